This is an optimization exercise on Yosys and OpenROAD, whose aim is small area, a short achievable clock period and few clock cycles per item, not a production implementation.
Only simulation tests tie the RTL to the original design; equivalence was not proved.
Order is by start time. A run may have started before the one above it ended, and the first run may already hold edits.
The series may have gaps, and a smaller design here may also do less where the tests do not look.
Power is estimated from default activity; no workload was simulated.

File: flow/run.sh
#!/bin/bash
# synth_recipe.tcl (not shown) runs the flow's synth.tcl, then flattens the netlist and writes it again
# the make line also repeats each setting of config.mk as NAME=value (left out here)
make -C /OpenROAD-flow-scripts/flow DESIGN_CONFIG=/design/flow/config.mk WORK_HOME=/design/flow/orfs CLKGATE_MAP_FILE= SYNTH_SCRIPT=/design/flow/synth_recipe.tcl finish
File: flow/config.mk
export PLATFORM = sky130hd
export DESIGN_NAME = alu_unit_top
export DESIGN_NICKNAME = alu_unit_top
export VERILOG_FILES = /design/flow/design.v
export SDC_FILE = /design/flow/constraint.sdc
export NUM_CORES = 4
export LEC_CHECK = 0
export CAP_MARGIN = 20
export CORE_MARGIN = 2
export CORE_UTILIZATION = 40
export SLEW_MARGIN = 20
File: flow/constraint.sdc
create_clock -name core_clock -period 11.5 [get_ports {clk}]
set_input_delay 2.3000 -clock core_clock [delete_from_list [all_inputs] [get_ports {clk}]]
set_output_delay 2.3000 -clock core_clock [all_outputs]
set_load 0.01 [all_outputs]
File: flow/design.v
package alu_isa_pkg;
    localparam int word_width = 32;
    localparam int div_steps = 32;
    localparam int div_cnt_width = $clog2(div_steps);
    typedef logic [word_width-1:0] word_t;
    typedef enum logic [4:0] {
        OP_ADDU,
        OP_SUBU,
        OP_AND,
        OP_OR,
        OP_XOR,
        OP_NOR,
        OP_SLT,
        OP_SLTU,
        OP_SLL,
        OP_SRL,
        OP_SRA,
        OP_MULT,
        OP_MULTU,
        OP_DIV,
        OP_DIVU,
        OP_MFHI,
        OP_MFLO,
        OP_MTHI,
        OP_MTLO
    } alu_op_e;
endpackage
package alu_link_pkg;
    typedef struct packed {
        logic [4:0]                           op;
        logic [31:0] src_a;
        logic [31:0] src_b;
    } alu_cmd_t;
    typedef struct packed {
        logic                                 done;
        logic [31:0] result;
    } alu_resp_t;
    typedef struct packed {
        logic [31:0] dividend;
        logic [31:0] divisor;
        logic                                 is_signed;
    } div_req_t;
endpackage
module req_port (
    input  logic                   clk,
    input  logic                   rst,
    input  logic                   req_i,
    input  alu_link_pkg::alu_cmd_t cmd_i,
    input  logic                   release_i,
    output logic                   start_o,
    output alu_link_pkg::alu_cmd_t cmd_o
);
    logic idle_q;
    logic accept;
    assign accept = req_i && idle_q;
    always_ff @(posedge clk) begin
        if (rst) begin
            idle_q  <= 1'b1;
            start_o <= 1'b0;
        end else begin
            start_o <= 1'b0;
            if (accept) begin
                start_o <= 1'b1;
                idle_q  <= 1'b0;
            end else if (release_i) begin
                idle_q <= 1'b1;
            end
        end
    end
    always_ff @(posedge clk) begin
        if (accept) begin
            cmd_o <= cmd_i;
        end
    end
endmodule
module div_iter (
    input  logic                   clk,
    input  logic                   rst,
    input  logic                   start_i,
    input  alu_link_pkg::div_req_t req_i,
    output logic                   done_o,
    output alu_isa_pkg::word_t     quotient_o,
    output alu_isa_pkg::word_t     remainder_o
);
    typedef enum logic [1:0] {
        DIV_IDLE,
        DIV_ZERO,
        DIV_RUN,
        DIV_FIX
    } div_state_e;
    div_state_e               state_q;
    logic [alu_isa_pkg::div_cnt_width-1:0] step_q;
    alu_isa_pkg::word_t rem_q;
    alu_isa_pkg::word_t quot_q;
    alu_isa_pkg::word_t dvsr_q;
    logic  neg_quot_q;
    logic  neg_rem_q;
    logic          dividend_neg;
    logic          divisor_neg;
    alu_isa_pkg::word_t         dividend_mag;
    alu_isa_pkg::word_t         divisor_mag;
    logic [alu_isa_pkg::word_width:0] shifted;
    logic [alu_isa_pkg::word_width:0] diff;
    assign dividend_neg = req_i.is_signed && req_i.dividend[alu_isa_pkg::word_width-1];
    assign divisor_neg  = req_i.is_signed && req_i.divisor[alu_isa_pkg::word_width-1];
    assign dividend_mag = dividend_neg ? -req_i.dividend : req_i.dividend;
    assign divisor_mag  = divisor_neg ? -req_i.divisor : req_i.divisor;
    assign shifted = {rem_q, quot_q[alu_isa_pkg::word_width-1]};
    assign diff    = shifted - {1'b0, dvsr_q};
    always_ff @(posedge clk) begin
        if (rst) begin
            state_q <= DIV_IDLE;
            step_q  <= '0;
        end else begin
            case (state_q)
                DIV_IDLE: begin
                    step_q <= '0;
                    if (start_i) begin
                        state_q <= (req_i.divisor == '0) ? DIV_ZERO : DIV_RUN;
                    end
                end
                DIV_RUN: begin
                    step_q <= step_q + 1'b1;
                    if (step_q == (alu_isa_pkg::div_steps - 1)) begin
                        state_q <= DIV_FIX;
                    end
                end
                default: state_q <= DIV_IDLE;
            endcase
        end
    end
    always_ff @(posedge clk) begin
        if (state_q == DIV_IDLE && start_i) begin
            dvsr_q <= divisor_mag;
            if (req_i.divisor == '0) begin
                quot_q     <= '1;
                rem_q      <= req_i.dividend;
                neg_quot_q <= 1'b0;
                neg_rem_q  <= 1'b0;
            end else begin
                quot_q     <= dividend_mag;
                rem_q      <= '0;
                neg_quot_q <= dividend_neg ^ divisor_neg;
                neg_rem_q  <= dividend_neg;
            end
        end else if (state_q == DIV_RUN) begin
            if (!diff[alu_isa_pkg::word_width]) begin
                rem_q  <= diff[alu_isa_pkg::word_width-1:0];
                quot_q <= {quot_q[alu_isa_pkg::word_width-2:0], 1'b1};
            end else begin
                rem_q  <= shifted[alu_isa_pkg::word_width-1:0];
                quot_q <= {quot_q[alu_isa_pkg::word_width-2:0], 1'b0};
            end
        end
    end
    assign done_o      = (state_q == DIV_ZERO) || (state_q == DIV_FIX);
    assign quotient_o  = neg_quot_q ? -quot_q : quot_q;
    assign remainder_o = neg_rem_q ? -rem_q : rem_q;
endmodule
module exec_core (
    input  logic                    clk,
    input  logic                    rst,
    input  logic                    start_i,
    input  alu_link_pkg::alu_cmd_t  cmd_i,
    output alu_link_pkg::alu_resp_t resp_o
);
    alu_isa_pkg::word_t hi_q;
    alu_isa_pkg::word_t lo_q;
    logic  done_q;
    alu_isa_pkg::word_t result_q;
    logic     is_div;
    logic     mul_signed;
    logic [4:0] shamt;
    logic [2*alu_isa_pkg::word_width-1:0] mul_a;
    logic [2*alu_isa_pkg::word_width-1:0] mul_b;
    logic [2*alu_isa_pkg::word_width-1:0] product;
    alu_isa_pkg::word_t alu_res;
    alu_isa_pkg::word_t hi_d;
    alu_isa_pkg::word_t lo_d;
    logic  hi_we;
    logic  lo_we;
    logic     div_start;
    alu_link_pkg::div_req_t div_req;
    logic     div_done;
    alu_isa_pkg::word_t    div_quot;
    alu_isa_pkg::word_t    div_rem;
    assign is_div     = (cmd_i.op == alu_isa_pkg::OP_DIV) || (cmd_i.op == alu_isa_pkg::OP_DIVU);
    assign mul_signed = (cmd_i.op == alu_isa_pkg::OP_MULT);
    assign shamt      = cmd_i.src_b[4:0];
    assign mul_a   = {{alu_isa_pkg::word_width{mul_signed && cmd_i.src_a[alu_isa_pkg::word_width-1]}}, cmd_i.src_a};
    assign mul_b   = {{alu_isa_pkg::word_width{mul_signed && cmd_i.src_b[alu_isa_pkg::word_width-1]}}, cmd_i.src_b};
    assign product = mul_a * mul_b;
    always_comb begin
        alu_res = '0;
        hi_d    = hi_q;
        lo_d    = lo_q;
        hi_we   = 1'b0;
        lo_we   = 1'b0;
        case (cmd_i.op)
            alu_isa_pkg::OP_ADDU: alu_res = cmd_i.src_a + cmd_i.src_b;
            alu_isa_pkg::OP_SUBU: alu_res = cmd_i.src_a - cmd_i.src_b;
            alu_isa_pkg::OP_AND:  alu_res = cmd_i.src_a & cmd_i.src_b;
            alu_isa_pkg::OP_OR:   alu_res = cmd_i.src_a | cmd_i.src_b;
            alu_isa_pkg::OP_XOR:  alu_res = cmd_i.src_a ^ cmd_i.src_b;
            alu_isa_pkg::OP_NOR:  alu_res = ~(cmd_i.src_a | cmd_i.src_b);
            alu_isa_pkg::OP_SLT:  alu_res = {31'b0, $signed(cmd_i.src_a) < $signed(cmd_i.src_b)};
            alu_isa_pkg::OP_SLTU: alu_res = {31'b0, cmd_i.src_a < cmd_i.src_b};
            alu_isa_pkg::OP_SLL:  alu_res = cmd_i.src_a << shamt;
            alu_isa_pkg::OP_SRL:  alu_res = cmd_i.src_a >> shamt;
            alu_isa_pkg::OP_SRA:  alu_res = $signed(cmd_i.src_a) >>> shamt;
            alu_isa_pkg::OP_MULT, alu_isa_pkg::OP_MULTU: begin
                hi_we   = 1'b1;
                lo_we   = 1'b1;
                hi_d    = product[2*alu_isa_pkg::word_width-1:alu_isa_pkg::word_width];
                lo_d    = product[alu_isa_pkg::word_width-1:0];
                alu_res = product[alu_isa_pkg::word_width-1:0];
            end
            alu_isa_pkg::OP_MFHI: alu_res = hi_q;
            alu_isa_pkg::OP_MFLO: alu_res = lo_q;
            alu_isa_pkg::OP_MTHI: begin
                hi_we   = 1'b1;
                hi_d    = cmd_i.src_a;
                alu_res = lo_q;
            end
            alu_isa_pkg::OP_MTLO: begin
                lo_we   = 1'b1;
                lo_d    = cmd_i.src_a;
                alu_res = cmd_i.src_a;
            end
            default: alu_res = '0;
        endcase
    end
    assign div_start = start_i && is_div;
    assign div_req.dividend  = cmd_i.src_a;
    assign div_req.divisor   = cmd_i.src_b;
    assign div_req.is_signed = (cmd_i.op == alu_isa_pkg::OP_DIV);
    div_iter u_div_iter (
        .clk         (clk),
        .rst         (rst),
        .start_i     (div_start),
        .req_i       (div_req),
        .done_o      (div_done),
        .quotient_o  (div_quot),
        .remainder_o (div_rem)
    );
    always_ff @(posedge clk) begin
        if (rst) begin
            hi_q   <= '0;
            lo_q   <= '0;
            done_q <= 1'b0;
        end else begin
            done_q <= 1'b0;
            if (start_i && !is_div) begin
                done_q <= 1'b1;
                if (hi_we) begin
                    hi_q <= hi_d;
                end
                if (lo_we) begin
                    lo_q <= lo_d;
                end
            end else if (div_done) begin
                done_q <= 1'b1;
                hi_q   <= div_rem;
                lo_q   <= div_quot;
            end
        end
    end
    always_ff @(posedge clk) begin
        if (start_i && !is_div) begin
            result_q <= alu_res;
        end else if (div_done) begin
            result_q <= div_quot;
        end
    end
    assign resp_o.done   = done_q;
    assign resp_o.result = result_q;
endmodule
module resp_port (
    input  logic                    clk,
    input  logic                    rst,
    input  logic                    req_i,
    input  alu_link_pkg::alu_resp_t resp_i,
    output logic                    ack_o,
    output alu_isa_pkg::word_t      result_o,
    output logic                    release_o
);
    logic drop_ack;
    assign drop_ack = ack_o && !req_i;
    always_ff @(posedge clk) begin
        if (rst) begin
            ack_o     <= 1'b0;
            release_o <= 1'b0;
        end else begin
            release_o <= 1'b0;
            if (resp_i.done) begin
                ack_o <= 1'b1;
            end else if (drop_ack) begin
                ack_o     <= 1'b0;
                release_o <= 1'b1;
            end
        end
    end
    always_ff @(posedge clk) begin
        if (resp_i.done) begin
            result_o <= resp_i.result;
        end
    end
endmodule
module alu_unit_top (
    input  logic        clk,
    input  logic        rst,
    input  logic        req_i,
    input  logic [68:0] cmd_i,
    output logic        ack_o,
    output logic [31:0] result_o
);
    logic                    core_start;
    alu_link_pkg::alu_cmd_t  core_cmd;
    alu_link_pkg::alu_resp_t core_resp;
    logic                    release_pulse;
    req_port u_req_port (
        .clk       (clk),
        .rst       (rst),
        .req_i     (req_i),
        .cmd_i     (cmd_i),
        .release_i (release_pulse),
        .start_o   (core_start),
        .cmd_o     (core_cmd)
    );
    exec_core u_exec_core (
        .clk     (clk),
        .rst     (rst),
        .start_i (core_start),
        .cmd_i   (core_cmd),
        .resp_o  (core_resp)
    );
    resp_port u_resp_port (
        .clk       (clk),
        .rst       (rst),
        .req_i     (req_i),
        .resp_i    (core_resp),
        .ack_o     (ack_o),
        .result_o  (result_o),
        .release_o (release_pulse)
    );
endmodule
==> impl_metrics.ini, run 1 <==
[status]
outcome = timing/DRC/antenna clean

[die]
die_area_mm2 = 0.161
die_y_um = 401
effective_utilization_at_floorplan_pct = 40.3
fp-row-count = 145
fp.coreArea_mm2 = 0.157
dieWidth_um = 401
boundaryPins = 105

[logic_synthesis]
synth.most_common_cell = sky130_fd_sc_hd__inv_1
async_flop_share_pct = 0
synth.avg_cell_area_um2 = 8.63
netlist_instances = 7316
yosys_warnings = 4
synth-seq-area-share_pct = 13.4
post_synth_main_area_contributors = sky130_fd_sc_hd__fa_1 36%, sky130_fd_sc_hd__edfxtp_1 11%, sky130_fd_sc_hd__inv_1 7.8%, sky130_fd_sc_hd__ha_1 6.9%, sky130_fd_sc_hd__nand2_1 6.4%
synth.ff_latch_count = 307
yosys.area.top_type = sky130_fd_sc_hd__fa_1
synth_top_cell_area_share_pct = 35.7
synth.cell_area_mm2 = 0.0632
ys_top_cells_by_count = 1306 x sky130_fd_sc_hd__inv_1, 1128 x sky130_fd_sc_hd__fa_1, 1081 x sky130_fd_sc_hd__nand2_1
synth-edff-count = 231
synth-main-ff-cell = sky130_fd_sc_hd__edfxtp_1
syn_nets = 8863
post_synth_num_cell_types = 93

[routing]
route.detailed.drc = 0
route.met3.wl_um = 30600
dr_total_vias = 56200
initialDrtViolationCount = 6681
met2_length_um = 124000
detail_route.first_pass.iterations = 9
route.detailed.wl_per_inst_um = 31.2
route.layer.met1.wl_um = 112000
routed_wl_um = 290000
drtAntennaViolNets = 0
highest-signal-layer = met5
vias_per_cell = 6.05

[setup_path]
critical_path.slowest_cell = sky130_fd_sc_hd__edfxtp_1
crit_path_frequent_cell = sky130_fd_sc_hd__fa_1
required_ns = 11.97
cp_data_arrival_time_ns = 10.63
cp_num_buf_inv = 5
reg2reg_setup_slack_ns = 1.34
startpoint_type = register
setup.worst_path.class = reg -> reg
critical_path.max_fanout = 19
critPathTopFamily = adder cells
max_stage_delay_ns = 0.63
worstSetupEndpointType = register

[cts]
cts_tree = done
cts_inserted_buffers = 41
clk_pin_slew_worst_paths_ns = 0.07
cts_hold_buffers = 0
clkLatencyLatePin_ns = 0.69
clkSinkCount = 307
clk_tree_root_cell = sky130_fd_sc_hd__clkbuf_16
post_cts_resized = 0
max-clock-path-buffers = 3
cts_post_setup_buffers_inserted = 0
cts_max_level = 2

[sta]
worstMarginPinSlew_ns = 1.19
timing.final.max_slew_violations = 0
fin_hold_ws_ns = 0.417
setup_repair_after_global_routing_missed_its_margin = no
slew_headroom_pct = 20.4
final_min_period_over_clock_period_pct = 88.3
finalCriticalPeriod_ns = 10.16
clock.fmax_mhz = 98.5
finalSetupViolCount = 0
finClkSkew_ns = 0.0747
report.final.hold_viol_count = 0
tns_ns = 0

[placed_design]
place.detailed.hpwl_um = 224000
placedCellCount = 9202
port_buffers = 104
gp_congestion = 1.05

[run]
drv_cap = 0

[layout]
fin_nets = 8736
finalNonFillerCells = 9282
layout.filler_cells = 15500
layout-drive-gt1-share_pct = 5.91
area.growth.synth_to_final_pct = 7.94
layout.core_utilization_pct = 43.5

[min_path]
worstHoldPathType = reg -> reg

[global_route]
overflow_left_after_global_routing = 0
global_route_wire_length_before_repair_um = 416000
grt_antenna_before_repair = 21
grt_usage_pct = 35.9
vias_in_the_first_global_route = 57200
largest_net_degree_at_the_start_of_global_routing = 61
cells in the final DEF, fill, tap and decap left out, types with 32 or more instances in the layout:
cell type                         instances
sky130_fd_sc_hd__dfxtp_1                 75
sky130_fd_sc_hd__buf_4                  203
sky130_fd_sc_hd__o211ai_1                51
sky130_fd_sc_hd__fa_1                  1128
sky130_fd_sc_hd__nand3_1                 81
sky130_fd_sc_hd__mux2i_1                 43
sky130_fd_sc_hd__inv_1                 1303
sky130_fd_sc_hd__a221oi_1                44
sky130_fd_sc_hd__nor3_1                  64
sky130_fd_sc_hd__mux4_2                  58
sky130_fd_sc_hd__clkbuf_16               41
sky130_fd_sc_hd__a31oi_1                 38
sky130_fd_sc_hd__ha_1                   347
sky130_fd_sc_hd__clkdlybuf4s50_1        103
sky130_fd_sc_hd__edfxtp_1               231
sky130_fd_sc_hd__o21ai_0                282
sky130_fd_sc_hd__xnor2_1                157
sky130_fd_sc_hd__nand2_1               1079
sky130_fd_sc_hd__nor2_1                 664
sky130_fd_sc_hd__a21o_1                  61
sky130_fd_sc_hd__o22ai_1                 40
sky130_fd_sc_hd__xor2_1                  65
sky130_fd_sc_hd__a21oi_1                315
sky130_fd_sc_hd__nand4_1                 48
sky130_fd_sc_hd__o31ai_1                 38
sky130_fd_sc_hd__a22oi_1                 32
sky130_fd_sc_hd__a211oi_1                42
layer usage:
layer  GRT usage [%]  vias to the layer above
li1                -                    23200
met1            46.6                    28800
met2            54.1                     3370
met3            8.70                      828
met4            21.9                       14
met5               0                        -
worst reg2reg max path, stage by stage (launching register included):
cell and delay [ns]:
sky130_fd_sc_hd__edfxtp_1 0.63, sky130_fd_sc_hd__nor2b_1 0.29, sky130_fd_sc_hd__nand2_1 0.15, sky130_fd_sc_hd__buf_4 0.30
sky130_fd_sc_hd__nor2_1 0.57, sky130_fd_sc_hd__nand3_1 0.28, sky130_fd_sc_hd__inv_1 0.16, sky130_fd_sc_hd__fa_1 0.48
sky130_fd_sc_hd__fa_1 0.63, sky130_fd_sc_hd__fa_1 0.53, sky130_fd_sc_hd__inv_1 0.44, sky130_fd_sc_hd__fa_1 0.53
sky130_fd_sc_hd__fa_1 0.51, sky130_fd_sc_hd__fa_1 0.58, sky130_fd_sc_hd__fa_1 0.43, sky130_fd_sc_hd__fa_1 0.49
sky130_fd_sc_hd__inv_1 0.05, sky130_fd_sc_hd__ha_1 0.34, sky130_fd_sc_hd__inv_1 0.19, sky130_fd_sc_hd__o21bai_1 0.10
sky130_fd_sc_hd__a21oi_1 0.24, sky130_fd_sc_hd__or3b_2 0.47, sky130_fd_sc_hd__o21ai_1 0.39, sky130_fd_sc_hd__a21oi_1 0.23
sky130_fd_sc_hd__a221oi_2 0.58, sky130_fd_sc_hd__nor4b_1 0.31, sky130_fd_sc_hd__a311oi_1 0.09
sequential cells by signal, summed over array words and instances (netlist names), 2 cells and up:
register / count
u_req_port.cmd_o: 69
u_exec_core.hi_q: 32
u_exec_core.lo_q: 32
u_exec_core.result_q: 32
u_exec_core.u_div_iter.dvsr_q: 32
u_exec_core.u_div_iter.quot_q: 32
u_exec_core.u_div_iter.rem_q: 32
u_resp_port.result_o: 32
u_exec_core.u_div_iter.step_q: 5
u_exec_core.u_div_iter.state_q: 2
cell families after synthesis:
kind of cell,after synthesis,share of synthesized area (%)
simple gates,2160,14.4
buf+inv,1807,10.8
fa+ha+maj,1475,42.6
compound gates,1238,12.9
flops,307,13.4
xor+xnor,222,3.08
mux,107,2.86
through the flow:
step | setup WS [ns] | cell area [um2]
finish | 1.34 | 68200
global route | 0.852 | 68200
detailed placement | 1.48 | 66700
global placement | 1.19 | 66700
CTS | 1.44 | 68100
floorplan | 2.43 | 63200
worst paths after layout:
kind | startpoint | cells after the start | endpoint
hold / removal | u_exec_core.result_q[15]$_DFFE_PP_ | 0 | u_resp_port.result_o[15]$_DFFE_PP_
setup / recovery | u_req_port.cmd_o[68]$_DFFE_PP_ | 26 | u_exec_core.hi_q[25]$_SDFFE_PP0P_
hold reg to reg | u_exec_core.result_q[15]$_DFFE_PP_ | 0 | u_resp_port.result_o[15]$_DFFE_PP_
setup reg to reg | u_req_port.cmd_o[68]$_DFFE_PP_ | 26 | u_exec_core.hi_q[25]$_SDFFE_PP0P_
final cells by class:
cell class              count  area, um2  area share (%)
diodes                      3       7.51          0.0110
well taps                2058       2570            3.78
clock inverters            27        355           0.521
repair buffers            314       2690            3.94
multi-input cells        5202      48100            70.5
clock buffers              48       1070            1.57
flip-flops and latches    307       8460            12.4
inverters                1323       4970            7.29
Testbench counts, summed over its fixed seeds: cycles 18,137, items 2,400.
Power of run 1 is left out: the tool's default activity adds up to more than one toggle a clock period on the data nets, which glitch-free logic cannot reach.
==> inputs of run 2 (changes only) <==
==> flow/design.v (replaced) <==
package alu_isa_pkg;
    localparam int word_width = 32;
    localparam int div_steps = 32;
    localparam int div_cnt_width = $clog2(div_steps);
    typedef logic [word_width-1:0] word_t;
    typedef enum logic [4:0] {
        OP_ADDU,
        OP_SUBU,
        OP_AND,
        OP_OR,
        OP_XOR,
        OP_NOR,
        OP_SLT,
        OP_SLTU,
        OP_SLL,
        OP_SRL,
        OP_SRA,
        OP_MULT,
        OP_MULTU,
        OP_DIV,
        OP_DIVU,
        OP_MFHI,
        OP_MFLO,
        OP_MTHI,
        OP_MTLO
    } alu_op_e;
endpackage
package alu_link_pkg;
    typedef struct packed {
        logic [4:0]                           op;
        logic [31:0] src_a;
        logic [31:0] src_b;
    } alu_cmd_t;
    typedef struct packed {
        logic                                 done;
        logic [31:0] result;
    } alu_resp_t;
    typedef struct packed {
        logic [31:0] dividend;
        logic [31:0] divisor;
        logic                                 is_signed;
    } div_req_t;
endpackage
module alu_unit_top #(
    parameter int MK = 4,    
    parameter int DK = 2     
) (
    input  logic        clk,
    input  logic        rst,
    input  logic        req_i,
    input  logic [68:0] cmd_i,
    output logic        ack_o,
    output logic [31:0] result_o
);
    localparam int MCYC = 32 / MK;
    localparam int DCYC = 32 / DK;
    logic [4:0]  op;
    logic [31:0] a, b;
    assign op = cmd_i[68:64];
    assign a  = cmd_i[63:32];
    assign b  = cmd_i[31:0];
    logic        ack_q, busy_q, div_q, fix_q;
    logic [4:0]  cnt_q;
    logic [31:0] hi_q, lo_q, res_q;
    logic        negq_q, negr_q;
    logic start;
    assign start = req_i && !ack_q && !busy_q;
    logic is_mul, is_div, mul_s, div_s;
    assign is_mul = (op == 5'd11) || (op == 5'd12);
    assign is_div = (op == 5'd13) || (op == 5'd14);
    assign mul_s  = (op == 5'd11);
    assign div_s  = (op == 5'd13);
    logic [31:0] alu_res;
    logic [32:0] addsub;
    logic        sub;
    assign sub    = (op != 5'd0);
    assign addsub = {1'b0, a} + {1'b0, b ^ {32{sub}}} + {32'b0, sub};
    logic lt_s, lt_u;
    assign lt_u = !addsub[32];
    assign lt_s = (a[31] ^ b[31]) ? a[31] : addsub[31];
    always_comb begin
        case (op)
            5'd0, 5'd1: alu_res = addsub[31:0];
            5'd2:  alu_res = a & b;
            5'd3:  alu_res = a | b;
            5'd4:  alu_res = a ^ b;
            5'd5:  alu_res = ~(a | b);
            5'd6:  alu_res = {31'b0, lt_s};
            5'd7:  alu_res = {31'b0, lt_u};
            5'd8:  alu_res = a << b[4:0];
            5'd9:  alu_res = a >> b[4:0];
            5'd10: alu_res = $signed(a) >>> b[4:0];
            5'd15: alu_res = hi_q;
            5'd16, 5'd17: alu_res = lo_q;
            5'd18: alu_res = a;
            default: alu_res = '0;
        endcase
    end
    logic [31:0] m_hsrc, m_lsrc;
    logic        m_last;
    logic [MK:0] m_chunk;
    logic signed [32+MK+1:0] m_sum;
    assign m_hsrc  = busy_q ? hi_q : 32'b0;
    assign m_lsrc  = busy_q ? lo_q : b;
    assign m_last  = (cnt_q == 5'(MCYC - 1));
    assign m_chunk = {mul_s && m_last && m_lsrc[MK-1], m_lsrc[MK-1:0]};
    assign m_sum   = $signed({{(MK+2){mul_s && m_hsrc[31]}}, m_hsrc})
                   + $signed({mul_s && a[31], a}) * $signed(m_chunk);
    logic [31:0] d_r [0:DK];
    logic [31:0] d_q [0:DK];
    always_comb begin
        d_r[0] = hi_q;
        d_q[0] = lo_q;
        for (int i = 0; i < DK; i++) begin
            logic [32:0] sh, df;
            sh = {d_r[i], d_q[i][31]};
            df = sh - {1'b0, res_q};
            if (!df[32]) begin
                d_r[i+1] = df[31:0];
                d_q[i+1] = {d_q[i][30:0], 1'b1};
            end else begin
                d_r[i+1] = sh[31:0];
                d_q[i+1] = {d_q[i][30:0], 1'b0};
            end
        end
    end
    logic negA, negB;
    logic [31:0] absA, absB, fixQ, fixR;
    assign negA = div_s && a[31];
    assign negB = div_s && b[31];
    assign absA = negA ? -a : a;
    assign absB = negB ? -b : b;
    assign fixQ = negq_q ? -lo_q : lo_q;
    assign fixR = negr_q ? -hi_q : hi_q;
    always_ff @(posedge clk) begin
        if (rst) begin
            ack_q  <= 1'b0;
            busy_q <= 1'b0;
            div_q  <= 1'b0;
            fix_q  <= 1'b0;
            cnt_q  <= '0;
            hi_q   <= '0;
            lo_q   <= '0;
        end else begin
            if (!req_i) ack_q <= 1'b0;
            if (start) begin
                cnt_q <= '0;
                if (is_mul) begin
                    busy_q <= 1'b1;
                    div_q  <= 1'b0;
                    cnt_q  <= 5'd1;
                    hi_q   <= m_sum[MK+31:MK];
                    lo_q   <= {m_sum[MK-1:0], m_lsrc[31:MK]};
                end else if (is_div) begin
                    if (b == 32'b0) begin
                        lo_q  <= 32'hffff_ffff;
                        hi_q  <= a;
                        res_q <= 32'hffff_ffff;
                        ack_q <= 1'b1;
                    end else begin
                        busy_q <= 1'b1;
                        div_q  <= 1'b1;
                        fix_q  <= 1'b0;
                        hi_q   <= '0;
                        lo_q   <= absA;
                        res_q  <= absB;
                        negq_q <= negA ^ negB;
                        negr_q <= negA;
                    end
                end else begin
                    ack_q <= 1'b1;
                    res_q <= alu_res;
                    if (op == 5'd17) hi_q <= a;
                    if (op == 5'd18) lo_q <= a;
                end
            end else if (busy_q) begin
                if (!div_q) begin
                    hi_q  <= m_sum[MK+31:MK];
                    lo_q  <= {m_sum[MK-1:0], m_lsrc[31:MK]};
                    cnt_q <= cnt_q + 5'd1;
                    if (m_last) begin
                        busy_q <= 1'b0;
                        ack_q  <= 1'b1;
                        res_q  <= {m_sum[MK-1:0], m_lsrc[31:MK]};
                    end
                end else if (!fix_q) begin
                    hi_q  <= d_r[DK];
                    lo_q  <= d_q[DK];
                    cnt_q <= cnt_q + 5'd1;
                    if (cnt_q == 5'(DCYC - 1)) fix_q <= 1'b1;
                end else begin
                    hi_q   <= fixR;
                    lo_q   <= fixQ;
                    res_q  <= fixQ;
                    busy_q <= 1'b0;
                    ack_q  <= 1'b1;
                end
            end
        end
    end
    assign ack_o    = ack_q;
    assign result_o = res_q;
endmodule
--- a/flow/config.mk
+++ b/flow/config.mk
@@ -10,2 +10,3 @@
 export CORE_UTILIZATION = 40
+export SETUP_SLACK_MARGIN = 4
 export SLEW_MARGIN = 20
==> run 2 against run 1 <==
- first-iteration DRC count down 44%
- clock-buffer cell count down 37
- die area down 57%
- routed wire length down 56%
- final cell count down 50%
- sequential share of layout area down 4.2 points
- setup slack better by 2.5 ns
- hold slack better by 0.12 ns
- critical path type is now in -> reg
==> impl_metrics.ini, run 2 <==
[setup_path]
cp-startpoint = cmd_i[33]
cp_data_arrival_time_ns = 7.90
critical_path.reg2reg.endpoint = hi_q[6]$_SDFFE_PP0P_
startpoint_type = primary input
critical_path.max_fanout = 15
critPathCapture = hi_q[30]$_SDFFE_PP0P_
required_ns = 11.78
worstSetupEndpointType = register
setup.worst_path.class = in -> reg
timing.reg2reg.worst_path_depth = 24
reg2reg_setup_slack_ns = 4.36
timing.rr.start = lo_q[31]$_SDFFE_PP0P_

[routing]
detail_route.first_pass.iterations = 8
initialDrtViolationCount = 3751
route.detailed.drc = 0
dr_total_vias = 30300
drtAntennaViolNets = 0
route.detailed.wl_per_inst_um = 27.0
vias_per_cell = 6.49
routed_wl_um = 126000

[logic_synthesis]
post_synth_main_area_contributors = sky130_fd_sc_hd__ha_1 11%, sky130_fd_sc_hd__fa_1 9.7%, sky130_fd_sc_hd__xnor2_1 6.0%, sky130_fd_sc_hd__nand2_1 5.5%, sky130_fd_sc_hd__nor2_1 5.5%
post_synth_num_cell_types = 89
synth-edff-count = 34
synth-seq-area-share_pct = 9.14
ys_top_cells_by_count = 395 x sky130_fd_sc_hd__nand2_1, 395 x sky130_fd_sc_hd__nor2_1, 289 x sky130_fd_sc_hd__inv_1, 289 x sky130_fd_sc_hd__o21ai_0, 275 x sky130_fd_sc_hd__a21oi_1
synth_top_cell_area_share_pct = 10.9
synth.avg_cell_area_um2 = 7.14
synth.ff_latch_count = 107
synth.cell_area_mm2 = 0.0272
netlist_instances = 3804
yosys_warnings = 3
syn_nets = 4244
async_flop_share_pct = 0
synth-main-ff-cell = sky130_fd_sc_hd__dfxtp_1
yosys.area.top_type = sky130_fd_sc_hd__ha_1

[die]
die_y_um = 265
die_area_mm2 = 0.0700
boundaryPins = 105
dieWidth_um = 265
fp-row-count = 95
effective_utilization_at_floorplan_pct = 40.5
fp.coreArea_mm2 = 0.0672

[global_route]
global_route.usage.met2_pct = 53.6
grt_use_met1_pct = 44.9
gr-max-usage-layer = met2
vias_in_the_first_global_route = 28600
grt_util_met3_pct = 6.72
largest_net_degree_at_the_start_of_global_routing = 81
global_route_wire_length_before_repair_um = 184000
overflow_left_after_global_routing = 0
grt_antenna_before_repair = 4
grt_usage_pct = 34.7

[cts]
cts_tree = done
max-clock-path-buffers = 2
clk_tree_root_cell = sky130_fd_sc_hd__clkbuf_16
clkSinkCount = 107
cts_inserted_buffers = 9
clkLatencyLatePin_ns = 0.40
cts_hold_buffers = 0
clk_pin_slew_worst_paths_ns = 0.08
cts_max_level = 3

[layout]
largestRegisters = hi_q: 32 flops, lo_q: 32 flops, res_q: 32 flops
area.growth.synth_to_final_pct = 12.3
layout.filler_cells = 6954
seqCellArea_mm2 = 0.00249
most-common-layout-cells = 392 x sky130_fd_sc_hd__nand2_1, 382 x sky130_fd_sc_hd__nor2_1, 281 x sky130_fd_sc_hd__o21ai_0
layout.cells.most_common = sky130_fd_sc_hd__nand2_1
finalNonFillerCells = 4666
area_taken_by_multi_input_logic_gates_mm2 = 0.0231
fin_nets = 4226
layout-drive-gt1-share_pct = 9.65

[sta]
slew_headroom_pct = 11.4
final.setup.worst_slack_ns = 3.88
worstMarginPinSlew_ns = 1.33
finalSetupViolCount = 0
fin_hold_ws_ns = 0.536
tns_ns = 0
clock.fmax_mhz = 131
setup_repair_after_global_routing_missed_its_margin = yes
finClkSkew_ns = 0.0157
timing.final.max_slew_violations = 0
report.final.hold_viol_count = 0
final_min_period_over_clock_period_pct = 66.3
finalCriticalPeriod_ns = 7.62

[power]
power.ir.vdd_worst_v = 0.0000960
power.leakage_nw = 12.8
powerDensity_mw_per_mm2 = 122

[placed_design]
place.detailed.hpwl_um = 95400
port_buffers = 104
placedCellCount = 4585
placement.setup.worst_slack_ns = 1.97
gp_congestion = 1.08

[min_path]
worstHoldPathType = reg -> reg
timing.hold.worst.start = ack_q$_SDFF_PP0_

[status]
outcome = timing/DRC/antenna clean

[run]
drv_cap = 0
run 2: cell type report:
type	instances	area share [%]
Inverter	298	3.92
Multi-Input combinational cell	3111	75.5
Timing Repair Buffer	257	7.77
Tap cell	873	3.58
Timing Repair inverter	2	0.0574
Antenna cell	2	0.0164
Sequential cell	107	8.16
Clock inverter	5	0.131
Clock buffer	11	0.832
run 2: critical path: stages:
cell	delay (ns)
sky130_fd_sc_hd__buf_2	0.40
sky130_fd_sc_hd__inv_1	0.32
sky130_fd_sc_hd__nor2_1	0.22
sky130_fd_sc_hd__ha_1	0.17
sky130_fd_sc_hd__inv_1	0.05
sky130_fd_sc_hd__fa_1	0.51
sky130_fd_sc_hd__inv_2	0.04
sky130_fd_sc_hd__fa_1	0.49
sky130_fd_sc_hd__inv_2	0.04
sky130_fd_sc_hd__fa_1	0.58
sky130_fd_sc_hd__inv_2	0.05
sky130_fd_sc_hd__ha_4	0.21
sky130_fd_sc_hd__a211o_1	0.31
sky130_fd_sc_hd__a211oi_4	0.32
sky130_fd_sc_hd__a2bb2oi_2	0.24
sky130_fd_sc_hd__nand3_4	0.17
sky130_fd_sc_hd__a311oi_4	0.38
sky130_fd_sc_hd__nor3_2	0.10
sky130_fd_sc_hd__o31a_1	0.29
sky130_fd_sc_hd__or3_1	0.31
sky130_fd_sc_hd__nand3_1	0.10
sky130_fd_sc_hd__a311oi_1	0.08
sky130_fd_sc_hd__a21boi_2	0.20
run 2: timing repair:
item / 4_1_cts / 5_1_grt
setup endpoints to repair: 49 / 26
gates cloned: 5 / 3
setup buffers: 23 / 32
pin swaps: 17 / 29
gates resized for setup: 94 / 114
run 2: how the worst min path moves through the flow:
stage / end / cells past startpoint
finish: ack_q$_SDFF_PP0_ / 2
global route: ack_q$_SDFF_PP0_ / 2
CTS: ack_q$_SDFF_PP0_ / 2
detailed placement: cnt_q[1]$_SDFFE_PP0P_ / 2
global placement: ack_q$_SDFF_PP0_ / 2
floorplan: hi_q[1]$_SDFFE_PP0P_ / 2
run 2: cells by family after synthesis:
kind of cell | count (synthesis) | share of synthesized area, %
buf+inv | 589 | 8.28
xor+xnor | 257 | 8.31
mux | 141 | 5.91
simple gates | 1188 | 19.7
compound gates | 1154 | 28.1
fa+ha+maj | 368 | 20.6
flops | 107 | 9.14
run 2: layer usage:
metal | vias up | part of all wire [%]
li1 | 13600 | -
met1 | 14400 | 39
met2 | 1940 | 43
met3 | 436 | 11
met4 | 2 | 7.0
met5 | - | 0.0071
run 2: per-stage QoR:
| stage | power, W | area [um2] | utilization [%] |
|---|---|---|---|
| 2_1_floorplan | 0.00239 | 27400 | - |
| 3_3_place_gp | 0.00312 | 29100 | 43.3 |
| 3_5_place_dp | 0.00312 | 29100 | 43.3 |
| 4_1_cts | 0.00356 | 29900 | 44.5 |
| 5_1_grt | 0.00397 | 30500 | 45.4 |
| 6_report | 0.00371 | 30500 | 45.4 |
run 2: power by group:
group	switching, W	internal, W	leakage [nW]
registers	0.000113	0.000445	0.922
logic	0.00170	0.00110	11.7
clock network	0.000187	0.000164	0.143
Testbench counts for the RTL of run 2, summed over its fixed seeds: cycles 9,964, items 2,400.
==> inputs of run 3 (changes only) <==
==> flow/design.v (replaced) <==
package alu_isa_pkg;
    localparam int word_width = 32;
    localparam int div_steps = 32;
    localparam int div_cnt_width = $clog2(div_steps);
    typedef logic [word_width-1:0] word_t;
    typedef enum logic [4:0] {
        OP_ADDU,
        OP_SUBU,
        OP_AND,
        OP_OR,
        OP_XOR,
        OP_NOR,
        OP_SLT,
        OP_SLTU,
        OP_SLL,
        OP_SRL,
        OP_SRA,
        OP_MULT,
        OP_MULTU,
        OP_DIV,
        OP_DIVU,
        OP_MFHI,
        OP_MFLO,
        OP_MTHI,
        OP_MTLO
    } alu_op_e;
endpackage
package alu_link_pkg;
    typedef struct packed {
        logic [4:0]                           op;
        logic [31:0] src_a;
        logic [31:0] src_b;
    } alu_cmd_t;
    typedef struct packed {
        logic                                 done;
        logic [31:0] result;
    } alu_resp_t;
    typedef struct packed {
        logic [31:0] dividend;
        logic [31:0] divisor;
        logic                                 is_signed;
    } div_req_t;
endpackage
module alu_unit_top (
    input  logic        clk,
    input  logic        rst,
    input  logic        req_i,
    input  logic [68:0] cmd_i,
    output logic        ack_o,
    output logic [31:0] result_o
);
    logic [4:0]  op;
    logic [31:0] a, b;
    assign op = cmd_i[68:64];
    assign a  = cmd_i[63:32];
    assign b  = cmd_i[31:0];
    logic        ack_q, busy_q, div_q, fix_q, sel_q;
    logic [3:0]  cnt_q;
    logic [31:0] hi_q, lo_q, res_q;
    logic        hx_q;       
    logic        bp_q;       
    logic        negq_q, negr_q;
    logic        ms_q;       
    logic start;
    assign start = req_i && !ack_q && !busy_q;
    logic is_mul, is_div, mul_s, div_s;
    assign is_mul = (op == 5'd11) || (op == 5'd12);
    assign is_div = (op == 5'd13) || (op == 5'd14);
    assign mul_s  = (op == 5'd11);
    assign div_s  = (op == 5'd13);
    logic [32:0] addsub;
    logic        sub;
    assign sub    = op[0] | op[1];    
    assign addsub = {1'b0, a} + {1'b0, b ^ {32{sub}}} + {32'b0, sub};
    logic lt_s, lt_u;
    assign lt_u = !addsub[32];
    assign lt_s = (a[31] ^ b[31]) ? a[31] : addsub[31];
    logic        shl;
    logic [31:0] sh_in, sh_out, sh_rev;
    logic [63:0] sh_ext;
    assign shl = (op == 5'd8);
    always_comb begin
        for (int i = 0; i < 32; i++) sh_in[i] = shl ? a[31-i] : a[i];
    end
    assign sh_ext = {{32{(op == 5'd10) && a[31]}}, sh_in} >> b[4:0];
    assign sh_out = sh_ext[31:0];
    always_comb begin
        for (int i = 0; i < 32; i++) sh_rev[i] = sh_out[31-i];
    end
    logic s_add, s_and, s_or, s_xor, s_nor, s_slt, s_sltu, s_sll, s_srx, s_mfhi;
    assign s_add  = (op == 5'd0) || (op == 5'd1);
    assign s_and  = (op == 5'd2);
    assign s_or   = (op == 5'd3);
    assign s_xor  = (op == 5'd4);
    assign s_nor  = (op == 5'd5);
    assign s_slt  = (op == 5'd6);
    assign s_sltu = (op == 5'd7);
    assign s_sll  = (op == 5'd8);
    assign s_srx  = (op == 5'd9) || (op == 5'd10);
    assign s_mfhi = (op == 5'd15);
    logic [31:0] alu_res;
    assign alu_res = ({32{s_add}}  & addsub[31:0])
                   | ({32{s_and}}  & (a & b))
                   | ({32{s_or}}   & (a | b))
                   | ({32{s_xor}}  & (a ^ b))
                   | ({32{s_nor}}  & ~(a | b))
                   | ({32{s_sll}}  & sh_rev)
                   | ({32{s_srx}}  & sh_out)
                   | ({32{s_mfhi}} & hi_q)
                   | {31'b0, (s_slt & lt_s) | (s_sltu & lt_u)};
    logic [32:0] m_hsrc;
    logic [31:0] m_lsrc;
    logic        m_pb, m_last;
    logic [32:0] m_a;
    assign m_hsrc = {hx_q, hi_q};
    assign m_lsrc = lo_q;
    assign m_pb   = bp_q;
    assign m_last = (cnt_q[2:0] == 3'd7);
    assign m_a    = {ms_q && res_q[31], res_q};
    function automatic logic [35:0] booth_row(input logic [2:0] bits, input logic [32:0] x);
        logic one, two, neg;
        logic [33:0] mag;
        one = bits[0] ^ bits[1];
        two = (bits[2] & ~bits[1] & ~bits[0]) | (~bits[2] & bits[1] & bits[0]);
        neg = bits[2];
        mag = ({34{one}} & {x[32], x}) | ({34{two}} & {x, 1'b0});
        booth_row = {{2{neg ^ mag[33]}}, mag ^ {34{neg}}};
    endfunction
    logic [35:0] m_r0, m_r1;
    logic [37:0] m_sum;
    logic        m_n0, m_n1, m_corr;
    assign m_r0   = booth_row({m_lsrc[1:0], m_pb}, m_a);
    assign m_r1   = booth_row(m_lsrc[3:1], m_a);
    assign m_n0   = m_lsrc[1];
    assign m_n1   = m_lsrc[3];
    assign m_corr = m_last && !ms_q && m_lsrc[3];
    assign m_sum  = {{5{m_hsrc[32]}}, m_hsrc}
                  + {{2{m_r0[35]}}, m_r0}
                  + {m_r1, 2'b0}
                  + {33'b0, m_n1, 1'b0, m_n0}
                  + ({38{m_corr}} & {1'b0, res_q, 4'b0});
    logic [31:0] d_r1, d_q1, d_r2, d_q2;
    logic [32:0] d_sh0, d_df0, d_sh1, d_df1;
    assign d_sh0 = {hi_q, lo_q[31]};
    assign d_df0 = d_sh0 - {1'b0, res_q};
    assign d_r1  = d_df0[32] ? d_sh0[31:0] : d_df0[31:0];
    assign d_q1  = {lo_q[30:0], !d_df0[32]};
    assign d_sh1 = {d_r1, d_q1[31]};
    assign d_df1 = d_sh1 - {1'b0, res_q};
    assign d_r2  = d_df1[32] ? d_sh1[31:0] : d_df1[31:0];
    assign d_q2  = {d_q1[30:0], !d_df1[32]};
    logic        negA, negB, n1s, n2s;
    logic [31:0] n1x, n2x, n1y, n2y;
    assign negA = div_s && a[31];
    assign negB = div_s && b[31];
    assign n1x  = busy_q ? lo_q : a;
    assign n2x  = busy_q ? hi_q : b;
    assign n1s  = busy_q ? negq_q : negA;
    assign n2s  = busy_q ? negr_q : negB;
    assign n1y  = n1s ? -n1x : n1x;
    assign n2y  = n2s ? -n2x : n2x;
    logic [31:0] d_lo0;
    logic [3:0]  d_cnt0;
    logic        b_nz, z8, z16, z24;
    assign b_nz = (b != 32'b0);
    assign z8  = negA ? (&a[31:8])  && (a[7:0]  != 8'b0)  : (a[31:8]  == 24'b0);
    assign z16 = negA ? (&a[31:16]) && (a[15:0] != 16'b0) : (a[31:16] == 16'b0);
    assign z24 = negA ? (&a[31:24]) && (a[23:0] != 24'b0) : (a[31:24] == 8'b0);
    always_comb begin
        if (b_nz && z8) begin
            d_lo0 = {n1y[7:0], 24'b0};
            d_cnt0 = 4'd12;
        end else if (b_nz && z16) begin
            d_lo0 = {n1y[15:0], 16'b0};
            d_cnt0 = 4'd8;
        end else if (b_nz && z24) begin
            d_lo0 = {n1y[23:0], 8'b0};
            d_cnt0 = 4'd4;
        end else begin
            d_lo0 = n1y;
            d_cnt0 = 4'd0;
        end
    end
    always_ff @(posedge clk) begin
        if (rst) begin
            ack_q  <= 1'b0;
            busy_q <= 1'b0;
            div_q  <= 1'b0;
            fix_q  <= 1'b0;
            sel_q  <= 1'b0;
            cnt_q  <= '0;
            hi_q   <= '0;
            lo_q   <= '0;
        end else begin
            if (!req_i) ack_q <= 1'b0;
            if (start) begin
                cnt_q <= '0;
                fix_q <= 1'b0;
                sel_q <= 1'b1;
                if (is_mul) begin
                    busy_q <= 1'b1;
                    div_q  <= 1'b0;
                    ms_q   <= mul_s;
                    hx_q   <= 1'b0;
                    hi_q   <= '0;
                    bp_q   <= 1'b0;
                    lo_q   <= n1y;
                    res_q  <= n2y;
                end else if (is_div) begin
                    busy_q <= 1'b1;
                    div_q  <= 1'b1;
                    hi_q   <= '0;
                    lo_q   <= d_lo0;
                    cnt_q  <= d_cnt0;
                    res_q  <= n2y;
                    negq_q <= (negA ^ negB) && b_nz;
                    negr_q <= negA;
                end else begin
                    ack_q <= 1'b1;
                    res_q <= alu_res;
                    sel_q <= (op == 5'd16) || (op == 5'd17) || (op == 5'd18);
                    if (op == 5'd17) hi_q <= a;
                    if (op == 5'd18) lo_q <= a;
                end
            end else if (busy_q) begin
                if (!div_q) begin
                    {hx_q, hi_q} <= m_sum[36:4];
                    lo_q   <= {m_sum[3:0], m_lsrc[31:4]};
                    bp_q   <= m_lsrc[3];
                    cnt_q  <= cnt_q + 4'd1;
                    if (m_last) begin
                        busy_q <= 1'b0;
                        ack_q  <= 1'b1;
                    end
                end else if (!fix_q) begin
                    hi_q  <= d_r2;
                    lo_q  <= d_q2;
                    cnt_q <= cnt_q + 4'd1;
                    if (cnt_q == 4'd15) begin
                        if (negq_q || negr_q) begin
                            fix_q <= 1'b1;
                        end else begin
                            busy_q <= 1'b0;
                            ack_q  <= 1'b1;
                        end
                    end
                end else begin
                    hi_q   <= n2y;
                    lo_q   <= n1y;
                    busy_q <= 1'b0;
                    ack_q  <= 1'b1;
                end
            end
        end
    end
    assign ack_o    = ack_q;
    assign result_o = sel_q ? lo_q : res_q;
endmodule
==> run 3 against run 2 <==
- critical path type is now reg -> reg
- critical endpoint is now hi_q[22]$_SDFFE_PP0P_
- non-clock buffer count shrank 65
- power grew 11%
- hold slack lost 0.022 ns
- still clean on timing, DRC and antenna
==> impl_metrics.ini, run 3 <==
[setup_path]
max_stage_delay_ns = 0.63
timing.reg2reg.worst_path_depth = 20
critical_path.max_fanout = 43
timing.rr.start = bp_q$_SDFFCE_PP0P_
cp_data_arrival_time_ns = 7.52
path_cells = buf_4, buf_4, and2_1, buf_4, a211oi_1, o22ai_1, fa_1, fa_1, inv_1, ha_1, nor2b_1, o31ai_1, a211oi_1, o21a_1, o21ai_0, o21ai_0, xnor2_1, o22ai_1, a311oi_1, a211oi_1
reg2reg_setup_slack_ns = 4.27
critical_path.reg2reg.endpoint = hi_q[22]$_SDFFE_PP0P_
startpoint_type = register
critical_path.slowest_cell = sky130_fd_sc_hd__o31ai_1
cp-startpoint = bp_q$_SDFFCE_PP0P_
required_ns = 11.80
setup.worst_path.class = reg -> reg
worstSetupEndpointType = register

[sta]
clock.fmax_mhz = 138
finalSetupViolCount = 0
tns_ns = 0
finalCriticalPeriod_ns = 7.23
slew_headroom_pct = 10.8
worstMarginPinSlew_ns = 1.33
setup_repair_after_global_routing_missed_its_margin = no
report.final.hold_viol_count = 0
timing.final.max_slew_violations = 0
finClkSkew_ns = 0.0247
final_min_period_over_clock_period_pct = 62.9

[power]
swShare_pct = 57.5
share_of_total_power_in_sequential_cells_pct = 15.4
power.internal_w = 0.00175
share_clk_of_total_power_pct = 9.4
power.ir.vdd_worst_v = 0.0000834
powerDensity_mw_per_mm2 = 140
p_sw_w = 0.00236
power.leakage_nw = 11.5
power.combinational.fraction_pct = 75.2

[logic_synthesis]
ys_top_cells_by_count = 446 x sky130_fd_sc_hd__a21oi_1, 364 x sky130_fd_sc_hd__nand2_1, 290 x sky130_fd_sc_hd__o21ai_0
async_flop_share_pct = 0
post_synth_main_area_contributors = sky130_fd_sc_hd__ha_1 9.1%, sky130_fd_sc_hd__a21oi_1 8.1%, sky130_fd_sc_hd__dfxtp_1 5.3%, sky130_fd_sc_hd__o21ai_0 5.3%, sky130_fd_sc_hd__fa_1 5.2%
synth-edff-count = 37
synth.most_common_cell = sky130_fd_sc_hd__a21oi_1
synth_top_cell_area_share_pct = 9.10
syn_nets = 4248
synth.avg_cell_area_um2 = 7.04
post_synth_num_cell_types = 102
synth-main-ff-cell = sky130_fd_sc_hd__dfxtp_1
netlist_instances = 3905
yosys.area.top_type = sky130_fd_sc_hd__ha_1
synth.ff_latch_count = 110
yosys_warnings = 1
synth-seq-area-share_pct = 9.35
synth.cell_area_mm2 = 0.0275

[routing]
met2_length_um = 57100
route.layer.met1.wl_um = 54600
drtAntennaViolNets = 0
vias_per_cell = 6.97
initialDrtViolationCount = 4976
routed_wl_um = 139000
route.detailed.wl_per_inst_um = 29.9
route.met3.wl_um = 17300
detail_route.first_pass.iterations = 10
highest-signal-layer = met4
route.detailed.drc = 0
dr_total_vias = 32400

[layout]
fin_nets = 4102
most-common-layout-cells = 443 x sky130_fd_sc_hd__a21oi_1, 364 x sky130_fd_sc_hd__nand2_1, 288 x sky130_fd_sc_hd__o21ai_0
finalNonFillerCells = 4646
diodes = 0
largestRegisters = hi_q: 32 flops, lo_q: 32 flops, res_q: 32 flops
layout.cells.most_common = sky130_fd_sc_hd__a21oi_1
area.growth.synth_to_final_pct = 6.97
layout-drive-gt1-share_pct = 5.98

[global_route]
largest_net_degree_at_the_start_of_global_routing = 87
vias_in_the_first_global_route = 29400
grt_antenna_before_repair = 1
grt_usage_pct = 38.0
overflow_left_after_global_routing = 0
global_route_wire_length_before_repair_um = 201000

[placed_design]
port_buffers = 104
gp_congestion = 1.08
placedCellCount = 4629
place.detailed.hpwl_um = 105000

[cts]
cts_inserted_buffers = 9
max-clock-path-buffers = 2
clk_pin_slew_worst_paths_ns = 0.11
clkLatencyLatePin_ns = 0.42
clk_tree_root_cell = sky130_fd_sc_hd__clkbuf_16
clkSinkCount = 110
cts_hold_buffers = 0
cts_tree = done
cts_max_level = 3

[die]
fp.coreArea_mm2 = 0.0683
fp-row-count = 96
effective_utilization_at_floorplan_pct = 40.2
boundaryPins = 105
die_y_um = 266
die_area_mm2 = 0.0709
dieWidth_um = 266

[min_path]
timing.hold.worst.start = ack_q$_SDFF_PP0_
hold_depth = 2
min_delay_worst_endpoint = ack_q$_SDFF_PP0_
worstHoldPathType = reg -> reg

[status]
outcome = timing/DRC/antenna clean

[run]
drv_cap = 0
## run 3: cell types whose count changed in the layout (fill, tap and decap cells not counted), sizes merged, moves of 24 or more
cell    previous run  this run
o311a              2        26
buf              163        89
nand3             68        94
mux2i            103       133
a21oi            275       448
inv              292       206
a211oi            54        96
o211ai            32        77
fa               132        71
ha               236       200
nor2             396       285
o22ai             23        62
xnor2            186       127
nand2            397       364
## run 3: how the worst max path moves through the flow
stage | slack, ns | end
floorplan | 5.60 | hi_q[15]$_SDFFE_PP0P_
global placement | 4.10 | res_q[22]$_DFFE_PP_
detailed placement | 4.07 | hi_q[12]$_SDFFE_PP0P_
CTS | 4.03 | hi_q[12]$_SDFFE_PP0P_
global route | 4.05 | hi_q[12]$_SDFFE_PP0P_
finish | 4.27 | hi_q[22]$_SDFFE_PP0P_
## run 3: cells by family (layout without fill, tap and decap cells)
logic type                 after synthesis  after routing  synth area share (%)
AOI/OAI and AO/OA                     1486           1486                  35.1
xor gates and xnor gates               201            201                  6.46
adders and majority gates              282            282                  14.7
buffers and inverters                  555            414                  7.75
DFF                                    110            110                  9.35
muxes                                  176            176                  7.91
and+or+nand+nor                       1095           1095                  18.7
## run 3: stage by stage
| step | hold slack, ns | setup slack [ns] | utilization, % | instance area, um2 | power (W) |
|---|---|---|---|---|---|
| after floorplan | 0.480 | 5.60 | - | 27500 | 0.00264 |
| after global placement | 0.489 | 4.10 | 42.5 | 29100 | 0.00357 |
| after detailed placement | 0.498 | 4.07 | 42.5 | 29100 | 0.00356 |
| after CTS | 0.519 | 4.03 | 43.0 | 29400 | 0.00395 |
| after global routing | 0.547 | 4.05 | 43.0 | 29400 | 0.00431 |
| final | 0.514 | 4.27 | 43.0 | 29400 | 0.00410 |
## run 3: area by class of cell
| type | instances | area (um2) |
|---|---|---|
| tap | 882 | 1100 |
| inverter | 206 | 773 |
| fill | 7050 | 38900 |
| clock buffer | 9 | 225 |
| multi-input combinational | 3240 | 22900 |
| clock inverter | 7 | 104 |
| sequential | 110 | 2590 |
| timing repair buffer | 192 | 1700 |
## run 3: metal layers
| layer | track usage (%) | vias to the layer above |
|---|---|---|
| met1 | 50.8 | 15400 |
| li1 | - | 14200 |
| met4 | 21.5 | 0 |
| met5 | 0 | - |
| met2 | 56.0 | 2323 |
| met3 | 8.78 | 459 |
## run 3: what timing repair did
action	CTS	global route
setup endpoints to repair	0	31
resized for setup	0	3
setup buffers	0	0
## run 3: power groups by stage
stage	registers [W]	clock network, W	logic (W)
after detailed placement	0.000622	0	0.00293
final	0.000631	0.000386	0.00309
after CTS	0.000612	0.000385	0.00296
after floorplan	0.000509	0	0.00213
after global placement	0.000623	0	0.00295
after global routing	0.000624	0.000394	0.00329
## run 3: worst max-delay path, delay by kind of cell (launching register included)
kind,cells,cell delay (ns)
AOI/OAI and AO/OA,10,3.01
adders and majority gates,3,1.38
buffers and inverters,4,1.29
xor gates and xnor gates,1,0.60
DFF,1,0.36
and+or+nand+nor,2,0.36
Testbench counts for the RTL of run 3, summed over its fixed seeds: cycles 9,393, items 2,400.
==> inputs of run 4 (changes only) <==
--- a/flow/design.v
+++ b/flow/design.v
@@ -43,3 +43,5 @@
 endpackage
-module alu_unit_top (
+module alu_unit_top #(
+    parameter int ND = 2     
+) (
     input  logic        clk,
@@ -117,3 +119,3 @@
     assign m_pb   = bp_q;
-    assign m_last = (cnt_q[2:0] == 3'd7);
+    assign m_last = (cnt_q == 4'(16 / ND - 1));
     assign m_a    = {ms_q && res_q[31], res_q};
@@ -128,15 +130,46 @@
     endfunction
-    logic [35:0] m_r0, m_r1;
-    logic [37:0] m_sum;
-    logic        m_n0, m_n1, m_corr;
-    assign m_r0   = booth_row({m_lsrc[1:0], m_pb}, m_a);
-    assign m_r1   = booth_row(m_lsrc[3:1], m_a);
-    assign m_n0   = m_lsrc[1];
-    assign m_n1   = m_lsrc[3];
-    assign m_corr = m_last && !ms_q && m_lsrc[3];
-    assign m_sum  = {{5{m_hsrc[32]}}, m_hsrc}
-                  + {{2{m_r0[35]}}, m_r0}
-                  + {m_r1, 2'b0}
-                  + {33'b0, m_n1, 1'b0, m_n0}
-                  + ({38{m_corr}} & {1'b0, res_q, 4'b0});
+    localparam int SW = 34 + 2 * ND;
+    logic [SW-1:0] m_sum;
+    logic          m_corr;
+    logic [SW-1:0] m_ops [0:ND+1];
+    always_comb begin
+        logic [35:0] row;
+        logic [2:0]  bits;
+        logic [SW-1:0] fix;
+        m_corr = m_last && !ms_q && m_lsrc[2*ND-1];
+        fix    = {SW{m_corr}} & (SW'(res_q) << (2 * ND));
+        for (int i = 0; i < ND; i++) begin
+            bits     = (i == 0) ? {m_lsrc[1:0], m_pb} : m_lsrc[2*i+1 -: 3];
+            row      = booth_row(bits, m_a);
+            m_ops[i] = SW'({{(SW-36){row[35]}}, row}) << (2 * i);
+        end
+        for (int i = 0; i < ND; i++) begin
+            bits = (i == 0) ? {m_lsrc[1:0], m_pb} : m_lsrc[2*i+1 -: 3];
+            if (i + 1 < ND) m_ops[i+1][2*i] = bits[2];
+            else            fix[2*i] = bits[2];
+        end
+        m_ops[ND]   = {{(SW-33){m_hsrc[32]}}, m_hsrc};
+        m_ops[ND+1] = fix;
+    end
+    function automatic logic [2*SW-1:0] csa(input logic [SW-1:0] x, input logic [SW-1:0] y,
+                                            input logic [SW-1:0] z);
+        logic [SW-1:0] cy;
+        cy  = (x & y) | (x & z) | (y & z);
+        csa = {cy[SW-2:0], 1'b0, x ^ y ^ z};
+    endfunction
+    logic [SW-1:0] m_s, m_c;
+    generate
+        if (ND == 2) begin : g_tree2
+            logic [SW-1:0] s1, c1;
+            assign {c1, s1}   = csa(m_ops[0], m_ops[1], m_ops[2]);
+            assign {m_c, m_s} = csa(s1, c1, m_ops[3]);
+        end else begin : g_tree4
+            logic [SW-1:0] s1, c1, s2, c2, s3, c3;
+            assign {c1, s1}   = csa(m_ops[0], m_ops[1], m_ops[2]);
+            assign {c2, s2}   = csa(m_ops[3], m_ops[4], m_ops[5]);
+            assign {c3, s3}   = csa(s1, c1, s2);
+            assign {m_c, m_s} = csa(s3, c3, c2);
+        end
+    endgenerate
+    assign m_sum = m_s + m_c;
     logic [31:0] d_r1, d_q1, d_r2, d_q2;
@@ -159,25 +192,35 @@
     assign n2s  = busy_q ? negr_q : negB;
-    assign n1y  = n1s ? -n1x : n1x;
-    assign n2y  = n2s ? -n2x : n2x;
-    logic [31:0] d_lo0;
+    function automatic logic [31:0] or_below(input logic [31:0] x);
+        logic [31:0] p, t;
+        p = x;
+        for (int l = 0; l < 5; l++) begin
+            t = p;
+            for (int i = 0; i < 32; i++)
+                if ((i >> l) & 1) p[i] = t[i] | t[((i >> l) << l) - 1];
+        end
+        or_below = {p[30:0], 1'b0};
+    endfunction
+    assign n1y  = n1x ^ ({32{n1s}} & or_below(n1x));
+    assign n2y  = n2x ^ ({32{n2s}} & or_below(n2x));
+    logic [31:0] d_hi0, d_lo0;
     logic [3:0]  d_cnt0;
-    logic        b_nz, z8, z16, z24;
+    logic        b_nz, za8, za16, za24, gb8, gb16, gb24;
+    logic [2:0]  d_ka, d_mb, d_sk;
     assign b_nz = (b != 32'b0);
-    assign z8  = negA ? (&a[31:8])  && (a[7:0]  != 8'b0)  : (a[31:8]  == 24'b0);
-    assign z16 = negA ? (&a[31:16]) && (a[15:0] != 16'b0) : (a[31:16] == 16'b0);
-    assign z24 = negA ? (&a[31:24]) && (a[23:0] != 24'b0) : (a[31:24] == 8'b0);
+    assign za8  = negA ? (&a[31:8])  && (a[7:0]  != 8'b0)  : (a[31:8]  == 24'b0);
+    assign za16 = negA ? (&a[31:16]) && (a[15:0] != 16'b0) : (a[31:16] == 16'b0);
+    assign za24 = negA ? (&a[31:24]) && (a[23:0] != 24'b0) : (a[31:24] == 8'b0);
+    assign gb8  = negB ? !(&b[31:8])  : (b[31:8]  != 24'b0);
+    assign gb16 = negB ? !(&b[31:16]) : (b[31:16] != 16'b0);
+    assign gb24 = negB ? !(&b[31:24]) : (b[31:24] != 8'b0);
+    assign d_ka = za8 ? 3'd3 : za16 ? 3'd2 : za24 ? 3'd1 : 3'd0;
+    assign d_mb = gb24 ? 3'd3 : gb16 ? 3'd2 : gb8 ? 3'd1 : 3'd0;
+    assign d_sk = !b_nz ? 3'd0 : (d_ka + d_mb > 3'd3) ? 3'd3 : d_ka + d_mb;
     always_comb begin
-        if (b_nz && z8) begin
-            d_lo0 = {n1y[7:0], 24'b0};
-            d_cnt0 = 4'd12;
-        end else if (b_nz && z16) begin
-            d_lo0 = {n1y[15:0], 16'b0};
-            d_cnt0 = 4'd8;
-        end else if (b_nz && z24) begin
-            d_lo0 = {n1y[23:0], 8'b0};
-            d_cnt0 = 4'd4;
-        end else begin
-            d_lo0 = n1y;
-            d_cnt0 = 4'd0;
-        end
+        case (d_sk)
+            3'd3: begin d_hi0 = {8'b0, n1y[31:8]};  d_lo0 = {n1y[7:0], 24'b0};  d_cnt0 = 4'd12; end
+            3'd2: begin d_hi0 = {16'b0, n1y[31:16]}; d_lo0 = {n1y[15:0], 16'b0}; d_cnt0 = 4'd8;  end
+            3'd1: begin d_hi0 = {24'b0, n1y[31:24]}; d_lo0 = {n1y[23:0], 8'b0};  d_cnt0 = 4'd4;  end
+            default: begin d_hi0 = 32'b0;           d_lo0 = n1y;                d_cnt0 = 4'd0;  end
+        endcase
     end
@@ -211,3 +254,3 @@
                     div_q  <= 1'b1;
-                    hi_q   <= '0;
+                    hi_q   <= d_hi0;
                     lo_q   <= d_lo0;
@@ -226,5 +269,5 @@
                 if (!div_q) begin
-                    {hx_q, hi_q} <= m_sum[36:4];
-                    lo_q   <= {m_sum[3:0], m_lsrc[31:4]};
-                    bp_q   <= m_lsrc[3];
+                    {hx_q, hi_q} <= m_sum[2*ND+32:2*ND];
+                    lo_q   <= {m_sum[2*ND-1:0], m_lsrc[31:2*ND]};
+                    bp_q   <= m_lsrc[2*ND-1];
                     cnt_q  <= cnt_q + 4'd1;
--- a/flow/config.mk
+++ b/flow/config.mk
@@ -9,4 +9,4 @@
 export CORE_MARGIN = 2
-export CORE_UTILIZATION = 40
-export SETUP_SLACK_MARGIN = 4
+export CORE_UTILIZATION = 55
+export SETUP_SLACK_MARGIN = 5
 export SLEW_MARGIN = 20
==> run 4 against run 3 <==
- combinational power up 12%
- die area down 29%
- setup slack better by 0.76 ns
- via count up 2.8%
- sequential share of layout area up 0.076 points
==> impl_metrics.ini, run 4 <==
[routing]
met2_length_um = 54300
initialDrtViolationCount = 6546
dr_total_vias = 33300
route.detailed.wl_per_inst_um = 31.6
drtAntennaViolNets = 0
route.met3.wl_um = 23200
route.detailed.drc = 0
route.layer.met1.wl_um = 47500
highest-signal-layer = met5
routed_wl_um = 139000
vias_per_cell = 7.60
detail_route.first_pass.iterations = 15

[sta]
final.setup.worst_slack_ns = 5.03
worstMarginPinSlew_ns = 1.15
finClkSkew_ns = 0.0240
report.final.hold_viol_count = 0
finalCriticalPeriod_ns = 6.47
final_min_period_over_clock_period_pct = 56.2
setup_repair_after_global_routing_missed_its_margin = yes
finalSetupViolCount = 0
slew_headroom_pct = 23.4
clock.fmax_mhz = 155
tns_ns = 0
timing.final.max_slew_violations = 0

[layout]
layout.cells.most_common = sky130_fd_sc_hd__nand2_1
finalNonFillerCells = 4385
layout.filler_cells = 4305
most-common-layout-cells = 409 x sky130_fd_sc_hd__nand2_1, 401 x sky130_fd_sc_hd__a21oi_1, 309 x sky130_fd_sc_hd__nor2_1
layout-drive-gt1-share_pct = 8.35
fin_nets = 4096
area.growth.synth_to_final_pct = 9.89
largestRegisters = hi_q: 32 flops, lo_q: 32 flops, res_q: 32 flops

[setup_path]
cp_num_buf_inv = 2
path_cells = inv_1, ha_1, and3_1, a22oi_2, o22ai_2, o31a_1, o21ai_4, xnor2_4, buf_12, mux2_2, ha_2, a21oi_1, o21ai_0, a221o_1, a211o_1, o22a_1, a221o_1, a2111oi_2, o21bai_1, a21oi_1, xor2_1, a21oi_1, o21a_1
timing.rr.start = res_q[3]$_DFFE_PP_
critPathTopFamily = compound AO/OA/AOI/OAI gates
reg2reg_setup_slack_ns = 5.03
cp_data_arrival_time_ns = 6.77
critical_path.slowest_cell = sky130_fd_sc_hd__edfxtp_1
worstSetupEndpointType = register
crit_path_frequent_cell = sky130_fd_sc_hd__a21oi_1
cp-startpoint = res_q[3]$_DFFE_PP_
critical_path.reg2reg.endpoint = hi_q[31]$_SDFFE_PP0P_
critical_path.max_fanout = 9
required_ns = 11.80
setup.worst_path.class = reg -> reg
startpoint_type = register
max_stage_delay_ns = 0.51
timing.reg2reg.worst_path_depth = 23
cp.depth = 23
critPathCapture = hi_q[31]$_SDFFE_PP0P_

[die]
fp.coreArea_mm2 = 0.0477
die_y_um = 224
effective_utilization_at_floorplan_pct = 55.6
boundaryPins = 105
die_area_mm2 = 0.0501
fp-row-count = 80
dieWidth_um = 224

[power]
power.leakage_nw = 11.9
powerDensity_mw_per_mm2 = 153
fin_total_pwr_w = 0.00445
power.ir.vdd_worst_v = 0.000160

[placed_design]
gp_congestion = 1.12
placement.setup.worst_slack_ns = 3.83
port_buffers = 104
place.detailed.hpwl_um = 102000
placedCellCount = 4299

[logic_synthesis]
synth.ff_latch_count = 110
post_synth_num_cell_types = 95
yosys_warnings = 2
synth-main-ff-cell = sky130_fd_sc_hd__dfxtp_1
synth_top_cell_area_share_pct = 9.33
post_synth_main_area_contributors = sky130_fd_sc_hd__ha_1 9.3%, sky130_fd_sc_hd__a21oi_1 7.8%, sky130_fd_sc_hd__mux2i_1 6.9%, sky130_fd_sc_hd__nand2_1 5.9%, sky130_fd_sc_hd__dfxtp_1 5.5%
synth.cell_area_mm2 = 0.0266
synth.avg_cell_area_um2 = 6.97
netlist_instances = 3809
syn_nets = 4151
synth-edff-count = 37
ys_top_cells_by_count = 414 x sky130_fd_sc_hd__a21oi_1, 414 x sky130_fd_sc_hd__nand2_1, 327 x sky130_fd_sc_hd__nor2_1
synth-seq-area-share_pct = 9.69
yosys.area.top_type = sky130_fd_sc_hd__ha_1
async_flop_share_pct = 0

[global_route]
overflow_left_after_global_routing = 0
vias_in_the_first_global_route = 30300
grt_antenna_before_repair = 17
grt_usage_pct = 53.0
largest_net_degree_at_the_start_of_global_routing = 125
global_route_wire_length_before_repair_um = 199000

[min_path]
timing.hold.worst.start = cnt_q[2]$_SDFFE_PP0P_
worstHoldPathType = reg -> reg

[cts]
cts_inserted_buffers = 9
clkSinkCount = 110
max-clock-path-buffers = 2
cts_tree = done
clkLatencyLatePin_ns = 0.42
cts_max_level = 3
clk_pin_slew_worst_paths_ns = 0.08
clk_tree_root_cell = sky130_fd_sc_hd__clkbuf_16

[status]
outcome = timing/DRC/antenna clean

[run]
drv_cap = 0
-- run 4: power breakdown --
part / leakage (nW) / internal [W] / switching, W
Clock: 0.160 / 0.000182 / 0.000208
Sequential: 0.952 / 0.000456 / 0.000149
Combinational: 10.7 / 0.00128 / 0.00218
-- run 4: what timing repair did --
item                                    CTS  global route
cloned                                    1             4
resized for setup                        55            67
setup buffers                            12            41
hold buffers                              0             0
pin swaps                                 3            11
endpoints found under the setup margin   89            73
-- run 4: per-stage QoR --
step | utilization [%] | instance area (um2) | hold WS [ns]
2_1_floorplan | - | 26600 | 0.473
3_3_place_gp | 58.4 | 27900 | 0.489
3_5_place_dp | 58.4 | 27900 | 0.502
4_1_cts | 59.7 | 28500 | 0.517
5_1_grt | 61.1 | 29200 | 0.549
6_report | 61.1 | 29200 | 0.524
-- run 4: logic make-up after synthesis --
| group | Yosys count | synth area share, % |
|---|---|---|
| AND/OR/NAND/NOR | 1060 | 17.7 |
| flip-flops | 110 | 9.69 |
| multiplexers | 206 | 8.32 |
| adder cells (fa/ha/maj) | 299 | 15.9 |
| XOR/XNOR | 220 | 7.37 |
| AO/OA/AOI/OAI | 1351 | 32.9 |
| buffers and inverters | 563 | 8.18 |
-- run 4: per-layer routing --
metal / vias up / global-route usage (%)
met5: - / 1.37
met4: 12 / 37.6
met3: 948 / 22.5
met2: 3186 / 75.4
met1: 15400 / 64.0
li1: 13800 / -
-- run 4: final cells by class --
type	count	area [um2]	area share [%]
multi-input combinational	3137	22300	76.4
sequential	110	2590	8.89
timing repair buffer	248	2230	7.63
inverter	248	942	3.23
tap	615	769	2.64
clock buffer	10	239	0.819
clock inverter	6	83.8	0.287
antenna	11	27.5	0.0943
-- run 4: worst min-delay path by stage --
| stage | end | depth (start not counted) | slack (ns) |
|---|---|---|---|
| floorplan | cnt_q[2]$_SDFFE_PP0P_ | 2 | 0.47 |
| global placement | cnt_q[2]$_SDFFE_PP0P_ | 2 | 0.49 |
| detailed placement | cnt_q[2]$_SDFFE_PP0P_ | 2 | 0.50 |
| CTS | cnt_q[2]$_SDFFE_PP0P_ | 2 | 0.52 |
| global route | cnt_q[2]$_SDFFE_PP0P_ | 2 | 0.55 |
| finish | cnt_q[2]$_SDFFE_PP0P_ | 2 | 0.52 |
-- run 4: worst min-delay path: cells and delay by family (launching register included) --
family,cells,cell delay [ns]
compound gates,1,0.06
buf+inv,1,0.07
flops,1,0.35
Testbench counts for the RTL of run 4, summed over its fixed seeds: cycles 8,717, items 2,400.
==> inputs of run 5 (changes only) <==
--- a/flow/design.v
+++ b/flow/design.v
@@ -65,2 +65,3 @@
     logic        ms_q;       
+    logic        sh_q;       
     logic start;
@@ -119,3 +120,3 @@
     assign m_pb   = bp_q;
-    assign m_last = (cnt_q == 4'(16 / ND - 1));
+    assign m_last = (cnt_q == (sh_q ? 4'(8 / ND - 1) : 4'(16 / ND - 1)));
     assign m_a    = {ms_q && res_q[31], res_q};
@@ -226,2 +227,4 @@
     end
+    logic m_sa;
+    assign m_sa  = mul_s ? (&a[31:15] || a[31:15] == 17'b0) : (a[31:16] == 16'b0);
     always_ff @(posedge clk) begin
@@ -249,2 +252,3 @@
                     bp_q   <= 1'b0;
+                    sh_q   <= m_sa;
                     lo_q   <= n1y;
@@ -276,2 +280,6 @@
                         ack_q  <= 1'b1;
+                        if (sh_q) begin
+                            hi_q <= {{16{m_sum[2*ND+32]}}, m_sum[2*ND+31:2*ND+16]};
+                            lo_q <= {m_sum[2*ND+15:0], m_lsrc[31:2*ND+16]};
+                        end
                     end
==> flow/flow/run.sh (new file) <==
#!/bin/bash
# Standard ORFS layout (standard.sh, standard synthesis unchanged) with
# two layout-only changes: ports buffered with buf_2 instead of the delay-cell
# buffer buffer_ports picks by default, and a larger setup repair margin.
set -o pipefail
bash standard.sh \
    "BUFFER_PORTS_ARGS=-buffer_cell sky130_fd_sc_hd__buf_2" \
    SETUP_SLACK_MARGIN=6 \
    finish > standard.log 2>&1
==> flow/standard.sh (new file) <==
#!/bin/bash
# synth_recipe.tcl (not shown) runs the flow's synth.tcl, then flattens the netlist and writes it again
# the make line also repeats each setting of config.mk as NAME=value (left out here)
make -C /OpenROAD-flow-scripts/flow DESIGN_CONFIG=/design/flow/config.mk WORK_HOME=/design/flow/orfs CLKGATE_MAP_FILE= SYNTH_SCRIPT=/design/flow/synth_recipe.tcl "${@:-finish}"
--- a/flow/config.mk
+++ b/flow/config.mk
@@ -7,5 +7,6 @@
 export LEC_CHECK = 0
+export ABC_AREA = 1
 export CAP_MARGIN = 20
 export CORE_MARGIN = 2
-export CORE_UTILIZATION = 55
+export CORE_UTILIZATION = 40
 export SETUP_SLACK_MARGIN = 5
removed: flow/run.sh
==> run 5 against run 4 <==
- still clean
- first-iteration DRC count down 18%
- fmax is 17% higher
- sequential power is 2% lower
- global-route usage shrank 4.0 points
- power increased by 64%
- flip-flop and latch count increased by 1
- critical endpoint is now res_q[26]$_DFFE_PP_
==> impl_metrics.ini, run 5 <==
[status]
outcome = timing/DRC/antenna clean

[layout]
layout.cells.most_common = sky130_fd_sc_hd__nand2_1
final_area_mm2 = 0.0313
largestRegisters = hi_q: 32 flops, lo_q: 32 flops, res_q: 32 flops
fin_nets = 5199
area.growth.synth_to_final_pct = 13.6
most-common-layout-cells = 1174 x sky130_fd_sc_hd__nand2_1, 546 x sky130_fd_sc_hd__inv_1, 466 x sky130_fd_sc_hd__nand3_1
layout-drive-gt1-share_pct = 12.1

[logic_synthesis]
synth-edff-count = 38
synth-seq-area-share_pct = 9.45
synth.ff_latch_count = 111
netlist_instances = 4766
synth-main-ff-cell = sky130_fd_sc_hd__dfxtp_1
synth_top_cell_area_share_pct = 16.3
synth.avg_cell_area_um2 = 5.78
synth.most_common_cell = sky130_fd_sc_hd__nand2_1
yosys.area.top_type = sky130_fd_sc_hd__nand2_1
async_flop_share_pct = 0
yosys_warnings = 2
ys_top_cells_by_count = 1196 x sky130_fd_sc_hd__nand2_1, 600 x sky130_fd_sc_hd__inv_1, 481 x sky130_fd_sc_hd__nand3_1
post_synth_main_area_contributors = sky130_fd_sc_hd__nand2_1 16%, sky130_fd_sc_hd__ha_1 9.0%, sky130_fd_sc_hd__nand3_1 8.7%, sky130_fd_sc_hd__inv_1 8.2%, sky130_fd_sc_hd__o21ai_0 7.3%
post_synth_num_cell_types = 63
synth.cell_area_mm2 = 0.0275
syn_nets = 5108

[cts]
cts_hold_buffers = 0
clk_pin_slew_worst_paths_ns = 0.10
clkLatencyLatePin_ns = 0.40
cts_max_level = 3
cts_tree = done
max-clock-path-buffers = 2
clkSinkCount = 111
cts_inserted_buffers = 9
clk_tree_root_cell = sky130_fd_sc_hd__clkbuf_16

[setup_path]
critPathTopFamily = simple AND/OR/NAND/NOR gates
setup.worst_path.class = in -> reg
startpoint_type = primary input
max_stage_delay_ns = 0.55
required_ns = 11.75
timing.reg2reg.worst_path_depth = 23
cp_data_arrival_time_ns = 5.78
cp_num_buf_inv = 5
critical_path.slowest_cell = sky130_fd_sc_hd__o211ai_1
critical_path.max_fanout = 37
path_cells = buf_2, nor2_4, buf_12, inv_2, nor2_4, buf_12, nand2_1, o21ai_1, o21ai_0, buf_4, o211ai_1, nand3_2, nand3_1, nand3_2, nand3_1, o21a_1
cp.depth = 16
worstSetupEndpointType = register

[global_route]
largest_net_degree_at_the_start_of_global_routing = 84
grt_util_met3_pct = 11.0
vias_in_the_first_global_route = 34000
global_route_wire_length_before_repair_um = 249000
global_route.usage.met2_pct = 72.1
gr-max-usage-layer = met2
grt_antenna_before_repair = 4
grt_usage_pct = 49.0
overflow_left_after_global_routing = 0
grt_use_met1_pct = 60.4

[power]
powerDensity_mw_per_mm2 = 233
power.ir.vdd_worst_v = 0.000143
power.leakage_nw = 14.4

[sta]
worstMarginPinSlew_ns = 1.11
tns_ns = 0
finClkSkew_ns = 0.0244
final_min_period_over_clock_period_pct = 48.1
timing.final.max_slew_violations = 0
clock.fmax_mhz = 181
setup_repair_after_global_routing_missed_its_margin = yes
finalCriticalPeriod_ns = 5.53
report.final.hold_viol_count = 0
finalSetupViolCount = 0
slew_headroom_pct = 25.8

[die]
boundaryPins = 105
effective_utilization_at_floorplan_pct = 40.3
die_y_um = 266
dieWidth_um = 266
die_area_mm2 = 0.0709
fp.coreArea_mm2 = 0.0683
fp-row-count = 96

[routing]
route.detailed.drc = 0
route.detailed.wl_per_inst_um = 31.3
initialDrtViolationCount = 5369
drtAntennaViolNets = 0
dr_total_vias = 36900
routed_wl_um = 180000
detail_route.first_pass.iterations = 7
vias_per_cell = 6.42

[placed_design]
gp_congestion = 1.12
port_buffers = 104
placed_cell_areas_mm2 = 0.0288
place.detailed.hpwl_um = 143000

[min_path]
hold_depth = 2
worstHoldPathType = reg -> reg

[run]
drv_cap = 0
run 5: what timing repair did:
action                     4_1_cts  5_1_grt
gates cloned                     6        1
gates resized for setup        162      166
setup endpoints to repair       97       79
pin swaps                       15       31
setup buffers                   70       33
run 5: final timing paths:
kind | from | endpoint | slack [ns]
worst min register to register | cnt_q[1]$_SDFFE_PP0P_ | cnt_q[1]$_SDFFE_PP0P_ | 0.49
worst max-delay path | cmd_i[65] | res_q[26]$_DFFE_PP_ | 5.97
worst min-delay path | cnt_q[1]$_SDFFE_PP0P_ | cnt_q[1]$_SDFFE_PP0P_ | 0.49
worst max register to register | lo_q[3]$_SDFFE_PP0P_ | hi_q[27]$_SDFFE_PP0P_ | 6.18
run 5: layout make-up:
cell class / instances / area [um2]
Fill cell: 7648 / 37100
Sequential cell: 111 / 2620
Clock buffer: 10 / 229
Antenna cell: 5 / 12.5
Inverter: 628 / 2560
Timing Repair inverter: 2 / 15.0
Tap cell: 882 / 1100
Multi-Input combinational cell: 3827 / 22500
Clock inverter: 6 / 67.6
Timing Repair Buffer: 278 / 2190
run 5: through the flow:
step	utilization [%]	instances	worst slack, ns	power (W)	hold WS, ns
6_report	45.8	5749	5.97	0.00729	0.492
5_1_grt	45.8	5744	5.96	0.00767	0.516
4_1_cts	44.4	5709	6.00	0.00681	0.491
3_5_place_dp	42.2	5617	4.11	0.00631	0.478
3_3_place_gp	42.2	5617	4.11	0.00635	0.475
2_1_floorplan	-	4766	5.97	0.00415	0.458
run 5: per-layer routing:
| layer | wire (um) | vias to the layer above |
|---|---|---|
| met3 | 21100 | 778 |
| met2 | 72600 | 2841 |
| li1 | - | 16200 |
| met1 | 66500 | 17100 |
| met4 | 19500 | 4 |
| met5 | 62 | - |
run 5: cell families (layout without fill, tap and decap cells):
kind of cell	Yosys count	count (layout)	synth area share, %
simple gates	2256	2259	35.1
mux	3	3	0.114
buf+inv	831	924	11.9
other cells	0	5	0
flops	111	111	9.45
fa+ha+maj	270	270	14.2
compound gates	1109	1109	23.4
xor+xnor	186	186	5.92
run 5: tightest hold or removal path: cells and delay by family (launching register included):
kind / cells / cell delay [ns]
simple gates: 1 / 0.07
compound gates: 1 / 0.05
flops: 1 / 0.34
run 5: power by group:
| part | total (W) | internal, W | switching, W | leakage, nW |
|---|---|---|---|---|
| sequential | 0.000590 | 0.000472 | 0.000117 | 0.972 |
| combinational | 0.00636 | 0.00187 | 0.00449 | 13.2 |
| clock | 0.000347 | 0.000154 | 0.000193 | 0.143 |
Testbench counts for the RTL of run 5, summed over its fixed seeds: cycles 8,225, items 2,400.
==> inputs of run 6 (changes only) <==
--- a/flow/design.v
+++ b/flow/design.v
@@ -207,4 +207,3 @@
     logic [3:0]  d_cnt0;
-    logic        b_nz, za8, za16, za24, gb8, gb16, gb24;
-    logic [2:0]  d_ka, d_mb, d_sk;
+    logic        b_nz, za8, za16, za24, gb8, gb16, gb24, sk1, sk2, sk3;
     assign b_nz = (b != 32'b0);
@@ -216,12 +215,15 @@
     assign gb24 = negB ? !(&b[31:24]) : (b[31:24] != 8'b0);
-    assign d_ka = za8 ? 3'd3 : za16 ? 3'd2 : za24 ? 3'd1 : 3'd0;
-    assign d_mb = gb24 ? 3'd3 : gb16 ? 3'd2 : gb8 ? 3'd1 : 3'd0;
-    assign d_sk = !b_nz ? 3'd0 : (d_ka + d_mb > 3'd3) ? 3'd3 : d_ka + d_mb;
+    assign sk1 = za24 || gb8;
+    assign sk2 = za16 || gb16 || (za24 && gb8);
+    assign sk3 = za8 || gb24 || (za16 && gb8) || (za24 && gb16);
     always_comb begin
-        case (d_sk)
-            3'd3: begin d_hi0 = {8'b0, n1y[31:8]};  d_lo0 = {n1y[7:0], 24'b0};  d_cnt0 = 4'd12; end
-            3'd2: begin d_hi0 = {16'b0, n1y[31:16]}; d_lo0 = {n1y[15:0], 16'b0}; d_cnt0 = 4'd8;  end
-            3'd1: begin d_hi0 = {24'b0, n1y[31:24]}; d_lo0 = {n1y[23:0], 8'b0};  d_cnt0 = 4'd4;  end
-            default: begin d_hi0 = 32'b0;           d_lo0 = n1y;                d_cnt0 = 4'd0;  end
-        endcase
+        if (sk3) begin
+            d_hi0 = {8'b0, n1y[31:8]};  d_lo0 = {n1y[7:0], {24{!b_nz}}};  d_cnt0 = 4'd12;
+        end else if (sk2) begin
+            d_hi0 = {16'b0, n1y[31:16]}; d_lo0 = {n1y[15:0], {16{!b_nz}}}; d_cnt0 = 4'd8;
+        end else if (sk1) begin
+            d_hi0 = {24'b0, n1y[31:24]}; d_lo0 = {n1y[23:0], {8{!b_nz}}};  d_cnt0 = 4'd4;
+        end else begin
+            d_hi0 = 32'b0;              d_lo0 = n1y;                     d_cnt0 = 4'd0;
+        end
     end
--- a/flow/flow/run.sh
+++ b/flow/flow/run.sh
@@ -7,3 +7,3 @@
     "BUFFER_PORTS_ARGS=-buffer_cell sky130_fd_sc_hd__buf_2" \
-    SETUP_SLACK_MARGIN=6 \
+    SETUP_SLACK_MARGIN=6.75 \
     finish > standard.log 2>&1
==> run 6 against run 5 <==
- sequential share of layout area down 0.94 points
- final cell count rose by 6.9%
- synthesized cell count rose by 4.7%
- still clean on timing, DRC and antenna
- clock skew decreased by 0.014 ns
- sequential power shrank 3%
- clock power decreased by 2%
- flip-flop and latch count unchanged
- hold slack worse by 0.0075 ns
==> impl_metrics.ini, run 6 <==
[setup_path]
setup.worst_path.class = in -> reg
worstSetupEndpointType = register
cp_data_arrival_time_ns = 4.98
critical_path.reg2reg.endpoint = hi_q[10]$_SDFFE_PP0P_
timing.reg2reg.worst_path_depth = 28
cp-startpoint = cmd_i[65]
critical_path.max_fanout = 8
critPathCapture = res_q[24]$_DFFE_PP_
required_ns = 11.66
startpoint_type = primary input
timing.rr.start = hi_q[30]$_SDFFE_PP0P_
reg2reg_setup_slack_ns = 6.73

[die]
die_area_mm2 = 0.0736
boundaryPins = 105
fp.coreArea_mm2 = 0.0704
die_y_um = 271
effective_utilization_at_floorplan_pct = 40.6
fp-row-count = 97
dieWidth_um = 271

[routing]
vias_per_cell = 6.25
detail_route.first_pass.iterations = 7
route.detailed.drc = 0
drtAntennaViolNets = 0
dr_total_vias = 38400
initialDrtViolationCount = 6042
routed_wl_um = 172000
route.detailed.wl_per_inst_um = 27.9

[logic_synthesis]
synth-main-ff-cell = sky130_fd_sc_hd__dfxtp_1
synth-seq-area-share_pct = 9.11
synth_top_cell_area_share_pct = 19.3
syn_nets = 5331
yosys_warnings = 2
synth.most_common_cell = sky130_fd_sc_hd__nand2_1
synth.avg_cell_area_um2 = 5.72
yosys.area.top_type = sky130_fd_sc_hd__nand2_1
netlist_instances = 4991
post_synth_main_area_contributors = sky130_fd_sc_hd__nand2_1 19%, sky130_fd_sc_hd__ha_1 8.6%, sky130_fd_sc_hd__inv_1 7.5%, sky130_fd_sc_hd__o21ai_0 7.0%, sky130_fd_sc_hd__nand3_1 6.6%
async_flop_share_pct = 0
synth-edff-count = 38
post_synth_num_cell_types = 72
synth.ff_latch_count = 111
synth.cell_area_mm2 = 0.0286
ys_top_cells_by_count = 1467 x sky130_fd_sc_hd__nand2_1, 573 x sky130_fd_sc_hd__inv_1, 398 x sky130_fd_sc_hd__o21ai_0

[global_route]
grt_antenna_before_repair = 5
overflow_left_after_global_routing = 0
largest_net_degree_at_the_start_of_global_routing = 68
vias_in_the_first_global_route = 34100
grt_usage_pct = 43.8
global_route_wire_length_before_repair_um = 237000

[layout]
area.growth.synth_to_final_pct = 24.2
area_taken_by_multi_input_logic_gates_mm2 = 0.0254
largestRegisters = hi_q: 32 flops, lo_q: 32 flops, res_q: 32 flops
layout.filler_cells = 7570
final_area_mm2 = 0.0355
layout-drive-gt1-share_pct = 20.1
fin_nets = 5538
layout.cells.most_common = sky130_fd_sc_hd__nand2_1
most-common-layout-cells = 1390 x sky130_fd_sc_hd__nand2_1, 512 x sky130_fd_sc_hd__inv_1, 351 x sky130_fd_sc_hd__nand3_1
seqCellArea_mm2 = 0.00263

[cts]
clkSinkCount = 111
max-clock-path-buffers = 2
clk_tree_root_cell = sky130_fd_sc_hd__clkbuf_16
cts_tree = done
clkLatencyLatePin_ns = 0.41
cts_inserted_buffers = 9
cts_max_level = 3
clk_pin_slew_worst_paths_ns = 0.08

[sta]
finalSetupViolCount = 0
final_min_period_over_clock_period_pct = 41.9
slew_headroom_pct = 28.2
final.setup.worst_slack_ns = 6.68
setup_repair_after_global_routing_missed_its_margin = yes
report.final.hold_viol_count = 0
finClkSkew_ns = 0.0105
clock.fmax_mhz = 207
timing.final.max_slew_violations = 0
tns_ns = 0
worstMarginPinSlew_ns = 1.08
finalCriticalPeriod_ns = 4.82

[placed_design]
placed_cell_areas_mm2 = 0.0297
placement.setup.worst_slack_ns = 5.03
port_buffers = 104
place.detailed.hpwl_um = 126000
gp_congestion = 1.14

[min_path]
worstHoldPathType = reg -> reg

[power]
powerDensity_mw_per_mm2 = 170
fin_total_pwr_w = 0.00603
power.leakage_nw = 15.7
power.ir.vdd_worst_v = 0.000125

[status]
outcome = timing/DRC/antenna clean

[run]
drv_cap = 0
## run 6: changes by cell type after synthesis, moves of 13 or more
cell | before | now
sky130_fd_sc_hd__nor4_1 | 27 | 10
sky130_fd_sc_hd__a21oi_1 | 315 | 340
sky130_fd_sc_hd__nor3_1 | 37 | 51
sky130_fd_sc_hd__o211ai_1 | 90 | 61
sky130_fd_sc_hd__nand4_1 | 52 | 66
sky130_fd_sc_hd__nand3_1 | 481 | 374
sky130_fd_sc_hd__nand3b_1 | 18 | 31
sky130_fd_sc_hd__nand2_1 | 1196 | 1467
sky130_fd_sc_hd__o21ai_1 | 39 | 73
sky130_fd_sc_hd__inv_1 | 600 | 573
sky130_fd_sc_hd__clkbuf_1 | 129 | 148
## run 6: logic make-up (layout without fill, tap and decap cells)
family                   Yosys count  after routing  share of synthesized area, %
AND/OR/NAND/NOR                 2455           2468                          36.7
AO/OA/AOI/OAI                   1130           1134                          22.7
buffers and inverters            832           1026                          11.5
adder cells (fa/ha/maj)          268            268                          13.6
XOR/XNOR                         194            194                          6.37
flip-flops                       111            111                          9.11
multiplexers                       1              1                        0.0350
other                              0              5                             0
## run 6: where the power goes
part | total, W | switching [W] | leakage, nW | internal [W]
Sequential | 0.000572 | 0.000111 | 0.973 | 0.000461
Clock | 0.000340 | 0.000180 | 0.142 | 0.000160
Combinational | 0.00512 | 0.00332 | 14.6 | 0.00179
Total | 0.00603 | 0.00361 | 15.7 | 0.00242
## run 6: worst min path at each step
stage	from	endpoint	slack (ns)	cells after the start
floorplan	cnt_q[1]$_SDFFE_PP0P_	cnt_q[1]$_SDFFE_PP0P_	0.46	2
global placement	cnt_q[1]$_SDFFE_PP0P_	cnt_q[1]$_SDFFE_PP0P_	0.47	2
detailed placement	cnt_q[1]$_SDFFE_PP0P_	cnt_q[1]$_SDFFE_PP0P_	0.48	2
CTS	cnt_q[1]$_SDFFE_PP0P_	cnt_q[1]$_SDFFE_PP0P_	0.49	2
global route	cnt_q[1]$_SDFFE_PP0P_	cnt_q[1]$_SDFFE_PP0P_	0.53	2
finish	cnt_q[1]$_SDFFE_PP0P_	cnt_q[1]$_SDFFE_PP0P_	0.48	2
## run 6: repair_timing
action,4_1_cts,5_1_grt
gates cloned,19,13
pin swaps,42,123
setup endpoints to repair,103,98
gates resized for setup,305,472
setup buffers,118,123
hold buffers,0,0
hold endpoints to repair,0,0
## run 6: through the flow
stage / instances / utilization (%) / hold slack (ns)
after global routing: 6142 / 50.4 / 0.533
after CTS: 6006 / 46.0 / 0.489
after global placement: 5854 / 42.1 / 0.471
final: 6147 / 50.4 / 0.485
after detailed placement: 5854 / 42.1 / 0.478
after floorplan: 4991 / - / 0.456
## run 6: worst max-delay path, cell delays in order
cell                       delay (ns)
sky130_fd_sc_hd__buf_12          0.13
sky130_fd_sc_hd__nor2_4          0.12
sky130_fd_sc_hd__buf_4           0.17
sky130_fd_sc_hd__xor2_1          0.23
sky130_fd_sc_hd__ha_1            0.33
sky130_fd_sc_hd__a21oi_1         0.27
sky130_fd_sc_hd__nor2_1          0.09
sky130_fd_sc_hd__a211oi_1        0.17
sky130_fd_sc_hd__nand2_1         0.15
sky130_fd_sc_hd__a21boi_2        0.25
sky130_fd_sc_hd__o21bai_1        0.14
sky130_fd_sc_hd__o21ai_0         0.27
sky130_fd_sc_hd__a21oi_1         0.18
sky130_fd_sc_hd__nor2_1          0.14
sky130_fd_sc_hd__nor2_1          0.04
## run 6: cell type report
type | instances | area share, %
Antenna cell | 5 | 0.0353
Clock buffer | 11 | 0.716
Clock inverter | 4 | 0.0741
Inverter | 609 | 7.30
Multi-Input combinational cell | 4065 | 71.5
Sequential cell | 111 | 7.42
Tap cell | 940 | 3.32
Timing Repair Buffer | 396 | 9.51
Timing Repair inverter | 6 | 0.145
## run 6: routing by layer
layer	GRT usage (%)	wire length [um]
met5	0	161
met4	33.8	17300
met3	13.1	23600
met2	61.1	66400
met1	56.0	64200
Testbench counts for the RTL of run 6, summed over its fixed seeds: cycles 8,189, items 2,400.
==> inputs of run 7 (changes only) <==
--- a/flow/flow/run.sh
+++ b/flow/flow/run.sh
@@ -7,3 +7,4 @@
     "BUFFER_PORTS_ARGS=-buffer_cell sky130_fd_sc_hd__buf_2" \
-    SETUP_SLACK_MARGIN=6.75 \
+    SETUP_SLACK_MARGIN=7.5 \
+    TNS_END_PERCENT=5 \
     finish > standard.log 2>&1
==> run 7 against run 6 <==
- still clean
- via count decreased by 0.54%
- synthesized cell count unchanged
- final cell count decreased by 0.50%
- routed wire length increased by 5.4%
- clock power increased by 5%
- fmax decreased by 0.46%
- critical path depth decreased by 4
==> impl_metrics.ini, run 7 <==
[setup_path]
cp-startpoint = req_i
cp_num_buf_inv = 6
reg2reg_setup_slack_ns = 6.80
startpoint_type = primary input
critical_path.slowest_cell = sky130_fd_sc_hd__buf_4
critical_path.reg2reg.endpoint = hi_q[5]$_SDFFE_PP0P_
path_cells = buf_2, inv_12, nor3_4, buf_6, inv_4, buf_4, nor2_4, inv_1, a21oi_1, a21oi_1, a21oi_1
timing.rr.start = res_q[29]$_DFFE_PP_
critPathTopFamily = buffers and inverters
critical_path.max_fanout = 45
max_stage_delay_ns = 0.60
cp.depth = 11
critPathCapture = hi_q[9]$_SDFFE_PP0P_
setup.worst_path.class = in -> reg
required_ns = 11.79
crit_path_frequent_cell = sky130_fd_sc_hd__a21oi_1
timing.reg2reg.worst_path_depth = 32
cp_data_arrival_time_ns = 5.14
worstSetupEndpointType = register

[sta]
finalCriticalPeriod_ns = 4.85
finalSetupViolCount = 0
final.setup.worst_slack_ns = 6.65
slew_headroom_pct = 18.7
finClkSkew_ns = 0.0188
clock.fmax_mhz = 206
fin_hold_ws_ns = 0.486
setup_repair_after_global_routing_missed_its_margin = yes
timing.final.max_slew_violations = 0
report.final.hold_viol_count = 0
final_min_period_over_clock_period_pct = 42.1
tns_ns = 0
worstMarginPinSlew_ns = 1.22

[logic_synthesis]
post_synth_main_area_contributors = sky130_fd_sc_hd__nand2_1 19%, sky130_fd_sc_hd__ha_1 8.6%, sky130_fd_sc_hd__inv_1 7.5%, sky130_fd_sc_hd__o21ai_0 7.0%, sky130_fd_sc_hd__nand3_1 6.6%
syn_nets = 5331
combinational_family_with_the_most_area_after_synthesis = simple AND/OR/NAND/NOR gates
share_of_the_synthesized_area_in_compound_gates_ao_oa_aoi_oai_pct = 22.7
yosys.area_share.simple_pct = 36.7
synth-edff-count = 38
synth-main-ff-cell = sky130_fd_sc_hd__dfxtp_1
synth_fa_ha_area_share_pct = 13.6
synth.cell_area_mm2 = 0.0286
synth-seq-area-share_pct = 9.11
yosys.area.top_type = sky130_fd_sc_hd__nand2_1
ys_top_cells_by_count = 1467 x sky130_fd_sc_hd__nand2_1, 573 x sky130_fd_sc_hd__inv_1, 398 x sky130_fd_sc_hd__o21ai_0
synth.avg_cell_area_um2 = 5.72
synth_top_cell_area_share_pct = 19.3
yosys_warnings = 2
synth.most_common_cell = sky130_fd_sc_hd__nand2_1
yosys-mux-area-fraction_pct = 0.0350
async_flop_share_pct = 0
post_synth_num_cell_types = 72
synth_xor_xnor_area_share_pct = 6.37
synth.ff_latch_count = 111
netlist_instances = 4991

[min_path]
timing.hold.worst.start = cnt_q[1]$_SDFFE_PP0P_
worstHoldPathType = reg -> reg
hold_depth = 2

[power]
power.combinational.fraction_pct = 85.4
share_of_total_power_in_sequential_cells_pct = 9.0
fin_total_pwr_w = 0.00640
power.internal_w = 0.00251
power.leakage_nw = 15.7
share_clk_of_total_power_pct = 5.6
powerDensity_mw_per_mm2 = 178
swShare_pct = 60.8
p_sw_w = 0.00390
power.ir.vdd_worst_v = 0.000130

[die]
boundaryPins = 105
fp.coreArea_mm2 = 0.0704
die_y_um = 271
dieWidth_um = 271
die_area_mm2 = 0.0736
fp-row-count = 97
effective_utilization_at_floorplan_pct = 40.6

[cts]
clkLatencyLatePin_ns = 0.42
clkSinkCount = 111
clk_pin_slew_worst_paths_ns = 0.10
max-clock-path-buffers = 2
clk_tree_root_cell = sky130_fd_sc_hd__clkbuf_16
cts_inserted_buffers = 9
cts_max_level = 3
cts_tree = done

[placed_design]
placed_cell_areas_mm2 = 0.0297
placement.setup.worst_slack_ns = 4.94
gp_congestion = 1.12
place.detailed.hpwl_um = 137000
port_buffers = 104

[routing]
detail_route.first_pass.iterations = 8
drtAntennaViolNets = 0
vias_per_cell = 6.25
route.detailed.drc = 0
initialDrtViolationCount = 5714
dr_total_vias = 38200
routed_wl_um = 181000
route.detailed.wl_per_inst_um = 29.6

[run]
drv_cap = 0

[status]
outcome = timing/DRC/antenna clean

[layout]
fin_nets = 5510
area.growth.synth_to_final_pct = 25.9
layout.cells.most_common = sky130_fd_sc_hd__nand2_1
layout-drive-gt1-share_pct = 21.6
final_area_mm2 = 0.0360
most-common-layout-cells = 1379 x sky130_fd_sc_hd__nand2_1, 496 x sky130_fd_sc_hd__inv_1, 339 x sky130_fd_sc_hd__nand3_1
largestRegisters = hi_q: 32 flops, lo_q: 32 flops, res_q: 32 flops

[global_route]
global_route_wire_length_before_repair_um = 253000
grt_usage_pct = 47.3
overflow_left_after_global_routing = 0
vias_in_the_first_global_route = 35400
grt_antenna_before_repair = 6
largest_net_degree_at_the_start_of_global_routing = 79
-- run 7: repair_timing --
item,CTS,global route
gates resized for setup,687,200
setup endpoints to repair,176,159
hold buffers,0,0
gates cloned,22,3
endpoints found under the hold margin,0,0
pin swaps,126,76
setup buffers,173,43
-- run 7: how the worst min path moves through the flow --
stage,to,slack [ns]
after floorplan,cnt_q[1]$_SDFFE_PP0P_,0.46
after global placement,cnt_q[1]$_SDFFE_PP0P_,0.47
after detailed placement,cnt_q[1]$_SDFFE_PP0P_,0.47
after CTS,cnt_q[1]$_SDFFE_PP0P_,0.49
after global routing,cnt_q[1]$_SDFFE_PP0P_,0.52
final,cnt_q[1]$_SDFFE_PP0P_,0.49
-- run 7: metal layers --
layer	global-route usage [%]	share of wire (%)	vias to the layer above
met2	69.1	41	2753
met3	11.3	12	645
li1	-	-	16900
met5	0	0.032	-
met4	34.5	9.1	8
met1	60.5	38	17900
-- run 7: power by group through the flow --
stage	Clock, W	Combinational [W]	Sequential [W]
6_report	0.000356	0.00547	0.000580
5_1_grt	0.000363	0.00573	0.000577
4_1_cts	0.000352	0.00494	0.000569
3_5_place_dp	0	0.00397	0.000568
3_3_place_gp	0	0.00402	0.000569
2_1_floorplan	0	0.00260	0.000501
-- run 7: cell families (layout without fill, tap and decap cells) --
family | count (synthesis) | count (layout)
AND/OR/NAND/NOR | 2455 | 2469
buffers and inverters | 832 | 1001
flip-flops | 111 | 111
AO/OA/AOI/OAI | 1130 | 1131
XOR/XNOR | 194 | 194
other | 0 | 1
multiplexers | 1 | 1
adder cells (fa/ha/maj) | 268 | 268
-- run 7: per-stage QoR --
stage | utilization (%) | cells
after global placement | 42.2 | 5857
after CTS | 49.3 | 6069
after floorplan | - | 4991
after detailed placement | 42.3 | 5858
final | 51.1 | 6116
after global routing | 51.1 | 6115
-- run 7: final cells by class --
cell class              instances  area [um2]
inverters                     609        2610
repair buffers                372        3210
repair inverters                4        35.0
clock inverters                 7        65.1
diodes                          1        2.50
flip-flops and latches        111        2640
clock buffers                   9         225
fillers                      7468       34400
well taps                     940        1180
multi-input cells            4063       26000
-- run 7: worst min-delay path, stage by stage, from the launching register on --
cell                      delay [ns]
sky130_fd_sc_hd__dfxtp_1        0.34
sky130_fd_sc_hd__nand2_1        0.06
sky130_fd_sc_hd__a21oi_1        0.05
==> inputs of run 8 (changes only) <==
--- a/flow/flow/run.sh
+++ b/flow/flow/run.sh
@@ -7,4 +7,3 @@
     "BUFFER_PORTS_ARGS=-buffer_cell sky130_fd_sc_hd__buf_2" \
-    SETUP_SLACK_MARGIN=7.5 \
-    TNS_END_PERCENT=5 \
+    SETUP_SLACK_MARGIN=6.25 \
     finish > standard.log 2>&1
--- a/flow/config.mk
+++ b/flow/config.mk
@@ -10,3 +10,3 @@
 export CORE_MARGIN = 2
-export CORE_UTILIZATION = 40
+export CORE_UTILIZATION = 50
 export SETUP_SLACK_MARGIN = 5
==> run 8 against run 7 <==
- still clean on timing, DRC and antenna
- clock power is 3% lower
- clock skew is 0.0014 ns lower
- setup slack got worse by 0.48 ns
- combinational power fell by 21%
- fmax fell by 9.0%
- routed wire length decreased by 11%
- core utilization rose by 4.8 points
- first-iteration DRC count grew 16%
- die area fell by 20%
- area after synthesis unchanged
- critical path depth grew 3
- register-to-register slack got worse by 0.59 ns
==> impl_metrics.ini, run 8 <==
[die]
dieWidth_um = 243
die_area_mm2 = 0.0591
effective_utilization_at_floorplan_pct = 50.7
fp.coreArea_mm2 = 0.0564
fp-row-count = 87
die_y_um = 243
boundaryPins = 105

[power]
power.combinational.fraction_pct = 82.4
p_sw_w = 0.00324
power.internal_w = 0.00200
power.leakage_nw = 14.6
share_clk_of_total_power_pct = 6.6
swShare_pct = 61.8
powerDensity_mw_per_mm2 = 166
power.ir.vdd_worst_v = 0.000148
share_of_total_power_in_sequential_cells_pct = 11.0

[logic_synthesis]
ys_top_cells_by_count = 1467 x sky130_fd_sc_hd__nand2_1, 573 x sky130_fd_sc_hd__inv_1, 398 x sky130_fd_sc_hd__o21ai_0
post_synth_num_cell_types = 72
synth-main-ff-cell = sky130_fd_sc_hd__dfxtp_1
yosys.area.top_type = sky130_fd_sc_hd__nand2_1
synth-seq-area-share_pct = 9.11
netlist_instances = 4991
synth.ff_latch_count = 111
synth.cell_area_mm2 = 0.0286
synth-edff-count = 38
syn_nets = 5331
synth.most_common_cell = sky130_fd_sc_hd__nand2_1
synth_xor_xnor_area_share_pct = 6.37
post_synth_main_area_contributors = sky130_fd_sc_hd__nand2_1 19%, sky130_fd_sc_hd__ha_1 8.6%, sky130_fd_sc_hd__inv_1 7.5%, sky130_fd_sc_hd__o21ai_0 7.0%, sky130_fd_sc_hd__nand3_1 6.6%
yosys.area_share.simple_pct = 36.7
yosys-mux-area-fraction_pct = 0.0350
share_of_the_synthesized_area_in_compound_gates_ao_oa_aoi_oai_pct = 22.7
synth.avg_cell_area_um2 = 5.72
synth_top_cell_area_share_pct = 19.3
async_flop_share_pct = 0
combinational_family_with_the_most_area_after_synthesis = simple AND/OR/NAND/NOR gates
yosys_warnings = 2
synth_fa_ha_area_share_pct = 13.6

[layout]
most-common-layout-cells = 1456 x sky130_fd_sc_hd__nand2_1, 539 x sky130_fd_sc_hd__inv_1, 371 x sky130_fd_sc_hd__nand3_1
seqCellArea_mm2 = 0.00262
area_taken_by_multi_input_logic_gates_mm2 = 0.0234
fin_nets = 5373
layout-drive-gt1-share_pct = 10.9
layout.core_utilization_pct = 55.9
layout.cells.most_common = sky130_fd_sc_hd__nand2_1
layout.filler_cells = 6042
final_area_mm2 = 0.0315
area.growth.synth_to_final_pct = 10.2
finalNonFillerCells = 5801
largestRegisters = hi_q: 32 flops, lo_q: 32 flops, res_q: 32 flops

[min_path]
timing.hold.worst.start = lo_q[14]$_SDFFE_PP0P_
worstHoldPathType = reg -> reg
hold_depth = 2
min_delay_worst_endpoint = lo_q[14]$_SDFFE_PP0P_

[cts]
clkLatencyLatePin_ns = 0.41
clkSinkCount = 111
cts_inserted_buffers = 9
clk_pin_slew_worst_paths_ns = 0.08
clk_tree_root_cell = sky130_fd_sc_hd__clkbuf_16
max-clock-path-buffers = 2
cts_max_level = 3
cts_tree = done

[setup_path]
critical_path.reg2reg.endpoint = hi_q[10]$_SDFFE_PP0P_
critical_path.max_fanout = 13
cp.depth = 14
max_stage_delay_ns = 0.42
critical_path.slowest_cell = sky130_fd_sc_hd__clkinvlp_4
cp_data_arrival_time_ns = 5.60
critPathTopFamily = simple AND/OR/NAND/NOR gates
startpoint_type = primary input
required_ns = 11.78
setup.worst_path.class = in -> reg
timing.reg2reg.worst_path_depth = 28
worstSetupEndpointType = register
cp_num_buf_inv = 3
timing.rr.start = res_q[31]$_DFFE_PP_
reg2reg_setup_slack_ns = 6.21
path_cells = buf_2, clkinvlp_4, nand4_1, nor2_1, nand3_1, nand3_1, o21ai_0, nand2_1, nand3b_4, nand2_4, o21ai_0, inv_1, a21oi_1, a21oi_1

[placed_design]
gp_congestion = 1.15
place.detailed.hpwl_um = 124000
placed_cell_areas_mm2 = 0.0295
port_buffers = 104
placement.setup.worst_slack_ns = 4.85
placedCellCount = 5683

[global_route]
largest_net_degree_at_the_start_of_global_routing = 73
grt_usage_pct = 51.9
grt_antenna_before_repair = 7
overflow_left_after_global_routing = 0
global_route_wire_length_before_repair_um = 226000
vias_in_the_first_global_route = 33600

[run]
drv_cap = 0

[routing]
drtAntennaViolNets = 0
detail_route.first_pass.iterations = 7
vias_per_cell = 6.51
initialDrtViolationCount = 6602
route.detailed.drc = 0
route.detailed.wl_per_inst_um = 27.8
dr_total_vias = 37800
routed_wl_um = 161000

[sta]
finalCriticalPeriod_ns = 5.32
clock.fmax_mhz = 188
final.setup.worst_slack_ns = 6.18
final_min_period_over_clock_period_pct = 46.3
tns_ns = 0
setup_repair_after_global_routing_missed_its_margin = yes
timing.final.max_slew_violations = 0
finalSetupViolCount = 0
finClkSkew_ns = 0.0174
slew_headroom_pct = 22.9
report.final.hold_viol_count = 0
worstMarginPinSlew_ns = 1.15

[status]
outcome = timing/DRC/antenna clean
run 8: cell counts after synthesis:
No cell type changed its count.
run 8: routing by layer:
metal	track usage, %	up-vias	wire [um]
li1	-	16700	-
met1	64.3	17100	57900
met2	73.1	3136	62300
met3	16.3	850	23600
met4	43.4	6	17300
met5	0	-	42
run 8: worst max-delay path by stage:
stage / start / to / slack (ns)
floorplan: cmd_i[2] / res_q[22]$_DFFE_PP_ / 6.23
global placement: cmd_i[65] / hi_q[3]$_SDFFE_PP0P_ / 4.88
detailed placement: cmd_i[65] / hi_q[4]$_SDFFE_PP0P_ / 4.85
CTS: cmd_i[65] / res_q[30]$_DFFE_PP_ / 6.25
global route: res_q[31]$_DFFE_PP_ / hi_q[10]$_SDFFE_PP0P_ / 6.17
finish: cmd_i[42] / hi_q[5]$_SDFFE_PP0P_ / 6.18
run 8: area by class of cell:
type | instances | area share [%]
tap | 756 | 3.00
timing repair inverter | 3 | 0.0755
timing repair buffer | 241 | 5.61
clock inverter | 5 | 0.123
multi-input combinational | 4058 | 74.3
antenna | 7 | 0.0556
sequential | 111 | 8.33
inverter | 609 | 7.72
clock buffer | 11 | 0.802
run 8: logic make-up (layout without fill, tap and decap cells):
logic type / after synthesis / after routing
flip-flops: 111 / 111
other: 0 / 7
multiplexers: 1 / 1
AO/OA/AOI/OAI: 1130 / 1130
buffers and inverters: 832 / 869
adder cells (fa/ha/maj): 268 / 268
AND/OR/NAND/NOR: 2455 / 2465
XOR/XNOR: 194 / 194
run 8: worst reg2reg max path: cells and delay by family (launching register included):
family	cells	cell delay, ns
AOI/OAI and AO/OA	4	0.58
and+or+nand+nor	17	2.43
buffers and inverters	5	0.85
DFF	1	0.41
adders and majority gates	2	0.91
run 8: metrics by stage:
stage                     hold WS (ns)  power, W
after floorplan                  0.456   0.00309
after global placement           0.468   0.00429
after detailed placement         0.477   0.00431
after CTS                        0.490   0.00479
after global routing             0.522   0.00550
final                            0.490   0.00524
run 8: power groups by stage:
stage	clock network, W	logic [W]	registers (W)
floorplan	0	0.00259	0.000501
CTS	0.000340	0.00389	0.000561
detailed placement	0	0.00374	0.000567
global route	0.000352	0.00458	0.000573
global placement	0	0.00373	0.000567
finish	0.000344	0.00432	0.000578
run 8: timing repair:
action / CTS / global route
endpoints found under the setup margin: 95 / 87
pin swaps: 5 / 25
hold buffers: 0 / 0
gates resized for setup: 81 / 151
setup buffers: 22 / 60
gates cloned: 6 / 7
==> inputs of run 9 (changes only) <==
--- a/flow/flow/run.sh
+++ b/flow/flow/run.sh
@@ -7,3 +7,3 @@
     "BUFFER_PORTS_ARGS=-buffer_cell sky130_fd_sc_hd__buf_2" \
-    SETUP_SLACK_MARGIN=6.25 \
+    SETUP_SLACK_MARGIN=5.75 \
     finish > standard.log 2>&1
--- a/flow/config.mk
+++ b/flow/config.mk
@@ -10,3 +10,3 @@
 export CORE_MARGIN = 2
-export CORE_UTILIZATION = 50
+export CORE_UTILIZATION = 56
 export SETUP_SLACK_MARGIN = 5
==> run 9 against run 8 <==
- final cell count shrank 2.9%
- hold slack gained 0.0013 ns
- combinational power shrank 6.0%
- routed wire length shrank 2.6%
- still clean on timing, DRC and antenna
- via count is essentially flat
- power shrank 4.6%
- register-to-register slack lost 0.31 ns
- non-clock buffer count shrank 79
- synthesized cell count is the same
==> impl_metrics.ini, run 9 <==
[status]
outcome = timing/DRC/antenna clean

[placed_design]
placed_cell_areas_mm2 = 0.0294
port_buffers = 104
place.detailed.hpwl_um = 121000
gp_congestion = 1.18

[logic_synthesis]
netlist_instances = 4991
yosys.area.top_type = sky130_fd_sc_hd__nand2_1
synth.avg_cell_area_um2 = 5.72
syn_nets = 5331
async_flop_share_pct = 0
ys_top_cells_by_count = 1467 x sky130_fd_sc_hd__nand2_1, 573 x sky130_fd_sc_hd__inv_1, 398 x sky130_fd_sc_hd__o21ai_0
synth-edff-count = 38
yosys_warnings = 2
synth-main-ff-cell = sky130_fd_sc_hd__dfxtp_1
synth.ff_latch_count = 111
post_synth_main_area_contributors = sky130_fd_sc_hd__nand2_1 19%, sky130_fd_sc_hd__ha_1 8.6%, sky130_fd_sc_hd__inv_1 7.5%, sky130_fd_sc_hd__o21ai_0 7.0%, sky130_fd_sc_hd__nand3_1 6.6%
synth-seq-area-share_pct = 9.11
synth_top_cell_area_share_pct = 19.3
synth.cell_area_mm2 = 0.0286
post_synth_num_cell_types = 72
synth.most_common_cell = sky130_fd_sc_hd__nand2_1

[sta]
final_min_period_over_clock_period_pct = 49.8
report.final.hold_viol_count = 0
finalCriticalPeriod_ns = 5.73
clock.fmax_mhz = 175
slew_headroom_pct = 20.9
timing.final.max_slew_violations = 0
finalSetupViolCount = 0
fin_hold_ws_ns = 0.491
worstMarginPinSlew_ns = 1.18
finClkSkew_ns = 0.0129
setup_repair_after_global_routing_missed_its_margin = no
tns_ns = 0

[die]
fp.coreArea_mm2 = 0.0503
die_y_um = 230
die_area_mm2 = 0.0528
effective_utilization_at_floorplan_pct = 56.8
dieWidth_um = 230
boundaryPins = 105
fp-row-count = 82

[power]
share_of_total_power_in_sequential_cells_pct = 11.4
swShare_pct = 63.3
power.internal_w = 0.00183
powerDensity_mw_per_mm2 = 167
power.ir.vdd_worst_v = 0.000118
p_sw_w = 0.00316
share_clk_of_total_power_pct = 7.4
power.combinational.fraction_pct = 81.2
power.leakage_nw = 14.1

[routing]
drtAntennaViolNets = 0
route.detailed.wl_per_inst_um = 27.9
route.detailed.drc = 0
dr_total_vias = 37800
initialDrtViolationCount = 7347
detail_route.first_pass.iterations = 12
vias_per_cell = 6.71
routed_wl_um = 157000

[setup_path]
setup.worst_path.class = in -> reg
critical_path.max_fanout = 25
worstSetupEndpointType = register
required_ns = 11.78
timing.reg2reg.worst_path_depth = 23
cp_data_arrival_time_ns = 6.01
startpoint_type = primary input

[cts]
max-clock-path-buffers = 2
cts_hold_buffers = 0
cts_tree = done
clk_tree_root_cell = sky130_fd_sc_hd__clkbuf_16
clkSinkCount = 111
clkLatencyLatePin_ns = 0.41
cts_max_level = 3
cts_inserted_buffers = 9
clk_pin_slew_worst_paths_ns = 0.09

[min_path]
worstHoldPathType = reg -> reg
hold_depth = 2

[layout]
layout.cells.most_common = sky130_fd_sc_hd__nand2_1
largestRegisters = hi_q: 32 flops, lo_q: 32 flops, res_q: 32 flops
layout.core_utilization_pct = 59.4
most-common-layout-cells = 1464 x sky130_fd_sc_hd__nand2_1, 563 x sky130_fd_sc_hd__inv_1, 393 x sky130_fd_sc_hd__o21ai_0
final_area_mm2 = 0.0299
layout-drive-gt1-share_pct = 7.34
area.growth.synth_to_final_pct = 4.55
fin_nets = 5282

[global_route]
overflow_left_after_global_routing = 0
grt_usage_pct = 57.4
grt_antenna_before_repair = 12
global_route_wire_length_before_repair_um = 223000
vias_in_the_first_global_route = 33600
largest_net_degree_at_the_start_of_global_routing = 68

[run]
drv_cap = 0
run 9: path summary, 6_finish.rpt:
kind,end,from,slack [ns]
setup / recovery,hi_q[22]$_SDFFE_PP0P_,cmd_i[49],5.77
hold / removal,lo_q[14]$_SDFFE_PP0P_,lo_q[14]$_SDFFE_PP0P_,0.49
setup reg to reg,hi_q[7]$_SDFFE_PP0P_,hi_q[30]$_SDFFE_PP0P_,5.90
hold reg to reg,lo_q[14]$_SDFFE_PP0P_,lo_q[14]$_SDFFE_PP0P_,0.49
run 9: repair_timing:
action                     in CTS  in global routing
setup buffers                   0                  7
gates cloned                    1                  0
setup endpoints to repair      28                 48
pin swaps                       1                  1
resized for setup               3                 32
run 9: final cells by class:
type | instances | area (um2)
Antenna cell | 11 | 27.5
Clock buffer | 12 | 258
Clock inverter | 4 | 48.8
Fill cell | 5348 | 20400
Inverter | 609 | 2340
Multi-Input combinational cell | 4049 | 22800
Sequential cell | 111 | 2620
Tap cell | 672 | 841
Timing Repair Buffer | 162 | 965
run 9: routing by layer:
metal | vias up | share of wire (%) | global-route usage [%] | wire [um]
li1 | 16500 | - | - | -
met1 | 16900 | 34 | 68.4 | 53800
met2 | 3379 | 37 | 77.1 | 58200
met3 | 1009 | 17 | 26.4 | 27000
met4 | 16 | 11 | 49.1 | 17900
met5 | - | 0.14 | 1.10 | 214
run 9: cell families after synthesis:
logic type	after synthesis	synth area share (%)
and+or+nand+nor	2455	36.7
xor gates and xnor gates	194	6.37
adders and majority gates	268	13.6
muxes	1	0.0350
DFF	111	9.11
buffers and inverters	832	11.5
AOI/OAI and AO/OA	1130	22.7
run 9: stage by stage:
step,power (W),setup WS (ns),cells
floorplan,0.00309,6.12,4991
global placement,0.00430,5.34,5595
detailed placement,0.00430,5.26,5595
CTS,0.00468,5.75,5612
global route,0.00524,5.75,5621
finish,0.00500,5.77,5630
run 9: worst max-delay path: stages:
cell                       delay [ns]
sky130_fd_sc_hd__buf_2           0.21
sky130_fd_sc_hd__inv_1           0.48
sky130_fd_sc_hd__nand4_1         0.15
sky130_fd_sc_hd__nor2_1          0.30
sky130_fd_sc_hd__nand3_1         0.11
sky130_fd_sc_hd__nand3_1         0.10
sky130_fd_sc_hd__o21ai_0         0.17
sky130_fd_sc_hd__nand2_1         0.15
sky130_fd_sc_hd__nand3b_2        0.55
sky130_fd_sc_hd__nand2_2         0.48
sky130_fd_sc_hd__inv_2           0.12
sky130_fd_sc_hd__a21oi_1         0.17
sky130_fd_sc_hd__nor2_1          0.06
sky130_fd_sc_hd__nor2_1          0.47
sky130_fd_sc_hd__a21oi_1         0.14
run 9: power groups by stage:
stage | Clock (W) | Sequential, W | Combinational (W)
floorplan | 0 | 0.000501 | 0.00259
global placement | 0 | 0.000559 | 0.00374
detailed placement | 0 | 0.000559 | 0.00375
CTS | 0.000360 | 0.000550 | 0.00377
global route | 0.000373 | 0.000561 | 0.00431
finish | 0.000370 | 0.000568 | 0.00406
==> inputs of run 10 (changes only) <==
--- a/flow/design.v
+++ b/flow/design.v
@@ -231,2 +231,18 @@
     assign m_sa  = mul_s ? (&a[31:15] || a[31:15] == 17'b0) : (a[31:16] == 16'b0);
+    logic idle;
+    assign idle = !ack_q && !busy_q;
+    always_ff @(posedge clk) begin
+        if (idle) begin
+            res_q  <= (is_mul || is_div) ? n2y : alu_res;
+            sel_q  <= is_mul || is_div || (op == 5'd16) || (op == 5'd17) || (op == 5'd18);
+            ms_q   <= mul_s;
+            sh_q   <= m_sa;
+            hx_q   <= 1'b0;
+            bp_q   <= 1'b0;
+            negq_q <= (negA ^ negB) && b_nz;
+            negr_q <= negA;
+        end else if (busy_q && !div_q) begin
+            {hx_q, bp_q} <= {m_sum[2*ND+32], m_lsrc[2*ND-1]};
+        end
+    end
     always_ff @(posedge clk) begin
@@ -237,3 +253,2 @@
             fix_q  <= 1'b0;
-            sel_q  <= 1'b0;
             cnt_q  <= '0;
@@ -246,3 +261,2 @@
                 fix_q <= 1'b0;
-                sel_q <= 1'b1;
                 if (is_mul) begin
@@ -250,9 +264,4 @@
                     div_q  <= 1'b0;
-                    ms_q   <= mul_s;
-                    hx_q   <= 1'b0;
                     hi_q   <= '0;
-                    bp_q   <= 1'b0;
-                    sh_q   <= m_sa;
                     lo_q   <= n1y;
-                    res_q  <= n2y;
                 end else if (is_div) begin
@@ -263,9 +272,4 @@
                     cnt_q  <= d_cnt0;
-                    res_q  <= n2y;
-                    negq_q <= (negA ^ negB) && b_nz;
-                    negr_q <= negA;
                 end else begin
                     ack_q <= 1'b1;
-                    res_q <= alu_res;
-                    sel_q <= (op == 5'd16) || (op == 5'd17) || (op == 5'd18);
                     if (op == 5'd17) hi_q <= a;
@@ -275,5 +279,4 @@
                 if (!div_q) begin
-                    {hx_q, hi_q} <= m_sum[2*ND+32:2*ND];
+                    hi_q   <= m_sum[2*ND+31:2*ND];
                     lo_q   <= {m_sum[2*ND-1:0], m_lsrc[31:2*ND]};
-                    bp_q   <= m_lsrc[2*ND-1];
                     cnt_q  <= cnt_q + 4'd1;
--- a/flow/flow/run.sh
+++ b/flow/flow/run.sh
@@ -7,3 +7,3 @@
     "BUFFER_PORTS_ARGS=-buffer_cell sky130_fd_sc_hd__buf_2" \
-    SETUP_SLACK_MARGIN=5.75 \
+    SETUP_SLACK_MARGIN=6.25 \
     finish > standard.log 2>&1
--- a/flow/config.mk
+++ b/flow/config.mk
@@ -10,3 +10,3 @@
 export CORE_MARGIN = 2
-export CORE_UTILIZATION = 56
+export CORE_UTILIZATION = 50
 export SETUP_SLACK_MARGIN = 5
==> run 10 against run 9 <==
- still clean on timing, DRC and antenna
- hold slack got worse by 0.0062 ns
- clock skew increased by 0.017 ns
- setup slack improved by 0.46 ns
- via count decreased by 1.5%
- power increased by 9.1%
- flip-flop and latch count unchanged
- area after synthesis decreased by 0.77%
- first-iteration DRC count decreased by 16%
- critical path type is now reg -> reg
- critical endpoint is now hi_q[30]$_SDFFE_PP0P_
==> impl_metrics.ini, run 10 <==
[status]
outcome = timing/DRC/antenna clean

[routing]
detail_route.first_pass.iterations = 9
routed_wl_um = 158000
route.detailed.wl_per_inst_um = 27.5
vias_per_cell = 6.49
route.detailed.drc = 0
initialDrtViolationCount = 6208
dr_total_vias = 37200
drtAntennaViolNets = 0

[layout]
layout-drive-gt1-share_pct = 9.68
fin_nets = 5305
seqCellArea_mm2 = 0.00261
largestRegisters = hi_q: 32 flops, lo_q: 32 flops, res_q: 32 flops
area_taken_by_multi_input_logic_gates_mm2 = 0.0230
layout.cells.most_common = sky130_fd_sc_hd__nand2_1
area.growth.synth_to_final_pct = 8.73
layout.filler_cells = 6052
most-common-layout-cells = 1436 x sky130_fd_sc_hd__nand2_1, 554 x sky130_fd_sc_hd__inv_1, 402 x sky130_fd_sc_hd__o21ai_0

[logic_synthesis]
synth_top_cell_area_share_pct = 19.2
yosys_warnings = 2
synth.avg_cell_area_um2 = 5.72
synth.ff_latch_count = 111
syn_nets = 5300
async_flop_share_pct = 0
netlist_instances = 4960
post_synth_main_area_contributors = sky130_fd_sc_hd__nand2_1 19%, sky130_fd_sc_hd__ha_1 8.7%, sky130_fd_sc_hd__inv_1 7.7%, sky130_fd_sc_hd__o21ai_0 7.5%, sky130_fd_sc_hd__a21oi_1 6.8%
synth-edff-count = 37
synth-seq-area-share_pct = 9.15
synth.most_common_cell = sky130_fd_sc_hd__nand2_1
synth.cell_area_mm2 = 0.0283
ys_top_cells_by_count = 1447 x sky130_fd_sc_hd__nand2_1, 580 x sky130_fd_sc_hd__inv_1, 427 x sky130_fd_sc_hd__o21ai_0
yosys.area.top_type = sky130_fd_sc_hd__nand2_1
synth-main-ff-cell = sky130_fd_sc_hd__dfxtp_1
post_synth_num_cell_types = 66

[power]
power.combinational.fraction_pct = 83.2
swShare_pct = 63.8
power.leakage_nw = 14.4
powerDensity_mw_per_mm2 = 177
share_of_total_power_in_sequential_cells_pct = 10.6
power.ir.vdd_worst_v = 0.000140
share_clk_of_total_power_pct = 6.2
p_sw_w = 0.00348
power.internal_w = 0.00198

[global_route]
largest_net_degree_at_the_start_of_global_routing = 73
global_route_wire_length_before_repair_um = 223000
grt_usage_pct = 51.3
grt_antenna_before_repair = 8
vias_in_the_first_global_route = 32800
overflow_left_after_global_routing = 0

[cts]
cts_inserted_buffers = 9
clk_tree_root_cell = sky130_fd_sc_hd__clkbuf_16
clkSinkCount = 111
cts_hold_buffers = 0
clkLatencyLatePin_ns = 0.41
cts_tree = done
clk_pin_slew_worst_paths_ns = 0.08
max-clock-path-buffers = 2
cts_max_level = 3

[die]
effective_utilization_at_floorplan_pct = 50.5
die_area_mm2 = 0.0586
boundaryPins = 105
fp.coreArea_mm2 = 0.0562
die_y_um = 242
dieWidth_um = 242
fp-row-count = 87

[sta]
worstMarginPinSlew_ns = 1.10
clock.fmax_mhz = 190
finalSetupViolCount = 0
slew_headroom_pct = 26.3
tns_ns = 0
final_min_period_over_clock_period_pct = 45.8
finalCriticalPeriod_ns = 5.26
report.final.hold_viol_count = 0
fin_hold_ws_ns = 0.485
setup_repair_after_global_routing_missed_its_margin = yes
finClkSkew_ns = 0.0295
timing.final.max_slew_violations = 0

[setup_path]
critical_path.max_fanout = 11
worstSetupEndpointType = register
setup.worst_path.class = reg -> reg
cp_data_arrival_time_ns = 5.55
required_ns = 11.79
reg2reg_setup_slack_ns = 6.24
startpoint_type = register

[run]
drv_cap = 0

[min_path]
worstHoldPathType = reg -> reg

[placed_design]
place.detailed.hpwl_um = 121000
gp_congestion = 1.21
port_buffers = 104
[run 10: changes by cell type in the layout (fill, tap and decap cells not counted), moves of 15 or more]
cell and delta:
sky130_fd_sc_hd__o211ai_1 -20, sky130_fd_sc_hd__nand3_1 -76, sky130_fd_sc_hd__nor2_1 -20, sky130_fd_sc_hd__clkinvlp_4 +15
sky130_fd_sc_hd__nand2_1 -28, sky130_fd_sc_hd__nand3b_1 +19, sky130_fd_sc_hd__buf_4 +27, sky130_fd_sc_hd__a21oi_1 +39
[run 10: repair_timing]
action                                  in CTS  in global routing
setup buffers                               20                 40
pin swaps                                    9                 15
cloned                                      10                  5
gates resized for setup                     82                107
endpoints found under the setup margin      97                 75
[run 10: cells by family (layout without fill, tap and decap cells)]
logic type | Yosys count | after routing | share of synthesized area, %
mux | 7 | 7 | 0.247
buf+inv | 841 | 838 | 11.8
fa+ha+maj | 268 | 268 | 13.7
xor+xnor | 197 | 197 | 6.31
other cells | 0 | 9 | 0
compound gates | 1177 | 1180 | 23.4
simple gates | 2359 | 2369 | 35.4
flops | 111 | 111 | 9.15
[run 10: layer usage]
metal	track usage, %	vias up	share of wire (%)
met3	14.9	726	15
li1	-	16400	-
met5	0	-	0.022
met2	72.8	3169	39
met1	65.9	16900	36
met4	37.6	6	9.6
[run 10: final timing paths]
path,end,cells past startpoint,startpoint
max,hi_q[30]$_SDFFE_PP0P_,26,res_q[3]$_DFFE_PP_
min,cnt_q[1]$_SDFFE_PP0P_,2,cnt_q[1]$_SDFFE_PP0P_
max reg2reg,hi_q[30]$_SDFFE_PP0P_,26,res_q[3]$_DFFE_PP_
min reg2reg,cnt_q[1]$_SDFFE_PP0P_,2,cnt_q[1]$_SDFFE_PP0P_
[run 10: critical path, cell delays in order (launching register included)]
cell and delay, ns:
sky130_fd_sc_hd__edfxtp_1 0.37, sky130_fd_sc_hd__inv_1 0.35, sky130_fd_sc_hd__ha_1 0.35, sky130_fd_sc_hd__or2_1 0.27, sky130_fd_sc_hd__nand3_1 0.10, sky130_fd_sc_hd__nand2_1 0.13
sky130_fd_sc_hd__nand2_1 0.11, sky130_fd_sc_hd__nand2_2 0.09, sky130_fd_sc_hd__nand2_2 0.12, sky130_fd_sc_hd__nand2_1 0.12, sky130_fd_sc_hd__nand2_4 0.23, sky130_fd_sc_hd__nand2_8 0.15
sky130_fd_sc_hd__o21ai_0 0.61, sky130_fd_sc_hd__ha_1 0.31, sky130_fd_sc_hd__a21oi_1 0.10, sky130_fd_sc_hd__o21ai_0 0.24, sky130_fd_sc_hd__a21oi_1 0.15, sky130_fd_sc_hd__nand2_4 0.14
sky130_fd_sc_hd__nand2_1 0.09, sky130_fd_sc_hd__nand3_2 0.12, sky130_fd_sc_hd__nand3_4 0.19, sky130_fd_sc_hd__nand3_1 0.14, sky130_fd_sc_hd__nand2_1 0.06, sky130_fd_sc_hd__nand2_1 0.17
sky130_fd_sc_hd__nand3_1 0.22, sky130_fd_sc_hd__nand2_1 0.16, sky130_fd_sc_hd__a21oi_1 0.07
[run 10: stage by stage]
step	util (%)	cells	instance area [um2]	setup slack [ns]	total power, W
global placement	51.9	5635	29100	4.95	0.00455
global route	54.8	5727	30800	6.15	0.00569
CTS	53.4	5681	30000	6.19	0.00501
floorplan	-	4960	28300	6.41	0.00320
finish	54.9	5735	30800	6.24	0.00545
detailed placement	51.9	5635	29100	4.88	0.00452
[run 10: cell type report]
cell class	instances	share of cell area [%]
Multi-Input combinational cell	4021	74.7
Inverter	618	8.01
Clock buffer	12	0.836
Timing Repair Buffer	203	4.72
Antenna cell	9	0.0731
Tap cell	756	3.07
Clock inverter	4	0.0852
Timing Repair inverter	1	0.0244
Sequential cell	111	8.47
[run 10: power groups by stage]
stage | Clock (W) | Combinational (W) | Sequential [W]
2_1_floorplan | 0 | 0.00269 | 0.000509
3_3_place_gp | 0 | 0.00399 | 0.000562
3_5_place_dp | 0 | 0.00396 | 0.000563
4_1_cts | 0.000334 | 0.00412 | 0.000559
5_1_grt | 0.000346 | 0.00477 | 0.000572
6_report | 0.000339 | 0.00454 | 0.000578
Testbench counts for the RTL of run 10, summed over its fixed seeds: cycles 8,189, items 2,400.
==> inputs of run 11 (changes only) <==
--- a/flow/flow/run.sh
+++ b/flow/flow/run.sh
@@ -7,3 +7,3 @@
     "BUFFER_PORTS_ARGS=-buffer_cell sky130_fd_sc_hd__buf_2" \
-    SETUP_SLACK_MARGIN=6.25 \
+    SETUP_SLACK_MARGIN=6 \
     finish > standard.log 2>&1
==> run 11 against run 10 <==
- final cell count fell by 0.51%
- sequential power barely moved
- cell area fell by 1.6%
- non-clock buffer count fell by 18
- clock skew fell by 0.0034 ns
- area after synthesis did not move
- critical path depth fell by 11
==> impl_metrics.ini, run 11 <==
[status]
outcome = timing/DRC/antenna clean

[power]
power.leakage_nw = 14.2
power.ir.vdd_worst_v = 0.000132
fin_total_pwr_w = 0.00532
power.internal_w = 0.00192
power.combinational.fraction_pct = 82.8
swShare_pct = 64.0
powerDensity_mw_per_mm2 = 176
share_clk_of_total_power_pct = 6.4
share_of_total_power_in_sequential_cells_pct = 10.8
p_sw_w = 0.00341

[logic_synthesis]
yosys_warnings = 2
synth-main-ff-cell = sky130_fd_sc_hd__dfxtp_1
post_synth_num_cell_types = 66
synth.most_common_cell = sky130_fd_sc_hd__nand2_1
netlist_instances = 4960
post_synth_main_area_contributors = sky130_fd_sc_hd__nand2_1 19%, sky130_fd_sc_hd__ha_1 8.7%, sky130_fd_sc_hd__inv_1 7.7%, sky130_fd_sc_hd__o21ai_0 7.5%, sky130_fd_sc_hd__a21oi_1 6.8%
synth_top_cell_area_share_pct = 19.2
synth.ff_latch_count = 111
syn_nets = 5300
ys_top_cells_by_count = 1447 x sky130_fd_sc_hd__nand2_1, 580 x sky130_fd_sc_hd__inv_1, 427 x sky130_fd_sc_hd__o21ai_0
async_flop_share_pct = 0
synth-edff-count = 37
synth.cell_area_mm2 = 0.0283
synth.avg_cell_area_um2 = 5.72
yosys.area.top_type = sky130_fd_sc_hd__nand2_1
synth-seq-area-share_pct = 9.15

[routing]
drtAntennaViolNets = 0
vias_per_cell = 6.44
initialDrtViolationCount = 6289
dr_total_vias = 36800
route.detailed.wl_per_inst_um = 27.3
route.detailed.drc = 0
routed_wl_um = 156000
detail_route.first_pass.iterations = 10

[layout]
layout.core_utilization_pct = 54.0
layout-drive-gt1-share_pct = 8.63
largestRegisters = hi_q: 32 flops, lo_q: 32 flops, res_q: 32 flops
area.growth.synth_to_final_pct = 6.94
most-common-layout-cells = 1439 x sky130_fd_sc_hd__nand2_1, 558 x sky130_fd_sc_hd__inv_1, 408 x sky130_fd_sc_hd__o21ai_0
final_area_mm2 = 0.0303
layout.cells.most_common = sky130_fd_sc_hd__nand2_1
fin_nets = 5284
finalNonFillerCells = 5706

[die]
die_area_mm2 = 0.0586
boundaryPins = 105
die_y_um = 242
dieWidth_um = 242
fp.coreArea_mm2 = 0.0562
fp-row-count = 87
effective_utilization_at_floorplan_pct = 50.5

[sta]
worstMarginPinSlew_ns = 1.09
finalSetupViolCount = 0
finClkSkew_ns = 0.0262
tns_ns = 0
report.final.hold_viol_count = 0
setup_repair_after_global_routing_missed_its_margin = yes
final_min_period_over_clock_period_pct = 47.7
clock.fmax_mhz = 182
timing.final.max_slew_violations = 0
finalCriticalPeriod_ns = 5.49
slew_headroom_pct = 27.4

[global_route]
global_route_wire_length_before_repair_um = 222000
grt_antenna_before_repair = 5
vias_in_the_first_global_route = 32600
grt_usage_pct = 50.9
overflow_left_after_global_routing = 0
largest_net_degree_at_the_start_of_global_routing = 73

[setup_path]
setup.worst_path.class = in -> reg
critPathTopFamily = compound AO/OA/AOI/OAI gates
critical_path.reg2reg.endpoint = hi_q[30]$_SDFFE_PP0P_
startpoint_type = primary input
cp.depth = 15
required_ns = 11.66
cp_num_buf_inv = 4
timing.reg2reg.worst_path_depth = 25
timing.rr.start = res_q[30]$_DFFE_PP_
critical_path.max_fanout = 33
crit_path_frequent_cell = sky130_fd_sc_hd__nand2_1
critical_path.slowest_cell = sky130_fd_sc_hd__o21ai_1
cp_data_arrival_time_ns = 5.65
path_cells = buf_4, inv_1, buf_4, xor2_1, ha_1, a21oi_1, nand2_1, a21oi_1, o21ai_2, o21ai_1, nand2_1, a221oi_1, nand4_1, nand2_1, inv_1
worstSetupEndpointType = register
max_stage_delay_ns = 0.42
reg2reg_setup_slack_ns = 6.01
critPathCapture = res_q[8]$_DFFE_PP_
cp-startpoint = cmd_i[3]

[run]
drv_cap = 0

[cts]
max-clock-path-buffers = 2
cts_tree = done
clk_tree_root_cell = sky130_fd_sc_hd__clkbuf_16
cts_inserted_buffers = 9
clk_pin_slew_worst_paths_ns = 0.08
clkSinkCount = 111
cts_hold_buffers = 0
cts_max_level = 3
clkLatencyLatePin_ns = 0.42

[placed_design]
port_buffers = 104
placed_cell_areas_mm2 = 0.0291
place.detailed.hpwl_um = 121000
gp_congestion = 1.21
placedCellCount = 5635

[min_path]
worstHoldPathType = reg -> reg
hold_depth = 2
[run 11: cell counts after synthesis]
No cell type changed its count.
[run 11: repair_timing]
item | 4_1_cts | 5_1_grt
pin swaps | 6 | 8
gates resized for setup | 40 | 82
endpoints found under the setup margin | 95 | 85
setup buffers | 9 | 34
cloned | 6 | 5
[run 11: how the worst min path moves through the flow]
stage,slack [ns],end,start
after floorplan,0.46,cnt_q[1]$_SDFFE_PP0P_,cnt_q[1]$_SDFFE_PP0P_
after global placement,0.47,cnt_q[1]$_SDFFE_PP0P_,cnt_q[1]$_SDFFE_PP0P_
after detailed placement,0.47,lo_q[14]$_SDFFE_PP0P_,lo_q[14]$_SDFFE_PP0P_
after CTS,0.48,lo_q[14]$_SDFFE_PP0P_,lo_q[14]$_SDFFE_PP0P_
after global routing,0.50,lo_q[14]$_SDFFE_PP0P_,lo_q[14]$_SDFFE_PP0P_
final,0.48,lo_q[14]$_SDFFE_PP0P_,lo_q[14]$_SDFFE_PP0P_
[run 11: layout make-up]
cell class | instances | area [um2]
fillers | 6116 | 25900
multi-input cells | 4018 | 22800
flip-flops and latches | 111 | 2610
inverters | 618 | 2440
repair buffers | 185 | 1250
well taps | 756 | 946
clock buffers | 12 | 258
clock inverters | 4 | 26.3
repair inverters | 1 | 7.51
diodes | 1 | 2.50
[run 11: kinds of logic (layout without fill, tap and decap cells)]
group | after synthesis | in the layout | synth area share (%)
buf+inv | 841 | 820 | 11.8
other cells | 0 | 1 | 0
flops | 111 | 111 | 9.15
fa+ha+maj | 268 | 268 | 13.7
simple gates | 2359 | 2365 | 35.4
xor+xnor | 197 | 197 | 6.31
compound gates | 1177 | 1181 | 23.4
mux | 7 | 7 | 0.247
[run 11: per-stage QoR]
stage / hold slack (ns) / worst slack (ns)
4_1_cts: 0.484 / 6.02
3_3_place_gp: 0.473 / 4.95
6_report: 0.484 / 6.01
5_1_grt: 0.501 / 5.95
3_5_place_dp: 0.472 / 4.88
2_1_floorplan: 0.456 / 6.41
[run 11: worst min-delay path, delay by kind of cell (launching register included)]
family	cells	cell delay, ns
flip-flops	1	0.32
AND/OR/NAND/NOR	1	0.06
AO/OA/AOI/OAI	1	0.05
[run 11: power by group through the flow]
| stage | clock, W | combinational (W) | sequential, W |
|---|---|---|---|
| finish | 0.000341 | 0.00441 | 0.000575 |
| global route | 0.000346 | 0.00465 | 0.000570 |
| CTS | 0.000334 | 0.00406 | 0.000556 |
| detailed placement | 0 | 0.00396 | 0.000563 |
| global placement | 0 | 0.00399 | 0.000562 |
| floorplan | 0 | 0.00269 | 0.000509 |
[run 11: routing by layer]
| metal | routed length, um | vias to the layer above | track usage (%) |
|---|---|---|---|
| li1 | - | 16400 | - |
| met4 | 15200 | 6 | 36.5 |
| met2 | 60600 | 3010 | 72.3 |
| met3 | 23200 | 748 | 14.6 |
| met5 | 42 | - | 0 |
| met1 | 56800 | 16600 | 65.6 |
==> inputs of run 12 (changes only) <==
--- a/flow/flow/run.sh
+++ b/flow/flow/run.sh
@@ -7,3 +7,3 @@
     "BUFFER_PORTS_ARGS=-buffer_cell sky130_fd_sc_hd__buf_2" \
-    SETUP_SLACK_MARGIN=6 \
+    SETUP_SLACK_MARGIN=6.25 \
     finish > standard.log 2>&1
--- a/flow/config.mk
+++ b/flow/config.mk
@@ -10,3 +10,3 @@
 export CORE_MARGIN = 2
-export CORE_UTILIZATION = 50
+export CORE_UTILIZATION = 45
 export SETUP_SLACK_MARGIN = 5
==> run 12 against run 11 <==
- still clean
- sequential share of layout area shrank 0.28 points
- fmax grew 5.1%
- hold slack gained 0.0087 ns
- area after synthesis is the same
- sequential power is essentially flat
- via count grew 0.86%
- highest routed layer unchanged
==> impl_metrics.ini, run 12 <==
[sta]
clock.fmax_mhz = 192
slew_headroom_pct = 17.6
worstMarginPinSlew_ns = 1.23
setup_repair_after_global_routing_missed_its_margin = yes
timing.final.max_slew_violations = 0
report.final.hold_viol_count = 0
finClkSkew_ns = 0.0235
finalCriticalPeriod_ns = 5.22
finalSetupViolCount = 0
fin_hold_ws_ns = 0.493
final_min_period_over_clock_period_pct = 45.4
tns_ns = 0

[logic_synthesis]
post_synth_main_area_contributors = sky130_fd_sc_hd__nand2_1 19%, sky130_fd_sc_hd__ha_1 8.7%, sky130_fd_sc_hd__inv_1 7.7%, sky130_fd_sc_hd__o21ai_0 7.5%, sky130_fd_sc_hd__a21oi_1 6.8%
syn_nets = 5300
ys_top_cells_by_count = 1447 x sky130_fd_sc_hd__nand2_1, 580 x sky130_fd_sc_hd__inv_1, 427 x sky130_fd_sc_hd__o21ai_0
yosys.area.top_type = sky130_fd_sc_hd__nand2_1
synth.cell_area_mm2 = 0.0283
synth.ff_latch_count = 111
post_synth_num_cell_types = 66
netlist_instances = 4960
async_flop_share_pct = 0
synth.avg_cell_area_um2 = 5.72
synth.most_common_cell = sky130_fd_sc_hd__nand2_1
synth-seq-area-share_pct = 9.15
yosys_warnings = 2
synth-edff-count = 37
synth_top_cell_area_share_pct = 19.2
synth-main-ff-cell = sky130_fd_sc_hd__dfxtp_1

[setup_path]
startpoint_type = primary input
critical_path.max_fanout = 36
setup.worst_path.class = in -> reg
cp_data_arrival_time_ns = 5.51
worstSetupEndpointType = register
reg2reg_setup_slack_ns = 6.31
required_ns = 11.79

[layout]
largestRegisters = hi_q: 32 flops, lo_q: 32 flops, res_q: 32 flops
final_area_mm2 = 0.0314
layout-drive-gt1-share_pct = 11.2
area.growth.synth_to_final_pct = 10.9
most-common-layout-cells = 1430 x sky130_fd_sc_hd__nand2_1, 553 x sky130_fd_sc_hd__inv_1, 395 x sky130_fd_sc_hd__o21ai_0
layout.filler_cells = 7012
finalNonFillerCells = 5860
fin_nets = 5344
layout.cells.most_common = sky130_fd_sc_hd__nand2_1

[die]
fp-row-count = 92
effective_utilization_at_floorplan_pct = 45.3
dieWidth_um = 255
fp.coreArea_mm2 = 0.0626
die_area_mm2 = 0.0650
die_y_um = 255
boundaryPins = 105

[power]
share_clk_of_total_power_pct = 6.1
swShare_pct = 63.5
power.internal_w = 0.00207
power.combinational.fraction_pct = 83.8
power.leakage_nw = 14.6
power.ir.vdd_worst_v = 0.000102
p_sw_w = 0.00361
powerDensity_mw_per_mm2 = 181
share_of_total_power_in_sequential_cells_pct = 10.1
fin_total_pwr_w = 0.00568

[global_route]
vias_in_the_first_global_route = 32600
grt_usage_pct = 49.2
global_route_wire_length_before_repair_um = 230000
grt_antenna_before_repair = 12
largest_net_degree_at_the_start_of_global_routing = 76
overflow_left_after_global_routing = 0

[cts]
cts_max_level = 3
clkLatencyLatePin_ns = 0.42
max-clock-path-buffers = 2
clk_tree_root_cell = sky130_fd_sc_hd__clkbuf_16
cts_hold_buffers = 0
cts_tree = done
clk_pin_slew_worst_paths_ns = 0.09
clkSinkCount = 111
cts_inserted_buffers = 9

[routing]
route.detailed.wl_per_inst_um = 28.5
routed_wl_um = 167000
dr_total_vias = 37100
drtAntennaViolNets = 0
detail_route.first_pass.iterations = 9
vias_per_cell = 6.33
route.detailed.drc = 0
initialDrtViolationCount = 5903

[placed_design]
place.detailed.hpwl_um = 129000
gp_congestion = 1.13
placedCellCount = 5732
placed_cell_areas_mm2 = 0.0293
port_buffers = 104

[status]
outcome = timing/DRC/antenna clean

[min_path]
worstHoldPathType = reg -> reg

[run]
drv_cap = 0
[run 12: cell types whose count changed in the layout (fill, tap and decap cells not counted), moves of 8 or more]
cell                      change
sky130_fd_sc_hd__a21oi_2     +12
sky130_fd_sc_hd__o21ai_0     -13
sky130_fd_sc_hd__nor2_2       +8
sky130_fd_sc_hd__a21oi_1     -13
sky130_fd_sc_hd__buf_4       +46
sky130_fd_sc_hd__nor2_1       -9
sky130_fd_sc_hd__buf_12       +8
sky130_fd_sc_hd__nand2_1      -9
[run 12: what timing repair did]
action / in CTS / in global routing
setup endpoints to repair: 98 / 93
cloned: 10 / 7
setup buffers: 21 / 69
pin swaps: 13 / 25
gates resized for setup: 86 / 158
[run 12: final timing paths]
kind / from / end / cells past startpoint
setup / recovery: cmd_i[67] / hi_q[0]$_SDFFE_PP0P_ / 13
hold / removal: cnt_q[1]$_SDFFE_PP0P_ / cnt_q[1]$_SDFFE_PP0P_ / 2
setup reg to reg: hi_q[30]$_SDFFE_PP0P_ / hi_q[12]$_SDFFE_PP0P_ / 25
hold reg to reg: cnt_q[1]$_SDFFE_PP0P_ / cnt_q[1]$_SDFFE_PP0P_ / 2
[run 12: routing by layer]
metal | global-route usage [%] | wire, um | up-vias
li1 | - | - | 16500
met1 | 63.4 | 62700 | 17100
met2 | 70.0 | 65600 | 2852
met3 | 13.4 | 22800 | 686
met4 | 35.9 | 15700 | 12
met5 | 0.677 | 133 | -
[run 12: kinds of logic after synthesis]
kind of cell | count (synthesis) | synth area share (%)
compound gates | 1177 | 23.4
buf+inv | 841 | 11.8
xor+xnor | 197 | 6.31
simple gates | 2359 | 35.4
mux | 7 | 0.247
flops | 111 | 9.15
fa+ha+maj | 268 | 13.7
[run 12: metrics by stage]
stage,utilization (%),setup slack [ns]
after floorplan,-,6.41
after global placement,46.8,4.81
after detailed placement,46.8,4.81
after CTS,48.2,6.18
after global routing,50.2,6.18
final,50.2,6.28
[run 12: final cells by class]
cell class	count	area [um2]	share of cell area (%)
repair inverters	1	7.51	0.0239
clock inverters	7	56.3	0.179
diodes	5	12.5	0.0398
repair buffers	241	1810	5.76
inverters	618	2460	7.82
multi-input cells	4022	23200	73.8
flip-flops and latches	111	2620	8.33
clock buffers	9	225	0.716
well taps	846	1060	3.37
[run 12: power groups by stage]
| stage | sequential, W | combinational (W) | clock (W) |
|---|---|---|---|
| after floorplan | 0.000509 | 0.00269 | 0 |
| after global placement | 0.000566 | 0.00411 | 0 |
| after detailed placement | 0.000565 | 0.00407 | 0 |
| after CTS | 0.000560 | 0.00425 | 0.000338 |
| after global routing | 0.000569 | 0.00502 | 0.000352 |
| final | 0.000574 | 0.00476 | 0.000346 |
[run 12: critical path, stage by stage]
cell and delay [ns]:
sky130_fd_sc_hd__buf_2 0.24, sky130_fd_sc_hd__nand3_1 0.19, sky130_fd_sc_hd__nor2_1 0.26, sky130_fd_sc_hd__nand2_1 0.20
sky130_fd_sc_hd__o21ai_4 0.17, sky130_fd_sc_hd__buf_4 0.40, sky130_fd_sc_hd__nand2_1 0.12, sky130_fd_sc_hd__xor2_1 0.45
sky130_fd_sc_hd__inv_1 0.27, sky130_fd_sc_hd__o21ai_0 0.44, sky130_fd_sc_hd__inv_1 0.08, sky130_fd_sc_hd__a21oi_1 0.27
sky130_fd_sc_hd__a21oi_1 0.10
==> inputs of run 13 (changes only) <==
--- a/flow/design.v
+++ b/flow/design.v
@@ -66,2 +66,3 @@
     logic        sh_q;       
+    logic        s8_q;       
     logic start;
@@ -120,3 +121,3 @@
     assign m_pb   = bp_q;
-    assign m_last = (cnt_q == (sh_q ? 4'(8 / ND - 1) : 4'(16 / ND - 1)));
+    assign m_last = (cnt_q == (s8_q ? 4'(4 / ND - 1) : sh_q ? 4'(8 / ND - 1) : 4'(16 / ND - 1)));
     assign m_a    = {ms_q && res_q[31], res_q};
@@ -229,4 +230,5 @@
     end
-    logic m_sa;
+    logic m_sa, m_s8;
     assign m_sa  = mul_s ? (&a[31:15] || a[31:15] == 17'b0) : (a[31:16] == 16'b0);
+    assign m_s8  = mul_s ? (&a[31:7]  || a[31:7]  == 25'b0) : (a[31:8]  == 24'b0);
     logic idle;
@@ -239,2 +241,3 @@
             sh_q   <= m_sa;
+            s8_q   <= m_s8;
             hx_q   <= 1'b0;
@@ -285,3 +288,6 @@
                         ack_q  <= 1'b1;
-                        if (sh_q) begin
+                        if (s8_q) begin
+                            hi_q <= {{24{m_sum[2*ND+32]}}, m_sum[2*ND+31:2*ND+24]};
+                            lo_q <= {m_sum[2*ND+23:0], m_lsrc[31:2*ND+24]};
+                        end else if (sh_q) begin
                             hi_q <= {{16{m_sum[2*ND+32]}}, m_sum[2*ND+31:2*ND+16]};
--- a/flow/config.mk
+++ b/flow/config.mk
@@ -10,3 +10,3 @@
 export CORE_MARGIN = 2
-export CORE_UTILIZATION = 45
+export CORE_UTILIZATION = 50
 export SETUP_SLACK_MARGIN = 5
==> run 13 against run 12 <==
- cell area grew 1.9%
- first-iteration DRC count grew 23%
- fmax shrank 2.6%
- via count is 4.4% higher
- clock-buffer cell count is the same
- highest routed layer unchanged
- global-route usage increased by 3.6 points
- synthesized cell count rose by 0.95%
- power rose by 24%
- critical path depth grew 1
- setup slack worse by 0.14 ns
- final cell count fell by 0.55%
==> impl_metrics.ini, run 13 <==
[status]
outcome = timing/DRC/antenna clean

[routing]
routed_wl_um = 166000
detail_route.first_pass.iterations = 13
drtAntennaViolNets = 0
initialDrtViolationCount = 7286
route.detailed.wl_per_inst_um = 28.5
route.detailed.drc = 0
dr_total_vias = 38700
vias_per_cell = 6.64

[power]
power.internal_w = 0.00247
power.combinational.fraction_pct = 86.2
swShare_pct = 65.0
share_clk_of_total_power_pct = 5.1
p_sw_w = 0.00459
power.ir.vdd_worst_v = 0.000162
power.leakage_nw = 14.7
powerDensity_mw_per_mm2 = 220
share_of_total_power_in_sequential_cells_pct = 8.6

[layout]
largestRegisters = hi_q: 32 flops, lo_q: 32 flops, res_q: 32 flops
layout.cells.most_common = sky130_fd_sc_hd__nand2_1
final_area_mm2 = 0.0320
area.growth.synth_to_final_pct = 12.2
fin_nets = 5393
layout-drive-gt1-share_pct = 11.7
layout.filler_cells = 6001
most-common-layout-cells = 1378 x sky130_fd_sc_hd__nand2_1, 545 x sky130_fd_sc_hd__inv_1, 429 x sky130_fd_sc_hd__o21ai_0

[logic_synthesis]
post_synth_main_area_contributors = sky130_fd_sc_hd__nand2_1 18%, sky130_fd_sc_hd__ha_1 8.6%, sky130_fd_sc_hd__o21ai_0 8.1%, sky130_fd_sc_hd__inv_1 7.6%, sky130_fd_sc_hd__a21oi_1 7.3%
ys_top_cells_by_count = 1406 x sky130_fd_sc_hd__nand2_1, 580 x sky130_fd_sc_hd__inv_1, 464 x sky130_fd_sc_hd__o21ai_0
synth.ff_latch_count = 112
async_flop_share_pct = 0
synth-seq-area-share_pct = 9.18
post_synth_num_cell_types = 69
synth-main-ff-cell = sky130_fd_sc_hd__dfxtp_1
netlist_instances = 5007
synth-edff-count = 38
synth.most_common_cell = sky130_fd_sc_hd__nand2_1
yosys.area.top_type = sky130_fd_sc_hd__nand2_1
synth_top_cell_area_share_pct = 18.5
syn_nets = 5347
synth.cell_area_mm2 = 0.0286
synth.avg_cell_area_um2 = 5.70
yosys_warnings = 2

[global_route]
largest_net_degree_at_the_start_of_global_routing = 88
vias_in_the_first_global_route = 34000
grt_usage_pct = 52.8
grt_antenna_before_repair = 21
global_route_wire_length_before_repair_um = 231000
overflow_left_after_global_routing = 0

[placed_design]
placed_cell_areas_mm2 = 0.0294
gp_congestion = 1.14
place.detailed.hpwl_um = 125000
port_buffers = 104

[run]
drv_cap = 0

[sta]
report.final.hold_viol_count = 0
finalSetupViolCount = 0
worstMarginPinSlew_ns = 1.12
tns_ns = 0
timing.final.max_slew_violations = 0
clock.fmax_mhz = 186
setup_repair_after_global_routing_missed_its_margin = yes
finalCriticalPeriod_ns = 5.36
finClkSkew_ns = 0.0192
slew_headroom_pct = 24.3
final_min_period_over_clock_period_pct = 46.6

[setup_path]
required_ns = 11.78
setup.worst_path.class = in -> reg
worstSetupEndpointType = register
critical_path.max_fanout = 18
cp_data_arrival_time_ns = 5.65
startpoint_type = primary input

[cts]
cts_hold_buffers = 0
clkLatencyLatePin_ns = 0.42
cts_max_level = 3
cts_tree = done
clkSinkCount = 112
clk_tree_root_cell = sky130_fd_sc_hd__clkbuf_16
cts_inserted_buffers = 9
clk_pin_slew_worst_paths_ns = 0.09
max-clock-path-buffers = 2

[die]
die_area_mm2 = 0.0590
boundaryPins = 105
dieWidth_um = 243
fp.coreArea_mm2 = 0.0564
fp-row-count = 87
effective_utilization_at_floorplan_pct = 50.7
die_y_um = 243

[min_path]
worstHoldPathType = reg -> reg
[run 13: kinds of logic after synthesis]
group	Yosys count	share of synthesized area [%]
AO/OA/AOI/OAI	1274	25.3
XOR/XNOR	189	6.01
adder cells (fa/ha/maj)	268	13.6
buffers and inverters	834	11.5
flip-flops	112	9.18
multiplexers	7	0.245
AND/OR/NAND/NOR	2323	34.1
[run 13: power groups by stage]
stage / registers [W] / logic, W / clock network, W
2_1_floorplan: 0.000530 / 0.00329 / 0
4_1_cts: 0.000582 / 0.00519 / 0.000356
3_5_place_dp: 0.000589 / 0.00499 / 0
6_report: 0.000611 / 0.00609 / 0.000364
3_3_place_gp: 0.000590 / 0.00504 / 0
5_1_grt: 0.000604 / 0.00635 / 0.000366
[run 13: metal layers]
layer  part of all wire [%]  track usage (%)  vias up  wire [um]
met2                     38             74.2     3417      63600
li1                       -                -    16800          -
met3                     16             19.8      986      27100
met5                   0.15                0        -        246
met4                     10             39.1       28      16700
met1                     35             65.3    17500      58300
[run 13: critical path, stage by stage]
cell and delay (ns):
sky130_fd_sc_hd__buf_2 0.18, sky130_fd_sc_hd__inv_1 0.28, sky130_fd_sc_hd__nand4_1 0.13, sky130_fd_sc_hd__nor2_1 0.26, sky130_fd_sc_hd__and2_1 0.28, sky130_fd_sc_hd__nand2_1 0.14, sky130_fd_sc_hd__o21ai_0 0.12, sky130_fd_sc_hd__nand3_1 0.20
sky130_fd_sc_hd__nand2_1 0.29, sky130_fd_sc_hd__nand3_4 0.34, sky130_fd_sc_hd__nor2_4 0.32, sky130_fd_sc_hd__nand3_1 0.10, sky130_fd_sc_hd__a31oi_1 0.53, sky130_fd_sc_hd__a21oi_1 0.15
[run 13: cell type report]
type	instances	area, um2	area share, %
flip-flops and latches	112	2640	8.24
well taps	756	946	2.95
repair buffers	244	1810	5.65
inverters	613	2460	7.67
clock buffers	9	225	0.703
repair inverters	2	15.0	0.0469
diodes	14	35.0	0.109
clock inverters	7	72.6	0.227
multi-input cells	4071	23800	74.4
[run 13: path summary, 6_finish.rpt]
path                           endpoint                   from  cells after the start  slack (ns)
setup / recovery   hi_q[6]$_SDFFE_PP0P_              cmd_i[31]                     14        6.14
hold / removal    lo_q[15]$_SDFFE_PP0P_  lo_q[15]$_SDFFE_PP0P_                      2        0.54
setup reg to reg  lo_q[28]$_SDFFE_PP0P_   lo_q[3]$_SDFFE_PP0P_                     27        6.30
hold reg to reg   lo_q[15]$_SDFFE_PP0P_  lo_q[15]$_SDFFE_PP0P_                      2        0.54
[run 13: repair_timing]
action	in CTS	in global routing
pin swaps	12	43
gates cloned	4	12
resized for setup	114	244
setup endpoints to repair	97	92
setup buffers	11	81
[run 13: per-stage QoR]
step           worst slack, ns  instances  total power, W  hold slack (ns)  util [%]
5_1_grt                   6.06       5814         0.00732            0.577      56.8
3_3_place_gp              4.80       5690         0.00563            0.514      52.2
2_1_floorplan             6.25       5007         0.00382            0.458         -
4_1_cts                   6.20       5721         0.00612            0.536      53.6
6_report                  6.14       5828         0.00706            0.544      56.8
3_5_place_dp              4.83       5690         0.00558            0.524      52.2
Testbench counts for the RTL of run 13, summed over its fixed seeds: cycles 8,033, items 2,400.

==> separate check: timing with driven ports <==
Ports are ideal in the flow. The routed layouts listed here were re-timed in OpenROAD. Step 1, drivers: a clkbuf_16 drives clk and a buf_2 each remaining input, both assumed. Step 2 also shifts input and output timing later by t, the mid clock arrival at the registers, as if the neighbouring blocks saw the same clock. Slacks: ideal / step 1 / step 2; pairs: ideal / step 1.
run	t (ns)	setup slack, ns	clock arrival spread, ns
run 1	0.734	1.343 / 1.343 / 1.343	0.075 / 0.075
run 2	0.445	3.879 / 3.909 / 3.464	0.016 / 0.016
run 3	0.467	4.271 / 4.271 / 3.937	0.024 / 0.024
run 4	0.473	5.032 / 5.032 / 4.626	0.024 / 0.024
run 5	0.445	5.969 / 6.003 / 5.558	0.024 / 0.024
run 6	0.461	6.677 / 6.606 / 6.145	0.011 / 0.011
run 7	0.476	6.654 / 6.703 / 6.227	0.021 / 0.020
run 8	0.464	6.178 / 6.209 / 5.757	0.019 / 0.019
run 9	0.468	5.774 / 5.818 / 5.350	0.012 / 0.013
run 10	0.459	6.239 / 6.239 / 5.852	0.029 / 0.029
run 11	0.463	6.011 / 6.011 / 5.576	0.026 / 0.027
run 12	0.467	6.279 / 6.309 / 5.853	0.024 / 0.024
run 13	0.478	6.137 / 6.179 / 5.701	0.019 / 0.019
After both steps setup and hold are still met in every run listed. The setup slack of run 6, which loses most, moves by -0.071 ns with the drivers and by -0.532 ns with both steps.
